This is an optimization exercise on Yosys and OpenROAD, whose aim is small area, a short achievable clock period and few clock cycles per item, not a production implementation. At most, simulation tests tie the RTL to the original design; equivalence was not proved. Order is by start time. A run may have started before the one above it ended, and the first run may already hold edits. Not every run is shown, and edits may drop behaviour that the tests do not exercise. The RTL of runs 1, 3 and 6 was laid out without a check of its function. Power figures rest on the tool's default switching activity, not on a simulated workload.

[flow/config.mk]
export PLATFORM = sky130hd
export DESIGN_NAME = bicubic_scaler
export DESIGN_NICKNAME = bicubic_scaler
export VERILOG_FILES = /design/flow/design.v
export SDC_FILE = /design/flow/constraint.sdc
export NUM_CORES = 4
export LEC_CHECK = 0
export CAP_MARGIN = 20
export CORE_MARGIN = 2
export CORE_UTILIZATION = 40
export SLEW_MARGIN = 20
[flow/run.sh]
#!/bin/bash
# synth_recipe.tcl (not shown) runs the flow's synth.tcl, then flattens the netlist and writes it again
# the make line also repeats each setting of config.mk as NAME=value (left out here)
make -C /OpenROAD-flow-scripts/flow DESIGN_CONFIG=/design/flow/config.mk WORK_HOME=/design/flow/orfs CLKGATE_MAP_FILE= SYNTH_SCRIPT=/design/flow/synth_recipe.tcl finish
[flow/design.v]
package img_pkg;
    typedef logic [7:0]  pixel_t;      
    typedef logic [6:0]  coord_t;      
    typedef logic [5:0]  tgt_t;        
    typedef logic [13:0] src_addr_t;   
    typedef logic [11:0] dst_addr_t;   
    localparam src_addr_t SRC_STRIDE = 14'd100;
endpackage
package bic_pkg;
    localparam int FRAC_BITS = 15;
    localparam int WIN = 8;
endpackage
`timescale 1ns/1ps
module tap_fetcher (
    input  logic        CLK,
    input  logic        RST,
    input  logic        start,
    input  logic [6:0]  j_v0,      
    input  logic [6:0]  j_h0,
    input  logic [4:0]  j_sw,
    input  logic [5:0]  j_sh,
    input  logic        rd_ok,
    output logic        issue,
    output logic        src_rd,
    output logic [13:0] src_addr
);
    logic        act;
    logic        first;
    logic [5:0]  row;
    logic [5:0]  col1;       
    logic [6:0]  ca;         
    logic [13:0] base;       
    logic [13:0] base_cur;
    logic [6:0]  ca_cur;
    logic        row_end;
    assign base_cur = first ? 14'(j_v0) * 14'd100 : base;
    assign ca_cur   = first ? j_h0 - 7'd1 : ca;
    assign issue    = act && rd_ok;
    assign row_end  = (col1 == {1'b0, j_sw} + 6'd1);
    always_ff @(posedge CLK) begin
        if (RST) begin
            act    <= 1'b0;
            src_rd <= 1'b0;
        end else begin
            src_rd <= issue;
            if (start)
                act <= 1'b1;
            else if (issue && row_end && row == j_sh - 6'd1)
                act <= 1'b0;
        end
    end
    always_ff @(posedge CLK) begin
        if (start) begin
            first <= 1'b1;
            row   <= '0;
            col1  <= '0;
        end else begin
            if (first)
                base <= base_cur;
            first <= 1'b0;
            if (issue) begin
                src_addr <= base_cur + 14'(ca_cur);
                if (row_end) begin
                    col1 <= '0;
                    row  <= row + 6'd1;
                    base <= base_cur + 14'd100;
                end else begin
                    col1 <= col1 + 6'd1;
                end
            end
        end
    end
    always_ff @(posedge CLK) begin
        if (issue && row_end)
            ca <= j_h0 - 7'd1;
        else if (issue)
            ca <= ca_cur + 7'd1;
        else
            ca <= ca_cur;
    end
endmodule
`timescale 1ns/1ps
module tap_fifo (
    input  logic       CLK,
    input  logic       shift,
    input  logic [7:0] din,
    input  logic [2:0] pos,       
    output logic [7:0] q0,
    output logic [7:0] q1,
    output logic [7:0] q2,
    output logic [7:0] q3
);
    logic [7:0] win [0:bic_pkg::WIN-1];
    always_ff @(posedge CLK) begin
        if (shift) begin
            win[0] <= din;
            for (int i = 1; i < bic_pkg::WIN; i++)
                win[i] <= win[i-1];
        end
    end
    assign q0 = win[3'(pos + 3'd1)];
    assign q1 = win[pos];
    assign q2 = win[3'(pos - 3'd1)];
    assign q3 = win[3'(pos - 3'd2)];
endmodule
`timescale 1ns/1ps
module cubic_interp (
    input  logic        CLK,
    input  logic        RST,
    input  logic        start,
    input  logic        in_v,
    input  logic        in_last,
    input  logic [7:0]  q0,
    input  logic [7:0]  q1,
    input  logic [7:0]  q2,
    input  logic [7:0]  q3,
    input  logic [14:0] x,
    output logic        dst_we,
    output logic [11:0] dst_addr,
    output logic [7:0]  dst_data,
    output logic        done
);
    logic signed [10:0] a1;
    logic signed [11:0] b1;
    logic signed [8:0]  c1;
    logic [7:0]         d1;
    logic [14:0]        x1;
    logic               v1, l1;
    logic signed [12:0] a_n, b_n;
    assign a_n = 13'sd0 - $signed({5'd0, q0}) + 13'sd3 * $signed({5'd0, q1})
               - 13'sd3 * $signed({5'd0, q2}) + $signed({5'd0, q3});
    assign b_n = 13'sd2 * $signed({5'd0, q0}) - 13'sd5 * $signed({5'd0, q1})
               + 13'sd4 * $signed({5'd0, q2}) - $signed({5'd0, q3});
    always_ff @(posedge CLK) begin
        a1 <= a_n[10:0];
        b1 <= b_n[11:0];
        c1 <= $signed({1'b0, q2}) - $signed({1'b0, q0});
        d1 <= q1;
        x1 <= x;
        l1 <= in_last;
    end
    logic signed [26:0] u2;
    logic signed [8:0]  c2;
    logic [7:0]         d2;
    logic [14:0]        x2;
    logic               v2, l2;
    always_ff @(posedge CLK) begin
        u2 <= $signed(a1) * $signed({1'b0, x1}) + ($signed(b1) <<< 15);
        c2 <= c1;
        d2 <= d1;
        x2 <= x1;
        l2 <= l1;
    end
    logic signed [40:0] v3;
    logic [7:0]         d3;
    logic [14:0]        x3;
    logic               v3v, l3;
    always_ff @(posedge CLK) begin
        v3 <= $signed(u2) * $signed({1'b0, x2}) + ($signed(c2) <<< 30);
        d3 <= d2;
        x3 <= x2;
        l3 <= l2;
    end
    logic signed [55:0] w4;
    assign w4 = $signed(v3) * $signed({1'b0, x3}) + $signed({1'b0, d3, 1'b1, 45'd0});
    always_ff @(posedge CLK) begin
        if (w4[55])
            dst_data <= 8'd0;
        else if (w4[54])
            dst_data <= 8'hff;
        else
            dst_data <= w4[53:46];
    end
    always_ff @(posedge CLK) begin
        if (start)
            dst_addr <= 12'hfff;
        else if (v3v)
            dst_addr <= dst_addr + 12'd1;
    end
    always_ff @(posedge CLK) begin
        if (RST) begin
            v1     <= 1'b0;
            v2     <= 1'b0;
            v3v    <= 1'b0;
            dst_we <= 1'b0;
            done   <= 1'b0;
        end else begin
            v1     <= in_v;
            v2     <= v1;
            v3v    <= v2;
            dst_we <= v3v;
            done   <= v3v && l3;
        end
    end
endmodule
`timescale 1ns/1ps
module bicubic_scaler (
    input  logic               CLK,
    input  logic               RST,
    input  logic               start,
    input  img_pkg::coord_t    v0,
    input  img_pkg::coord_t    h0,
    input  logic [4:0]         sw,
    input  img_pkg::tgt_t      sh,
    input  img_pkg::tgt_t      tw,
    input  img_pkg::pixel_t    src_data,
    output logic               src_rd,
    output img_pkg::src_addr_t src_addr,
    output logic               dst_we,
    output img_pkg::dst_addr_t dst_addr,
    output img_pkg::pixel_t    dst_data,
    output logic               done
);
    logic [6:0] j_v0, j_h0;
    logic [4:0] j_sw;
    logic [5:0] j_sh, j_D;
    logic       es_act;
    always_ff @(posedge CLK) begin
        if (!es_act) begin
            j_v0 <= v0;
            j_h0 <= h0;
            j_sw <= sw;
            j_sh <= sh;
            j_D  <= tw - 6'd1;
        end
    end
    logic [19:0] dq;
    logic [5:0]  dr;
    logic [2:0]  dcnt;
    logic        q_ok;
    logic [19:0] dq_n;
    logic [5:0]  dr_n;
    always_comb begin
        logic [6:0] t;
        dq_n = dq;
        dr_n = dr;
        for (int i = 0; i < 4; i++) begin
            t = {dr_n, dq_n[19]};
            if (t >= {1'b0, j_D}) begin
                dr_n = 6'(t - {1'b0, j_D});
                dq_n = {dq_n[18:0], 1'b1};
            end else begin
                dr_n = t[5:0];
                dq_n = {dq_n[18:0], 1'b0};
            end
        end
    end
    always_ff @(posedge CLK) begin
        if (start) begin
            dq   <= {sw - 5'd1, 15'd0};
            dr   <= '0;
            dcnt <= '0;
            q_ok <= 1'b0;
        end else if (!q_ok) begin
            dq   <= dq_n;
            dr   <= dr_n;
            dcnt <= dcnt + 3'd1;
            q_ok <= (dcnt == 3'd4);
        end
    end
    logic       issue;
    logic       rd_ok;
    logic       arrive;
    logic signed [6:0] a_col;    
    logic signed [6:0] i_col;    
    tap_fetcher fetch_inst (
        .CLK      (CLK),
        .RST      (RST),
        .start    (start),
        .j_v0     (j_v0),
        .j_h0     (j_h0),
        .j_sw     (j_sw),
        .j_sh     (j_sh),
        .rd_ok    (rd_ok),
        .issue    (issue),
        .src_rd   (src_rd),
        .src_addr (src_addr)
    );
    always_ff @(posedge CLK) begin
        if (RST)
            arrive <= 1'b0;
        else
            arrive <= src_rd;
    end
    logic [5:0]  es_c, es_row;
    logic [4:0]  es_off;
    logic [14:0] es_x;
    logic [5:0]  es_e;
    logic        single, ready, row_last, job_last;
    logic signed [6:0] hi;
    logic [2:0]  pos;
    logic [6:0]  e_sum;
    logic        e_ge;
    logic [15:0] x_sum;
    logic signed [6:0] dec;
    assign single   = (es_x == '0);
    assign hi       = single ? $signed({2'b00, es_off}) : $signed({2'b00, es_off}) + 7'sd2;
    assign ready    = es_act && q_ok && (a_col >= hi);
    assign row_last = (es_c == j_D);
    assign job_last = row_last && (es_row == j_sh - 6'd1);
    assign pos      = 3'(a_col - $signed({2'b00, es_off}));
    assign rd_ok    = (i_col - $signed({2'b00, es_off})) <= 7'sd6;
    assign e_sum = {1'b0, es_e} + {1'b0, dr};
    assign e_ge  = (e_sum >= {1'b0, j_D});
    assign x_sum = {1'b0, es_x} + {1'b0, dq[14:0]} + 16'(e_ge);
    assign dec   = (ready && row_last) ? $signed({2'b00, j_sw}) + 7'sd2 : 7'sd0;
    always_ff @(posedge CLK) begin
        if (RST) begin
            es_act <= 1'b0;
        end else if (start) begin
            es_act <= 1'b1;
        end else if (ready && job_last) begin
            es_act <= 1'b0;
        end
    end
    always_ff @(posedge CLK) begin
        if (start) begin
            es_c   <= '0;
            es_row <= '0;
            es_off <= '0;
            es_x   <= '0;
            es_e   <= '0;
            a_col  <= -7'sd2;
            i_col  <= -7'sd1;
        end else begin
            a_col <= a_col + $signed({6'd0, arrive}) - dec;
            i_col <= i_col + $signed({6'd0, issue}) - dec;
            if (ready) begin
                if (row_last) begin
                    es_c   <= '0;
                    es_row <= es_row + 6'd1;
                    es_off <= '0;
                    es_x   <= '0;
                    es_e   <= '0;
                end else begin
                    es_c   <= es_c + 6'd1;
                    es_e   <= e_ge ? 6'(e_sum - {1'b0, j_D}) : e_sum[5:0];
                    es_x   <= x_sum[14:0];
                    es_off <= es_off + dq[19:15] + 5'(x_sum[15]);
                end
            end
        end
    end
    logic [7:0] q0, q1, q2, q3;
    tap_fifo win_inst (
        .CLK   (CLK),
        .shift (arrive),
        .din   (src_data),
        .pos   (pos),
        .q0    (q0),
        .q1    (q1),
        .q2    (q2),
        .q3    (q3)
    );
    cubic_interp kern_inst (
        .CLK      (CLK),
        .RST      (RST),
        .start    (start),
        .in_v     (ready),
        .in_last  (job_last),
        .q0       (q0),
        .q1       (q1),
        .q2       (q2),
        .q3       (q3),
        .x        (es_x),
        .dst_we   (dst_we),
        .dst_addr (dst_addr),
        .dst_data (dst_data),
        .done     (done)
    );
endmodule
[flow/constraint.sdc]
create_clock -name core_clock -period 15.0 [get_ports {CLK}]
set_input_delay 3.0000 -clock core_clock [delete_from_list [all_inputs] [get_ports {CLK}]]
set_output_delay 3.0000 -clock core_clock [all_outputs]
set_load 0.01 [all_outputs]
==> results of run 1 <==
==> sequential cells by signal, indices dropped and copies added, names as in the netlist, 14 cells and up <==
register,count
kern_inst.x3,15
kern_inst.v3,41
fetch_inst.base,14
es_x,15
win_inst.win,64
kern_inst.u2,27
kern_inst.x2,15
kern_inst.x1,15
dq,20
fetch_inst.src_addr,14
==> kinds of logic after synthesis <==
kind of cell,count (synthesis),share of synthesized area
xor gates and xnor gates,291,0.0402
AOI/OAI and AO/OA,638,0.0639
and+or+nand+nor,1841,0.138
muxes,94,0.0179
buffers and inverters,1858,0.110
DFF,435,0.158
adders and majority gates,1709,0.472
==> cell usage in the layout (no fill, tap or decap), types with 12 or more instances in the layout <==
master and instances:
clkdlybuf4s50_1 77, mux2i_1 58, a21oi_1 229, nand2b_1 36
buf_4 46, a31oi_1 14, and2_1 492, xnor2_1 181
clkbuf_16 56, xor2_1 109, and3_1 24, o21ai_0 120
or3_1 12, nor3_1 52, edfxtp_1 128, a211oi_1 21
nor4_1 12, inv_1 1592, nand4_1 29, o21a_1 18
a21o_1 83, fa_1 1140, o21bai_1 35, mux2_2 23
ha_1 567, nor2_1 198, dfxtp_1 301, o211ai_1 15
nor2b_1 36, nand3_1 42, nand2_1 883, mux4_2 13
==> layout make-up <==
type	count	area (µm²)	share of cell area
Clock inverter	30	383	0.00563
Sequential cell	435	10000	0.147
Tap cell	2072	2590	0.0381
Clock buffer	70	1500	0.0220
Multi-Input combinational cell	4573	46400	0.683
Timing Repair Buffer	124	1120	0.0165
Inverter	1596	5990	0.0881
==> where the power goes <==
part | total, mW | leakage [nW] | internal, mW | switching [mW]
clock network | 1.37 | 0.911 | 0.802 | 0.570
logic | 3.20 | 28.4 | 1.46 | 1.75
registers | 1.81 | 3.74 | 1.44 | 0.368
total | 6.39 | 33.1 | 3.70 | 2.69
==> worst register-to-register path: cells and delay by family, from the launching register on <==
kind | cells | cell delay, ns
AO/OA/AOI/OAI | 19 | 4.94
adder cells (fa/ha/maj) | 4 | 1.16
buffers and inverters | 3 | 0.51
flip-flops | 1 | 0.54
multiplexers | 3 | 0.95
AND/OR/NAND/NOR | 8 | 1.02
==> cell usage after synthesis, types with 42 or more instances <==
library cell,instances,area (µm²)
a21o_1,83,623
a21oi_1,229,1150
and2_1,492,3080
clkbuf_1,243,912
dfxtp_1,307,6150
edfxtp_1,128,3840
fa_1,1141,22800
ha_1,568,7110
inv_1,1592,5980
mux2i_1,58,581
nand2_1,883,3310
nand3_1,42,210
nor2_1,198,743
nor3_1,53,265
o21ai_0,120,601
xnor2_1,181,1590
xor2_1,110,963
==> how the worst min path moves through the flow <==
stage                          startpoint              end  slack [ns]  cells after the start
after floorplan           kern_inst.c1[0]  kern_inst.c2[0]        0.31                      0
after global placement    kern_inst.d2[5]  kern_inst.d3[5]        0.31                      0
after detailed placement  kern_inst.c1[3]  kern_inst.c2[3]        0.31                      0
after CTS                 kern_inst.d2[1]  kern_inst.d3[1]        0.33                      0
after global routing      kern_inst.d2[6]  kern_inst.d3[6]        0.33                      0
final                     kern_inst.d1[6]  kern_inst.d2[6]        0.32                      0
==> metrics by stage <==
step	util	instances	worst slack [ns]	hold slack, ns
2_1_floorplan	-	6866	7.09	0.310
3_3_place_gp	0.419	8800	5.72	0.312
3_5_place_dp	0.419	8800	5.77	0.312
4_1_cts	0.431	8900	5.72	0.326
5_1_grt	0.431	8900	4.78	0.328
6_report	0.431	8900	5.79	0.324
==> metal layers <==
metal / wire (µm) / GRT usage
met1: 65700 / 0.252
met5: 0 / 0
met2: 72600 / 0.335
met4: 2820 / 0.0412
met3: 6000 / 0.0191
==> Flow_metrics.wiki, run 1 <==
{| class="wikitable"
! Metric !! Value
|-
| Starting density of the core || 0.402
|-
| Overall overflow remaining after global route || 0
|-
| Slack of the worst reg-to-reg path || 5.79 ns
|-
| Number of antenna-violating nets in the routed design || 0
|-
| Startpoint Class || flop
|-
| Row count || 146
|-
| Max stage delay on crit path || 0.54 ns
|-
| Final Max Slew Viols || 0
|-
| Drt total wl || 147000 µm
|-
| Hold bufs inserted after CTS || 0
|-
| Post-synth net total || 8617
|-
| Count of mapped cells out of synthesis || 6866
|-
| Via count || 44100
|-
| Maximum VDD drop || 0.000111 V
|-
| Worst Hold Class || flop to flop
|-
| Launch point of the worst reg-to-reg path || j_D[1]
|-
| Mean post-synth cell area || 9.23 µm²
|-
| Max-cap violation count || 0
|-
| First-pass GRT wire length || 250000 µm
|-
| Count of buffer and inverter cells on the critical path || 3
|-
| Sort of element at the end of the critical path || flop
|-
| Insertion delay of the later-clocked pin in the worst-skew pair || 0.68 ns
|-
| DR DRC count || 0
|-
| Number of global-route vias before repair || 48400
|-
| Fillers || 15500
|-
| Family with the most delay on the worst path || compound AO/OA/AOI/OAI gates
|-
| Number of different library cells in the post-synthesis netlist || 79
|-
| TritonCTS buffer count || 53
|-
| WS Path Type || flop to flop
|-
| CTS Root Cell || clkbuf_16
|-
| I/O Pins || 79
|-
| Syn. warnings || 5
|-
| Async S/R FF share, synth || 0
|-
| Data arrival time at the worst-slack endpoint || 9.75 ns
|-
| Buffers added on ports || 78
|-
| Total Die Area || 162000 µm²
|-
| Height of the die || 402 µm
|-
| Sequential fraction of the synthesis area || 0.158
|-
| Initial drt markers || 2227
|-
| GRT Overall Usage || 0.190
|-
| Nets@finish || 8534
|-
| Most used cell along the critical path || o21ai_0
|-
| Crit-path max FO || 10
|-
| Detail Placement HPWL || 113000 µm
|-
| Library cell contributing the largest single delay on the critical path || edfxtp_1
|-
| Max-slew headroom || 0.306
|-
| Leading register cell type out of synthesis || dfxtp_1
|-
| Cells resized by post-CTS repair || 0
|-
| Proportion of layout cells with a drive suffix above 1 || 0.0309
|-
| Result of the run || no timing/DRC/antenna violations
|-
| Vias per cell || 4.96
|-
| Endpoint required time on the critical path || 15.54 ns
|-
| Clock tree skew after final layout || 0.0721 ns
|-
| Routability congestion estimate from global placement || 0.851
|-
| Number of clock sinks || 435
|-
| Combined area of all synthesized cells || 63400 µm²
|-
| TritonCTS clock tree || built
|-
| Pre-antenna DRT Iters || 5
|-
| LEAKAGE || 33.1 nW
|-
| CORE AREA || 158000 µm²
|-
| Synthesis-stage register bit count || 435
|-
| Worst R2R End || dr[3]
|-
| Fin. Hold Viols || 0
|-
| Post-placement cell area || 66100 µm²
|-
| Maximum count of clock buffers along a single path || 3
|-
| Power density cells || 93.9 nW/µm²
|-
| Worst setup path endpoint || dr[3]
|-
| Level count of the clock H-tree || 2
|-
| Register clock-pin slew on the reported worst setup and hold paths || 0.06 ns
|-
| Highest clock rate || 109 MHz
|-
| Antenna violations before repair || 0
|-
| ANT cells || 0
|-
| Cell depth of the worst flop-to-flop path || 37
|-
| Actual transition at the worst max-transition pin || 1.04 ns
|-
| Final setup viols || 0
|-
| Shortest clock period the worst path allows after layout || 9.21 ns
|-
| Post-route fraction of the period consumed by the critical path || 0.614
|-
| Final std cell area, no fill || 68000 µm²
|-
| Fin Setup TNS || 0 ns
|-
| Tot Pwr || 6.39 mW
|-
| Maximum number of pins on one net before global-route repair || 76
|-
| Synth-to-Final Area Change || 7.32%
|-
| Mean routed wirelength per cell || 16.5 µm
|-
| Number of cells on the critical path || 37
|-
| Width of the die || 402 µm
|-
| Number of enable flip-flop cells after synthesis || 128
|-
| Buffer count from post-CTS setup fixing || 0
|-
| Unrepaired setup endpoints after global routing || false
|-
| Critical Path Source || j_D[1]
|}
==> inputs of run 2 (changes only) <==
==> flow/design.v (replaced) <==
package img_pkg;
    typedef logic [7:0]  pixel_t;      
    typedef logic [6:0]  coord_t;      
    typedef logic [5:0]  tgt_t;        
    typedef logic [13:0] src_addr_t;   
    typedef logic [11:0] dst_addr_t;   
    localparam src_addr_t SRC_STRIDE = 14'd100;
endpackage
package bic_pkg;
    localparam int FRAC_BITS = 15;
    localparam int WIN = 8;
endpackage
`timescale 1ns/1ps
module tap_fetcher (
    input  logic        CLK,
    input  logic        RST,
    input  logic        start,
    input  logic [6:0]  j_v0,      
    input  logic [6:0]  j_h0,
    input  logic [4:0]  j_sw,
    input  logic [5:0]  j_sh,
    input  logic        rd_ok,
    output logic        issue,
    output logic        src_rd,
    output logic [13:0] src_addr
);
    logic        act;
    logic        first;
    logic [5:0]  row;
    logic [5:0]  col1;       
    logic [6:0]  ca;         
    logic [13:0] base;       
    logic [13:0] base_cur;
    logic [6:0]  ca_cur;
    logic        row_end;
    assign base_cur = first ? 14'(j_v0) * 14'd100 : base;
    assign ca_cur   = first ? j_h0 - 7'd1 : ca;
    assign issue    = act && rd_ok;
    assign row_end  = (col1 == {1'b0, j_sw} + 6'd1);
    always_ff @(posedge CLK) begin
        if (RST) begin
            act    <= 1'b0;
            src_rd <= 1'b0;
        end else begin
            src_rd <= issue;
            if (start)
                act <= 1'b1;
            else if (issue && row_end && row == j_sh - 6'd1)
                act <= 1'b0;
        end
    end
    always_ff @(posedge CLK) begin
        if (start) begin
            first <= 1'b1;
            row   <= '0;
            col1  <= '0;
        end else begin
            if (first)
                base <= base_cur;
            first <= 1'b0;
            if (issue) begin
                src_addr <= base_cur + 14'(ca_cur);
                if (row_end) begin
                    col1 <= '0;
                    row  <= row + 6'd1;
                    base <= base_cur + 14'd100;
                end else begin
                    col1 <= col1 + 6'd1;
                end
            end
        end
    end
    always_ff @(posedge CLK) begin
        if (issue && row_end)
            ca <= j_h0 - 7'd1;
        else if (issue)
            ca <= ca_cur + 7'd1;
        else
            ca <= ca_cur;
    end
endmodule
`timescale 1ns/1ps
module tap_fifo (
    input  logic       CLK,
    input  logic       shift,
    input  logic [7:0] din,
    input  logic [2:0] pos_n,     
    output logic [7:0] q0,
    output logic [7:0] q1,
    output logic [7:0] q2,
    output logic [7:0] q3
);
    logic [7:0] win   [0:bic_pkg::WIN-1];
    logic [7:0] win_n [0:bic_pkg::WIN-1];
    always_comb begin
        for (int i = 0; i < bic_pkg::WIN; i++)
            win_n[i] = shift ? ((i == 0) ? din : win[i-1]) : win[i];
    end
    always_ff @(posedge CLK) begin
        for (int i = 0; i < bic_pkg::WIN; i++)
            win[i] <= win_n[i];
        q0 <= win_n[3'(pos_n + 3'd1)];
        q1 <= win_n[pos_n];
        q2 <= win_n[3'(pos_n - 3'd1)];
        q3 <= win_n[3'(pos_n - 3'd2)];
    end
endmodule
`timescale 1ns/1ps
module cubic_interp (
    input  logic        CLK,
    input  logic        RST,
    input  logic        start,
    input  logic        in_v,
    input  logic        in_last,
    input  logic [7:0]  q0,
    input  logic [7:0]  q1,
    input  logic [7:0]  q2,
    input  logic [7:0]  q3,
    input  logic [14:0] x,
    output logic        dst_we,
    output logic [11:0] dst_addr,
    output logic [7:0]  dst_data,
    output logic        done
);
    function automatic logic [23:0] booth_enc(input logic [14:0] xv);
        logic [16:0] xe;
        logic [7:0] one, two, neg;
        xe = {2'b00, xv} << 1;
        for (int i = 0; i < 8; i++) begin
            one[i] = xe[2*i+1] ^ xe[2*i];
            two[i] = (xe[2*i+2] & ~xe[2*i+1] & ~xe[2*i]) | (~xe[2*i+2] & xe[2*i+1] & xe[2*i]);
            neg[i] = xe[2*i+2];
        end
        booth_enc = {neg, two, one};
    endfunction
    localparam int NS = 6;               
    logic [NS-1:0] vld, lst;
    logic signed [10:0] a1;
    logic signed [11:0] b1;
    logic signed [8:0]  c1;
    logic [7:0]         d1;
    logic [23:0]        x1;       
    logic signed [12:0] a_n, b_n;
    assign a_n = 13'sd0 - $signed({5'd0, q0}) + 13'sd3 * $signed({5'd0, q1})
               - 13'sd3 * $signed({5'd0, q2}) + $signed({5'd0, q3});
    assign b_n = 13'sd2 * $signed({5'd0, q0}) - 13'sd5 * $signed({5'd0, q1})
               + 13'sd4 * $signed({5'd0, q2}) - $signed({5'd0, q3});
    always_ff @(posedge CLK) begin
        a1 <= a_n[10:0];
        b1 <= b_n[11:0];
        c1 <= $signed({1'b0, q2}) - $signed({1'b0, q0});
        d1 <= q1;
        x1 <= booth_enc(x);
    end
    logic [26:0] us2, uc2, us_n, uc_n;
    logic signed [8:0] c2;
    logic [7:0]  d2;
    logic [23:0] x2;
    booth_csa #(.MW(11), .RW(27)) mul_u (
        .m (a1), .x (x1), .add ({b1, 15'd0}), .s (us_n), .c (uc_n));
    always_ff @(posedge CLK) begin
        us2 <= us_n;
        uc2 <= uc_n;
        c2  <= c1;
        d2  <= d1;
        x2  <= x1;
    end
    logic signed [26:0] u3;
    logic signed [8:0]  c3;
    logic [7:0]  d3;
    logic [23:0] x3;
    always_ff @(posedge CLK) begin
        u3 <= us2 + uc2;
        c3 <= c2;
        d3 <= d2;
        x3 <= x2;
    end
    logic [40:0] vs4, vc4, vs_n, vc_n;
    logic [7:0]  d4;
    logic [23:0] x4;
    booth_csa #(.MW(27), .RW(41)) mul_v (
        .m (u3), .x (x3), .add ({{2{c3[8]}}, c3, 30'd0}), .s (vs_n), .c (vc_n));
    always_ff @(posedge CLK) begin
        vs4 <= vs_n;
        vc4 <= vc_n;
        d4  <= d3;
        x4  <= x3;
    end
    logic signed [40:0] v5;
    logic [7:0]  d5;
    logic [23:0] x5;
    always_ff @(posedge CLK) begin
        v5 <= vs4 + vc4;
        d5 <= d4;
        x5 <= x4;
    end
    logic [55:0] ws6, wc6, ws_n, wc_n;
    booth_csa #(.MW(41), .RW(56)) mul_w (
        .m (v5), .x (x5), .add ({2'b00, d5, 1'b1, 45'd0}), .s (ws_n), .c (wc_n));
    always_ff @(posedge CLK) begin
        ws6 <= ws_n;
        wc6 <= wc_n;
    end
    logic [55:0] w7;
    assign w7 = ws6 + wc6;
    always_ff @(posedge CLK) begin
        if (w7[55])
            dst_data <= 8'd0;
        else if (w7[54])
            dst_data <= 8'hff;
        else
            dst_data <= w7[53:46];
    end
    always_ff @(posedge CLK) begin
        if (start)
            dst_addr <= 12'hfff;
        else if (vld[NS-1])
            dst_addr <= dst_addr + 12'd1;
    end
    always_ff @(posedge CLK) begin
        lst <= {lst[NS-2:0], in_last};
        if (RST) begin
            vld    <= '0;
            dst_we <= 1'b0;
            done   <= 1'b0;
        end else begin
            vld    <= {vld[NS-2:0], in_v};
            dst_we <= vld[NS-1];
            done   <= vld[NS-1] && lst[NS-1];
        end
    end
endmodule
module booth_csa #(
    parameter int MW = 11,
    parameter int RW = 27
) (
    input  logic signed [MW-1:0] m,
    input  logic [23:0]          x,       
    input  logic [RW-1:0]        add,
    output logic [RW-1:0]        s,
    output logic [RW-1:0]        c
);
    localparam int ND = 8;
    logic [MW:0]   me, m2;
    logic [RW-1:0] r [0:8];
    assign me = {m[MW-1], m};
    assign m2 = {m, 1'b0};
    always_comb begin
        logic one, two, neg, negp;
        logic [MW:0] p;
        logic [RW+3:0] t;
        negp = 1'b0;
        for (int i = 0; i < ND; i++) begin
            one = x[i];
            two = x[8+i];
            neg = x[16+i];
            p = ((one ? me : '0) | (two ? m2 : '0)) ^ {(MW+1){neg}};
            if (i == 0)
                t = (RW+4)'({~p[MW], p[MW], p[MW], p[MW-1:0]});
            else
                t = (RW+4)'({1'b1, ~p[MW], p[MW-1:0], 1'b0, negp}) << (2*i - 2);
            r[i] = t[RW-1:0];
            negp = neg;
        end
        r[8] = add;
    end
    function automatic logic [2*RW-1:0] csa(input logic [RW-1:0] a, b, cc);
        logic [RW-1:0] sum, k;
        sum = a ^ b ^ cc;
        k = ((a & b) | (a & cc) | (b & cc)) << 1;
        csa = {k, sum};
    endfunction
    logic [RW-1:0] l1 [0:5];
    logic [RW-1:0] l2 [0:3];
    logic [RW-1:0] l3 [0:2];
    assign {l1[1], l1[0]} = csa(r[0], r[1], r[2]);
    assign {l1[3], l1[2]} = csa(r[3], r[4], r[5]);
    assign {l1[5], l1[4]} = csa(r[6], r[7], r[8]);
    assign {l2[1], l2[0]} = csa(l1[0], l1[1], l1[2]);
    assign {l2[3], l2[2]} = csa(l1[3], l1[4], l1[5]);
    assign {l3[1], l3[0]} = csa(l2[0], l2[1], l2[2]);
    assign l3[2] = l2[3];
    assign {c, s} = csa(l3[0], l3[1], l3[2]);
endmodule
`timescale 1ns/1ps
module bicubic_scaler (
    input  logic               CLK,
    input  logic               RST,
    input  logic               start,
    input  img_pkg::coord_t    v0,
    input  img_pkg::coord_t    h0,
    input  logic [4:0]         sw,
    input  img_pkg::tgt_t      sh,
    input  img_pkg::tgt_t      tw,
    input  img_pkg::pixel_t    src_data,
    output logic               src_rd,
    output img_pkg::src_addr_t src_addr,
    output logic               dst_we,
    output img_pkg::dst_addr_t dst_addr,
    output img_pkg::pixel_t    dst_data,
    output logic               done
);
    logic [6:0] j_v0, j_h0;
    logic [4:0] j_sw;
    logic [5:0] j_sh, j_D;
    logic [7:0] j_D3;
    logic       es_act;
    always_ff @(posedge CLK) begin
        if (!es_act) begin
            j_v0 <= v0;
            j_h0 <= h0;
            j_sw <= sw;
            j_sh <= sh;
            j_D  <= tw - 6'd1;
            j_D3 <= 8'(tw) * 8'd3 - 8'd3;
        end
    end
    logic [20:0] dq;
    logic [5:0]  dr;
    logic [2:0]  dcnt;
    logic        q_ok;
    logic [20:0] dq_n;
    logic [5:0]  dr_n;
    always_comb begin
        logic [7:0] t;
        logic [6:0] t2;
        logic [8:0] s1, s2, s3;
        logic [7:0] s0;
        t  = {dr, dq[20:19]};
        s1 = {1'b0, t} - {3'b000, j_D};
        s2 = {1'b0, t} - {2'b00, j_D, 1'b0};
        s3 = {1'b0, t} - {1'b0, j_D3};
        if (!s3[8]) begin
            dr_n = s3[5:0];
            dq_n = {dq[18:0], 2'd3};
        end else if (!s2[8]) begin
            dr_n = s2[5:0];
            dq_n = {dq[18:0], 2'd2};
        end else if (!s1[8]) begin
            dr_n = s1[5:0];
            dq_n = {dq[18:0], 2'd1};
        end else begin
            dr_n = t[5:0];
            dq_n = {dq[18:0], 2'd0};
        end
        t2 = {dr_n, dq_n[20]};
        s0 = {1'b0, t2} - {2'b00, j_D};
        if (!s0[7]) begin
            dr_n = s0[5:0];
            dq_n = {dq_n[19:0], 1'b1};
        end else begin
            dr_n = t2[5:0];
            dq_n = {dq_n[19:0], 1'b0};
        end
    end
    always_ff @(posedge CLK) begin
        if (start) begin
            dq   <= {1'b0, sw - 5'd1, 15'd0};
            dr   <= '0;
            dcnt <= '0;
            q_ok <= 1'b0;
        end else if (!q_ok) begin
            dq   <= dq_n;
            dr   <= dr_n;
            dcnt <= dcnt + 3'd1;
            q_ok <= (dcnt == 3'd6);
        end
    end
    logic issue;
    logic rd_ok;
    logic arrive;
    tap_fetcher fetch_inst (
        .CLK      (CLK),
        .RST      (RST),
        .start    (start),
        .j_v0     (j_v0),
        .j_h0     (j_h0),
        .j_sw     (j_sw),
        .j_sh     (j_sh),
        .rd_ok    (rd_ok),
        .issue    (issue),
        .src_rd   (src_rd),
        .src_addr (src_addr)
    );
    always_ff @(posedge CLK) begin
        if (RST)
            arrive <= 1'b0;
        else
            arrive <= src_rd;
    end
    logic [5:0]  es_c, es_row;
    logic [14:0] x_c, x_n;
    logic [5:0]  e_n;
    logic        single_c, last_c, jlast_c;
    logic [5:0]  step_c;             
    logic signed [6:0] rel, irel, rel_n;
    logic        ready;
    logic [7:0]  e_sum;
    logic        e_ge;
    logic [15:0] xs0, xs1, x_sum;
    logic [5:0]  qs0, qs1;
    logic        last_n;
    logic signed [6:0] dlt;
    logic        act_n, ok_n, single_n;
    assign rd_ok  = (irel <= 7'sd6);
    assign dlt    = ready ? $signed({1'b0, step_c}) : 7'sd0;
    assign rel_n  = rel + $signed({6'd0, arrive}) - dlt;
    assign e_sum  = {2'b00, e_n} + {2'b00, dr} - {2'b00, j_D};
    assign e_ge   = !e_sum[7];
    assign xs0    = {1'b0, x_n} + {1'b0, dq[14:0]};
    assign xs1    = {1'b0, x_n} + {1'b0, dq[14:0]} + 16'd1;
    assign x_sum  = e_ge ? xs1 : xs0;
    assign qs0    = {1'b0, dq[19:15]};
    assign qs1    = {1'b0, dq[19:15]} + 6'd1;
    assign last_n = (es_c + 6'd1 == j_D);
    always_comb begin
        if (RST)
            act_n = 1'b0;
        else if (start)
            act_n = 1'b1;
        else if (ready && jlast_c)
            act_n = 1'b0;
        else
            act_n = es_act;
        ok_n = !start && (q_ok || dcnt == 3'd6);
        if (start)
            single_n = 1'b1;
        else if (ready)
            single_n = last_c || (x_n == '0);
        else
            single_n = single_c;
    end
    always_ff @(posedge CLK) begin
        es_act <= act_n;
        ready  <= act_n && ok_n && !start && (rel_n >= (single_n ? 7'sd0 : 7'sd2));
        single_c <= single_n;
        rel  <= start ? -7'sd2 : rel_n;
        irel <= start ? -7'sd1 : irel + $signed({6'd0, issue}) - dlt;
        if (start) begin
            es_c     <= '0;
            es_row   <= '0;
            x_c      <= '0;
            last_c   <= 1'b0;
            jlast_c  <= 1'b0;
        end else if (!q_ok) begin
            x_n    <= dq_n[14:0];
            e_n    <= dr_n;
            step_c <= {1'b0, dq_n[19:15]};
        end else if (ready) begin
            if (last_c) begin
                es_c     <= '0;
                es_row   <= es_row + 6'd1;
                x_c      <= '0;
                last_c   <= 1'b0;
                jlast_c  <= 1'b0;
                x_n      <= dq[14:0];
                e_n      <= dr;
                step_c   <= qs0;
            end else begin
                es_c     <= es_c + 6'd1;
                x_c      <= x_n;
                last_c   <= last_n;
                jlast_c  <= last_n && (es_row == j_sh - 6'd1);
                x_n      <= x_sum[14:0];
                e_n      <= e_ge ? e_sum[5:0] : 6'(e_sum + {2'b00, j_D});
                step_c   <= last_n ? 6'd3 : (x_sum[15] ? qs1 : qs0);
            end
        end
    end
    logic [7:0] q0, q1, q2, q3;
    tap_fifo win_inst (
        .CLK   (CLK),
        .shift (arrive),
        .din   (src_data),
        .pos_n (rel_n[2:0]),
        .q0    (q0),
        .q1    (q1),
        .q2    (q2),
        .q3    (q3)
    );
    cubic_interp kern_inst (
        .CLK      (CLK),
        .RST      (RST),
        .start    (start),
        .in_v     (ready),
        .in_last  (jlast_c),
        .q0       (q0),
        .q1       (q1),
        .q2       (q2),
        .q3       (q3),
        .x        (x_c),
        .dst_we   (dst_we),
        .dst_addr (dst_addr),
        .dst_data (dst_data),
        .done     (done)
    );
endmodule
==> Flow_metrics.wiki, run 2 <==
{| class="wikitable"
! Metric !! Value
|-
| Largest registers || win_inst.win (64), kern_inst.ws6 (52), kern_inst.wc6 (51)
|-
| Launch point of the worst reg-to-reg path || dq[19]
|-
| CORE AREA || 150000 µm²
|-
| Buffer count from post-CTS setup fixing || 0
|-
| Proportion of layout cells with a drive suffix above 1 || 0.0569
|-
| Startpoint Class || flop
|-
| Cells resized by post-CTS repair || 0
|-
| Clk network pwr share || 0.238
|-
| Power spent charging and discharging nets || 3.87 mW
|-
| Overall overflow remaining after global route || 0
|-
| Fin. Hold Viols || 0
|-
| Slack of the worst reg-to-reg path || 9.53 ns
|-
| Insertion delay of the later-clocked pin in the worst-skew pair || 0.71 ns
|-
| Number of antenna-violating nets in the routed design || 0
|-
| Level count of the clock H-tree || 3
|-
| Count of cells along the worst hold path || 0
|-
| TritonCTS clock tree || built
|-
| Internal power summed over all cells || 6.01 mW
|-
| LEAKAGE || 27.6 nW
|-
| Data arrival time at the worst-slack endpoint || 6.00 ns
|-
| Row count || 142
|-
| Shortest clock period the worst path allows after layout || 5.47 ns
|-
| Cells taking the most area after synthesis || dfxtp_1, fa_1, ha_1
|-
| Register containing the most flip-flops in the final layout || win_inst.win
|-
| Number of global-route vias before repair || 44300
|-
| Antenna violations before repair || 0
|-
| Final std cell area, no fill || 65500 µm²
|-
| Hold path start || kern_inst.x2[1]
|-
| Routability congestion estimate from global placement || 0.851
|-
| Hold bufs inserted after CTS || 0
|-
| Power density cells || 151 nW/µm²
|-
| Pre-antenna DRT Iters || 8
|-
| GRT Overall Usage || 0.199
|-
| Final Max Slew Viols || 0
|-
| CTS Root Cell || clkbuf_16
|-
| Async S/R FF share, synth || 0
|-
| Family with the most delay on the worst path || compound AO/OA/AOI/OAI gates
|-
| First-pass GRT wire length || 245000 µm
|-
| I/O Pins || 79
|-
| Fillers || 14400
|-
| Net switching share of the total power || 0.392
|-
| Total Die Area || 154000 µm²
|-
| Number of enable flip-flop cells after synthesis || 98
|-
| Final setup viols || 0
|-
| Height of the die || 392 µm
|-
| Sequential fraction of the synthesis area || 0.291
|-
| Sequential power share || 0.332
|-
| Mean routed wirelength per cell || 19.0 µm
|-
| Fraction of synthesized cell area taken by the top area cell type || 0.242
|-
| Max stage delay on crit path || 0.46 ns
|-
| Post-placement cell area || 62300 µm²
|-
| End point of the most critical hold path || kern_inst.x3[1]
|-
| Buffers added on ports || 78
|-
| Number of clock sinks || 825
|-
| Vias per cell || 5.36
|-
| Commonest cells after routing, fill and taps aside || inv_1, dfxtp_1, a22oi_1, fa_1, xnor2_1
|-
| Maximum number of pins on one net before global-route repair || 84
|-
| Library cell contributing the largest single delay on the critical path || a21oi_2
|-
| Post-synth top cells || inv_1, dfxtp_1, a22oi_1, fa_1, xnor2_1
|-
| Synth-to-Final Area Change || 8.75%
|-
| Drt total wl || 151000 µm
|-
| Sort of element at the end of the critical path || flop
|-
| Cell depth of the worst flop-to-flop path || 23
|-
| Highest clock rate || 183 MHz
|-
| Unrepaired setup endpoints after global routing || false
|-
| Actual transition at the worst max-transition pin || 1.13 ns
|-
| Crit-path cells || inv_1 > ha_1 > inv_1 > fa_1 > a21o_1 > a21oi_1 > nor2b_1 > o21a_1 > o21ai_1 > nand2b_1 > a21o_1 > a21oi_1 > mux2i_1 > ha_1 > a21oi_1 > o21ai_0 > a21o_1 > a21o_1 > a21oi_1 > o21ai_0 > a21oi_2 > mux2_2 > o21ai_0
|-
| Count of mapped cells out of synthesis || 6080
|-
| Number of flip-flops under the largest register name || 64
|-
| Post-synth net total || 7121
|-
| Width of the die || 392 µm
|-
| ANT cells || 0
|-
| Number of different library cells in the post-synthesis netlist || 88
|-
| Syn. warnings || 21
|-
| Starting density of the core || 0.403
|-
| Worst Hold Class || flop to flop
|-
| Maximum VDD drop || 0.000216 V
|-
| Synthesis-stage register bit count || 825
|-
| Via count || 42700
|-
| Detail Placement HPWL || 107000 µm
|-
| Clock tree skew after final layout || 0.0373 ns
|-
| Mean post-synth cell area || 9.90 µm²
|-
| Result of the run || no timing/DRC/antenna violations
|-
| Leading register cell type out of synthesis || dfxtp_1
|-
| Crit-path max FO || 8
|-
| Register clock-pin slew on the reported worst setup and hold paths || 0.06 ns
|-
| Fin Setup TNS || 0 ns
|-
| WS Path Type || flop to flop
|-
| Dominant cell by count in the synthesized netlist || inv_1
|-
| Largest area contributor in the netlist || dfxtp_1
|-
| Initial drt markers || 3576
|-
| Endpoint required time on the critical path || 15.53 ns
|-
| DR DRC count || 0
|-
| Worst R2R End || e_n[0]
|-
| Count of buffer and inverter cells on the critical path || 2
|-
| Most common library cell in the layout ignoring fill and taps || inv_1
|-
| Maximum count of clock buffers along a single path || 3
|-
| Nets@finish || 6904
|-
| Max-cap violation count || 0
|-
| TritonCTS buffer count || 95
|-
| Max-slew headroom || 0.248
|-
| Combined area of all synthesized cells || 60200 µm²
|-
| Logic pwr share || 0.430
|-
| Post-route fraction of the period consumed by the critical path || 0.365
|}
run 2: changes by cell type after synthesis, moves of 69 or more:
cell      change
dfxtp_1     +420
a22o_1       +69
nand2_1     -677
ha_1        -105
xor2_1      +230
xnor2_1     +333
clkbuf_1    +129
fa_1        -605
inv_1       -860
a22oi_1     +536
and2_1      -477
run 2: through the flow:
step	hold slack [ns]	cells	total power, mW	setup slack (ns)	util
6_report	0.318	7959	9.88	9.53	0.438
5_1_grt	0.319	7959	10.7	9.17	0.438
4_1_cts	0.319	7959	10.0	9.55	0.438
3_5_place_dp	0.312	7782	7.60	9.57	0.416
3_3_place_gp	0.310	7782	7.54	9.75	0.416
2_1_floorplan	0.310	6080	6.45	9.84	-
run 2: logic make-up (layout without fill, tap and decap cells):
logic type / count (synthesis) / after routing / synth area share
compound gates: 1336 / 1336 / 0.153
xor+xnor: 855 / 855 / 0.124
fa+ha+maj: 999 / 999 / 0.274
buf+inv: 1180 / 1043 / 0.0739
flops: 825 / 825 / 0.291
mux: 138 / 138 / 0.0259
simple gates: 747 / 747 / 0.0579
run 2: power by group through the flow:
stage	clock network, mW	logic, mW	registers, mW
2_1_floorplan	0	3.53	2.93
3_3_place_gp	0	4.21	3.32
3_5_place_dp	0	4.28	3.33
4_1_cts	2.42	4.31	3.28
5_1_grt	2.51	4.87	3.33
6_report	2.35	4.25	3.28
run 2: metal layers:
metal / share of wire / GRT usage / up-vias / routed length [µm]
li1: - / - / 20000 / -
met1: 0.44 / 0.267 / 20900 / 66700
met2: 0.46 / 0.322 / 1554 / 69900
met3: 0.069 / 0.0343 / 259 / 10500
met4: 0.029 / 0.0685 / 0 / 4400
met5: 0 / 0 / - / 0
run 2: worst max-delay path by stage:
stage | from | end | slack (ns) | cells past startpoint
after floorplan | start | e_n[0] | 9.84 | 3
after global placement | tw[2] | j_D3[7] | 9.75 | 11
after detailed placement | dq[19] | e_n[0] | 9.57 | 23
after CTS | dq[19] | e_n[0] | 9.55 | 23
after global routing | j_D[1] | e_n[0] | 9.17 | 19
final | dq[19] | e_n[0] | 9.53 | 23
run 2: area by class of cell:
type,count,area [µm²],share of cell area
clock inverters,50,549,0.00839
clock buffers,127,2670,0.0408
flip-flops and latches,825,17500,0.268
well taps,2016,2520,0.0385
inverters,734,2760,0.0421
repair buffers,132,1180,0.0180
multi-input cells,4075,38300,0.585
Testbench counts for the RTL of run 2, summed over its fixed seeds: cycles 17,160, pixels 15,020.
==> inputs of run 3 (changes only) <==
--- a/flow/design.v
+++ b/flow/design.v
@@ -84,25 +84,30 @@
     input  logic       CLK,
     input  logic       shift,
     input  logic [7:0] din,
-    input  logic [2:0] pos_n,     
+    input  logic [2:0] pi,
+    input  logic [2:0] pe,
+    input  logic       emit,
     output logic [7:0] q0,
     output logic [7:0] q1,
     output logic [7:0] q2,
     output logic [7:0] q3
 );
-    logic [7:0] win   [0:bic_pkg::WIN-1];
-    logic [7:0] win_n [0:bic_pkg::WIN-1];
-    always_comb begin
-        for (int i = 0; i < bic_pkg::WIN; i++)
-            win_n[i] = shift ? ((i == 0) ? din : win[i-1]) : win[i];
-    end
+    logic [7:0] win [0:bic_pkg::WIN-1];
+    logic [2:0] b;
+    assign b = emit ? pe : pi;
+    function automatic logic [7:0] pick(input logic [2:0] idx);
+        pick = (shift && idx == 3'd7) ? din : win[idx];
+    endfunction
     always_ff @(posedge CLK) begin
-        for (int i = 0; i < bic_pkg::WIN; i++)
-            win[i] <= win_n[i];
-        q0 <= win_n[3'(pos_n + 3'd1)];
-        q1 <= win_n[pos_n];
-        q2 <= win_n[3'(pos_n - 3'd1)];
-        q3 <= win_n[3'(pos_n - 3'd2)];
+        if (shift) begin
+            win[0] <= din;
+            for (int i = 1; i < bic_pkg::WIN; i++)
+                win[i] <= win[i-1];
+        end
+        q0 <= pick(3'(b + 3'd1));
+        q1 <= pick(b);
+        q2 <= pick(3'(b - 3'd1));
+        q3 <= pick(3'(b - 3'd2));
     end
 endmodule
 `timescale 1ns/1ps
@@ -303,8 +308,33 @@
     logic [6:0] j_v0, j_h0;
     logic [4:0] j_sw;
     logic [5:0] j_sh, j_D;
-    logic [7:0] j_D3;
+    logic [8:0] j_D3, j_D5, j_D7;    
     logic       es_act;
+    logic [20:0] dq;
+    logic [5:0]  dr;
+    logic [2:0]  dcnt;
+    logic        q_ok;
+    logic [20:0] dq_n;
+    logic [5:0]  dr_n;
+    logic [4:0]  st_in;
+    logic [1:0]  t1, dq1, dr1;
+    assign st_in = sw - 5'd1;
+    assign t1    = st_in[4:3];
+    always_comb begin
+        if (tw == 6'd2) begin
+            dq1 = t1;
+            dr1 = 2'd0;
+        end else if (tw == 6'd3) begin
+            dq1 = {1'b0, t1[1]};
+            dr1 = {1'b0, t1[0]};
+        end else if (tw == 6'd4) begin
+            dq1 = {1'b0, t1 == 2'd3};
+            dr1 = (t1 == 2'd3) ? 2'd0 : t1;
+        end else begin
+            dq1 = 2'd0;
+            dr1 = t1;
+        end
+    end
     always_ff @(posedge CLK) begin
         if (!es_act) begin
             j_v0 <= v0;
@@ -312,58 +342,45 @@
             j_sw <= sw;
             j_sh <= sh;
             j_D  <= tw - 6'd1;
-            j_D3 <= 8'(tw) * 8'd3 - 8'd3;
+            j_D3 <= 9'(tw) * 9'd3 - 9'd3;
+            j_D5 <= 9'(tw) * 9'd5 - 9'd5;
+            j_D7 <= 9'(tw) * 9'd7 - 9'd7;
         end
     end
-    logic [20:0] dq;
-    logic [5:0]  dr;
-    logic [2:0]  dcnt;
-    logic        q_ok;
-    logic [20:0] dq_n;
-    logic [5:0]  dr_n;
     always_comb begin
-        logic [7:0] t;
-        logic [6:0] t2;
-        logic [8:0] s1, s2, s3;
-        logic [7:0] s0;
-        t  = {dr, dq[20:19]};
-        s1 = {1'b0, t} - {3'b000, j_D};
-        s2 = {1'b0, t} - {2'b00, j_D, 1'b0};
-        s3 = {1'b0, t} - {1'b0, j_D3};
-        if (!s3[8]) begin
-            dr_n = s3[5:0];
-            dq_n = {dq[18:0], 2'd3};
-        end else if (!s2[8]) begin
-            dr_n = s2[5:0];
-            dq_n = {dq[18:0], 2'd2};
-        end else if (!s1[8]) begin
-            dr_n = s1[5:0];
-            dq_n = {dq[18:0], 2'd1};
-        end else begin
-            dr_n = t[5:0];
-            dq_n = {dq[18:0], 2'd0};
-        end
-        t2 = {dr_n, dq_n[20]};
-        s0 = {1'b0, t2} - {2'b00, j_D};
-        if (!s0[7]) begin
-            dr_n = s0[5:0];
-            dq_n = {dq_n[19:0], 1'b1};
-        end else begin
-            dr_n = t2[5:0];
-            dq_n = {dq_n[19:0], 1'b0};
+        logic [8:0] t;
+        logic [9:0] s [1:7];
+        logic [9:0] m [1:7];
+        m[1] = {4'd0, j_D};
+        m[2] = {3'd0, j_D, 1'b0};
+        m[3] = {1'b0, j_D3};
+        m[4] = {2'd0, j_D, 2'b00};
+        m[5] = {1'b0, j_D5};
+        m[6] = {j_D3, 1'b0};
+        m[7] = {1'b0, j_D7};
+        t = {dr, dq[20:18]};
+        for (int k = 1; k <= 7; k++)
+            s[k] = {1'b0, t} - m[k];
+        dr_n = t[5:0];
+        dq_n = {dq[17:0], 3'd0};
+        for (int k = 1; k <= 7; k++) begin
+            if (!s[k][9]) begin
+                dr_n = s[k][5:0];
+                dq_n = {dq[17:0], 3'(k)};
+            end
         end
     end
     always_ff @(posedge CLK) begin
-        if (start) begin
-            dq   <= {1'b0, sw - 5'd1, 15'd0};
-            dr   <= '0;
+        if (!es_act) begin
+            dq   <= {st_in[2:0], 15'd0, 1'b0, dq1};
+            dr   <= {4'd0, dr1};
             dcnt <= '0;
             q_ok <= 1'b0;
         end else if (!q_ok) begin
             dq   <= dq_n;
             dr   <= dr_n;
             dcnt <= dcnt + 3'd1;
-            q_ok <= (dcnt == 3'd6);
+            q_ok <= (dcnt == 3'd5);
         end
     end
     logic issue;
@@ -391,7 +408,11 @@
     logic [5:0]  es_c, es_row;
     logic [14:0] x_c, x_n;
     logic [5:0]  e_n;
-    logic        single_c, last_c, jlast_c;
+    logic        single_c, last_c, jlast_c, first_c;
+    logic [14:0] x_ne;
+    logic [5:0]  e_ne;
+    logic [2:0]  pe;                
+    assign pe = rel[2:0] - step_c[2:0];
     logic [5:0]  step_c;             
     logic signed [6:0] rel, irel, rel_n;
     logic        ready;
@@ -402,13 +423,16 @@
     logic        last_n;
     logic signed [6:0] dlt;
     logic        act_n, ok_n, single_n;
+    logic [5:0]  step_n;
     assign rd_ok  = (irel <= 7'sd6);
     assign dlt    = ready ? $signed({1'b0, step_c}) : 7'sd0;
     assign rel_n  = rel + $signed({6'd0, arrive}) - dlt;
-    assign e_sum  = {2'b00, e_n} + {2'b00, dr} - {2'b00, j_D};
+    assign x_ne   = x_n;
+    assign e_ne   = e_n;
+    assign e_sum  = {2'b00, e_ne} + {2'b00, dr} - {2'b00, j_D};
     assign e_ge   = !e_sum[7];
-    assign xs0    = {1'b0, x_n} + {1'b0, dq[14:0]};
-    assign xs1    = {1'b0, x_n} + {1'b0, dq[14:0]} + 16'd1;
+    assign xs0    = {1'b0, x_ne} + {1'b0, dq[14:0]};
+    assign xs1    = {1'b0, x_ne} + {1'b0, dq[14:0]} + 16'd1;
     assign x_sum  = e_ge ? xs1 : xs0;
     assign qs0    = {1'b0, dq[19:15]};
     assign qs1    = {1'b0, dq[19:15]} + 6'd1;
@@ -422,11 +446,11 @@
             act_n = 1'b0;
         else
             act_n = es_act;
-        ok_n = !start && (q_ok || dcnt == 3'd6);
+        ok_n = !start && (q_ok || dcnt == 3'd5);
         if (start)
             single_n = 1'b1;
         else if (ready)
-            single_n = last_c || (x_n == '0);
+            single_n = last_c || (x_ne == '0);
         else
             single_n = single_c;
     end
@@ -442,10 +466,10 @@
             x_c      <= '0;
             last_c   <= 1'b0;
             jlast_c  <= 1'b0;
+            first_c  <= 1'b1;
         end else if (!q_ok) begin
-            x_n    <= dq_n[14:0];
-            e_n    <= dr_n;
-            step_c <= {1'b0, dq_n[19:15]};
+            x_n      <= dq_n[14:0];
+            e_n      <= dr_n;
         end else if (ready) begin
             if (last_c) begin
                 es_c     <= '0;
@@ -453,26 +477,37 @@
                 x_c      <= '0;
                 last_c   <= 1'b0;
                 jlast_c  <= 1'b0;
+                first_c  <= 1'b1;
                 x_n      <= dq[14:0];
                 e_n      <= dr;
-                step_c   <= qs0;
             end else begin
                 es_c     <= es_c + 6'd1;
-                x_c      <= x_n;
+                x_c      <= x_ne;
                 last_c   <= last_n;
                 jlast_c  <= last_n && (es_row == j_sh - 6'd1);
+                first_c  <= 1'b0;
                 x_n      <= x_sum[14:0];
                 e_n      <= e_ge ? e_sum[5:0] : 6'(e_sum + {2'b00, j_D});
-                step_c   <= last_n ? 6'd3 : (x_sum[15] ? qs1 : qs0);
             end
         end
+        step_c <= step_n;
+    end
+    always_comb begin
+        if (!q_ok)
+            step_n = (dcnt == 3'd1) ? {1'b0, dq[4:0]} : step_c;
+        else if (ready)
+            step_n = last_c ? qs0 : (last_n ? 6'd3 : (x_sum[15] ? qs1 : qs0));
+        else
+            step_n = step_c;
     end
     logic [7:0] q0, q1, q2, q3;
     tap_fifo win_inst (
         .CLK   (CLK),
         .shift (arrive),
         .din   (src_data),
-        .pos_n (rel_n[2:0]),
+        .pi    (rel[2:0]),
+        .pe    (pe),
+        .emit  (ready),
         .q0    (q0),
         .q1    (q1),
         .q2    (q2),
==> Flow_metrics.wiki, run 3 <==
{| class="wikitable"
! Metric !! Value
|-
| Cells resized by post-CTS repair || 0
|-
| Async S/R FF share, synth || 0
|-
| Drt total wl || 147000 µm
|-
| Synthesis-stage register bit count || 840
|-
| Post-synth top cells || inv_1, dfxtp_1, a22oi_1, fa_1, xnor2_1
|-
| Sequential fraction of the synthesis area || 0.298
|-
| Buffer count from post-CTS setup fixing || 0
|-
| Slack of the worst reg-to-reg path || 10.16 ns
|-
| Combined area of all synthesized cells || 62500 µm²
|-
| TritonCTS buffer count || 95
|-
| Register clock-pin slew on the reported worst setup and hold paths || 0.06 ns
|-
| Hold path start || kern_inst.x2[18]
|-
| Leading register cell type out of synthesis || dfxtp_1
|-
| Worst Hold Class || flop to flop
|-
| Count of mapped cells out of synthesis || 6295
|-
| Commonest cells after routing, fill and taps aside || inv_1, dfxtp_1, a22oi_1, fa_1, xnor2_1
|-
| Largest registers || win_inst.win (64), kern_inst.ws6 (52), kern_inst.wc6 (51)
|-
| LEAKAGE || 28.4 nW
|-
| Sort of element at the end of the critical path || flop
|-
| Worst Setup Slack, final || 9.34 ns
|-
| Hold bufs inserted after CTS || 0
|-
| Highest clock rate || 177 MHz
|-
| Antenna violations before repair || 1
|-
| Cell depth of the worst flop-to-flop path || 14
|-
| Syn. warnings || 24
|-
| Post-placement cell count || 8041
|-
| Pre-antenna DRT Iters || 6
|-
| Max-slew headroom || 0.243
|-
| Buffers added on ports || 78
|-
| Initial drt markers || 3052
|-
| Detail Placement HPWL || 105000 µm
|-
| Power density cells || 125 nW/µm²
|-
| Starting density of the core || 0.401
|-
| Maximum count of clock buffers along a single path || 3
|-
| Max-cap violation count || 0
|-
| Worst R2R End || step_c[3]
|-
| Register containing the most flip-flops in the final layout || win_inst.win
|-
| Synth-to-Final Area Change || 8.82%
|-
| Largest area contributor in the netlist || dfxtp_1
|-
| Data arrival time at the worst-slack endpoint || 6.14 ns
|-
| I/O Pins || 79
|-
| Maximum number of pins on one net before global-route repair || 76
|-
| Number of different library cells in the post-synthesis netlist || 91
|-
| CTS Root Cell || clkbuf_16
|-
| Launch point of the worst reg-to-reg path || dr[1]
|-
| Level count of the clock H-tree || 3
|-
| Number of flip-flops under the largest register name || 64
|-
| Proportion of layout cells with a drive suffix above 1 || 0.0480
|-
| Final cell count without fillers || 8221
|-
| Fin. Hold Viols || 0
|-
| Tot Pwr || 8.49 mW
|-
| Worst Hold Slack || 0.288 ns
|-
| Final Max Slew Viols || 0
|-
| Via count || 43800
|-
| Routability congestion estimate from global placement || 0.893
|-
| Startpoint Class || primary input
|-
| First-pass GRT wire length || 242000 µm
|-
| Width of the die || 399 µm
|-
| Shortest clock period the worst path allows after layout || 5.66 ns
|-
| Actual transition at the worst max-transition pin || 1.14 ns
|-
| Final setup viols || 0
|-
| Total Die Area || 159000 µm²
|-
| WS Path Type || primary input to flop
|-
| Fin Setup TNS || 0 ns
|-
| Maximum VDD drop || 0.000130 V
|-
| Result of the run || no timing/DRC/antenna violations
|-
| Overall overflow remaining after global route || 0
|-
| Number of enable flip-flop cells after synthesis || 179
|-
| Worst setup slack after placement || 8.58 ns
|-
| Unrepaired setup endpoints after global routing || false
|-
| Final std cell area, no fill || 68000 µm²
|-
| Number of global-route vias before repair || 45500
|-
| GRT Overall Usage || 0.185
|-
| Nets@finish || 7170
|-
| Cells taking the most area after synthesis || dfxtp_1, fa_1, ha_1
|-
| Row count || 145
|-
| Most common library cell in the layout ignoring fill and taps || inv_1
|-
| Mean post-synth cell area || 9.92 µm²
|-
| Final design utilization || 0.437
|-
| Insertion delay of the later-clocked pin in the worst-skew pair || 0.73 ns
|-
| Endpoint required time on the critical path || 15.48 ns
|-
| Mean routed wirelength per cell || 17.9 µm
|-
| Count of cells along the worst hold path || 0
|-
| Crit-path max FO || 7
|-
| Post-synth net total || 7385
|-
| Vias per cell || 5.33
|-
| Dominant cell by count in the synthesized netlist || inv_1
|-
| Number of antenna-violating nets in the routed design || 0
|-
| End point of the most critical hold path || kern_inst.x3[18]
|-
| Clock tree skew after final layout || 0.0533 ns
|-
| Height of the die || 399 µm
|-
| Fraction of synthesized cell area taken by the top area cell type || 0.212
|-
| Post-route fraction of the period consumed by the critical path || 0.377
|-
| Number of clock sinks || 840
|-
| CORE AREA || 156000 µm²
|-
| TritonCTS clock tree || built
|-
| Post-placement cell area || 64600 µm²
|-
| DR DRC count || 0
|}
run 3: cell count changes in the layout (fill, tap and decap cells not counted), sizes merged, moves of 37 or more:
cell / delta
ha: +39
o21ai: +37
dfxtp: -66
edfxtp: +81
nand2: +73
mux2: -42
run 3: worst max-delay path, cell delays in order:
cell	delay, ns
clkdlybuf4s50_1	0.70
inv_1	0.23
ha_1	0.34
inv_1	0.13
fa_1	0.43
ha_1	0.33
a31oi_1	0.26
nor2b_1	0.08
o21a_1	0.18
o21ai_0	0.18
a21oi_1	0.09
nor2_1	0.12
xnor2_1	0.08
run 3: worst max path at each step:
stage          cells after the start  start       to
2_1_floorplan                     12  tw[1]  j_D7[8]
3_3_place_gp                      13  tw[1]  j_D7[8]
3_5_place_dp                      13  tw[1]  j_D7[8]
4_1_cts                           13  tw[1]  j_D7[8]
5_1_grt                           13  tw[1]  j_D7[8]
6_report                          13  tw[1]  j_D7[8]
run 3: routing by layer:
metal  vias up  global-route usage  wire, µm
met3       311              0.0282      7910
met4         0              0.0590      4010
met2      1268               0.311     69500
met5         -                   0         0
li1      20800                   -         -
met1     21400               0.244     65800
run 3: cell type report:
class / instances / area [µm²]
fill: 14800 / 87700
clock buffer: 130 / 2680
sequential: 840 / 18600
inverter: 729 / 2740
timing repair buffer: 139 / 1230
antenna: 1 / 2.50
clock inverter: 49 / 651
tap: 2058 / 2570
multi-input combinational: 4275 / 39500
run 3: kinds of logic (layout without fill, tap and decap cells):
logic type                 Yosys count  in the layout  share of synthesized area
xor gates and xnor gates           869            869                      0.122
and+or+nand+nor                    870            870                     0.0651
AOI/OAI and AO/OA                 1415           1415                      0.155
DFF                                840            840                      0.298
buffers and inverters             1180           1047                     0.0711
muxes                               73             73                     0.0133
adders and majority gates         1048           1048                      0.276
other                                0              1                          0
run 3: report_power, final:
part	switching, mW	internal, mW	total (mW)
Combinational	1.60	1.36	2.96
Clock	1.01	1.43	2.43
Sequential	0.432	2.67	3.10
Total	3.04	5.45	8.49
==> run 4: too many edits to list; what changed since run 3 <==
flow/design.v: 532 -> 1729 lines; modules unchanged: 1
  tap_fetcher: edited, 68 -> 69 lines
  cubic_interp: edited, 124 -> 126 lines
  booth_tree_u: new, 223 lines
  booth_tree_v: new, 422 lines, not shown
  booth_tree_w: new, 599 lines, shown in part
  bicubic_scaler: edited, 242 -> 244 lines
  removed: booth_csa
==> module tap_fetcher, changes in run 4 <==
@@ -46,7 +46,6 @@
                 base <= base_cur;
             first <= 1'b0;
             if (issue) begin
-                src_addr <= base_cur + 14'(ca_cur);
                 if (row_end) begin
                     col1 <= '0;
                     row  <= row + 6'd1;
@@ -57,6 +56,8 @@
             end
         end
     end
+    always_ff @(posedge CLK)
+        src_addr <= base_cur + 14'(ca_cur);
     always_ff @(posedge CLK) begin
         if (issue && row_end)
             ca <= j_h0 - 7'd1;
==> module cubic_interp, changes in run 4 <==
@@ -48,7 +48,7 @@
     logic signed [8:0] c2;
     logic [7:0]  d2;
     logic [23:0] x2;
-    booth_csa #(.MW(11), .RW(27)) mul_u (
+    booth_tree_u mul_u (
         .m (a1), .x (x1), .add ({b1, 15'd0}), .s (us_n), .c (uc_n));
     always_ff @(posedge CLK) begin
         us2 <= us_n;
@@ -70,7 +70,7 @@
     logic [40:0] vs4, vc4, vs_n, vc_n;
     logic [7:0]  d4;
     logic [23:0] x4;
-    booth_csa #(.MW(27), .RW(41)) mul_v (
+    booth_tree_v mul_v (
         .m (u3), .x (x3), .add ({{2{c3[8]}}, c3, 30'd0}), .s (vs_n), .c (vc_n));
     always_ff @(posedge CLK) begin
         vs4 <= vs_n;
@@ -87,7 +87,7 @@
         x5 <= x4;
     end
     logic [55:0] ws6, wc6, ws_n, wc_n;
-    booth_csa #(.MW(41), .RW(56)) mul_w (
+    booth_tree_w mul_w (
         .m (v5), .x (x5), .add ({2'b00, d5, 1'b1, 45'd0}), .s (ws_n), .c (wc_n));
     always_ff @(posedge CLK) begin
         ws6 <= ws_n;
@@ -103,11 +103,13 @@
         else
             dst_data <= w7[53:46];
     end
+    logic [11:0] wcnt;
     always_ff @(posedge CLK) begin
         if (start)
-            dst_addr <= 12'hfff;
+            wcnt <= '0;
         else if (vld[NS-1])
-            dst_addr <= dst_addr + 12'd1;
+            wcnt <= wcnt + 12'd1;
+        dst_addr <= wcnt;
     end
     always_ff @(posedge CLK) begin
         lst <= {lst[NS-2:0], in_last};
==> module booth_tree_u as of run 4 <==
module booth_tree_u (
    input  logic signed [10:0] m,
    input  logic [23:0]        x,       
    input  logic [26:0]        add,
    output logic [26:0]        s,
    output logic [26:0]        c
);
    logic [7:0] one, two, neg;
    assign {neg, two, one} = x;
    logic [11:0] pp0;
    logic [11:0] pp1;
    logic [11:0] pp2;
    logic [11:0] pp3;
    logic [11:0] pp4;
    logic [11:0] pp5;
    logic [11:0] pp6;
    logic [11:0] pp7;
    logic [11:0] me, m2;
    assign me = {m[10], m};
    assign m2 = {m, 1'b0};
    assign pp0 = ((one[0] ? me : '0) | (two[0] ? m2 : '0)) ^ {(12){neg[0]}};
    assign pp1 = ((one[1] ? me : '0) | (two[1] ? m2 : '0)) ^ {(12){neg[1]}};
    assign pp2 = ((one[2] ? me : '0) | (two[2] ? m2 : '0)) ^ {(12){neg[2]}};
    assign pp3 = ((one[3] ? me : '0) | (two[3] ? m2 : '0)) ^ {(12){neg[3]}};
    assign pp4 = ((one[4] ? me : '0) | (two[4] ? m2 : '0)) ^ {(12){neg[4]}};
    assign pp5 = ((one[5] ? me : '0) | (two[5] ? m2 : '0)) ^ {(12){neg[5]}};
    assign pp6 = ((one[6] ? me : '0) | (two[6] ? m2 : '0)) ^ {(12){neg[6]}};
    assign pp7 = ((one[7] ? me : '0) | (two[7] ? m2 : '0)) ^ {(12){neg[7]}};
    logic t1, t2, t3, t4, t5, t6, t7, t8, t9, t10, t11, t12, t13, t14, t15, t16;
    logic t17, t18, t19, t20, t21, t22, t23, t24, t25, t26, t27, t28, t29, t30, t31, t32;
    logic t33, t34, t35, t36, t37, t38, t39, t40, t41, t42, t43, t44, t45, t46, t47, t48;
    logic t49, t50, t51, t52, t53, t54, t55, t56, t57, t58, t59, t60, t61, t62, t63, t64;
    logic t65, t66, t67, t68, t69, t70, t71, t72, t73, t74, t75, t76, t77, t78, t79, t80;
    logic t81, t82, t83, t84, t85, t86, t87, t88, t89, t90, t91, t92, t93, t94, t95, t96;
    logic t97, t98, t99, t100, t101, t102, t103, t104, t105, t106, t107, t108, t109, t110, t111, t112;
    logic t113, t114, t115, t116, t117, t118, t119, t120, t121, t122, t123, t124, t125, t126, t127, t128;
    logic t129, t130, t131, t132, t133, t134, t135, t136, t137, t138, t139, t140, t141, t142, t143, t144;
    logic t145, t146, t147, t148, t149, t150, t151, t152, t153, t154, t155, t156, t157, t158, t159, t160;
    logic t161, t162, t163, t164, t165, t166, t167, t168, t169, t170, t171, t172, t173, t174, t175, t176;
    logic t177, t178, t179, t180;
    assign t1 = pp0[10] ^ pp1[8];
    assign t2 = pp0[10] & pp1[8];
    assign t3 = pp0[11] ^ pp1[9];
    assign t4 = pp0[11] & pp1[9];
    assign t5 = pp0[11] ^ pp1[10] ^ pp2[8];
    assign t6 = (pp0[11] & pp1[10]) | (pp0[11] & pp2[8]) | (pp1[10] & pp2[8]);
    assign t7 = pp3[6] ^ pp4[4];
    assign t8 = pp3[6] & pp4[4];
    assign t9 = ~pp0[11] ^ ~pp1[11] ^ pp2[9];
    assign t10 = (~pp0[11] & ~pp1[11]) | (~pp0[11] & pp2[9]) | (~pp1[11] & pp2[9]);
    assign t11 = pp3[7] ^ pp4[5];
    assign t12 = pp3[7] & pp4[5];
    assign t13 = pp2[10] ^ pp3[8] ^ pp4[6];
    assign t14 = (pp2[10] & pp3[8]) | (pp2[10] & pp4[6]) | (pp3[8] & pp4[6]);
    assign t15 = pp5[4] ^ pp6[2];
    assign t16 = pp5[4] & pp6[2];
    assign t17 = ~pp2[11] ^ pp3[9] ^ pp4[7];
    assign t18 = (~pp2[11] & pp3[9]) | (~pp2[11] & pp4[7]) | (pp3[9] & pp4[7]);
    assign t19 = pp5[5] ^ pp6[3];
    assign t20 = pp5[5] & pp6[3];
    assign t21 = pp3[10] ^ pp4[8] ^ pp5[6];
    assign t22 = (pp3[10] & pp4[8]) | (pp3[10] & pp5[6]) | (pp4[8] & pp5[6]);
    assign t23 = pp6[4] ^ pp7[2];
    assign t24 = pp6[4] & pp7[2];
    assign t25 = ~pp3[11] ^ pp4[9] ^ pp5[7];
    assign t26 = (~pp3[11] & pp4[9]) | (~pp3[11] & pp5[7]) | (pp4[9] & pp5[7]);
    assign t27 = pp4[10] ^ pp5[8];
    assign t28 = pp4[10] & pp5[8];
    assign t29 = pp0[6] ^ pp1[4];
    assign t30 = pp0[6] & pp1[4];
    assign t31 = pp0[7] ^ pp1[5];
    assign t32 = pp0[7] & pp1[5];
    assign t33 = pp0[8] ^ pp1[6] ^ pp2[4];
    assign t34 = (pp0[8] & pp1[6]) | (pp0[8] & pp2[4]) | (pp1[6] & pp2[4]);
    assign t35 = pp3[2] ^ pp4[0];
    assign t36 = pp3[2] & pp4[0];
    assign t37 = pp0[9] ^ pp1[7] ^ pp2[5];
    assign t38 = (pp0[9] & pp1[7]) | (pp0[9] & pp2[5]) | (pp1[7] & pp2[5]);
    assign t39 = pp3[3] ^ pp4[1];
    assign t40 = pp3[3] & pp4[1];
    assign t41 = pp2[6] ^ pp3[4] ^ pp4[2];
    assign t42 = (pp2[6] & pp3[4]) | (pp2[6] & pp4[2]) | (pp3[4] & pp4[2]);
    assign t43 = pp5[0] ^ neg[5] ^ t1;
    assign t44 = (pp5[0] & neg[5]) | (pp5[0] & t1) | (neg[5] & t1);
    assign t45 = pp2[7] ^ pp3[5] ^ pp4[3];
    assign t46 = (pp2[7] & pp3[5]) | (pp2[7] & pp4[3]) | (pp3[5] & pp4[3]);
    assign t47 = pp5[1] ^ t2 ^ t3;
    assign t48 = (pp5[1] & t2) | (pp5[1] & t3) | (t2 & t3);
    assign t49 = pp5[2] ^ pp6[0] ^ neg[6];
    assign t50 = (pp5[2] & pp6[0]) | (pp5[2] & neg[6]) | (pp6[0] & neg[6]);
    assign t51 = t4 ^ t5 ^ t7;
    assign t52 = (t4 & t5) | (t4 & t7) | (t5 & t7);
    assign t53 = pp5[3] ^ pp6[1] ^ t6;
    assign t54 = (pp5[3] & pp6[1]) | (pp5[3] & t6) | (pp6[1] & t6);
    assign t55 = t8 ^ t9 ^ t11;
    assign t56 = (t8 & t9) | (t8 & t11) | (t9 & t11);
    assign t57 = pp7[0] ^ 1'b1 ^ t10;
    assign t58 = (pp7[0] & 1'b1) | (pp7[0] & t10) | (1'b1 & t10);
    assign t59 = t12 ^ t13 ^ t15;
    assign t60 = (t12 & t13) | (t12 & t15) | (t13 & t15);
    assign t61 = pp7[1] ^ add[15] ^ t14;
    assign t62 = (pp7[1] & add[15]) | (pp7[1] & t14) | (add[15] & t14);
    assign t63 = t16 ^ t17 ^ t19;
    assign t64 = (t16 & t17) | (t16 & t19) | (t17 & t19);
    assign t65 = add[16] ^ 1'b1 ^ t18;
    assign t66 = (add[16] & 1'b1) | (add[16] & t18) | (1'b1 & t18);
    assign t67 = t20 ^ t21 ^ t23;
    assign t68 = (t20 & t21) | (t20 & t23) | (t21 & t23);
    assign t69 = pp6[5] ^ pp7[3] ^ add[17];
    assign t70 = (pp6[5] & pp7[3]) | (pp6[5] & add[17]) | (pp7[3] & add[17]);
    assign t71 = t22 ^ t24 ^ t25;
    assign t72 = (t22 & t24) | (t22 & t25) | (t24 & t25);
    assign t73 = pp6[6] ^ pp7[4] ^ add[18];
    assign t74 = (pp6[6] & pp7[4]) | (pp6[6] & add[18]) | (pp7[4] & add[18]);
    assign t75 = 1'b1 ^ t26 ^ t27;
    assign t76 = (1'b1 & t26) | (1'b1 & t27) | (t26 & t27);
    assign t77 = ~pp4[11] ^ pp5[9] ^ pp6[7];
    assign t78 = (~pp4[11] & pp5[9]) | (~pp4[11] & pp6[7]) | (pp5[9] & pp6[7]);
    assign t79 = pp7[5] ^ add[19] ^ t28;
    assign t80 = (pp7[5] & add[19]) | (pp7[5] & t28) | (add[19] & t28);
    assign t81 = pp5[10] ^ pp6[8] ^ pp7[6];
    assign t82 = (pp5[10] & pp6[8]) | (pp5[10] & pp7[6]) | (pp6[8] & pp7[6]);
    assign t83 = add[20] ^ 1'b1;
    assign t84 = add[20] & 1'b1;
    assign t85 = ~pp5[11] ^ pp6[9] ^ pp7[7];
    assign t86 = (~pp5[11] & pp6[9]) | (~pp5[11] & pp7[7]) | (pp6[9] & pp7[7]);
    assign t87 = pp6[10] ^ pp7[8];
    assign t88 = pp6[10] & pp7[8];
    assign t89 = pp0[4] ^ pp1[2];
    assign t90 = pp0[4] & pp1[2];
    assign t91 = pp0[5] ^ pp1[3];
    assign t92 = pp0[5] & pp1[3];
    assign t93 = pp2[2] ^ pp3[0] ^ neg[3];
    assign t94 = (pp2[2] & pp3[0]) | (pp2[2] & neg[3]) | (pp3[0] & neg[3]);
    assign t95 = pp2[3] ^ pp3[1] ^ t30;
    assign t96 = (pp2[3] & pp3[1]) | (pp2[3] & t30) | (pp3[1] & t30);
    assign t97 = neg[4] ^ t32 ^ t33;
    assign t98 = (neg[4] & t32) | (neg[4] & t33) | (t32 & t33);
    assign t99 = t34 ^ t36 ^ t37;
    assign t100 = (t34 & t36) | (t34 & t37) | (t36 & t37);
    assign t101 = t38 ^ t40 ^ t41;
    assign t102 = (t38 & t40) | (t38 & t41) | (t40 & t41);
    assign t103 = t42 ^ t44 ^ t45;
    assign t104 = (t42 & t44) | (t42 & t45) | (t44 & t45);
    assign t105 = t46 ^ t48 ^ t49;
    assign t106 = (t46 & t48) | (t46 & t49) | (t48 & t49);
    assign t107 = t50 ^ t52 ^ t53;
    assign t108 = (t50 & t52) | (t50 & t53) | (t52 & t53);
    assign t109 = t54 ^ t56 ^ t57;
    assign t110 = (t54 & t56) | (t54 & t57) | (t56 & t57);
    assign t111 = t58 ^ t60 ^ t61;
    assign t112 = (t58 & t60) | (t58 & t61) | (t60 & t61);
    assign t113 = t62 ^ t64 ^ t65;
    assign t114 = (t62 & t64) | (t62 & t65) | (t64 & t65);
    assign t115 = t66 ^ t68 ^ t69;
    assign t116 = (t66 & t68) | (t66 & t69) | (t68 & t69);
    assign t117 = t70 ^ t72 ^ t73;
    assign t118 = (t70 & t72) | (t70 & t73) | (t72 & t73);
    assign t119 = t74 ^ t76 ^ t77;
    assign t120 = (t74 & t76) | (t74 & t77) | (t76 & t77);
    assign t121 = t78 ^ t80 ^ t81;
    assign t122 = (t78 & t80) | (t78 & t81) | (t80 & t81);
    assign t123 = add[21] ^ t82 ^ t84;
    assign t124 = (add[21] & t82) | (add[21] & t84) | (t82 & t84);
    assign t125 = add[22] ^ 1'b1 ^ t86;
    assign t126 = (add[22] & 1'b1) | (add[22] & t86) | (1'b1 & t86);
    assign t127 = ~pp6[11] ^ pp7[9] ^ add[23];
    assign t128 = (~pp6[11] & pp7[9]) | (~pp6[11] & add[23]) | (pp7[9] & add[23]);
    assign t129 = pp7[10] ^ add[24];
    assign t130 = pp7[10] & add[24];
    assign t131 = pp0[2] ^ pp1[0];
    assign t132 = pp0[2] & pp1[0];
    assign t133 = pp0[3] ^ pp1[1];
    assign t134 = pp0[3] & pp1[1];
    assign t135 = pp2[0] ^ neg[2] ^ t89;
    assign t136 = (pp2[0] & neg[2]) | (pp2[0] & t89) | (neg[2] & t89);
    assign t137 = pp2[1] ^ t90 ^ t91;
    assign t138 = (pp2[1] & t90) | (pp2[1] & t91) | (t90 & t91);
    assign t139 = t29 ^ t92 ^ t93;
    assign t140 = (t29 & t92) | (t29 & t93) | (t92 & t93);
    assign t141 = t31 ^ t94 ^ t95;
    assign t142 = (t31 & t94) | (t31 & t95) | (t94 & t95);
    assign t143 = t35 ^ t96 ^ t97;
    assign t144 = (t35 & t96) | (t35 & t97) | (t96 & t97);
    assign t145 = t39 ^ t98 ^ t99;
    assign t146 = (t39 & t98) | (t39 & t99) | (t98 & t99);
    assign t147 = t43 ^ t100 ^ t101;
    assign t148 = (t43 & t100) | (t43 & t101) | (t100 & t101);
    assign t149 = t47 ^ t102 ^ t103;
    assign t150 = (t47 & t102) | (t47 & t103) | (t102 & t103);
    assign t151 = t51 ^ t104 ^ t105;
    assign t152 = (t51 & t104) | (t51 & t105) | (t104 & t105);
    assign t153 = t55 ^ t106 ^ t107;
    assign t154 = (t55 & t106) | (t55 & t107) | (t106 & t107);
    assign t155 = t59 ^ t108 ^ t109;
    assign t156 = (t59 & t108) | (t59 & t109) | (t108 & t109);
    assign t157 = t63 ^ t110 ^ t111;
    assign t158 = (t63 & t110) | (t63 & t111) | (t110 & t111);
    assign t159 = t67 ^ t112 ^ t113;
    assign t160 = (t67 & t112) | (t67 & t113) | (t112 & t113);
    assign t161 = t71 ^ t114 ^ t115;
    assign t162 = (t71 & t114) | (t71 & t115) | (t114 & t115);
    assign t163 = t75 ^ t116 ^ t117;
    assign t164 = (t75 & t116) | (t75 & t117) | (t116 & t117);
    assign t165 = t79 ^ t118 ^ t119;
    assign t166 = (t79 & t118) | (t79 & t119) | (t118 & t119);
    assign t167 = t83 ^ t120 ^ t121;
    assign t168 = (t83 & t120) | (t83 & t121) | (t120 & t121);
    assign t169 = t85 ^ t122 ^ t123;
    assign t170 = (t85 & t122) | (t85 & t123) | (t122 & t123);
    assign t171 = t87 ^ t124 ^ t125;
    assign t172 = (t87 & t124) | (t87 & t125) | (t124 & t125);
    assign t173 = t88 ^ t126 ^ t127;
    assign t174 = (t88 & t126) | (t88 & t127) | (t126 & t127);
    assign t175 = 1'b1 ^ t128 ^ t129;
    assign t176 = (1'b1 & t128) | (1'b1 & t129) | (t128 & t129);
    assign t177 = ~pp7[11] ^ add[25] ^ t130;
    assign t178 = (~pp7[11] & add[25]) | (~pp7[11] & t130) | (add[25] & t130);
    assign t179 = add[26] ^ 1'b1;
    assign t180 = add[26] & 1'b1;
    assign s = {t178, t176, t174, t172, t170, t168, t166, t164, t162, t160, t158, t156, t154, t152, t150, t148, t146, t144, t142, t140, t138, t136, t134, t132, neg[1], pp0[1], pp0[0]};
    assign c = {t179, t177, t175, t173, t171, t169, t167, t165, t163, t161, t159, t157, t155, t153, t151, t149, t147, t145, t143, t141, t139, t137, t135, t133, t131, 1'b0, neg[0]};
endmodule
==> module booth_tree_w as of run 4, first 35 of 599 lines <==
module booth_tree_w (
    input  logic signed [40:0] m,
    input  logic [23:0]        x,       
    input  logic [55:0]        add,
    output logic [55:0]        s,
    output logic [55:0]        c
);
    logic [7:0] one, two, neg;
    assign {neg, two, one} = x;
    logic [41:0] pp0;
    logic [41:0] pp1;
    logic [41:0] pp2;
    logic [41:0] pp3;
    logic [41:0] pp4;
    logic [41:0] pp5;
    logic [41:0] pp6;
    logic [41:0] pp7;
    logic [41:0] me, m2;
    assign me = {m[40], m};
    assign m2 = {m, 1'b0};
    assign pp0 = ((one[0] ? me : '0) | (two[0] ? m2 : '0)) ^ {(42){neg[0]}};
    assign pp1 = ((one[1] ? me : '0) | (two[1] ? m2 : '0)) ^ {(42){neg[1]}};
    assign pp2 = ((one[2] ? me : '0) | (two[2] ? m2 : '0)) ^ {(42){neg[2]}};
    assign pp3 = ((one[3] ? me : '0) | (two[3] ? m2 : '0)) ^ {(42){neg[3]}};
    assign pp4 = ((one[4] ? me : '0) | (two[4] ? m2 : '0)) ^ {(42){neg[4]}};
    assign pp5 = ((one[5] ? me : '0) | (two[5] ? m2 : '0)) ^ {(42){neg[5]}};
    assign pp6 = ((one[6] ? me : '0) | (two[6] ? m2 : '0)) ^ {(42){neg[6]}};
    assign pp7 = ((one[7] ? me : '0) | (two[7] ? m2 : '0)) ^ {(42){neg[7]}};
    logic t1, t2, t3, t4, t5, t6, t7, t8, t9, t10, t11, t12, t13, t14, t15, t16;
    logic t17, t18, t19, t20, t21, t22, t23, t24, t25, t26, t27, t28, t29, t30, t31, t32;
    logic t33, t34, t35, t36, t37, t38, t39, t40, t41, t42, t43, t44, t45, t46, t47, t48;
    logic t49, t50, t51, t52, t53, t54, t55, t56, t57, t58, t59, t60, t61, t62, t63, t64;
    logic t65, t66, t67, t68, t69, t70, t71, t72, t73, t74, t75, t76, t77, t78, t79, t80;
    logic t81, t82, t83, t84, t85, t86, t87, t88, t89, t90, t91, t92, t93, t94, t95, t96;
    logic t97, t98, t99, t100, t101, t102, t103, t104, t105, t106, t107, t108, t109, t110, t111, t112;
==> module bicubic_scaler as of run 4 <==
module bicubic_scaler (
    input  logic               CLK,
    input  logic               RST,
    input  logic               start,
    input  img_pkg::coord_t    v0,
    input  img_pkg::coord_t    h0,
    input  logic [4:0]         sw,
    input  img_pkg::tgt_t      sh,
    input  img_pkg::tgt_t      tw,
    input  img_pkg::pixel_t    src_data,
    output logic               src_rd,
    output img_pkg::src_addr_t src_addr,
    output logic               dst_we,
    output img_pkg::dst_addr_t dst_addr,
    output img_pkg::pixel_t    dst_data,
    output logic               done
);
    logic [6:0] j_v0, j_h0;
    logic [4:0] j_sw;
    logic [5:0] j_sh, j_D;
    logic [8:0] m3, m5, m7;          
    logic       es_act;
    logic [19:0] dq;
    logic [5:0]  dr;
    logic [2:0]  dcnt;
    logic        q_ok, q_ok2;
    logic [19:0] dq_n;
    logic [5:0]  dr_n;
    logic [4:0]  st_in;
    logic [1:0]  t1, dq1, dr1;
    assign st_in = sw - 5'd1;
    assign t1    = st_in[4:3];
    always_comb begin
        if (tw == 6'd2) begin
            dq1 = t1;
            dr1 = 2'd0;
        end else if (tw == 6'd3) begin
            dq1 = {1'b0, t1[1]};
            dr1 = {1'b0, t1[0]};
        end else if (tw == 6'd4) begin
            dq1 = {1'b0, t1 == 2'd3};
            dr1 = (t1 == 2'd3) ? 2'd0 : t1;
        end else begin
            dq1 = 2'd0;
            dr1 = t1;
        end
    end
    always_ff @(posedge CLK) begin
        if (!es_act) begin
            j_v0 <= v0;
            j_h0 <= h0;
            j_sw <= sw;
            j_sh <= sh;
            j_D  <= tw - 6'd1;
        end
        m3 <= 9'(j_D) * 9'd3;
        m5 <= 9'(j_D) * 9'd5;
        m7 <= 9'(j_D) * 9'd7;
    end
    always_comb begin
        logic [8:0] t;
        logic [9:0] s [1:7];
        logic [9:0] m [1:7];
        m[1] = {4'd0, j_D};
        m[2] = {3'd0, j_D, 1'b0};
        m[3] = {1'b0, m3};
        m[4] = {2'd0, j_D, 2'b00};
        m[5] = {1'b0, m5};
        m[6] = {m3, 1'b0};
        m[7] = {1'b0, m7};
        t = {dr, dq[19:17]};
        for (int k = 1; k <= 7; k++)
            s[k] = {1'b0, t} - m[k];
        dr_n = t[5:0];
        dq_n = {dq[16:0], 3'd0};
        for (int k = 1; k <= 7; k++) begin
            if (!s[k][9]) begin
                dr_n = s[k][5:0];
                dq_n = {dq[16:0], 3'(k)};
            end
        end
    end
    always_ff @(posedge CLK) begin
        if (!es_act) begin
            dq   <= {st_in[2:0], 15'd0, dq1};
            dr   <= {4'd0, dr1};
            dcnt <= '0;
            q_ok <= 1'b0;
        end else if (!q_ok) begin
            if (dcnt != 3'd0) begin
                dq <= dq_n;
                dr <= dr_n;
            end
            dcnt <= dcnt + 3'd1;
            q_ok <= (dcnt == 3'd6);
        end
        q_ok2 <= q_ok && es_act;
    end
    logic [5:0]        Dm1, shm1;
    logic signed [6:0] EmD;           
    logic signed [7:0] K1, K2;        
    logic              g1;            
    logic [5:0]        qs0, qs1;      
    always_ff @(posedge CLK) begin
        Dm1  <= j_D - 6'd1;
        shm1 <= j_sh - 6'd1;
        EmD  <= $signed({1'b0, dr}) - $signed({1'b0, j_D});
        K1   <= $signed({1'b0, dr, 1'b0}) - $signed({2'b00, j_D});
        K2   <= $signed({1'b0, dr, 1'b0}) - $signed({1'b0, j_D, 1'b0});
        g1   <= ({1'b0, dr, 1'b0} >= {2'b00, j_D});
        qs0  <= {1'b0, dq[19:15]};
        qs1  <= {1'b0, dq[19:15]} + 6'd1;
    end
    logic issue;
    logic rd_ok;
    logic arrive;
    tap_fetcher fetch_inst (
        .CLK      (CLK),
        .RST      (RST),
        .start    (start),
        .j_v0     (j_v0),
        .j_h0     (j_h0),
        .j_sw     (j_sw),
        .j_sh     (j_sh),
        .rd_ok    (rd_ok),
        .issue    (issue),
        .src_rd   (src_rd),
        .src_addr (src_addr)
    );
    always_ff @(posedge CLK) begin
        if (RST)
            arrive <= 1'b0;
        else
            arrive <= src_rd;
    end
    logic [5:0]  es_c, es_row;
    logic [14:0] x_c, x_n;
    logic [5:0]  e_n;
    logic        g_n;
    logic        single_c, last_c, jlast_c;
    logic [5:0]  step_c;             
    logic [2:0]  pe;                 
    logic signed [6:0] rel, irel, rel_n;
    logic        ready;
    logic [15:0] xs0, xs1, x_sum;
    logic        last_n;
    logic signed [6:0] dlt;
    logic        act_n, single_n;
    logic signed [7:0] e_a, e_b;
    assign pe     = rel[2:0] - step_c[2:0];
    assign rd_ok  = (irel <= 7'sd6);
    assign dlt    = ready ? $signed({1'b0, step_c}) : 7'sd0;
    assign rel_n  = rel + $signed({6'd0, arrive}) - dlt;
    assign xs0    = {1'b0, x_n} + {1'b0, dq[14:0]};
    assign xs1    = {1'b0, x_n} + {1'b0, dq[14:0]} + 16'd1;
    assign x_sum  = g_n ? xs1 : xs0;
    assign last_n = (es_c == Dm1);
    assign e_a    = $signed({2'b00, e_n}) + (g_n ? K2 : K1);
    always_comb begin
        if (RST)
            act_n = 1'b0;
        else if (start)
            act_n = 1'b1;
        else if (ready && jlast_c)
            act_n = 1'b0;
        else
            act_n = es_act;
        if (start)
            single_n = 1'b1;
        else if (ready)
            single_n = last_c || (x_n == '0);
        else
            single_n = single_c;
    end
    always_ff @(posedge CLK) begin
        es_act <= act_n;
        ready  <= act_n && q_ok && !start && (rel_n >= (single_n ? 7'sd0 : 7'sd2));
        single_c <= single_n;
        rel  <= start ? -7'sd2 : rel_n;
        irel <= start ? -7'sd1 : irel + $signed({6'd0, issue}) - dlt;
        if (start) begin
            es_c     <= '0;
            es_row   <= '0;
            x_c      <= '0;
            last_c   <= 1'b0;
            jlast_c  <= 1'b0;
        end else if (!q_ok2) begin
            x_n    <= dq[14:0];
            e_n    <= dr;
            g_n    <= ({1'b0, dr, 1'b0} >= {2'b00, j_D});
            step_c <= {1'b0, dq[19:15]};
        end else if (ready) begin
            if (last_c) begin
                es_c     <= '0;
                es_row   <= es_row + 6'd1;
                x_c      <= '0;
                last_c   <= 1'b0;
                jlast_c  <= 1'b0;
                x_n      <= dq[14:0];
                e_n      <= dr;
                g_n      <= g1;
                step_c   <= qs0;
            end else begin
                es_c     <= es_c + 6'd1;
                x_c      <= x_n;
                last_c   <= last_n;
                jlast_c  <= last_n && (es_row == shm1);
                x_n      <= x_sum[14:0];
                e_n      <= 6'(g_n ? $signed({1'b0, e_n}) + EmD : $signed({1'b0, e_n}) + $signed({1'b0, dr}));
                g_n      <= !e_a[7];
                step_c   <= last_n ? 6'd3 : (x_sum[15] ? qs1 : qs0);
            end
        end
    end
    logic [7:0] q0, q1, q2, q3;
    tap_fifo win_inst (
        .CLK   (CLK),
        .shift (arrive),
        .din   (src_data),
        .pi    (rel[2:0]),
        .pe    (pe),
        .emit  (ready),
        .q0    (q0),
        .q1    (q1),
        .q2    (q2),
        .q3    (q3)
    );
    cubic_interp kern_inst (
        .CLK      (CLK),
        .RST      (RST),
        .start    (start),
        .in_v     (ready),
        .in_last  (jlast_c),
        .q0       (q0),
        .q1       (q1),
        .q2       (q2),
        .q3       (q3),
        .x        (x_c),
        .dst_we   (dst_we),
        .dst_addr (dst_addr),
        .dst_data (dst_data),
        .done     (done)
    );
endmodule
==> Flow_metrics.wiki, run 4 <==
{| class="wikitable"
! Metric !! Value
|-
| Synth-to-Final Area Change || 8.82%
|-
| Number of flip-flops under the largest register name || 64
|-
| Dominant cell by count in the synthesized netlist || dfxtp_1
|-
| Via count || 45000
|-
| Drt total wl || 156000 µm
|-
| Clock tree skew after final layout || 0.0713 ns
|-
| Unrepaired setup endpoints after global routing || false
|-
| Total Die Area || 161000 µm²
|-
| Max-slew headroom || 0.207
|-
| I/O Pins || 79
|-
| Insertion delay of the later-clocked pin in the worst-skew pair || 0.76 ns
|-
| Fraction of synthesized cell area taken by the top area cell type || 0.241
|-
| Register containing the most flip-flops in the final layout || win_inst.win
|-
| Detail Placement HPWL || 107000 µm
|-
| DR DRC count || 0
|-
| Final Max Slew Viols || 0
|-
| Sort of element at the end of the critical path || output port
|-
| Max-cap violation count || 0
|-
| Starting density of the core || 0.404
|-
| Number of clock sinks || 904
|-
| Cells resized by post-CTS repair || 0
|-
| Height of the die || 401 µm
|-
| Maximum number of pins on one net before global-route repair || 75
|-
| Nets@finish || 7206
|-
| Count of mapped cells out of synthesis || 6410
|-
| Sequential fraction of the synthesis area || 0.310
|-
| Power density cells || 125 nW/µm²
|-
| Post-synth top cells || dfxtp_1, inv_1, a22oi_1, fa_1, xnor2_1
|-
| GR met1 Demand/Resource || 0.253
|-
| Startpoint Class || flop
|-
| Post-placement cell count || 8157
|-
| Final cell count without fillers || 8341
|-
| Syn. warnings || 9
|-
| Overall overflow remaining after global route || 0
|-
| TritonCTS clock tree || built
|-
| Initial drt markers || 3377
|-
| Async S/R FF share, synth || 0
|-
| Worst setup slack after placement || 9.90 ns
|-
| Cell depth of the worst flop-to-flop path || 15
|-
| GRT Overall Usage || 0.193
|-
| Worst Hold Class || flop to flop
|-
| Largest area contributor in the netlist || dfxtp_1
|-
| Most heavily used metal layer in global routing || met2
|-
| Post-synth net total || 7417
|-
| Hold bufs inserted after CTS || 0
|-
| Count of cells along the worst hold path || 0
|-
| Cells taking the most area after synthesis || dfxtp_1, fa_1, ha_1
|-
| Highest clock rate || 216 MHz
|-
| Count of buffer and inverter cells on the critical path || 1
|-
| Data arrival time at the worst-slack endpoint || 1.63 ns
|-
| Result of the run || no timing/DRC/antenna violations
|-
| Vias per cell || 5.40
|-
| Maximum VDD drop || 0.000109 V
|-
| TritonCTS buffer count || 98
|-
| LEAKAGE || 27.8 nW
|-
| Shortest clock period the worst path allows after layout || 4.63 ns
|-
| Fin. Hold Viols || 0
|-
| Number of cells on the critical path || 1
|-
| Actual transition at the worst max-transition pin || 1.19 ns
|-
| Fin Setup TNS || 0 ns
|-
| Level count of the clock H-tree || 3
|-
| Final setup viols || 0
|-
| Row count || 145
|-
| Maximum count of clock buffers along a single path || 3
|-
| Antenna violations before repair || 1
|-
| Mean post-synth cell area || 9.85 µm²
|-
| Number of antenna-violating nets in the routed design || 0
|-
| Crit-path cells || clkdlybuf4s50_1
|-
| Routability congestion estimate from global placement || 0.857
|-
| Combined area of all synthesized cells || 63100 µm²
|-
| CTS Root Cell || clkbuf_16
|-
| Most common library cell in the layout ignoring fill and taps || dfxtp_1
|-
| Fillers || 15000
|-
| Buffer count from post-CTS setup fixing || 0
|-
| First-pass GRT wire length || 254000 µm
|-
| Proportion of layout cells with a drive suffix above 1 || 0.0521
|-
| Library cell contributing the largest single delay on the critical path || clkdlybuf4s50_1
|-
| Mean routed wirelength per cell || 18.7 µm
|-
| Number of different library cells in the post-synthesis netlist || 98
|-
| Pre-antenna DRT Iters || 6
|-
| Leading register cell type out of synthesis || dfxtp_1
|-
| Max stage delay on crit path || 0.55 ns
|-
| Number of global-route vias before repair || 46900
|-
| Family with the most delay on the worst path || buffers and inverters
|-
| Area used by multi-input combinational logic || 39200 µm²
|-
| Endpoint required time on the critical path || 12.00 ns
|-
| Buffers added on ports || 78
|-
| WS Path Type || flop to output port
|-
| GRT met3 Usage || 0.0329
|-
| Register Area || 19600 µm²
|-
| Commonest cells after routing, fill and taps aside || dfxtp_1, inv_1, a22oi_1, fa_1, xnor2_1
|-
| Final design utilization || 0.439
|-
| CORE AREA || 156000 µm²
|-
| M2 GR Usage || 0.321
|-
| Worst Setup Slack, final || 10.37 ns
|-
| Number of enable flip-flop cells after synthesis || 144
|-
| Width of the die || 401 µm
|-
| Register clock-pin slew on the reported worst setup and hold paths || 0.06 ns
|-
| Post-route fraction of the period consumed by the critical path || 0.309
|-
| Largest registers || win_inst.win (64), kern_inst.ws6 (56), kern_inst.wc6 (55)
|-
| Synthesis-stage register bit count || 904
|-
| Crit-path max FO || 2
|}
[run 4: cell count changes in the layout (fill, tap and decap cells not counted), moves of 22 or more]
cell / before / now
a22oi_1: 552 / 602
dfxtp_1: 644 / 748
fa_1: 546 / 519
inv_1: 727 / 704
ha_1: 502 / 446
a21oi_1: 278 / 243
nand2_1: 279 / 332
edfxtp_1: 179 / 144
a22o_1: 71 / 29
nor3_1: 43 / 67
xor2_1: 340 / 373
nor3b_1: 25 / 3
[run 4: per-layer routing]
metal	vias to the layer above	wire length, µm
li1	21300	-
met1	22000	68700
met2	1472	73200
met3	308	9620
met4	0	4270
met5	-	0
[run 4: final cells by class]
cell class,instances,area share
flip-flops and latches,904,0.285
multi-input cells,4339,0.571
clock buffers,122,0.0399
inverters,711,0.0389
diodes,1,0.0000364
clock inverters,61,0.00938
repair buffers,145,0.0186
well taps,2058,0.0375
[run 4: report_power, final]
part           switching [mW]  internal, mW  leakage (nW)
combinational            1.54          1.28          18.5
sequential              0.462          2.84          7.63
clock                    1.09          1.41          1.65
total                    3.09          5.52          27.8
[run 4: worst paths after layout]
| check | from | endpoint | slack (ns) |
|---|---|---|---|
| worst min-delay path | kern_inst.c2[7] | kern_inst.c3[7] | 0.31 |
| worst max register to register | win_inst.q1[1] | kern_inst.b1[11] | 10.76 |
| worst max-delay path | fetch_inst.src_rd | src_rd | 10.37 |
| worst min register to register | kern_inst.c2[7] | kern_inst.c3[7] | 0.31 |
[run 4: metrics by stage]
step                instance area [µm²]  total power, mW  hold slack (ns)
floorplan                         63100             5.35            0.310
global route                      68700             9.21            0.304
finish                            68700             8.61            0.306
detailed placement                65300             6.16            0.312
global placement                  65300             6.09            0.310
CTS                               68700             8.70            0.305
[run 4: kinds of logic (layout without fill, tap and decap cells)]
group                    count (synthesis)  count (layout)  share of synthesized area
XOR/XNOR                               890             890                      0.124
other                                    0               1                          0
AO/OA/AOI/OAI                         1460            1460                      0.159
flip-flops                             904             904                      0.310
adder cells (fa/ha/maj)                965             965                      0.253
multiplexers                            92              92                     0.0164
AND/OR/NAND/NOR                        932             932                     0.0684
buffers and inverters                 1167            1039                     0.0695
Testbench counts for the RTL of run 4, summed over its fixed seeds: cycles 17,272, pixels 15,020.
==> inputs of run 5 (changes only) <==
==> flow/flow/run.sh (new file) <==
#!/bin/bash
# The standard ORFS layout (standard.sh) with two changes to how it
# is made: the port buffers are buf_4 cells instead of the resizer's pick,
# and repair_timing aims for more setup slack than the clock needs.
# ORFS writes each step's log under orfs/logs; make's output goes to
# standard.log here.
set -euo pipefail
bash standard.sh \
    "BUFFER_PORTS_ARGS=-buffer_cell sky130_fd_sc_hd__buf_4" \
    SETUP_SLACK_MARGIN=10.4 \
    finish > standard.log 2>&1
==> flow/standard.sh (new file) <==
#!/bin/bash
# synth_recipe.tcl (not shown) runs the flow's synth.tcl, then flattens the netlist and writes it again
# the make line also repeats each setting of config.mk as NAME=value (left out here)
make -C /OpenROAD-flow-scripts/flow DESIGN_CONFIG=/design/flow/config.mk WORK_HOME=/design/flow/orfs CLKGATE_MAP_FILE= SYNTH_SCRIPT=/design/flow/synth_recipe.tcl "${@:-finish}"
removed: flow/run.sh
==> Flow_metrics.wiki, run 5 <==
{| class="wikitable"
! Metric !! Value
|-
| Result of the run || no timing/DRC/antenna violations
|-
| Fillers || 14900
|-
| Net switching share of the total power || 0.352
|-
| Highest clock rate || 233 MHz
|-
| Insertion delay of the later-clocked pin in the worst-skew pair || 0.73 ns
|-
| Sequential power share || 0.379
|-
| Post-placement cell area || 65100 µm²
|-
| Antenna violations before repair || 1
|-
| Max-slew headroom || 0.202
|-
| Leading register cell type out of synthesis || dfxtp_1
|-
| Count of cells along the worst hold path || 0
|-
| Maximum count of clock buffers along a single path || 3
|-
| LEAKAGE || 28.0 nW
|-
| Worst R2R End || kern_inst.b1[11]
|-
| Synthesis-stage register bit count || 904
|-
| WS Path Type || flop to output port
|-
| Level count of the clock H-tree || 3
|-
| Most common library cell in the layout ignoring fill and taps || dfxtp_1
|-
| Power spent charging and discharging nets || 3.06 mW
|-
| Worst setup path endpoint || src_rd
|-
| Largest area contributor in the netlist || dfxtp_1
|-
| Actual transition at the worst max-transition pin || 1.20 ns
|-
| Family with the most delay on the worst path || flip-flops
|-
| TritonCTS clock tree || built
|-
| Post-synth net total || 7417
|-
| Buffers added on ports || 78
|-
| Post-synth top cells || dfxtp_1, inv_1, a22oi_1, fa_1, xnor2_1
|-
| Final design utilization || 0.440
|-
| Number of antenna-violating nets in the routed design || 0
|-
| Data arrival time at the worst-slack endpoint || 1.29 ns
|-
| Launch point of the worst reg-to-reg path || win_inst.q1[1]
|-
| Post-route fraction of the period consumed by the critical path || 0.286
|-
| Syn. warnings || 9
|-
| Synth-to-Final Area Change || 8.93%
|-
| Via count || 45000
|-
| Row count || 145
|-
| Power density cells || 127 nW/µm²
|-
| Sequential fraction of the synthesis area || 0.310
|-
| Initial drt markers || 3899
|-
| Register containing the most flip-flops in the final layout || win_inst.win
|-
| Slack of the worst reg-to-reg path || 10.79 ns
|-
| Maximum number of pins on one net before global-route repair || 75
|-
| Mean post-synth cell area || 9.85 µm²
|-
| Max-cap violation count || 0
|-
| Register clock-pin slew on the reported worst setup and hold paths || 0.06 ns
|-
| Drt total wl || 156000 µm
|-
| CTS Root Cell || clkbuf_16
|-
| Cells taking the most area after synthesis || dfxtp_1, fa_1, ha_1
|-
| Starting density of the core || 0.404
|-
| Overall overflow remaining after global route || 0
|-
| Fraction of synthesized cell area taken by the top area cell type || 0.241
|-
| Vias per cell || 5.39
|-
| Endpoint required time on the critical path || 12.00 ns
|-
| Sort of element at the end of the critical path || output port
|-
| Final std cell area, no fill || 68800 µm²
|-
| Number of clock sinks || 904
|-
| Crit-path max FO || 2
|-
| Logic pwr share || 0.320
|-
| Shortest clock period the worst path allows after layout || 4.29 ns
|-
| CORE AREA || 156000 µm²
|-
| Hold bufs inserted after CTS || 0
|-
| I/O Pins || 79
|-
| Count of mapped cells out of synthesis || 6410
|-
| GRT Overall Usage || 0.192
|-
| Library cell contributing the largest single delay on the critical path || dfxtp_1
|-
| Number of enable flip-flop cells after synthesis || 144
|-
| Max stage delay on crit path || 0.40 ns
|-
| Total Die Area || 161000 µm²
|-
| Number of global-route vias before repair || 46700
|-
| Number of different library cells in the post-synthesis netlist || 98
|-
| First-pass GRT wire length || 253000 µm
|-
| Mean routed wirelength per cell || 18.7 µm
|-
| Routability congestion estimate from global placement || 0.858
|-
| Final setup viols || 0
|-
| Pre-antenna DRT Iters || 6
|-
| Combined area of all synthesized cells || 63100 µm²
|-
| Number of cells on the critical path || 1
|-
| Startpoint Class || flop
|-
| Detail Placement HPWL || 106000 µm
|-
| Crit-path cells || buf_4
|-
| TritonCTS buffer count || 99
|-
| Async S/R FF share, synth || 0
|-
| Critical Path Source || fetch_inst.src_rd
|-
| Height of the die || 401 µm
|-
| Internal power summed over all cells || 5.65 mW
|-
| Commonest cells after routing, fill and taps aside || dfxtp_1, inv_1, a22oi_1, fa_1, xnor2_1
|-
| Final Max Slew Viols || 0
|-
| Largest registers || win_inst.win (64), kern_inst.ws6 (56), kern_inst.wc6 (55)
|-
| Clock tree skew after final layout || 0.0729 ns
|-
| Cell depth of the worst flop-to-flop path || 15
|-
| Proportion of layout cells with a drive suffix above 1 || 0.0650
|-
| Nets@finish || 7209
|-
| Count of buffer and inverter cells on the critical path || 1
|-
| Clk network pwr share || 0.301
|-
| Maximum VDD drop || 0.0000999 V
|-
| Fin. Hold Viols || 0
|-
| Unrepaired setup endpoints after global routing || false
|-
| Fin Setup TNS || 0 ns
|-
| DR DRC count || 0
|-
| Number of flip-flops under the largest register name || 64
|-
| Worst Hold Class || flop to flop
|-
| Dominant cell by count in the synthesized netlist || dfxtp_1
|-
| Width of the die || 401 µm
|}
[run 5: cell counts after synthesis]
No cell type changed its count.
[run 5: cell families after synthesis]
family	synth area share
adder cells (fa/ha/maj)	0.253
XOR/XNOR	0.124
AO/OA/AOI/OAI	0.159
flip-flops	0.310
AND/OR/NAND/NOR	0.0684
multiplexers	0.0164
buffers and inverters	0.0695
[run 5: per-layer routing]
layer | up-vias | routed length (µm) | part of all wire | track usage
li1 | 21200 | - | - | -
met1 | 22000 | 68600 | 0.44 | 0.253
met2 | 1513 | 73800 | 0.47 | 0.324
met3 | 298 | 9230 | 0.059 | 0.0286
met4 | 0 | 4210 | 0.027 | 0.0599
met5 | - | 0 | 0 | 0
[run 5: worst min-delay path by stage]
stage	to	start	slack [ns]
6_report	kern_inst.x5[8]	kern_inst.x4[8]	0.29
5_1_grt	kern_inst.x5[8]	kern_inst.x4[8]	0.29
4_1_cts	kern_inst.x5[8]	kern_inst.x4[8]	0.29
3_5_place_dp	kern_inst.x5[11]	kern_inst.x4[11]	0.31
3_3_place_gp	kern_inst.x5[22]	kern_inst.x4[22]	0.31
2_1_floorplan	kern_inst.c2[0]	kern_inst.c1[0]	0.31
[run 5: metrics by stage]
step	power, mW	hold WS [ns]	worst slack (ns)	cells
4_1_cts	8.81	0.285	10.44	8344
3_5_place_dp	6.14	0.312	9.48	8156
2_1_floorplan	5.35	0.310	10.48	6410
3_3_place_gp	6.07	0.310	9.47	8156
6_report	8.71	0.286	10.71	8347
5_1_grt	9.31	0.292	10.46	8346
[run 5: what timing repair did]
item / CTS / global route
gates cloned: 1 / 0
resized for setup: 1 / 0
setup endpoints to repair: 1 / 1
setup buffers: 0 / 2
hold endpoints to repair: 0 / 0
[run 5: power groups by stage]
stage / registers, mW / logic [mW] / clock network, mW
global placement: 3.34 / 2.73 / 0
CTS: 3.30 / 2.81 / 2.70
global route: 3.34 / 3.17 / 2.80
finish: 3.30 / 2.79 / 2.63
detailed placement: 3.35 / 2.79 / 0
floorplan: 3.02 / 2.32 / 0
[run 5: final cells by class]
| type | count | area, µm² | share of cell area |
|---|---|---|---|
| clock inverter | 58 | 776 | 0.0113 |
| timing repair inverter | 1 | 5.00 | 0.0000728 |
| antenna | 1 | 2.50 | 0.0000364 |
| timing repair buffer | 146 | 1100 | 0.0159 |
| sequential | 904 | 19600 | 0.284 |
| multi-input combinational | 4339 | 39200 | 0.570 |
| tap | 2058 | 2570 | 0.0375 |
| inverter | 711 | 2670 | 0.0389 |
| clock buffer | 129 | 2850 | 0.0414 |
[run 5: worst register-to-register path: cells and delay by family (launching register included)]
family | cells | cell delay [ns]
buf+inv | 1 | 0.05
flops | 1 | 0.48
compound gates | 7 | 1.17
xor+xnor | 1 | 0.15
fa+ha+maj | 6 | 2.26
==> inputs of run 6 (changes only) <==
--- a/flow/design.v
+++ b/flow/design.v
@@ -50,7 +50,7 @@
         end
     end
     always_ff @(posedge CLK) begin
-        if (start) begin
+        if (!act) begin
             first <= 1'b1;
             row   <= '0;
             col1  <= '0;
@@ -200,15 +200,21 @@
         d5 <= d4;
         x5 <= x4;
     end
-    logic [55:0] ws6, wc6, ws_n, wc_n;
+    localparam int WL = 12;              
+    logic [55:0] ws_n, wc_n;
+    logic [55:WL] ws6, wc6;
+    logic        wcy6;
+    logic [WL:0] wlo;
+    assign wlo = {1'b0, ws_n[WL-1:0]} + {1'b0, wc_n[WL-1:0]};
     booth_tree_w mul_w (
         .m (v5), .x (x5), .add ({2'b00, d5, 1'b1, 45'd0}), .s (ws_n), .c (wc_n));
     always_ff @(posedge CLK) begin
-        ws6 <= ws_n;
-        wc6 <= wc_n;
+        ws6  <= ws_n[55:WL];
+        wc6  <= wc_n[55:WL];
+        wcy6 <= wlo[WL];
     end
-    logic [55:0] w7;
-    assign w7 = ws6 + wc6;
+    logic [55:WL] w7;
+    assign w7 = ws6 + wc6 + (56-WL)'(wcy6);
     always_ff @(posedge CLK) begin
         if (w7[55])
             dst_data <= 8'd0;
@@ -219,7 +225,7 @@
     end
     logic [11:0] wcnt;
     always_ff @(posedge CLK) begin
-        if (start)
+        if (RST || done)
             wcnt <= '0;
         else if (vld[NS-1])
             wcnt <= wcnt + 12'd1;
@@ -1508,7 +1514,7 @@
     logic [19:0] dq;
     logic [5:0]  dr;
     logic [2:0]  dcnt;
-    logic        q_ok, q_ok2;
+    logic        q_ok;
     logic [19:0] dq_n;
     logic [5:0]  dr_n;
     logic [4:0]  st_in;
@@ -1579,12 +1585,10 @@
             dcnt <= dcnt + 3'd1;
             q_ok <= (dcnt == 3'd6);
         end
-        q_ok2 <= q_ok && es_act;
     end
     logic [5:0]        Dm1, shm1;
     logic signed [6:0] EmD;           
     logic signed [7:0] K1, K2;        
-    logic              g1;            
     logic [5:0]        qs0, qs1;      
     always_ff @(posedge CLK) begin
         Dm1  <= j_D - 6'd1;
@@ -1592,7 +1596,6 @@
         EmD  <= $signed({1'b0, dr}) - $signed({1'b0, j_D});
         K1   <= $signed({1'b0, dr, 1'b0}) - $signed({2'b00, j_D});
         K2   <= $signed({1'b0, dr, 1'b0}) - $signed({1'b0, j_D, 1'b0});
-        g1   <= ({1'b0, dr, 1'b0} >= {2'b00, j_D});
         qs0  <= {1'b0, dq[19:15]};
         qs1  <= {1'b0, dq[19:15]} + 6'd1;
     end
@@ -1622,7 +1625,7 @@
     logic [14:0] x_c, x_n;
     logic [5:0]  e_n;
     logic        g_n;
-    logic        single_c, last_c, jlast_c;
+    logic        single_c, last_c, jlast_c, first_c, p1w, qs_ok;
     logic [5:0]  step_c;             
     logic [2:0]  pe;                 
     logic signed [6:0] rel, irel, rel_n;
@@ -1630,8 +1633,20 @@
     logic [15:0] xs0, xs1, x_sum;
     logic        last_n;
     logic signed [6:0] dlt;
-    logic        act_n, single_n;
-    logic signed [7:0] e_a, e_b;
+    logic        act_n, single_n, p1w_n, qs_ok_n, load1;
+    logic signed [7:0] e_a;
+    logic              g1c, gn1, last1, single1;
+    logic [6:0]        e2x;
+    logic signed [8:0] t3a, t3b;
+    logic [5:0]        step1;
+    assign g1c     = ({1'b0, dr, 1'b0} >= {2'b00, j_D});
+    assign e2x     = {dr, 1'b0} - (g1c ? {1'b0, j_D} : 7'd0);
+    assign t3a     = $signed({2'b00, dr, 1'b0}) + $signed({3'b000, dr}) - $signed({3'b000, j_D});
+    assign t3b     = $signed({2'b00, dr, 1'b0}) + $signed({3'b000, dr}) - $signed({2'b00, j_D, 1'b0});
+    assign gn1     = g1c ? !t3b[8] : !t3a[8];
+    assign last1   = (j_D == 6'd1);
+    assign single1 = (dq[14:0] == '0);
+    assign step1   = last1 ? 6'd3 : {1'b0, dq[19:15]} + 6'(dq[14]);
     assign pe     = rel[2:0] - step_c[2:0];
     assign rd_ok  = (irel <= 7'sd6);
     assign dlt    = ready ? $signed({1'b0, step_c}) : 7'sd0;
@@ -1641,6 +1656,7 @@
     assign x_sum  = g_n ? xs1 : xs0;
     assign last_n = (es_c == Dm1);
     assign e_a    = $signed({2'b00, e_n}) + (g_n ? K2 : K1);
+    assign load1  = q_ok && ((ready && first_c) || p1w);
     always_comb begin
         if (RST)
             act_n = 1'b0;
@@ -1650,30 +1666,42 @@
             act_n = 1'b0;
         else
             act_n = es_act;
-        if (start)
+        if (!es_act)
             single_n = 1'b1;
+        else if (load1)
+            single_n = single1;
         else if (ready)
             single_n = last_c || (x_n == '0);
         else
             single_n = single_c;
+        p1w_n   = es_act && !q_ok && ((ready && first_c) || p1w);
+        qs_ok_n = es_act && (qs_ok || dcnt == 3'd2);
     end
     always_ff @(posedge CLK) begin
-        es_act <= act_n;
-        ready  <= act_n && q_ok && !start && (rel_n >= (single_n ? 7'sd0 : 7'sd2));
+        es_act   <= act_n;
+        ready    <= act_n && qs_ok_n && !p1w_n && (rel_n >= (single_n ? 7'sd0 : 7'sd2));
         single_c <= single_n;
-        rel  <= start ? -7'sd2 : rel_n;
-        irel <= start ? -7'sd1 : irel + $signed({6'd0, issue}) - dlt;
-        if (start) begin
+        p1w      <= p1w_n;
+        qs_ok    <= qs_ok_n;
+        rel  <= !es_act ? -7'sd2 : rel_n;
+        irel <= !es_act ? -7'sd1 : irel + $signed({6'd0, issue}) - dlt;
+        if (!es_act) begin
             es_c     <= '0;
             es_row   <= '0;
             x_c      <= '0;
             last_c   <= 1'b0;
             jlast_c  <= 1'b0;
-        end else if (!q_ok2) begin
-            x_n    <= dq[14:0];
-            e_n    <= dr;
-            g_n    <= ({1'b0, dr, 1'b0} >= {2'b00, j_D});
-            step_c <= {1'b0, dq[19:15]};
+            first_c  <= 1'b1;
+        end else if (load1) begin
+            es_c     <= 6'd1;
+            first_c  <= 1'b0;
+            x_c      <= dq[14:0];
+            last_c   <= last1;
+            jlast_c  <= last1 && (es_row == shm1);
+            x_n      <= {dq[13:0], g1c};
+            e_n      <= e2x[5:0];
+            g_n      <= gn1;
+            step_c   <= step1;
         end else if (ready) begin
             if (last_c) begin
                 es_c     <= '0;
@@ -1681,10 +1709,11 @@
                 x_c      <= '0;
                 last_c   <= 1'b0;
                 jlast_c  <= 1'b0;
-                x_n      <= dq[14:0];
-                e_n      <= dr;
-                g_n      <= g1;
+                first_c  <= 1'b1;
                 step_c   <= qs0;
+            end else if (first_c) begin
+                es_c     <= 6'd1;
+                first_c  <= 1'b0;
             end else begin
                 es_c     <= es_c + 6'd1;
                 x_c      <= x_n;
@@ -1695,6 +1724,8 @@
                 g_n      <= !e_a[7];
                 step_c   <= last_n ? 6'd3 : (x_sum[15] ? qs1 : qs0);
             end
+        end else if (!qs_ok && dcnt == 3'd2) begin
+            step_c <= {1'b0, dq[4:0]};
         end
     end
     logic [7:0] q0, q1, q2, q3;
--- a/flow/flow/run.sh
+++ b/flow/flow/run.sh
@@ -7,5 +7,5 @@
 set -euo pipefail
 bash standard.sh \
     "BUFFER_PORTS_ARGS=-buffer_cell sky130_fd_sc_hd__buf_4" \
-    SETUP_SLACK_MARGIN=10.4 \
+    SETUP_SLACK_MARGIN=10.8 \
     finish > standard.log 2>&1
--- a/flow/config.mk
+++ b/flow/config.mk
@@ -7,5 +7,6 @@
 export LEC_CHECK = 0
 export CAP_MARGIN = 20
 export CORE_MARGIN = 2
-export CORE_UTILIZATION = 40
+export CORE_UTILIZATION = 55
+export PLACE_DENSITY = 0.65
 export SLEW_MARGIN = 20
==> Flow_metrics.wiki, run 6 <==
{| class="wikitable"
! Metric !! Value
|-
| Result of the run || no timing/DRC/antenna violations
|-
| Width of the die || 343 µm
|-
| Maximum VDD drop || 0.0000915 V
|-
| Worst Hold Class || flop to flop
|-
| Number of clock sinks || 883
|-
| Register containing the most flip-flops in the final layout || win_inst.win
|-
| Launch point of the worst reg-to-reg path || step_c[0]
|-
| Worst Setup Slack, final || 10.85 ns
|-
| Fraction of synthesized cell area taken by the top area cell type || 0.235
|-
| WS Path Type || flop to output port
|-
| Post-synth top cells || dfxtp_1, inv_1, a22oi_1, fa_1, xnor2_1
|-
| Max-slew headroom || 0.237
|-
| Mean routed wirelength per cell || 19.7 µm
|-
| ANT cells || 0
|-
| Dominant cell by count in the synthesized netlist || dfxtp_1
|-
| Most common library cell in the layout ignoring fill and taps || inv_1
|-
| Startpoint Class || flop
|-
| Shortest clock period the worst path allows after layout || 4.15 ns
|-
| Post-placement cell area || 64400 µm²
|-
| Insertion delay of the later-clocked pin in the worst-skew pair || 0.70 ns
|-
| Final cell count without fillers || 7810
|-
| Critical Path Source || fetch_inst.src_rd
|-
| Crit-path cells || buf_6
|-
| I/O Pins || 79
|-
| Count of cells along the worst hold path || 0
|-
| Largest area contributor in the netlist || dfxtp_1
|-
| Buffers added on ports || 78
|-
| Detail Placement HPWL || 107000 µm
|-
| Pre-antenna DRT Iters || 8
|-
| Sort of element at the end of the critical path || output port
|-
| Count of buffer and inverter cells on the critical path || 1
|-
| Data arrival time at the worst-slack endpoint || 1.15 ns
|-
| Via count || 45600
|-
| GRT Overall Usage || 0.262
|-
| Antenna violations before repair || 0
|-
| Power density cells || 117 nW/µm²
|-
| Number of different library cells in the post-synthesis netlist || 86
|-
| CORE AREA || 114000 µm²
|-
| Combined area of all synthesized cells || 63100 µm²
|-
| Cells taking the most area after synthesis || dfxtp_1, fa_1, ha_1
|-
| Maximum count of clock buffers along a single path || 3
|-
| Worst setup slack after placement || 10.48 ns
|-
| Register clock-pin slew on the reported worst setup and hold paths || 0.06 ns
|-
| Fin Setup TNS || 0 ns
|-
| Row count || 124
|-
| Leading register cell type out of synthesis || dfxtp_1
|-
| Max stage delay on crit path || 0.35 ns
|-
| Nets@finish || 7248
|-
| Library cell contributing the largest single delay on the critical path || dfxtp_2
|-
| Number of enable flip-flop cells after synthesis || 144
|-
| Crit-path max FO || 2
|-
| Overall overflow remaining after global route || 0
|-
| Drt total wl || 154000 µm
|-
| Cell depth of the worst flop-to-flop path || 13
|-
| DR DRC count || 0
|-
| Vias per cell || 5.84
|-
| LEAKAGE || 28.1 nW
|-
| Unrepaired setup endpoints after global routing || true
|-
| Worst R2R End || win_inst.q1[5]
|-
| Syn. warnings || 9
|-
| Count of mapped cells out of synthesis || 6418
|-
| Async S/R FF share, synth || 0
|-
| Worst setup path endpoint || src_rd
|-
| Initial drt markers || 3803
|-
| TritonCTS buffer count || 96
|-
| Family with the most delay on the worst path || flip-flops
|-
| Height of the die || 343 µm
|-
| Highest clock rate || 241 MHz
|-
| Synthesis-stage register bit count || 883
|-
| Synth-to-Final Area Change || 7.60%
|-
| Post-placement cell count || 7626
|-
| Max-cap violation count || 0
|-
| Number of antenna-violating nets in the routed design || 0
|-
| Post-route fraction of the period consumed by the critical path || 0.276
|-
| Post-synth net total || 7449
|-
| Commonest cells after routing, fill and taps aside || inv_1, dfxtp_1, a22oi_1, fa_1, xnor2_1
|-
| Endpoint required time on the critical path || 12.00 ns
|-
| Routability congestion estimate from global placement || 0.880
|-
| Starting density of the core || 0.553
|-
| Largest registers || win_inst.win (64), kern_inst.wc6 (44), kern_inst.ws6 (44)
|-
| Final std cell area, no fill || 67900 µm²
|-
| Sequential fraction of the synthesis area || 0.303
|-
| Number of flip-flops under the largest register name || 64
|-
| Maximum number of pins on one net before global-route repair || 75
|-
| Clock tree skew after final layout || 0.0333 ns
|-
| TritonCTS clock tree || built
|-
| Slack of the worst reg-to-reg path || 10.97 ns
|-
| Total Die Area || 117000 µm²
|-
| Number of global-route vias before repair || 46500
|-
| Level count of the clock H-tree || 3
|-
| CTS Root Cell || clkbuf_16
|-
| Final setup viols || 0
|-
| First-pass GRT wire length || 251000 µm
|-
| Mean post-synth cell area || 9.83 µm²
|-
| Final Max Slew Viols || 0
|-
| Actual transition at the worst max-transition pin || 1.14 ns
|-
| Number of cells on the critical path || 1
|-
| Fin. Hold Viols || 0
|-
| Hold bufs inserted after CTS || 0
|-
| Proportion of layout cells with a drive suffix above 1 || 0.0654
|}
[run 6: cell count changes after synthesis, moves of 12 or more]
cell and change:
ha_1 +22, and3_1 -16, a222oi_1 +13, nand2_1 -36, a21o_1 +34, o21ai_1 -12
o211ai_1 -18, inv_1 +18, nor3_1 -19, dfxtp_1 -21, nand3_1 -14, a21oi_1 +41
[run 6: how the worst min path moves through the flow]
stage                     start               end  slack (ns)
6_report        kern_inst.d3[4]   kern_inst.d4[4]        0.32
5_1_grt         kern_inst.c1[5]   kern_inst.c2[5]        0.33
4_1_cts         kern_inst.d2[4]   kern_inst.d3[4]        0.33
3_5_place_dp   kern_inst.x2[21]  kern_inst.x3[21]        0.31
3_3_place_gp   kern_inst.x4[21]  kern_inst.x5[21]        0.31
2_1_floorplan   kern_inst.c1[0]   kern_inst.c2[0]        0.31
[run 6: area by class of cell]
class	instances	area, µm²
multi-input combinational	4362	39700
clock inverter	46	487
clock buffer	133	2820
sequential	883	19200
fill	9815	46200
timing repair buffer	145	1100
inverter	729	2750
tap	1512	1890
[run 6: per-layer routing]
layer	track usage	wire length, µm	up-vias
li1	-	-	21300
met1	0.359	68000	22300
met2	0.434	72100	1654
met3	0.0350	9510	330
met4	0.0799	4340	0
met5	0	0	-
[run 6: where the power goes]
group	total (mW)	internal, mW	switching [mW]
Sequential	3.15	2.74	0.411
Combinational	2.36	1.07	1.29
Clock	2.43	1.43	1.00
Total	7.94	5.24	2.70
[run 6: metrics by stage]
stage	total power [mW]	hold WS [ns]	util
6_report	7.94	0.322	0.595
3_5_place_dp	5.51	0.312	0.565
3_3_place_gp	5.45	0.310	0.565
4_1_cts	7.97	0.326	0.594
5_1_grt	8.43	0.330	0.595
2_1_floorplan	4.84	0.310	-
[run 6: cell families (layout without fill, tap and decap cells)]
kind of cell               count (synthesis)  in the layout  synth area share
AOI/OAI and AO/OA                       1515           1515             0.165
xor gates and xnor gates                 898            898             0.125
adders and majority gates                989            989             0.258
buffers and inverters                   1173           1053            0.0700
DFF                                      883            883             0.303
muxes                                     81             81            0.0142
and+or+nand+nor                          879            879            0.0650
[run 6: repair_timing]
| item | 4_1_cts | 5_1_grt |
|---|---|---|
| resized for setup | 5 | 22 |
| cloned | 0 | 0 |
| setup buffers | 1 | 4 |
| setup endpoints to repair | 6 | 27 |
| hold endpoints to repair | 0 | 0 |
| pin swaps | 0 | 4 |
==> inputs of run 7 (changes only) <==
--- a/flow/design.v
+++ b/flow/design.v
@@ -200,21 +200,15 @@
         d5 <= d4;
         x5 <= x4;
     end
-    localparam int WL = 12;              
-    logic [55:0] ws_n, wc_n;
-    logic [55:WL] ws6, wc6;
-    logic        wcy6;
-    logic [WL:0] wlo;
-    assign wlo = {1'b0, ws_n[WL-1:0]} + {1'b0, wc_n[WL-1:0]};
+    logic [55:0] ws6, wc6, ws_n, wc_n;
     booth_tree_w mul_w (
         .m (v5), .x (x5), .add ({2'b00, d5, 1'b1, 45'd0}), .s (ws_n), .c (wc_n));
     always_ff @(posedge CLK) begin
-        ws6  <= ws_n[55:WL];
-        wc6  <= wc_n[55:WL];
-        wcy6 <= wlo[WL];
+        ws6 <= ws_n;
+        wc6 <= wc_n;
     end
-    logic [55:WL] w7;
-    assign w7 = ws6 + wc6 + (56-WL)'(wcy6);
+    logic [55:0] w7;
+    assign w7 = ws6 + wc6;
     always_ff @(posedge CLK) begin
         if (w7[55])
             dst_data <= 8'd0;
--- a/flow/config.mk
+++ b/flow/config.mk
@@ -8,5 +8,7 @@
 export CAP_MARGIN = 20
 export CORE_MARGIN = 2
 export CORE_UTILIZATION = 55
+export CTS_CLUSTER_DIAMETER = 200
+export CTS_CLUSTER_SIZE = 30
 export PLACE_DENSITY = 0.65
 export SLEW_MARGIN = 20
==> Flow_metrics.wiki, run 7 <==
{| class="wikitable"
! Metric !! Value
|-
| Result of the run || no timing/DRC/antenna violations
|-
| Fin Setup TNS || 0 ns
|-
| Post-route fraction of the period consumed by the critical path || 0.277
|-
| Buffers added on ports || 78
|-
| Startpoint Class || flop
|-
| Cells taking the most area after synthesis || dfxtp_1, fa_1, ha_1
|-
| Data arrival time at the worst-slack endpoint || 1.15 ns
|-
| Routability congestion estimate from global placement || 0.873
|-
| Width of the die || 344 µm
|-
| Total Die Area || 118000 µm²
|-
| Crit-path cells || buf_6
|-
| Pre-antenna DRT Iters || 9
|-
| Overall overflow remaining after global route || 0
|-
| Number of antenna-violating nets in the routed design || 0
|-
| Detail Placement HPWL || 107000 µm
|-
| Number of clock sinks || 905
|-
| Number of cells on the critical path || 1
|-
| I/O Pins || 79
|-
| Initial drt markers || 3781
|-
| Sequential fraction of the synthesis area || 0.307
|-
| Slack of the worst reg-to-reg path || 10.95 ns
|-
| Mean routed wirelength per cell || 19.5 µm
|-
| Largest area contributor in the netlist || dfxtp_1
|-
| Number of global-route vias before repair || 45700
|-
| Fin. Hold Viols || 0
|-
| DR DRC count || 0
|-
| Drt total wl || 151000 µm
|-
| Final Max Slew Viols || 0
|-
| First-pass GRT wire length || 245000 µm
|-
| Async S/R FF share, synth || 0
|-
| LEAKAGE || 27.1 nW
|-
| Number of different library cells in the post-synthesis netlist || 91
|-
| Synth-to-Final Area Change || 3.85%
|-
| Mean post-synth cell area || 9.85 µm²
|-
| Count of mapped cells out of synthesis || 6465
|-
| Unrepaired setup endpoints after global routing || true
|-
| Final setup viols || 0
|-
| GRT Overall Usage || 0.254
|-
| Most common library cell in the layout ignoring fill and taps || dfxtp_1
|-
| Proportion of layout cells with a drive suffix above 1 || 0.0455
|-
| Worst setup path endpoint || src_rd
|-
| Worst Hold Class || flop to flop
|-
| Maximum VDD drop || 0.0000918 V
|-
| Nets@finish || 7232
|-
| Hold path start || kern_inst.x4[20]
|-
| Library cell contributing the largest single delay on the critical path || dfxtp_4
|-
| Max-cap violation count || 0
|-
| Launch point of the worst reg-to-reg path || win_inst.q1[1]
|-
| Post-placement cell count || 7671
|-
| Sort of element at the end of the critical path || output port
|-
| Fraction of synthesized cell area taken by the top area cell type || 0.239
|-
| Shortest clock period the worst path allows after layout || 4.15 ns
|-
| Cell depth of the worst flop-to-flop path || 15
|-
| Power density cells || 105 nW/µm²
|-
| CTS Root Cell || clkbuf_16
|-
| Insertion delay of the later-clocked pin in the worst-skew pair || 0.65 ns
|-
| Worst R2R End || kern_inst.a1[10]
|-
| TritonCTS clock tree || built
|-
| Height of the die || 344 µm
|-
| Max-slew headroom || 0.270
|-
| Row count || 124
|-
| Post-synth top cells || dfxtp_1, inv_1, a22oi_1, xnor2_1, fa_1
|-
| Critical Path Source || fetch_inst.src_rd
|-
| Maximum number of pins on one net before global-route repair || 73
|-
| Endpoint required time on the critical path || 12.00 ns
|-
| Register clock-pin slew on the reported worst setup and hold paths || 0.12 ns
|-
| WS Path Type || flop to output port
|-
| Level count of the clock H-tree || 2
|-
| Largest registers || win_inst.win (64), kern_inst.ws6 (56), kern_inst.wc6 (55)
|-
| Commonest cells after routing, fill and taps aside || dfxtp_1, inv_1, a22oi_1, xnor2_1, fa_1
|-
| Combined area of all synthesized cells || 63700 µm²
|-
| Maximum count of clock buffers along a single path || 3
|-
| Vias per cell || 5.81
|-
| Antenna violations before repair || 0
|-
| TritonCTS buffer count || 36
|-
| Count of buffer and inverter cells on the critical path || 1
|-
| Number of enable flip-flop cells after synthesis || 144
|-
| Register containing the most flip-flops in the final layout || win_inst.win
|-
| Synthesis-stage register bit count || 905
|-
| Via count || 44900
|-
| Actual transition at the worst max-transition pin || 1.10 ns
|-
| Highest clock rate || 241 MHz
|-
| Dominant cell by count in the synthesized netlist || dfxtp_1
|-
| Leading register cell type out of synthesis || dfxtp_1
|-
| Final cell count without fillers || 7727
|-
| Post-synth net total || 7498
|-
| Family with the most delay on the worst path || flip-flops
|-
| Starting density of the core || 0.556
|-
| Crit-path max FO || 2
|-
| Number of flip-flops under the largest register name || 64
|-
| CORE AREA || 115000 µm²
|-
| Max stage delay on crit path || 0.39 ns
|-
| Fillers || 9894
|-
| Tot Pwr || 6.91 mW
|-
| Clock tree skew after final layout || 0.0426 ns
|-
| Syn. warnings || 9
|-
| ANT cells || 0
|}
-- run 7: changes by cell type after synthesis, sizes merged, moves of 11 or more --
cell	previous run	this run
inv	727	716
nand2	296	312
dfxtp	739	761
a21o	111	97
a21oi	287	274
o21ai	196	212
-- run 7: cell families (layout without fill, tap and decap cells) --
kind of cell               after synthesis  in the layout  share of synthesized area
AOI/OAI and AO/OA                     1502           1502                      0.161
buffers and inverters                 1172            922                     0.0692
adders and majority gates              991            991                      0.256
and+or+nand+nor                        915            915                     0.0679
DFF                                    905            905                      0.307
xor gates and xnor gates               902            902                      0.124
muxes                                   78             78                     0.0138
-- run 7: stage by stage --
step / utilization / area [µm²] / worst slack (ns) / hold slack, ns
finish: 0.577 / 66100 / 10.85 / 0.319
global route: 0.577 / 66100 / 10.69 / 0.328
CTS: 0.577 / 66100 / 10.78 / 0.326
detailed placement: 0.568 / 65000 / 10.53 / 0.312
global placement: 0.568 / 65000 / 10.53 / 0.310
floorplan: - / 63700 / 10.79 / 0.310
-- run 7: timing repair --
item | CTS | global route
endpoints found under the setup margin | 5 | 16
pin swaps | 0 | 3
setup buffers | 1 | 1
hold buffers | 0 | 0
resized for setup | 5 | 12
-- run 7: power breakdown --
group          switching [mW]  internal [mW]  total (mW)
Clock                   0.763          0.469        1.23
Combinational            1.34           1.14        2.47
Sequential              0.407           2.80        3.21
Total                    2.51           4.40        6.91
-- run 7: how the worst min path moves through the flow --
stage          depth (start not counted)  slack, ns          endpoint
2_1_floorplan                          0       0.31   kern_inst.c2[0]
3_3_place_gp                           0       0.31  kern_inst.x5[11]
3_5_place_dp                           0       0.31   kern_inst.d3[6]
4_1_cts                                0       0.33   kern_inst.x5[9]
5_1_grt                                0       0.33   kern_inst.x5[9]
6_report                               0       0.32  kern_inst.x5[20]
-- run 7: cell type report --
class                      count  area, µm²  share of cell area
inverter                     717       2690              0.0407
timing repair buffer         151       1140              0.0172
tap                         1512       1890              0.0286
multi-input combinational   4388      39800               0.602
sequential                   905      19600               0.296
clock inverter                 3       47.5            0.000719
clock buffer                  51        978              0.0148
-- run 7: worst register-to-register path, delay by kind of cell (launching register included) --
| kind | cells | cell delay, ns |
|---|---|---|
| XOR/XNOR | 1 | 0.13 |
| AO/OA/AOI/OAI | 7 | 1.23 |
| AND/OR/NAND/NOR | 2 | 0.15 |
| flip-flops | 1 | 0.39 |
| adder cells (fa/ha/maj) | 5 | 2.10 |
-- run 7: per-layer routing --
layer	up-vias	global-route usage	wire length, µm
met5	-	0	0
li1	21300	-	-
met3	233	0.0265	8630
met1	21900	0.346	66400
met2	1525	0.430	72200
met4	0	0.0732	3510
Testbench counts for the RTL of run 7, summed over its fixed seeds: cycles 17,160, pixels 15,020.
==> inputs of run 8 (changes only) <==
--- a/flow/design.v
+++ b/flow/design.v
@@ -200,15 +200,21 @@
         d5 <= d4;
         x5 <= x4;
     end
-    logic [55:0] ws6, wc6, ws_n, wc_n;
+    localparam int WL = 12;              
+    logic [55:0] ws_n, wc_n;
+    logic [55:WL] ws6, wc6;
+    logic        wcy6;
+    logic [WL:0] wlo;
+    assign wlo = {1'b0, ws_n[WL-1:0]} + {1'b0, wc_n[WL-1:0]};
     booth_tree_w mul_w (
         .m (v5), .x (x5), .add ({2'b00, d5, 1'b1, 45'd0}), .s (ws_n), .c (wc_n));
     always_ff @(posedge CLK) begin
-        ws6 <= ws_n;
-        wc6 <= wc_n;
+        ws6  <= ws_n[55:WL];
+        wc6  <= wc_n[55:WL];
+        wcy6 <= wlo[WL];
     end
-    logic [55:0] w7;
-    assign w7 = ws6 + wc6;
+    logic [55:WL] w7;
+    assign w7 = ws6 + wc6 + (56-WL)'(wcy6);
     always_ff @(posedge CLK) begin
         if (w7[55])
             dst_data <= 8'd0;
@@ -1609,11 +1615,14 @@
         .src_rd   (src_rd),
         .src_addr (src_addr)
     );
+    logic rd_q, rst_q;
     always_ff @(posedge CLK) begin
+        rd_q  <= issue;
+        rst_q <= RST;
         if (RST)
             arrive <= 1'b0;
         else
-            arrive <= src_rd;
+            arrive <= rd_q && !rst_q;
     end
     logic [5:0]  es_c, es_row;
     logic [14:0] x_c, x_n;
--- a/flow/flow/run.sh
+++ b/flow/flow/run.sh
@@ -7,5 +7,5 @@
 set -euo pipefail
 bash standard.sh \
     "BUFFER_PORTS_ARGS=-buffer_cell sky130_fd_sc_hd__buf_4" \
-    SETUP_SLACK_MARGIN=10.8 \
+    SETUP_SLACK_MARGIN=11.0 \
     finish > standard.log 2>&1
--- a/flow/config.mk
+++ b/flow/config.mk
@@ -7,8 +7,8 @@
 export LEC_CHECK = 0
 export CAP_MARGIN = 20
 export CORE_MARGIN = 2
-export CORE_UTILIZATION = 55
-export CTS_CLUSTER_DIAMETER = 200
-export CTS_CLUSTER_SIZE = 30
-export PLACE_DENSITY = 0.65
+export CORE_UTILIZATION = 60
+export CTS_CLUSTER_DIAMETER = 150
+export CTS_CLUSTER_SIZE = 25
+export PLACE_DENSITY = 0.7
 export SLEW_MARGIN = 20
==> Flow_metrics.wiki, run 8 <==
{| class="wikitable"
! Metric !! Value
|-
| Sort of element at the end of the critical path || output port
|-
| Vias per cell || 5.96
|-
| Buffers added on ports || 78
|-
| Number of antenna-violating nets in the routed design || 0
|-
| Hold bufs inserted after CTS || 0
|-
| Max-cap violation count || 0
|-
| Total Die Area || 107000 µm²
|-
| Fin Setup TNS || 0 ns
|-
| Fin. Hold Viols || 0
|-
| Number of flip-flops under the largest register name || 64
|-
| Most common library cell in the layout ignoring fill and taps || inv_1
|-
| Final std cell area, no fill || 65800 µm²
|-
| Power density cells || 103 nW/µm²
|-
| Cell depth of the worst flop-to-flop path || 17
|-
| Post-synth top cells || dfxtp_1, inv_1, a22oi_1, fa_1, xnor2_1
|-
| Via count || 44900
|-
| ANT cells || 0
|-
| Worst Hold Class || flop to flop
|-
| Syn. warnings || 9
|-
| Level count of the clock H-tree || 2
|-
| Maximum VDD drop || 0.0000990 V
|-
| Unrepaired setup endpoints after global routing || true
|-
| Overall overflow remaining after global route || 0
|-
| Worst R2R End || kern_inst.b1[11]
|-
| Count of buffer and inverter cells on the critical path || 1
|-
| GRT Overall Usage || 0.276
|-
| Fraction of synthesized cell area taken by the top area cell type || 0.236
|-
| Maximum number of pins on one net before global-route repair || 84
|-
| Width of the die || 328 µm
|-
| Async S/R FF share, synth || 0
|-
| Library cell contributing the largest single delay on the critical path || dfxtp_2
|-
| Synth-to-Final Area Change || 4.52%
|-
| Final Max Slew Viols || 0
|-
| Starting density of the core || 0.606
|-
| Row count || 118
|-
| Crit-path cells || buf_6
|-
| Proportion of layout cells with a drive suffix above 1 || 0.0616
|-
| Pre-antenna DRT Iters || 6
|-
| Detail Placement HPWL || 106000 µm
|-
| Max stage delay on crit path || 0.34 ns
|-
| Result of the run || no timing/DRC/antenna violations
|-
| Largest registers || win_inst.win (64), kern_inst.wc6 (44), kern_inst.ws6 (44)
|-
| Startpoint Class || flop
|-
| Highest clock rate || 243 MHz
|-
| Sequential fraction of the synthesis area || 0.305
|-
| Cells taking the most area after synthesis || dfxtp_1, fa_1, ha_1
|-
| Register clock-pin slew on the reported worst setup and hold paths || 0.12 ns
|-
| Final setup viols || 0
|-
| Dominant cell by count in the synthesized netlist || dfxtp_1
|-
| Mean routed wirelength per cell || 19.6 µm
|-
| Height of the die || 328 µm
|-
| Critical Path Source || fetch_inst.src_addr[0]
|-
| Number of global-route vias before repair || 46300
|-
| Largest area contributor in the netlist || dfxtp_1
|-
| I/O Pins || 79
|-
| Shortest clock period the worst path allows after layout || 4.11 ns
|-
| Register containing the most flip-flops in the final layout || win_inst.win
|-
| Count of mapped cells out of synthesis || 6380
|-
| Maximum count of clock buffers along a single path || 3
|-
| Mean post-synth cell area || 9.86 µm²
|-
| Worst setup path endpoint || src_addr[0]
|-
| Insertion delay of the later-clocked pin in the worst-skew pair || 0.66 ns
|-
| Drt total wl || 148000 µm
|-
| Number of enable flip-flop cells after synthesis || 144
|-
| Number of different library cells in the post-synthesis netlist || 82
|-
| Post-placement cell area || 64200 µm²
|-
| Number of clock sinks || 885
|-
| Actual transition at the worst max-transition pin || 1.08 ns
|-
| TritonCTS buffer count || 41
|-
| TritonCTS clock tree || built
|-
| Initial drt markers || 4220
|-
| Leading register cell type out of synthesis || dfxtp_1
|-
| Synthesis-stage register bit count || 885
|-
| LEAKAGE || 27.1 nW
|-
| Antenna violations before repair || 0
|-
| Number of cells on the critical path || 1
|-
| CTS Root Cell || clkbuf_16
|-
| Commonest cells after routing, fill and taps aside || inv_1, dfxtp_1, a22oi_1, xnor2_1, fa_1
|-
| Family with the most delay on the worst path || flip-flops
|-
| Max-slew headroom || 0.283
|-
| Launch point of the worst reg-to-reg path || win_inst.q1[2]
|-
| Post-synth net total || 7411
|-
| Clock tree skew after final layout || 0.0245 ns
|-
| Data arrival time at the worst-slack endpoint || 1.11 ns
|-
| Routability congestion estimate from global placement || 0.915
|-
| Combined area of all synthesized cells || 62900 µm²
|-
| Slack of the worst reg-to-reg path || 11.07 ns
|-
| DR DRC count || 0
|-
| CORE AREA || 104000 µm²
|-
| Crit-path max FO || 1
|-
| WS Path Type || flop to output port
|-
| Endpoint required time on the critical path || 12.00 ns
|-
| Post-route fraction of the period consumed by the critical path || 0.274
|-
| First-pass GRT wire length || 242000 µm
|-
| Nets@finish || 7171
|}
-- run 8: cell type report --
| cell class | instances | area (µm²) |
|---|---|---|
| sequential | 885 | 19200 |
| clock buffer | 56 | 1080 |
| fill | 8653 | 38000 |
| clock inverter | 4 | 36.3 |
| multi-input combinational | 4312 | 39500 |
| timing repair buffer | 164 | 1370 |
| tap | 1380 | 1730 |
| inverter | 736 | 2780 |
-- run 8: cells by family after synthesis --
group | Yosys count | share of synthesized area
and+or+nand+nor | 844 | 0.0627
DFF | 885 | 0.305
xor gates and xnor gates | 909 | 0.127
buffers and inverters | 1183 | 0.0706
AOI/OAI and AO/OA | 1487 | 0.162
muxes | 83 | 0.0150
adders and majority gates | 989 | 0.259
-- run 8: worst min path at each step --
stage,start,to,slack [ns],cells past startpoint
CTS,kern_inst.x4[20],kern_inst.x5[20],0.32,0
global route,kern_inst.x4[20],kern_inst.x5[20],0.31,0
detailed placement,kern_inst.x4[19],kern_inst.x5[19],0.31,0
floorplan,kern_inst.c1[0],kern_inst.c2[0],0.31,0
global placement,kern_inst.x4[14],kern_inst.x5[14],0.31,0
finish,kern_inst.x4[20],kern_inst.x5[20],0.31,0
-- run 8: routing by layer --
metal / track usage / up-vias / part of all wire
met4: 0.0919 / 0 / 0.029
met3: 0.0333 / 328 / 0.062
met1: 0.357 / 22000 / 0.42
li1: - / 21000 / -
met5: 0 / - / 0
met2: 0.480 / 1628 / 0.49
-- run 8: power breakdown --
| group | total [mW] | leakage [nW] | internal (mW) | switching [mW] |
|---|---|---|---|---|
| sequential | 3.14 | 7.45 | 2.74 | 0.393 |
| clock | 1.29 | 0.538 | 0.513 | 0.776 |
| combinational | 2.33 | 19.1 | 1.08 | 1.25 |
| total | 6.76 | 27.1 | 4.34 | 2.42 |
-- run 8: metrics by stage --
stage          cells  total power [mW]  setup slack [ns]  utilization  hold slack [ns]
2_1_floorplan   6380              4.78             10.78            -            0.310
4_1_cts         7523              6.75             10.84        0.631            0.316
3_3_place_gp    7459              5.32             10.46        0.618            0.310
5_1_grt         7537              7.22             10.83        0.634            0.313
6_report        7537              6.76             10.89        0.634            0.307
3_5_place_dp    7459              5.39             10.44        0.618            0.312
-- run 8: repair_timing --
| action | CTS | global route |
|---|---|---|
| pin swaps | 3 | 8 |
| gates resized for setup | 62 | 59 |
| setup buffers | 4 | 14 |
| endpoints found under the setup margin | 46 | 63 |
Testbench counts for the RTL of run 8, summed over its fixed seeds: cycles 17,160, pixels 15,020.
==> inputs of run 9 (changes only) <==
--- a/flow/design.v
+++ b/flow/design.v
@@ -95,20 +95,48 @@
 );
     logic [7:0] win [0:bic_pkg::WIN-1];
     logic [2:0] b;
+    logic [7:0] q0_n, q1_n, q2_n, q3_n;
     assign b = emit ? pe : pi;
-    function automatic logic [7:0] pick(input logic [2:0] idx);
-        pick = (shift && idx == 3'd7) ? din : win[idx];
-    endfunction
+    always_comb begin
+        case (b)
+            3'd7:    q1_n = din;
+            default: q1_n = win[b];
+        endcase
+        case (b)
+            3'd2:    q0_n = win[3];
+            3'd3:    q0_n = win[4];
+            3'd4:    q0_n = win[5];
+            3'd5:    q0_n = win[6];
+            3'd6:    q0_n = win[7];
+            default: q0_n = win[2];
+        endcase
+        case (b)
+            3'd2:    q2_n = win[1];
+            3'd3:    q2_n = win[2];
+            3'd4:    q2_n = win[3];
+            3'd5:    q2_n = win[4];
+            3'd6:    q2_n = win[5];
+            default: q2_n = win[0];
+        endcase
+        case (b)
+            3'd2:    q3_n = win[0];
+            3'd3:    q3_n = win[1];
+            3'd4:    q3_n = win[2];
+            3'd5:    q3_n = win[3];
+            3'd6:    q3_n = win[4];
+            default: q3_n = din;
+        endcase
+    end
     always_ff @(posedge CLK) begin
         if (shift) begin
             win[0] <= din;
             for (int i = 1; i < bic_pkg::WIN; i++)
                 win[i] <= win[i-1];
         end
-        q0 <= pick(3'(b + 3'd1));
-        q1 <= pick(b);
-        q2 <= pick(3'(b - 3'd1));
-        q3 <= pick(3'(b - 3'd2));
+        q0 <= q0_n;
+        q1 <= q1_n;
+        q2 <= q2_n;
+        q3 <= q3_n;
     end
 endmodule
 `timescale 1ns/1ps
@@ -225,10 +253,10 @@
     end
     logic [11:0] wcnt;
     always_ff @(posedge CLK) begin
-        if (RST || done)
+        if (RST)
             wcnt <= '0;
         else if (vld[NS-1])
-            wcnt <= wcnt + 12'd1;
+            wcnt <= lst[NS-1] ? 12'd0 : wcnt + 12'd1;
         dst_addr <= wcnt;
     end
     always_ff @(posedge CLK) begin
==> flow/flow/run.sh (replaced) <==
#!/bin/bash
# The standard ORFS layout (standard.sh) with two changes to how it
# is made: the port buffers are buf_2 cells instead of the resizer's pick,
# and repair_timing aims for more setup slack than the clock needs.
# ORFS writes each step's log under orfs/logs; make's output goes to
# standard.log here.
set -euo pipefail
bash standard.sh \
    "BUFFER_PORTS_ARGS=-buffer_cell sky130_fd_sc_hd__buf_2" \
    SETUP_SLACK_MARGIN=11.0 \
    finish > standard.log 2>&1
==> Flow_metrics.wiki, run 9 <==
{| class="wikitable"
! Metric !! Value
|-
| Result of the run || no timing/DRC/antenna violations
|-
| Nets@finish || 7115
|-
| Power density cells || 106 nW/µm²
|-
| I/O Pins || 79
|-
| Post-synth top cells || dfxtp_1, inv_1, a22oi_1, xnor2_1, fa_1
|-
| GRT Overall Usage || 0.271
|-
| Async S/R FF share, synth || 0
|-
| Insertion delay of the later-clocked pin in the worst-skew pair || 0.66 ns
|-
| Total met2 wirelength after detailed routing || 67500 µm
|-
| Via count || 44300
|-
| CTS Root Cell || clkbuf_16
|-
| Final setup viols || 0
|-
| Combined area of all synthesized cells || 62300 µm²
|-
| Library cell contributing the largest single delay on the critical path || dfxtp_1
|-
| Startpoint Class || flop
|-
| Number of flip-flops under the largest register name || 64
|-
| Sort of element at the end of the critical path || output port
|-
| CORE AREA || 103000 µm²
|-
| Mean routed wirelength per cell || 19.3 µm
|-
| Level count of the clock H-tree || 2
|-
| Total Die Area || 106000 µm²
|-
| Final cell count without fillers || 7485
|-
| Detail Placement HPWL || 102000 µm
|-
| Max stage delay on crit path || 0.32 ns
|-
| Pre-antenna DRT Iters || 9
|-
| Post-route fraction of the period consumed by the critical path || 0.274
|-
| Count of buffer and inverter cells on the critical path || 1
|-
| Starting density of the core || 0.603
|-
| Net switching share of the total power || 0.362
|-
| Sequential fraction of the synthesis area || 0.308
|-
| Maximum number of pins on one net before global-route repair || 66
|-
| Met3 Routed Length || 9890 µm
|-
| Most common library cell in the layout ignoring fill and taps || inv_1
|-
| Height of the die || 326 µm
|-
| Routability congestion estimate from global placement || 0.882
|-
| Fraction of synthesized cell area taken by the top area cell type || 0.238
|-
| DR top layer || met4
|-
| Tot Pwr || 6.85 mW
|-
| Vias per cell || 5.91
|-
| Internal power summed over all cells || 4.37 mW
|-
| Max-cap violation count || 0
|-
| Dominant cell by count in the synthesized netlist || dfxtp_1
|-
| Number of global-route vias before repair || 45100
|-
| Cells taking the most area after synthesis || dfxtp_1, fa_1, ha_1
|-
| Max-slew headroom || 0.283
|-
| Post-placement cell count || 7408
|-
| Endpoint required time on the critical path || 12.00 ns
|-
| Antenna violations before repair || 0
|-
| Leading register cell type out of synthesis || dfxtp_1
|-
| LEAKAGE || 26.7 nW
|-
| Drt total wl || 144000 µm
|-
| Data arrival time at the worst-slack endpoint || 1.11 ns
|-
| ANT cells || 0
|-
| Mean post-synth cell area || 9.85 µm²
|-
| Number of clock sinks || 885
|-
| Crit-path max FO || 1
|-
| Hold bufs inserted after CTS || 0
|-
| Maximum count of clock buffers along a single path || 3
|-
| Number of different library cells in the post-synthesis netlist || 81
|-
| Fin. Hold Viols || 0
|-
| First-pass GRT wire length || 238000 µm
|-
| WS Path Type || flop to output port
|-
| Overall overflow remaining after global route || 0
|-
| Highest clock rate || 243 MHz
|-
| Proportion of layout cells with a drive suffix above 1 || 0.0544
|-
| Family with the most delay on the worst path || flip-flops
|-
| Final Max Slew Viols || 0
|-
| Crit-path cells || buf_2
|-
| Worst Hold Class || flop to flop
|-
| Largest registers || win_inst.win (64), kern_inst.wc6 (44), kern_inst.ws6 (44)
|-
| TritonCTS buffer count || 41
|-
| DR DRC count || 0
|-
| Row count || 118
|-
| Unrepaired setup endpoints after global routing || true
|-
| Commonest cells after routing, fill and taps aside || inv_1, dfxtp_1, a22oi_1, xnor2_1, fa_1
|-
| Number of antenna-violating nets in the routed design || 0
|-
| Register containing the most flip-flops in the final layout || win_inst.win
|-
| Shortest clock period the worst path allows after layout || 4.11 ns
|-
| Sum of routed wire segments on met1 || 63700 µm
|-
| Synthesis-stage register bit count || 885
|-
| Number of enable flip-flop cells after synthesis || 144
|-
| Width of the die || 326 µm
|-
| Actual transition at the worst max-transition pin || 1.07 ns
|-
| Buffers added on ports || 78
|-
| Clock tree skew after final layout || 0.0296 ns
|-
| Final design utilization || 0.629
|-
| Sequential power share || 0.452
|-
| Maximum VDD drop || 0.000106 V
|-
| Clk network pwr share || 0.189
|-
| Post-synth net total || 7345
|-
| Fin Setup TNS || 0 ns
|-
| Worst Hold Slack || 0.317 ns
|-
| TritonCTS clock tree || built
|-
| Count of mapped cells out of synthesis || 6317
|-
| Register clock-pin slew on the reported worst setup and hold paths || 0.11 ns
|-
| Initial drt markers || 3814
|-
| Logic pwr share || 0.359
|-
| Synth-to-Final Area Change || 4.30%
|-
| Power spent charging and discharging nets || 2.48 mW
|-
| Syn. warnings || 9
|-
| Largest area contributor in the netlist || dfxtp_1
|}
[run 9: cell types whose count changed after synthesis, moves of 18 or more]
cell / previous run / this run
nand3_1: 67 / 38
mux2i_1: 54 / 36
nor2_1: 215 / 269
a21oi_1: 290 / 269
nand2_1: 298 / 272
a32oi_1: 0 / 19
[run 9: cell type report]
class                      count  area, µm²
timing repair buffer         164       1110
fill                        8536      38300
sequential                   885      19200
multi-input combinational   4255      38900
clock inverter                 3       52.6
inverter                     740       2780
tap                         1380       1730
clock buffer                  58       1110
[run 9: per-layer routing]
metal  global-route usage  vias up
met4               0.0733        0
li1                     -    20800
met2                0.446     1656
met5                    0        -
met1                0.376    21600
met3               0.0395      272
[run 9: through the flow]
stage	setup slack, ns	area, µm²
floorplan	10.98	62300
global placement	10.71	63400
detailed placement	10.69	63400
CTS	10.85	64600
global route	10.82	64900
finish	10.89	64900
[run 9: power groups by stage]
stage          registers, mW  clock network [mW]  logic (mW)
2_1_floorplan           2.90                   0        1.94
3_3_place_gp            3.15                   0        2.26
3_5_place_dp            3.15                   0        2.31
4_1_cts                 3.09                1.34        2.35
5_1_grt                 3.14                1.42        2.78
6_report                3.10                1.30        2.46
[run 9: cell families (layout without fill, tap and decap cells)]
family,Yosys count,after routing,synth area share
AO/OA/AOI/OAI,1461,1461,0.161
buffers and inverters,1177,965,0.0710
adder cells (fa/ha/maj),986,986,0.261
XOR/XNOR,898,898,0.126
flip-flops,885,885,0.308
AND/OR/NAND/NOR,859,859,0.0642
multiplexers,51,51,0.00850
[run 9: worst paths after layout]
kind,endpoint,from,depth (start not counted),slack (ns)
worst max-delay path,done,kern_inst.done,1,10.89
worst min register to register,kern_inst.x5[9],kern_inst.x4[9],0,0.32
worst min-delay path,kern_inst.x5[9],kern_inst.x4[9],0,0.32
worst max register to register,kern_inst.b1[11],win_inst.q1[1],18,11.10
[run 9: repair_timing]
action                                  4_1_cts  5_1_grt
pin swaps                                     3       19
setup buffers                                 2       14
resized for setup                            18       57
endpoints found under the setup margin       47       58
[run 9: worst reg2reg max path, delay by kind of cell, from the launching register on]
kind | cells | cell delay [ns]
flops | 1 | 0.39
xor+xnor | 2 | 0.24
simple gates | 4 | 0.42
buf+inv | 2 | 0.09
compound gates | 4 | 0.61
fa+ha+maj | 6 | 2.10
Testbench counts for the RTL of run 9, summed over its fixed seeds: cycles 17,160, pixels 15,020.
==> inputs of run 10 (changes only) <==
--- a/flow/config.mk
+++ b/flow/config.mk
@@ -7,8 +7,8 @@
 export LEC_CHECK = 0
 export CAP_MARGIN = 20
 export CORE_MARGIN = 2
-export CORE_UTILIZATION = 60
+export CORE_UTILIZATION = 70
 export CTS_CLUSTER_DIAMETER = 150
-export CTS_CLUSTER_SIZE = 25
-export PLACE_DENSITY = 0.7
+export CTS_CLUSTER_SIZE = 22
+export PLACE_DENSITY = 0.8
 export SLEW_MARGIN = 20
==> Flow_metrics.wiki, run 10 <==
{| class="wikitable"
! Metric !! Value
|-
| Result of the run || no timing/DRC/antenna violations
|-
| TritonCTS clock tree || built
|-
| Total Die Area || 91300 µm²
|-
| GRT Overall Usage || 0.312
|-
| Number of different library cells in the post-synthesis netlist || 81
|-
| Tot Pwr || 6.91 mW
|-
| Clock tree skew after final layout || 0.0302 ns
|-
| Syn. warnings || 9
|-
| Sequential fraction of the synthesis area || 0.308
|-
| Async S/R FF share, synth || 0
|-
| Highest clock rate || 244 MHz
|-
| Register clock-pin slew on the reported worst setup and hold paths || 0.09 ns
|-
| DR DRC count || 0
|-
| Final Max Slew Viols || 0
|-
| LEAKAGE || 26.7 nW
|-
| I/O Pins || 79
|-
| Via count || 45200
|-
| Fin Setup TNS || 0 ns
|-
| Post-synth top cells || dfxtp_1, inv_1, a22oi_1, xnor2_1, fa_1
|-
| CTS Root Cell || clkbuf_16
|-
| Dominant cell by count in the synthesized netlist || dfxtp_1
|-
| Initial drt markers || 3969
|-
| Sort of element at the end of the critical path || output port
|-
| WS Path Type || flop to output port
|-
| Crit-path cells || buf_6
|-
| Number of clock sinks || 885
|-
| Crit-path max FO || 1
|-
| Number of flip-flops under the largest register name || 64
|-
| Shortest clock period the worst path allows after layout || 4.09 ns
|-
| Number of enable flip-flop cells after synthesis || 144
|-
| Compound-Gate Fraction of Synth Area || 0.161
|-
| Maximum number of pins on one net before global-route repair || 66
|-
| Post-placement cell count || 7190
|-
| First-pass GRT wire length || 233000 µm
|-
| Height of the die || 302 µm
|-
| Endpoint required time on the critical path || 12.00 ns
|-
| Antenna violations before repair || 3
|-
| Hold path start || kern_inst.x2[7]
|-
| Worst Hold Class || flop to flop
|-
| Mean post-synth cell area || 9.85 µm²
|-
| Leading register cell type out of synthesis || dfxtp_1
|-
| Drt total wl || 143000 µm
|-
| Pre-antenna DRT Iters || 9
|-
| Area share of fa/ha/maj cells after synthesis || 0.261
|-
| Max stage delay on crit path || 0.34 ns
|-
| Largest registers || win_inst.win (64), kern_inst.wc6 (44), kern_inst.ws6 (44)
|-
| Largest area contributor in the netlist || dfxtp_1
|-
| Width of the die || 302 µm
|-
| Detail Placement HPWL || 101000 µm
|-
| Combined area of all synthesized cells || 62300 µm²
|-
| Vias per cell || 6.20
|-
| Starting density of the core || 0.706
|-
| Level count of the clock H-tree || 2
|-
| Cells taking the most area after synthesis || dfxtp_1, fa_1, ha_1
|-
| Fillers || 6341
|-
| Post-route fraction of the period consumed by the critical path || 0.273
|-
| Number of antenna-violating nets in the routed design || 0
|-
| Critical Path Source || kern_inst.dst_we
|-
| Fraction of synthesized cell area taken by the top area cell type || 0.238
|-
| Overall overflow remaining after global route || 0
|-
| Startpoint Class || flop
|-
| Register containing the most flip-flops in the final layout || win_inst.win
|-
| Family with the most delay on the worst path || flip-flops
|-
| Dominant combinational cell family by area after synthesis || adder cells
|-
| Synth-to-Final Area Change || 4.13%
|-
| Synthesis-stage register bit count || 885
|-
| Maximum VDD drop || 0.000110 V
|-
| Post-synth net total || 7345
|-
| Number of global-route vias before repair || 45800
|-
| Nets@finish || 7126
|-
| Commonest cells after routing, fill and taps aside || inv_1, dfxtp_1, a22oi_1, xnor2_1, fa_1
|-
| CORE AREA || 88200 µm²
|-
| Count of buffer and inverter cells on the critical path || 1
|-
| Fin. Hold Viols || 0
|-
| Mean routed wirelength per cell || 19.6 µm
|-
| Power density cells || 107 nW/µm²
|-
| Max-cap violation count || 0
|-
| TritonCTS buffer count || 46
|-
| Final cell count without fillers || 7282
|-
| Final setup viols || 0
|-
| Library cell contributing the largest single delay on the critical path || dfxtp_2
|-
| Proportion of layout cells with a drive suffix above 1 || 0.0551
|-
| Buffers added on ports || 78
|-
| Post-synthesis xor/xnor area fraction || 0.126
|-
| Area fraction in and, or, nand and nor cells after synthesis || 0.0642
|-
| Max-slew headroom || 0.295
|-
| Launch point of the worst reg-to-reg path || win_inst.q1[1]
|-
| Actual transition at the worst max-transition pin || 1.06 ns
|-
| Row count || 109
|-
| Most common library cell in the layout ignoring fill and taps || inv_1
|-
| Portion of netlist area occupied by mux cells || 0.00850
|-
| Routability congestion estimate from global placement || 0.915
|-
| Data arrival time at the worst-slack endpoint || 1.09 ns
|-
| Count of mapped cells out of synthesis || 6317
|-
| Final design utilization || 0.735
|-
| Maximum count of clock buffers along a single path || 3
|-
| Insertion delay of the later-clocked pin in the worst-skew pair || 0.64 ns
|-
| Unrepaired setup endpoints after global routing || true
|}
==> run 10: cell counts after synthesis <==
Identical to the previous run, type by type.
==> run 10: what timing repair did <==
action / 4_1_cts / 5_1_grt
pin swaps: 5 / 11
setup endpoints to repair: 50 / 58
gates cloned: 0 / 0
resized for setup: 30 / 41
hold buffers: 0 / 0
setup buffers: 8 / 17
==> run 10: final timing paths <==
kind,to,slack [ns],depth (start not counted)
max reg2reg,kern_inst.b1[11],11.03,18
max,dst_we,10.91,1
min reg2reg,kern_inst.x3[7],0.31,0
min,kern_inst.x3[7],0.31,0
==> run 10: cell families (layout without fill, tap and decap cells) <==
kind of cell             count (synthesis)  in the layout
AO/OA/AOI/OAI                         1461           1461
XOR/XNOR                               898            898
adder cells (fa/ha/maj)                986            986
buffers and inverters                 1177            976
flip-flops                             885            885
multiplexers                            51             51
other                                    0              1
AND/OR/NAND/NOR                        859            859
==> run 10: layout make-up <==
| cell class | instances | area, µm² | share of cell area |
|---|---|---|---|
| Tap cell | 1165 | 1460 | 0.0225 |
| Sequential cell | 885 | 19200 | 0.296 |
| Clock inverter | 3 | 48.8 | 0.000753 |
| Antenna cell | 1 | 2.50 | 0.0000386 |
| Multi-Input combinational cell | 4255 | 38900 | 0.600 |
| Clock buffer | 63 | 1240 | 0.0191 |
| Timing Repair Buffer | 170 | 1190 | 0.0183 |
| Inverter | 740 | 2780 | 0.0429 |
==> run 10: routing by layer <==
layer / part of all wire / track usage / up-vias
met3: 0.085 / 0.0459 / 357
met5: 0 / 0 / -
li1: - / - / 20800
met1: 0.42 / 0.424 / 21800
met2: 0.47 / 0.518 / 2161
met4: 0.029 / 0.0934 / 0
==> run 10: per-stage QoR <==
| step | worst slack (ns) | hold WS, ns | cell area, µm² |
|---|---|---|---|
| after floorplan | 10.98 | 0.310 | 62300 |
| after global placement | 10.71 | 0.310 | 63100 |
| after detailed placement | 10.59 | 0.312 | 63100 |
| after CTS | 10.87 | 0.310 | 64500 |
| after global routing | 10.86 | 0.326 | 64800 |
| final | 10.91 | 0.313 | 64800 |
==> run 10: where the power goes <==
| part | switching [mW] | internal (mW) | leakage (nW) | total [mW] |
|---|---|---|---|---|
| combinational | 1.37 | 1.11 | 18.7 | 2.47 |
| clock | 0.760 | 0.582 | 0.622 | 1.34 |
| sequential | 0.375 | 2.72 | 7.45 | 3.10 |
| total | 2.50 | 4.41 | 26.7 | 6.91 |

-- re-timing with driven ports --
In the flow no input, the clock included, has a driving cell. The finished layouts below were timed again as built, in two steps. Step 1: set_driving_cell puts a clkbuf_16 on CLK and a buf_2 on each other input, an assumption about the parent block. Step 2 also shifts input and output timing later by t, the mid clock arrival at the registers, as if the neighbouring blocks saw the same clock. a / b / c = no drivers / after step 1 / after step 2; a / b = the first two.
run	shift t [ns]	slack for setup (ns)	worst register clock-pin slew, ns
run 1	0.717	5.792 / 5.792 / 5.792	0.07 / 0.07
run 2	0.764	9.527 / 9.527 / 9.527	0.07 / 0.07
run 3	0.781	9.340 / 9.385 / 8.604	0.07 / 0.07
run 4	0.797	10.368 / 10.295 / 9.821	0.07 / 0.07
run 5	0.772	10.711 / 10.636 / 10.063	0.07 / 0.07
run 6	0.746	10.854 / 10.788 / 10.436	0.07 / 0.07
run 7	0.704	10.850 / 10.778 / 10.529	0.12 / 0.12
run 8	0.724	10.888 / 10.815 / 10.430	0.12 / 0.12
run 9	0.719	10.893 / 10.828 / 10.700	0.11 / 0.11
run 10	0.699	10.908 / 10.834 / 10.589	0.11 / 0.11
After both steps every run listed still meets setup and hold. For run 3, which loses most, drivers alone change the setup slack by +0.045 ns; drivers and shift together by -0.736 ns.
